This design comes from an exercise in tuning for small area on the open sky130 flow, not from production work.
In this exercise RTL edits were held to simulation tests only and were not proved equivalent to the original.
Order is by start time. A run may have started before the one above it ended, and the first run may already hold edits.
Some runs may be left out. An edit can pass the tests and still lose a function that they never use.
No activity file was given, so power comes from the tool's default toggle rates. The flow treats the clock pin as an ideal source, which a real chip does not have.

===== flow/design.v =====
package dbg_pkg;
  localparam int NUM_REGS = 32;
  localparam int XLEN     = 32;
  localparam int IDX_W    = $clog2(NUM_REGS);
  typedef enum logic [1:0] {
    INIT,    
    IDLE,    
    PRIME,   
    COPY     
  } trk_state_t;
  typedef logic [XLEN-1:0]  word_t;
  typedef logic [IDX_W-1:0] reg_idx_t;
  localparam reg_idx_t LAST_IDX = reg_idx_t'(NUM_REGS - 1);
endpackage
import dbg_pkg::*;
module reg_shadow_ram (
  input  logic              clk,
  input  logic              we,
  input  dbg_pkg::reg_idx_t waddr,
  input  dbg_pkg::word_t    wdata,
  input  dbg_pkg::reg_idx_t raddr,
  output dbg_pkg::word_t    rdata
);
  dbg_pkg::word_t mem [0:NUM_REGS-1];
  always_ff @(posedge clk) begin
    if (we) begin
      mem[waddr] <= wdata;
    end
    rdata <= mem[raddr];
  end
endmodule
import dbg_pkg::*;
module reg_debug_tracker #(
  parameter int HOLD_FRAMES = 4,
  parameter int HOLD_W      = $clog2(HOLD_FRAMES + 1)
) (
  input  logic                 clk,
  input  logic                 reset,
  input  logic                 wb_we,
  input  logic [dbg_pkg::IDX_W-1:0] wb_rd,
  input  logic [dbg_pkg::XLEN-1:0]  wb_data,
  input  logic                 frame_start,
  input  logic                 freeze,
  output logic [dbg_pkg::NUM_REGS*dbg_pkg::XLEN-1:0] regs_out,
  output logic [dbg_pkg::NUM_REGS-1:0] changed_mask,
  output logic                 busy
);
  localparam logic [HOLD_W-1:0] HOLD_LOAD = HOLD_W'(HOLD_FRAMES);
  dbg_pkg::trk_state_t        state;
  dbg_pkg::reg_idx_t          idx;        
  dbg_pkg::reg_idx_t          rd_addr;    
  logic [HOLD_W-1:0] cnt [NUM_REGS];
  dbg_pkg::word_t             snap [NUM_REGS];  
  for (genvar g = 0; g < NUM_REGS; g++) begin : g_regs_out
    assign regs_out[XLEN*g +: XLEN] = snap[g];
  end
  logic frozen;
  assign frozen = freeze;
  logic wb_accept;
  logic frame_accept;
  assign wb_accept    = (state != INIT) && wb_we && (wb_rd != '0);
  assign frame_accept = (state == IDLE) && frame_start && !frozen;
  logic     ram_we;
  dbg_pkg::reg_idx_t ram_waddr;
  dbg_pkg::word_t    ram_wdata;
  dbg_pkg::word_t    ram_rdata;
  always_comb begin
    ram_we    = wb_accept;
    ram_waddr = wb_rd;
    ram_wdata = wb_data;
    if (state == INIT) begin
      ram_we    = 1'b1;
      ram_waddr = idx;
      ram_wdata = '0;
    end
  end
  reg_shadow_ram u_ram (
    .clk   (clk),
    .we    (ram_we),
    .waddr (ram_waddr),
    .wdata (ram_wdata),
    .raddr (rd_addr),
    .rdata (ram_rdata)
  );
  always_ff @(posedge clk) begin
    if (reset) begin
      state   <= INIT;
      idx     <= '0;
      rd_addr <= '0;
      busy    <= 1'b1;
    end else begin
      unique case (state)
        INIT: begin
          if (idx == LAST_IDX) begin
            state <= IDLE;
            idx   <= '0;
            busy  <= 1'b0;
          end else begin
            idx <= idx + 1'b1;
          end
        end
        IDLE: begin
          if (frame_accept) begin
            state   <= PRIME;
            idx     <= '0;
            rd_addr <= '0;
            busy    <= 1'b1;
          end
        end
        PRIME: begin
          state   <= COPY;
          rd_addr <= rd_addr + 1'b1;
        end
        COPY: begin
          rd_addr <= rd_addr + 1'b1;
          if (idx == LAST_IDX) begin
            state <= IDLE;
            idx   <= '0;
            busy  <= 1'b0;
          end else begin
            idx <= idx + 1'b1;
          end
        end
        default: begin
          state <= INIT;
          idx   <= '0;
          busy  <= 1'b1;
        end
      endcase
    end
  end
  always_ff @(posedge clk) begin
    if (reset) begin
      for (int k = 0; k < NUM_REGS; k++) begin
        snap[k] <= '0;
      end
    end else if (state == COPY) begin
      snap[idx] <= ram_rdata;
    end
  end
  always_ff @(posedge clk) begin
    if (reset) begin
      changed_mask <= '0;
      for (int i = 0; i < NUM_REGS; i++) begin
        cnt[i] <= '0;
      end
    end else begin
      for (int i = 0; i < NUM_REGS; i++) begin
        if (wb_accept && (wb_rd == i)) begin
          cnt[i] <= HOLD_LOAD;
        end else if (frame_accept && (cnt[i] != '0)) begin
          cnt[i] <= cnt[i] - 1'b1;
        end
        if (frame_accept) begin
          changed_mask[i] <= (cnt[i] != '0);
        end
      end
    end
  end
endmodule

===== flow/run.sh =====
#!/bin/bash
# synth_recipe.tcl (not shown) runs the flow's synth.tcl, then flattens the netlist and writes it again
# the make line also repeats each setting of config.mk as NAME=value (left out here)
make -C /OpenROAD-flow-scripts/flow DESIGN_CONFIG=/design/flow/config.mk WORK_HOME=/design/flow/orfs CLKGATE_MAP_FILE= SYNTH_SCRIPT=/design/flow/synth_recipe.tcl finish

===== flow/config.mk =====
export PLATFORM = sky130hd
export DESIGN_NAME = reg_debug_tracker
export DESIGN_NICKNAME = reg_debug_tracker
export VERILOG_FILES = /design/flow/design.v
export SDC_FILE = /design/flow/constraint.sdc
export NUM_CORES = 4
export LEC_CHECK = 0
export CAP_MARGIN = 20
export CORE_MARGIN = 2
export CORE_UTILIZATION = 40
export PLACE_DENSITY = 0.6
export SLEW_MARGIN = 20

===== flow/constraint.sdc =====
create_clock -name core_clock -period 5.0 [get_ports {clk}]
set_input_delay 1.0000 -clock core_clock [delete_from_list [all_inputs] [get_ports {clk}]]
set_output_delay 1.0000 -clock core_clock [all_outputs]
set_load 0.01 [all_outputs]

==> reports/summary.md, run 1 <==
The run finished with no timing, DRC or antenna violations. The number of buffers inserted during clock tree synthesis was 222; the count of hold-fix buffers inserted at cts was 0. Along the worst path, the maximum fanout reaches 32.

The tools report the data required time of the critical path as 5.49 ns. After clock tree synthesis, the setup repair step added 0 buffers. The number of different library cells in the post-synthesis netlist was 60; the power density over cell area was 428 nW/um^2. The pin count of the biggest net entering global routing was 110.

The number of antenna-violating nets in the routed design is 0. The via count of the first global-routing pass is 46600, and the total global routing overflow is 0. The detailed router placed 49100 vias in this run. The run gives 4 as the deepest level of the CTS H-tree.

Counting along the longest clock path gives a buffer depth of 3. On the worst path, the slowest cell contributes a delay of 0.94 ns. CTS placed an instance of clkbuf_16 at the clock tree root.

The share of layout cells above drive strength 1 was 0.141. Number of pins exceeding their max-slew limit in the final report: 0. The share of power burned in combinational logic was 0.139; the gate count of the mapped netlist was 4952. Counting tap cells, the placed design contains a total of 8684 instances. The tools report the reg-to-reg critical path endpoint as u_ram.mem[12][5].

In the synthesized netlist the dominant register cell turns out to be edfxtp_1. The tool flagged a number of max-cap violations equal to 0. For this run, the top clock speed supported by timing is 290 MHz. After clock tree synthesis, the clock-pin slew on the worst setup and hold paths is 0.06 ns. Setup repair after global routing left no endpoint under its margin. The logic depth of the worst register-to-register path was 5. The final sum of negative setup slack came out at 0 ns. The cell taking the most area after synthesis is edfxtp_1. The routability congestion estimate from global placement is 0.851, and the switching power total is 13.4 mW. Clock latency on the worst-skew pair, taken at its later pin, is 0.89 ns. The initial core utilization was 0.402; the number of filler cells placed in the layout was 17300.

The tools report the kind of launch point of the worst setup path as a register. Kind of critical path: register to register. Number of buffer and inverter stages on the critical path: 1. The area fraction of the dominant cell type after synthesis was 0.722. The slowest stage of the critical path is the nor2_4 cell.

The first-pass detailed-route iteration total was 5; the final clock period utilization by the worst path was 0.689. TritonCTS built the clock tree. The count of input and output buffers came out at 1098. In the post-synthesis netlist, the biggest area contributors are edfxtp_1 (72%), and2_1 (7.5%), mux4_2 (5.0%). A synthesized cell averages 17.2 um^2. The aggregate global-route resource usage was 0.256; the number of vias per cell was 5.37.

The post-synthesis to final-layout area growth was 26.6%. The most critical setup path has its startpoint at state[0]. The number of nets in the layout was 6225.

Dividing the detail-routed wire length by the instance count gives 31.2 um. For this block, the initial DRC count from the detailed router was 5607. The synthesized area came out at 85200 um^2.

VDD sags by at most 0.000392 V. Data on the critical path arrives at its endpoint at 3.93 ns. The worst-case hold slack came out at 0.434 ns.

Part of the power in registers: 0.495. The sequential element share of the synthesized area is 0.762. The startpoint of the lowest-slack register-to-register path is state[0]. For this run, the number of standard cells in the final layout without fillers is 9138.

STA classifies the critical path endpoint as a register. The commonest cells after synthesis are edfxtp_1 (2048), and2_1 (1028), clkbuf_1 (251), mux4_2 (191), nor2_1 (180). In this design, the largest share of critical-path delay is due to simple AND/OR/NAND/NOR gates. The die covers 217000 um^2.

The number of antenna violations at the first check in global routing was 39; the final routed DRC violation total was 0. The first global-routing pass estimated 386000 um of wire. The static leakage power was 36.5 nW; the minimum clock period was 3.44 ns. In this run, post-CTS repair resized a total of 0 instances.

Worst setup path endpoint: u_ram.mem[12][5]. Final HPWL from detailed placement: 186000 um. The run gives 0.509 as the post-layout utilization of the core. The core region is 212000 um^2. The fraction of registers with async set/reset was 0.

Worst hold-check path type: input port to register. The number of placement rows was 169. The critical path goes through inv_1 -> ha_1 -> mux2i_1 -> o211ai_4 -> nor2_4.

Internal power comes to 32.8 mW. Setup violations remaining at the end of the flow were counted as 0. Yosys mapped a number of flops with a built-in enable equal to 2048. The horizontal die dimension was 466 um. Measured along the y axis, the die boundary spans 466 um.

The clock drives 2221 sinks. The clock share of power is 0.366. The cell depth of the worst setup path works out to 5. For the worst slew slack as a fraction of its limit, the log shows 0.239.

1099 I/O pins were placed. The fraction of power spent switching nets was 0.290; the total count of hold-check failures in the final report was 0. After detailed placement, the total cell area comes to 100000 um^2.

Total wire length after detailed routing: 285000 um. The register bit count reported by yosys works out to 2221. Yosys instantiated no cell more often than edfxtp_1.

For the post-route clock skew, the log shows 0.0757 ns. The actual transition at the worst max-transition pin works out to 1.14 ns. The final non-filler cell area is 108000 um^2.

The count of synthesis-stage warnings from yosys was 3. The setup check on the worst reg-to-reg path leaves a slack of 1.56 ns.
## worst min path at each step
stage	slack, ns	to	start	depth (start not counted)
floorplan	0.47	cnt[4][1]	cnt[4][1]	1
global placement	0.47	changed_mask[4]	changed_mask[4]	2
detailed placement	0.47	changed_mask[13]	changed_mask[13]	2
CTS	0.35	changed_mask[3]	reset	2
global route	0.40	changed_mask[4]	reset	2
finish	0.43	changed_mask[3]	reset	2
## cells by family after synthesis
group                    synth area share
XOR/XNOR                          0.00360
flip-flops                          0.762
buffers and inverters              0.0228
AO/OA/AOI/OAI                      0.0312
adder cells (fa/ha/maj)            0.0112
multiplexers                       0.0667
AND/OR/NAND/NOR                     0.102
## stage by stage
stage          setup WS [ns]  power, mW
4_1_cts                 1.48       46.5
5_1_grt                 1.37       47.3
6_report                1.56       46.2
3_3_place_gp           0.830       29.5
3_5_place_dp           0.757       29.7
2_1_floorplan           1.48       24.7
## placed cells by master, fill, tap and decap left out, drive strengths merged, types with 3 or more instances in the layout
cell / instances
nand2: 85
xnor2: 32
nor3: 31
and2: 1029
inv: 108
clkinvlp: 9
o211ai: 4
a2111oi: 27
mux2: 3
nand3: 7
and4bb: 31
nand3b: 4
ha: 76
o221ai: 32
nor2: 181
a211oi: 37
or2: 34
bufinv: 23
nand2b: 4
and3b: 7
o22ai: 31
dfxtp: 173
o2111ai: 3
nor2b: 40
clkinv: 85
o21ai: 35
a21oi: 104
edfxtp: 2048
xor2: 3
diode: 24
clkdlybuf4s50: 1097
a21o: 3
clkbuf: 286
mux4: 191
mux2i: 135
buf: 176
a22oi: 99
## flip-flops by register name, summed over array words and instances (netlist names)
name and count:
snap 1024, u_ram.mem 1024, cnt 96, changed_mask 32
u_ram.rdata 32, idx 5, rd_addr 5, state 2
busy 1
## power by group through the flow
stage / Clock, mW / Combinational (mW) / Sequential [mW]
2_1_floorplan: 0 / 2.12 / 22.5
3_3_place_gp: 0 / 6.32 / 23.2
3_5_place_dp: 0 / 6.45 / 23.3
4_1_cts: 17.1 / 6.45 / 22.9
5_1_grt: 17.8 / 6.56 / 22.9
6_report: 16.9 / 6.41 / 22.8
## layer usage
layer	track usage	vias to the layer above	part of all wire
li1	-	20700	-
met1	0.330	25600	0.39
met2	0.433	2332	0.50
met3	0.0502	369	0.078
met4	0.0866	8	0.032
met5	0	-	0.00018
## final cells by class
| type | instances | area [um^2] | area share |
|---|---|---|---|
| Antenna cell | 24 | 60.1 | 0.000557 |
| Clock buffer | 286 | 5910 | 0.0547 |
| Clock inverter | 124 | 1490 | 0.0138 |
| Inverter | 101 | 379 | 0.00351 |
| Multi-Input combinational cell | 2288 | 18800 | 0.174 |
| Sequential cell | 2221 | 65000 | 0.603 |
| Tap cell | 2821 | 3530 | 0.0327 |
| Timing Repair Buffer | 1273 | 12700 | 0.118 |
==> inputs of run 2 (changes only) <==
==> flow/design.v (replaced) <==
package dbg_pkg;
  localparam int NUM_REGS = 32;
  localparam int XLEN     = 32;
  localparam int IDX_W    = $clog2(NUM_REGS);
  typedef enum logic [1:0] {
    INIT,    
    IDLE,    
    PRIME,   
    COPY     
  } trk_state_t;
  typedef logic [XLEN-1:0]  word_t;
  typedef logic [IDX_W-1:0] reg_idx_t;
  localparam reg_idx_t LAST_IDX = reg_idx_t'(NUM_REGS - 1);
endpackage
import dbg_pkg::*;
module reg_shadow_ram (
  input  logic              clk,
  input  logic              we,
  input  dbg_pkg::reg_idx_t waddr,
  input  dbg_pkg::word_t    wdata,
  input  logic [dbg_pkg::NUM_REGS-1:0] clr,
  output logic [dbg_pkg::NUM_REGS*dbg_pkg::XLEN-1:0] words
);
  dbg_pkg::word_t mem [1:NUM_REGS-1];
  assign words[XLEN-1:0] = '0;
  for (genvar k = 1; k < NUM_REGS; k++) begin : g_word
    logic           sel, hold;
    dbg_pkg::word_t sel_v, hold_v;
    assign sel    = we && (waddr == k);
    assign hold   = !sel && !clr[k];
    assign sel_v  = {XLEN{sel}};
    assign hold_v = {XLEN{hold}};
    always_ff @(posedge clk) begin
      mem[k] <= (sel_v & wdata) | (hold_v & mem[k]);
    end
    assign words[XLEN*k +: XLEN] = mem[k];
  end
endmodule
import dbg_pkg::*;
module reg_debug_tracker #(
  parameter int HOLD_FRAMES = 4,
  parameter int HOLD_W      = $clog2(HOLD_FRAMES + 1)
) (
  input  logic                 clk,
  input  logic                 reset,
  input  logic                 wb_we,
  input  logic [dbg_pkg::IDX_W-1:0] wb_rd,
  input  logic [dbg_pkg::XLEN-1:0]  wb_data,
  input  logic                 frame_start,
  input  logic                 freeze,
  output logic [dbg_pkg::NUM_REGS*dbg_pkg::XLEN-1:0] regs_out,
  output logic [dbg_pkg::NUM_REGS-1:0] changed_mask,
  output logic                 busy
);
  localparam logic [HOLD_W-1:0] HOLD_LOAD = HOLD_W'(HOLD_FRAMES);
  dbg_pkg::trk_state_t        state;
  dbg_pkg::reg_idx_t          idx;        
  dbg_pkg::word_t             snap [1:NUM_REGS-1];  
  assign regs_out[XLEN-1:0] = '0;
  for (genvar g = 1; g < NUM_REGS; g++) begin : g_regs_out
    assign regs_out[XLEN*g +: XLEN] = snap[g];
  end
  logic frozen;
  assign frozen = freeze;
  logic wb_accept;
  logic frame_accept;
  assign wb_accept    = (state != INIT) && wb_we && (wb_rd != '0);
  assign frame_accept = (state == IDLE) && frame_start && !frozen;
  logic              pw_v;
  dbg_pkg::reg_idx_t pw_a;
  dbg_pkg::word_t    pw_d;
  logic [NUM_REGS*XLEN-1:0] shadow;
  logic [NUM_REGS-1:0]      idx_hit;    
  logic [NUM_REGS-1:0]      sweep_clr;
  always_ff @(posedge clk) begin
    pw_v <= wb_accept;
    pw_a <= wb_rd;
    pw_d <= wb_data;
  end
  for (genvar k = 0; k < NUM_REGS; k++) begin : g_idx_hit
    assign idx_hit[k]   = (idx == k);
    assign sweep_clr[k] = (state == INIT) && idx_hit[k];
  end
  reg_shadow_ram u_ram (
    .clk   (clk),
    .we    (pw_v),
    .waddr (pw_a),
    .wdata (pw_d),
    .clr   (sweep_clr),
    .words (shadow)
  );
  always_ff @(posedge clk) begin
    if (reset) begin
      state   <= INIT;
      idx     <= '0;
      busy    <= 1'b1;
    end else begin
      unique case (state)
        INIT: begin
          if (idx == LAST_IDX) begin
            state <= IDLE;
            idx   <= '0;
            busy  <= 1'b0;
          end else begin
            idx <= idx + 1'b1;
          end
        end
        IDLE: begin
          if (frame_accept) begin
            state   <= PRIME;
            idx     <= '0;
            busy    <= 1'b1;
          end
        end
        PRIME: begin
          state   <= COPY;
        end
        COPY: begin
          if (idx == LAST_IDX) begin
            state <= IDLE;
            idx   <= '0;
            busy  <= 1'b0;
          end else begin
            idx <= idx + 1'b1;
          end
        end
        default: begin
          state <= INIT;
          idx   <= '0;
          busy  <= 1'b1;
        end
      endcase
    end
  end
  for (genvar k = 1; k < NUM_REGS; k++) begin : g_snap
    logic           ld, ld_ok, hd_ok;
    dbg_pkg::word_t ld_v, hd_v;
    assign ld    = (state == COPY) && idx_hit[k];
    assign ld_ok = !reset && ld;
    assign hd_ok = !reset && !ld;
    assign ld_v  = {XLEN{ld_ok}};
    assign hd_v  = {XLEN{hd_ok}};
    always_ff @(posedge clk) begin
      snap[k] <= (ld_v & shadow[XLEN*k +: XLEN]) | (hd_v & snap[k]);
    end
  end
  localparam logic [2:0] HS_IDLE = 3'b000, HS_NEW = 3'b001, HS_HOLD = 3'b101;
  logic [2:0] hs [1:NUM_REGS-1];
  function automatic logic [2:0] hs_next(input logic [2:0] s, input logic w, input logic f);
    logic nz;    
    nz = (s != HS_IDLE) && (s != 3'b100);
    if (w) begin
      if (f) hs_next = nz ? HS_HOLD : HS_NEW;
      else   hs_next = (s[2] | s[1]) ? HS_HOLD : HS_NEW;
    end else if (f) begin
      case (s)
        HS_NEW, HS_HOLD: hs_next = 3'b011;
        3'b011:          hs_next = 3'b111;
        3'b111:          hs_next = 3'b110;
        3'b110:          hs_next = 3'b100;
        default:         hs_next = HS_IDLE;
      endcase
    end else begin
      hs_next = s;
    end
  endfunction
  assign changed_mask[0] = 1'b0;
  for (genvar i = 1; i < NUM_REGS; i++) begin : g_hs
    assign changed_mask[i] = hs[i][2] | hs[i][1];
    always_ff @(posedge clk) begin
      if (reset) hs[i] <= HS_IDLE;
      else       hs[i] <= hs_next(hs[i], wb_accept && (wb_rd == i), frame_accept);
    end
  end
endmodule
==> run 2 against run 1 <==
Against the previous run: hold slack improved by 0.0097 ns; critical path depth down 1; first-iteration DRC count shrank 5.1%; via count rose by 3.6%; synthesized cell count grew 9.9%; clock-buffer cell count grew 24; total power fell by 12%; wire length fell by 4.6%; critical path type unchanged; critical endpoint is now snap[23][13]; highest routed layer is now met4.
==> reports/summary.md, run 2 <==
The kind of capture point of the worst setup path is a register (unchanged). The count of input and output buffers is 1065 (was 1098), and the wire length of the first global-routing pass is 374000 um (was 386000 um). The worst slew slack as a fraction of its limit is 0.189 (was 0.239).

The worst hold-check path type is register to register (was input port to register). The horizontal die dimension is 410 um (was 466 um). Most common library cells after synthesis: dfxtp_1 (2123), a22o_1 (1920), clkbuf_1 (463), nor2_1 (151), nand2_1 (146) (was edfxtp_1 (2048), and2_1 (1028), clkbuf_1 (251), mux4_2 (191), nor2_1 (180)).

The run gives 0 ns (unchanged) as the final sum of negative setup slack. The run gives 6345 (was 6225) as the number of nets in the layout. The total wire length after detailed routing came out at 272000 um (was 285000 um). The final HPWL from detailed placement is 170000 um (was 186000 um). The logs give 0.0303 ns (was 0.0757 ns) for the post-route clock skew and 1.89 ns (was 1.56 ns) for the register-to-register setup slack. The cell taking the most area after synthesis was dfxtp_1 (was edfxtp_1). The maximum buffer depth of the clock tree was 3 (unchanged); the maximum net fanout on the critical path was 32 (unchanged).

The run gives 74 (was 110) as the pin count of the biggest net entering global routing. The run gives 0.824 (was 0.851) as the routability congestion estimate from global placement. Global-route layer with the greatest usage: met2 (unchanged). The area fraction of the dominant cell type after synthesis came out at 0.643 (was 0.722). For the final count of negative-setup-slack endpoints, the log shows 0 (unchanged).

The peak per-stage delay on the critical path works out to 0.99 ns (was 0.94 ns). The logs give 0 (unchanged) for the number of antenna-violating nets in the routed design and 0.402 (about the same) for the initial core utilization. The peak clock frequency supported by timing was 322 MHz (was 290 MHz); the number of setup buffers added after CTS was 0 (unchanged). The actual transition at the worst max-transition pin is 1.21 ns (was 1.14 ns). The CTS sink count was 2123 (was 2221). The average size of a mapped cell is 12.1 um^2 (was 17.2 um^2), and the final routed DRC violation total is 0 (unchanged). Highest-count cells in the layout ignoring fill and taps: dfxtp_1 (2091), a22o_1 (1920), clkdlybuf4s50_1 (1064) (was edfxtp_1 (2048), clkdlybuf4s50_1 (1097), and2_1 (1028)). The tools report the first-pass detailed-route iteration total as 6 (was 5). The worst-skew pair later-pin latency is 0.86 ns (was 0.89 ns). The cell with the largest stage delay on the worst path is dfxtp_1 (was nor2_4). Clock slew at the register clock pins of the worst setup and hold paths: 0.07 ns (was 0.06 ns).

The met2 usage in global routing was 0.481 (was 0.433); the die height was 410 um (was 466 um). The static leakage power is 33.5 nW (was 36.5 nW). The count of hold-fix buffers inserted at cts was 0 (unchanged); the deepest level of the CTS H-tree was 4 (unchanged). The number of buffers inserted during clock tree synthesis is 210 (was 222). Critical Path, Cell by Cell: nor2b_1 -> and2_1 -> a21oi_4 -> a22o_1 (was inv_1 -> ha_1 -> mux2i_1 -> o211ai_4 -> nor2_4). The aggregate global-route resource usage was 0.309 (was 0.256). The logs give 0.0765 (was 0.0502) for the met3 demand-to-capacity share in global routing and 5.78 ns (was 5.49 ns) for the data required time of the critical path.

Worst setup slack after layout: 1.89 ns (was 1.56 ns). The number of synthesized flops with an enable pin came out at 0 (was 2048). The routed length per placed instance came out at 31.4 um (was 31.2 um). The tools report the number of placement rows as 149 (was 169).

The post-synthesis to final-layout area growth was 30.7% (was 26.6%); the number of different library cells in the post-synthesis netlist was 48 (was 60). The post-placement setup slack is 1.63 ns (was 0.757 ns). The met1 track demand over resource was 0.392 (was 0.330); the number of vias per cell was 5.87 (was 5.37). The number of buffer and inverter stages on the critical path came out at 0 (was 1). The dominant synthesized flop cell was dfxtp_1 (was edfxtp_1). The run gives 5442 (was 4952) as the gate count of the mapped netlist. The category of cells accounting for the largest share of critical-path delay was compound AO/OA/AOI/OAI gates (was simple AND/OR/NAND/NOR gates). The run gives 168000 um^2 (was 217000 um^2) as the die area. The number of antenna violations at the first check in global routing is 9 (was 39). For the synthesized area, the log shows 66100 um^2 (was 85200 um^2).

The max-capacitance violation count was 0 (unchanged); the fraction of registers with async set/reset was 0 (unchanged). The register bit count reported by yosys works out to 2123 (was 2221). TritonCTS built the clock tree.

The tools report the total global routing overflow as 0 (unchanged). Kind of launch point of the worst setup path: a register (unchanged). The number of DRC markers after the initial detailed-route iteration came out at 5320 (was 5607). Setup repair after global routing left no endpoint under its margin. The share of layout cells above drive strength 1 came out at 0.0988 (was 0.141).

The count of synthesis-stage warnings from yosys was 5 (was 3). The count of boundary I/O pins is 1099 (unchanged), and the number of resized instances in the post-cts repair step is 0 (unchanged). The kind of critical path is register to register (unchanged).

The tools report the cell at the root of the clock tree as clkbuf_16 (unchanged). The minimum clock period came out at 3.11 ns (was 3.44 ns). For the number of pins exceeding their max-slew limit in the final report, the log shows 0 (unchanged). The area of the core region came out at 164000 um^2 (was 212000 um^2). The data arrival time at the worst-slack endpoint came out at 3.89 ns (was 3.93 ns).

The flow ran to the end and the layout has no timing, DRC or antenna violations. The run gives 47400 (was 46600) as the via count of the first global-routing pass. The largest voltage drop on the vdd net is 0.000388 V (was 0.000392 V). Biggest registers after layout: snap: 992 flops, u_ram.mem: 992 flops, hs: 93 flops (was snap: 1024 flops, u_ram.mem: 1024 flops, cnt: 96 flops). The most instantiated library cell after synthesis is dfxtp_1 (was edfxtp_1). The most common library cell in the layout ignoring fill and taps is dfxtp_1 (was edfxtp_1). Area contributors post-synth: dfxtp_1 (64%), a22o_1 (25%), clkbuf_1 (2.6%) (was edfxtp_1 (72%), and2_1 (7.5%), mux4_2 (5.0%)). The total count of hold-check failures in the final report is 0 (unchanged), and the final clock period utilization by the worst path is 0.621 (was 0.689). The power density over cell area is 470 nW/um^2 (was 428 nW/um^2), and the sequential element share of the synthesized area is 0.643 (was 0.762). The total number of vias came out at 50800 (was 49100).
## run 2: area by class of cell
cell class                 instances  area (um^2)
fill                           14200        78100
clock buffer                     310         6120
sequential                      2123        42600
clock inverter                    75          962
timing repair buffer            1179        11700
antenna                            2         5.00
inverter                           5         18.8
tap                             2189         2740
multi-input combinational       2774        22200
## run 2: report_power, final
part           switching, mW  internal, mW
logic                   1.58          1.83
clock network           6.90          9.29
registers               1.48          19.5
total                   9.96          30.6
## run 2: stage by stage
step           instance area, um^2  hold slack [ns]  std cells   util  total power [mW]
2_1_floorplan                66200            0.436       5474      -              23.4
3_5_place_dp                 79100            0.449       8262  0.481              24.6
3_3_place_gp                 79000            0.443       8259  0.480              24.4
6_report                     86400            0.444       8657  0.525              40.6
4_1_cts                      86100            0.440       8647  0.524              40.6
5_1_grt                      86300            0.470       8655  0.525              41.9
## run 2: cell families (layout without fill, tap and decap cells)
group | Yosys count | in the layout | synth area share
buffers and inverters | 577 | 1569 | 0.0361
AND/OR/NAND/NOR | 572 | 572 | 0.0422
adder cells (fa/ha/maj) | 10 | 10 | 0.00189
multiplexers | 29 | 29 | 0.00439
other | 1 | 35 | 0.0000567
flip-flops | 2123 | 2123 | 0.643
AO/OA/AOI/OAI | 2130 | 2130 | 0.272
## run 2: worst paths after layout
kind	from	endpoint	cells after the start
worst max-delay path	idx[3]	snap[23][13]	4
worst min-delay path	u_ram.mem[27][31]	snap[27][31]	1
worst max register to register	idx[3]	snap[23][13]	4
worst min register to register	u_ram.mem[27][31]	snap[27][31]	1
## run 2: routing by layer
metal / share of wire / up-vias
met2: 0.45 / 2542
met5: 0 / -
met1: 0.41 / 25600
met4: 0.059 / 0
li1: - / 22200
met3: 0.085 / 510
## run 2: worst reg2reg max path: cells and delay by family (launching register included)
kind,cells,cell delay [ns]
flops,1,0.99
simple gates,2,0.81
compound gates,2,1.23
==> inputs of run 3 (changes only) <==
==> flow/flow/run.sh (new file) <==
#!/bin/bash
# Standard ORFS layout (standard.sh, unchanged synthesis), with two changes:
#  - port buffers are the smallest buffer, sky130_fd_sc_hd__buf_1, instead of the cell
#    buffer_ports picks by default;
#  - clock tree synthesis runs without dummy loads.
# make's full output goes to flow.log in the work folder; ORFS keeps each step's log under
# orfs/logs/.
set -euo pipefail
bash standard.sh \
  "BUFFER_PORTS_ARGS=-buffer_cell sky130_fd_sc_hd__buf_1" \
  "CTS_ARGS=-sink_clustering_enable -repair_clock_nets -dont_use_dummy_load" \
  finish > flow.log 2>&1
==> flow/standard.sh (new file) <==
#!/bin/bash
# synth_recipe.tcl (not shown) runs the flow's synth.tcl, then flattens the netlist and writes it again
# the make line also repeats each setting of config.mk as NAME=value (left out here)
make -C /OpenROAD-flow-scripts/flow DESIGN_CONFIG=/design/flow/config.mk WORK_HOME=/design/flow/orfs CLKGATE_MAP_FILE= SYNTH_SCRIPT=/design/flow/synth_recipe.tcl "${@:-finish}"
removed: flow/run.sh
==> run 3 against run 2 <==
Against the previous run: sequential share of layout area is 5.4 points higher; final area is 10% lower; highest routed layer unchanged; still clean on timing, DRC and antenna; utilization is 5.2 points lower; area after synthesis stayed put; combinational power hardly changed.
==> reports/summary.md, run 3 <==
The flow ran to the end and the layout has no timing, DRC or antenna violations. The logs give 0 (unchanged) for the number of pins exceeding their max-slew limit in the final report and 0 ns (unchanged) for the final sum of negative setup slack. The area of the core region is 164000 um^2 (unchanged).

The area after detailed placement was 72400 um^2 (was 79100 um^2). TritonCTS built the clock tree. The number of synthesized flops with an enable pin came out at 0 (unchanged).

Most common library cell in the layout ignoring fill and taps: dfxtp_1 (unchanged). The worst slew slack as a fraction of its limit is 0.221 (was 0.189). The cell with the largest stage delay on the worst path is nor2_4 (was dfxtp_1). For the routability congestion estimate from global placement, the log shows 0.823 (was 0.824).

The number of resized instances in the post-cts repair step is 0 (unchanged). The logs give 105000 um (was 110000 um) for the met1 layer wirelength in the final routing and 0.402 (unchanged) for the initial core utilization. The logs give 5122 (was 5320) for the number of DRC markers after the initial detailed-route iteration and 1099 (unchanged) for the count of boundary I/O pins.

The actual transition at the worst max-transition pin was 1.17 ns (was 1.21 ns); the pin count of the biggest net entering global routing was 123 (was 74). The run gives 14900 (was 14200) as the number of filler cells placed in the layout. The tools report the number of nets in the layout as 6349 (was 6345).

The kind of capture point of the worst setup path was a register (unchanged). The final routed DRC violation total is 0 (unchanged), and the CTS sink count is 2123 (unchanged). The maximum buffer depth of the clock tree came out at 3 (unchanged).

The post-synthesis to final-layout area growth is 17.7% (was 30.7%). First-pass detailed-route iteration total: 5 (was 6). The adder and majority cell fraction of the synthesized area is 0.00189 (unchanged), and the register bit count reported by yosys is 2123 (unchanged). The data arrival time at the worst-slack endpoint is 3.83 ns (was 3.89 ns), and the number of different library cells in the post-synthesis netlist is 48 (unchanged). Maximum net fanout on the critical path: 32 (unchanged). Detailed route wirelength on metal3: 22700 um (was 23000 um). The final cell count without fillers was 8488 (was 8657). The total global routing overflow came out at 0 (unchanged). Most common library cells after synthesis: dfxtp_1 (2123), a22o_1 (1920), clkbuf_1 (463), nor2_1 (151), nand2_1 (146) (unchanged). Area fraction of the dominant cell type after synthesis: 0.643 (unchanged). The post-layout total power is 37.5 mW (was 40.6 mW). The static leakage power is 30.2 nW (was 33.5 nW), and the sequential element share of the synthesized area is 0.643 (unchanged).

The minimum clock period was 3.10 ns (was 3.11 ns); the worst-skew pair later-pin latency was 0.86 ns (about the same). The number of vias per cell was 5.94 (was 5.87); the logic depth of the worst register-to-register path was 5 (was 4). The deepest level of the CTS H-tree is 4 (unchanged). Area contributors post-synth: dfxtp_1 (64%), a22o_1 (25%), clkbuf_1 (2.6%) (unchanged). Share of synthesized area spent on multiplexers: 0.00439 (unchanged). The number of antenna violations at the first check in global routing was 6 (was 9).

The total count of hold-check failures in the final report was 0 (unchanged). For the die area, the log shows 168000 um^2 (unchanged). The most instantiated library cell after synthesis is dfxtp_1 (unchanged).

The peak per-stage delay on the critical path was 1.03 ns (was 0.99 ns). The tools report the number of setup buffers added after CTS as 0 (unchanged). The tools report the wire length on met2 as 118000 um (was 123000 um).

Fraction of the mapped netlist area in simple logic gates: 0.0422 (unchanged). The cell at the root of the clock tree is clkbuf_16 (unchanged). The kind of launch point of the worst setup path was a register (unchanged). The tools report the number of placement rows as 149 (unchanged). The die height came out at 410 um (unchanged). The hold path endpoint was pw_d[22] (was snap[27][31]).

The complex-gate fraction of the synthesized area is 0.272 (unchanged). The run gives 0.295 (was 0.309) as the aggregate global-route resource usage. The logs give 5.73 ns (was 5.78 ns) for the data required time of the critical path and 46100 (was 47400) for the via count of the first global-routing pass. Kind of critical path: register to register (unchanged). Highest-count cells in the layout ignoring fill and taps: dfxtp_1 (2091), a22o_1 (1920), buf_1 (1064) (was dfxtp_1 (2091), a22o_1 (1920), clkdlybuf4s50_1 (1064)). The tools report the largest voltage drop on the vdd net as 0.000365 V (was 0.000388 V).

The logs give 5 (unchanged) for the count of synthesis-stage warnings from yosys and 0 (unchanged) for the number of antenna-violating nets in the routed design. The post-synthesis xor/xnor area fraction was 0 (unchanged). Reg-to-reg critical path endpoint: snap[21][6] (was snap[23][13]).

Register-to-register setup slack: 1.90 ns (was 1.89 ns). The horizontal die dimension was 410 um (unchanged); the number of buffer and inverter stages on the critical path was 0 (unchanged). The clock slew at the register clock pins of the worst setup and hold paths works out to 0.06 ns (was 0.07 ns). The hold path depth was 1 (unchanged).

The dominant combinational cell family by area after synthesis is compound AO/OA/AOI/OAI gates (unchanged). The power density over cell area was 482 nW/um^2 (was 470 nW/um^2). The final count of negative-setup-slack endpoints came out at 0 (unchanged). Setup repair after global routing left no endpoint under its margin. The tools report the final HPWL from detailed placement as 165000 um (was 170000 um). The tools report the gate count of the mapped netlist as 5442 (unchanged).

The peak clock frequency supported by timing was 323 MHz (was 322 MHz); the total number of vias was 50500 (was 50800). Biggest registers after layout: snap: 992 flops, u_ram.mem: 992 flops, hs: 93 flops (unchanged). The final clock period utilization by the worst path is 0.619 (was 0.621), and the count of input and output buffers is 1065 (unchanged).

Average size of a mapped cell: 12.1 um^2 (unchanged). The fraction of registers with async set/reset came out at 0 (unchanged). The run gives 261000 um (was 272000 um) as the total wire length after detailed routing.

The routed length per placed instance came out at 30.8 um (was 31.4 um). The tools report the hold path startpoint as wb_data[22] (was u_ram.mem[27][31]). Number of buffers inserted during clock tree synthesis: 206 (was 210).

The post-route clock skew is 0.0811 ns (was 0.0303 ns), and the total placed cells including tap cells is 8272 (was 8262). The dominant synthesized flop cell is dfxtp_1 (unchanged). The share of layout cells above drive strength 1 is 0.0831 (was 0.0988). The tools report the wire length of the first global-routing pass as 359000 um (was 374000 um).

For the final non-filler cell area, the log shows 77800 um^2 (was 86400 um^2). The worst hold-check path type is input port to register (was register to register). Max-capacitance violation count: 0 (unchanged). Category of cells accounting for the largest share of critical-path delay: simple AND/OR/NAND/NOR gates (was compound AO/OA/AOI/OAI gates). The cell taking the most area after synthesis is dfxtp_1 (unchanged). The synthesized area was 66100 um^2 (unchanged). The uppermost layer routed is met4 (unchanged). The tools report the count of hold-fix buffers inserted at cts as 0 (unchanged).

Startpoint of the lowest-slack register-to-register path: state[0] (was idx[3]). Critical Path, Cell by Cell: ha_1 -> nor2b_1 -> nand3b_1 -> nor2_4 -> a22o_1 (was nor2b_1 -> and2_1 -> a21oi_4 -> a22o_1).
-- run 3: cell types whose count changed in the layout (fill, tap and decap cells not counted), moves of 4 or more --
cell,delta
clkbuf_16,-6
clkinv_2,-34
buf_1,+1064
clkbuf_1,-53
clkbuf_8,-45
nor2_4,-5
clkdlybuf4s50_1,-1064
buf_4,+8
nor2_2,+5
inv_16,-4
clkinvlp_4,-10
bufinv_16,-15
-- run 3: through the flow --
stage,setup slack [ns],hold slack (ns),utilization
2_1_floorplan,2.66,0.436,-
3_3_place_gp,1.54,0.444,0.440
3_5_place_dp,1.53,0.449,0.440
4_1_cts,1.94,0.187,0.472
5_1_grt,1.73,0.203,0.473
6_report,1.90,0.236,0.473
-- run 3: cell type report --
cell class,count,area (um^2),area share
flip-flops and latches,2123,42500,0.547
multi-input cells,2774,22200,0.285
well taps,2189,2740,0.0352
inverters,5,18.8,0.000241
diodes,4,10.0,0.000129
clock buffers,206,5150,0.0663
repair buffers,1187,5100,0.0656
-- run 3: worst max path at each step --
stage	start	to	slack, ns	cells past startpoint
detailed placement	reset	snap[21][17]	1.53	5
global route	state[0]	snap[23][24]	1.73	5
floorplan	wb_rd[4]	hs[8][2]	2.66	5
global placement	reset	snap[23][12]	1.54	5
finish	state[0]	snap[21][6]	1.90	5
CTS	idx[3]	snap[18][19]	1.94	4
-- run 3: report_power, final --
part	internal, mW	leakage, nW	switching [mW]
clock	7.17	2.54	6.00
sequential	19.5	17.3	1.45
combinational	1.81	10.4	1.59
total	28.5	30.2	9.04
-- run 3: worst register-to-register path, cell delays in order (launching register included) --
cell and delay, ns:
dfxtp_1 0.38, ha_1 0.59, nor2b_1 0.31, nand3b_1 0.45, nor2_4 1.03, a22o_1 0.26
-- run 3: cells by family (layout without fill, tap and decap cells) --
logic type	count (synthesis)	in the layout
compound gates	2130	2130
fa+ha+maj	10	10
buf+inv	577	1398
flops	2123	2123
mux	29	29
other cells	1	37
simple gates	572	572
-- run 3: routing by layer --
layer	global-route usage	vias to the layer above
met5	0	-
met4	0.161	0
met3	0.0771	548
met2	0.457	2466
met1	0.373	25400
li1	-	22000
==> inputs of run 4 (changes only) <==
--- a/flow/flow/run.sh
+++ b/flow/flow/run.sh
@@ -9,4 +9,4 @@
 bash standard.sh \
   "BUFFER_PORTS_ARGS=-buffer_cell sky130_fd_sc_hd__buf_1" \
-  "CTS_ARGS=-sink_clustering_enable -repair_clock_nets -dont_use_dummy_load" \
+  "CTS_ARGS=-sink_clustering_enable -repair_clock_nets -dont_use_dummy_load -buf_list {sky130_fd_sc_hd__clkbuf_2 sky130_fd_sc_hd__clkbuf_4} -sink_clustering_size 20" \
   finish > flow.log 2>&1
==> run 4 against run 3 <==
Against the previous run: still clean on timing, DRC and antenna; via count up 4.2%; critical path depth fell by 3; combinational power is essentially flat; critical path type is now register to output pin; largest cell class unchanged.
==> reports/summary.md, run 4 <==
The total wire length after detailed routing is 265000 um (was 261000 um), and the static leakage power is 30.4 nW (was 30.2 nW). The run gives 6 (was 5) as the first-pass detailed-route iteration total. Most common library cells after synthesis: dfxtp_1 (2123), a22o_1 (1920), clkbuf_1 (463), nor2_1 (151), nand2_1 (146) (unchanged). The power density over cell area was 463 nW/um^2 (was 482 nW/um^2). The multi-input gate area in the final layout was 22200 um^2 (unchanged).

The final clock period utilization by the worst path came out at 0.647 (was 0.619). The register bit count reported by yosys is 2123 (unchanged). For the number of nets in the layout, the log shows 6739 (was 6349).

The fraction of registers with async set/reset was 0 (unchanged). Highest-count cells in the layout ignoring fill and taps: dfxtp_1 (2091), a22o_1 (1920), buf_1 (1064) (unchanged). For the die area, the log shows 168000 um^2 (unchanged).

For the footprint of the flip-flops and latches, the log shows 42500 um^2 (unchanged). The dominant synthesized flop cell was dfxtp_1 (unchanged). The worst slew slack as a fraction of its limit was 0.217 (was 0.221); the share of layout cells above drive strength 1 was 0.131 (was 0.0831). The routed length per placed instance is 29.9 um (was 30.8 um).

The tools report the aggregate global-route resource usage as 0.299 (was 0.295). The number of pins exceeding their max-slew limit in the final report was 0 (unchanged). The final count of negative-setup-slack endpoints came out at 0 (unchanged).

The tools report the number of placement rows as 149 (unchanged). Area contributors post-synth: dfxtp_1 (64%), a22o_1 (25%), clkbuf_1 (2.6%) (unchanged). The area of the core region was 164000 um^2 (unchanged).

The number of different library cells in the post-synthesis netlist was 48 (unchanged). The flow ran to the end and the layout has no timing, DRC or antenna violations. Setup repair after global routing left no endpoint under its margin. Biggest registers after layout: snap: 992 flops, u_ram.mem: 992 flops, hs: 93 flops (unchanged).

The clock slew at the register clock pins of the worst setup and hold paths was 0.06 ns (about the same); the worst-skew pair later-pin latency was 1.45 ns (was 0.86 ns). The count of boundary I/O pins is 1099 (unchanged), and the data required time of the critical path is 4.00 ns (was 5.73 ns). The most common library cell in the layout ignoring fill and taps was dfxtp_1 (unchanged).

The data arrival time at the worst-slack endpoint was 2.23 ns (was 3.83 ns); the number of filler cells placed in the layout was 15300 (was 14900). The average size of a mapped cell is 12.1 um^2 (unchanged), and the number of antenna violations at the first check in global routing is 10 (was 6). The final sum of negative setup slack was 0 ns (unchanged). The wire length of the first global-routing pass is 365000 um (was 359000 um). Kind of launch point of the worst setup path: a register (unchanged).

Number of synthesized flops with an enable pin: 0 (unchanged). The number of setup buffers added after CTS came out at 0 (unchanged). Kind of critical path: register to output pin (was register to register).

The maximum net fanout on the critical path is 6 (was 32), and the post-placement setup slack is 1.53 ns (unchanged). The worst setup slack after layout is 1.77 ns (was 1.90 ns), and the final HPWL from detailed placement is 165000 um (unchanged). The die height was 410 um (unchanged); the actual transition at the worst max-transition pin was 1.17 ns (about the same). The via count of the first global-routing pass was 49100 (was 46100); the area fraction of the dominant cell type after synthesis was 0.643 (unchanged).

The peak clock frequency supported by timing is 309 MHz (was 323 MHz). The worst hold-check path type is input port to register (unchanged). The run gives 123 (unchanged) as the pin count of the biggest net entering global routing. The tools report the count of synthesis-stage warnings from yosys as 5 (unchanged). The kind of capture point of the worst setup path is an output pin (was a register).

The minimum clock period came out at 3.23 ns (was 3.10 ns). The largest voltage drop on the vdd net is 0.000262 V (was 0.000365 V), and the synthesized area is 66100 um^2 (unchanged). The post-route clock skew came out at 0.152 ns (was 0.0811 ns). The number of DRC markers after the initial detailed-route iteration was 4998 (was 5122). For the total number of vias, the log shows 52600 (was 50500). The maximum buffer depth of the clock tree came out at 4 (was 3). The total global routing overflow was 0 (unchanged). The tools report the initial core utilization as 0.402 (unchanged). The sequential element share of the synthesized area was 0.643 (unchanged); the gate count of the mapped netlist was 5442 (unchanged).

For the routability congestion estimate from global placement, the log shows 0.823 (unchanged). The deepest level of the CTS H-tree was 6 (was 4); the horizontal die dimension was 410 um (unchanged). For the number of antenna-violating nets in the routed design, the log shows 0 (unchanged). The tools report the total count of hold-check failures in the final report as 0 (unchanged). The number of buffers inserted during clock tree synthesis was 558 (was 206). The count of input and output buffers works out to 1065 (unchanged). The CTS sink count came out at 2123 (unchanged). Cell at the root of the clock tree: clkbuf_4 (was clkbuf_16). For the final routed DRC violation total, the log shows 0 (unchanged). The cell taking the most area after synthesis was dfxtp_1 (unchanged).

The most instantiated library cell after synthesis is dfxtp_1 (unchanged). The post-synthesis to final-layout area growth works out to 16.8% (was 17.7%). TritonCTS built the clock tree. The number of vias per cell was 5.92 (was 5.94); the max-capacitance violation count was 0 (unchanged).
run 4: cell counts after synthesis:
Identical to the previous run, type by type.
run 4: stage by stage:
stage	instance area, um^2	power [mW]	instances	utilization	hold WS (ns)
after detailed placement	72400	24.5	8272	0.440	0.449
after CTS	77000	35.8	8869	0.468	0.0729
after floorplan	66200	23.4	5474	-	0.436
final	77200	35.7	8883	0.469	0.261
after global routing	77200	37.3	8880	0.469	0.128
after global placement	72300	24.4	8267	0.440	0.444
run 4: area by class of cell:
type	instances	area share
diodes	9	0.000292
clock buffers	558	0.0543
inverters	5	0.000243
multi-input cells	2774	0.287
flip-flops and latches	2123	0.551
well taps	2189	0.0355
repair buffers	1225	0.0710
run 4: final timing paths:
path | start | endpoint | slack (ns) | depth (start not counted)
setup / recovery | hs[5][1] | changed_mask[5] | 1.77 | 2
hold / removal | wb_data[30] | pw_d[30] | 0.26 | 2
setup reg to reg | state[0] | snap[21][17] | 1.92 | 5
hold reg to reg | u_ram.mem[17][17] | snap[17][17] | 0.32 | 1
run 4: repair_timing:
item,CTS,global route
hold endpoints to repair,44,0
resized for setup,0,0
hold buffers,39,0
endpoints found under the setup margin,0,0
run 4: worst max-delay path, stage by stage (launching register included):
cell and delay [ns]:
dfxtp_1 0.35, or2_2 0.33, buf_1 0.14
run 4: report_power, final:
group,internal (mW),total (mW),switching (mW)
sequential,19.5,21.0,1.46
clock,5.08,11.3,6.26
combinational,1.83,3.42,1.59
run 4: per-layer routing:
metal,part of all wire,global-route usage,vias to the layer above,wire length [um]
li1,-,-,22900,-
met1,0.39,0.369,26100,104000
met2,0.45,0.459,2949,120000
met3,0.097,0.0928,607,25800
met4,0.059,0.176,0,15600
met5,0,0,-,0
run 4: cells by family (layout without fill, tap and decap cells):
logic type / count (synthesis) / count (layout) / share of synthesized area
multiplexers: 29 / 29 / 0.00439
AO/OA/AOI/OAI: 2130 / 2130 / 0.272
AND/OR/NAND/NOR: 572 / 572 / 0.0422
flip-flops: 2123 / 2123 / 0.643
other: 1 / 42 / 0.0000567
adder cells (fa/ha/maj): 10 / 10 / 0.00189
buffers and inverters: 577 / 1788 / 0.0361
==> inputs of run 5 (changes only) <==
--- a/flow/flow/run.sh
+++ b/flow/flow/run.sh
@@ -9,4 +9,4 @@
 bash standard.sh \
   "BUFFER_PORTS_ARGS=-buffer_cell sky130_fd_sc_hd__buf_1" \
-  "CTS_ARGS=-sink_clustering_enable -repair_clock_nets -dont_use_dummy_load -buf_list {sky130_fd_sc_hd__clkbuf_2 sky130_fd_sc_hd__clkbuf_4} -sink_clustering_size 20" \
+  "CTS_ARGS=-sink_clustering_enable -repair_clock_nets -dont_use_dummy_load -buf_list {sky130_fd_sc_hd__clkbuf_4 sky130_fd_sc_hd__clkbuf_8}" \
   finish > flow.log 2>&1
==> run 5 against run 4 <==
Against the previous run: still clean; area after synthesis did not move; sequential share of layout area down 0.45 points; utilization grew 0.39 points; fmax up 4.1%; global-route usage fell by 0.14 points; first-iteration DRC count is 4.2% higher; flip-flop and latch count stayed put; total power increased by 3.0%; cell count fell by 2.4%.
==> reports/summary.md, run 5 <==
The run finished with no timing, DRC or antenna violations. The register bit count reported by yosys is 2123 (unchanged), and the aggregate global-route resource usage is 0.298 (was 0.299). Number of vias per cell: 5.94 (was 5.92). The worst-skew pair later-pin latency was 1.07 ns (was 1.45 ns).

For the final routed DRC violation total, the log shows 0 (unchanged). The tools report the number of different library cells in the post-synthesis netlist as 48 (unchanged). The deepest level of the CTS H-tree came out at 5 (was 6).

The count of input and output buffers was 1065 (unchanged). The most common library cell in the layout ignoring fill and taps is dfxtp_1 (unchanged). The pin count of the biggest net entering global routing was 123 (unchanged); the final count of negative-setup-slack endpoints was 0 (unchanged).

The routability congestion estimate from global placement was 0.823 (unchanged); the cell depth of the worst setup path was 5 (was 2). The worst setup path endpoint is snap[21][17] (was changed_mask[5]). The category of cells accounting for the largest share of critical-path delay was simple AND/OR/NAND/NOR gates (was flip-flops). The kind of critical path is register to register (was register to output pin).

Horizontal die dimension: 410 um (unchanged). The logs give 0.402 (unchanged) for the initial core utilization and 5.91 ns (was 4.00 ns) for the data required time of the critical path. The final non-filler cell area is 77800 um^2 (was 77200 um^2), and the static leakage power is 30.4 nW (about the same).

The run gives 1.89 ns (was 1.92 ns) as the register-to-register setup slack. The dominant synthesized flop cell is dfxtp_1 (unchanged). Post-layout total power: 36.8 mW (was 35.7 mW).

The total placed cells including tap cells is 8272 (unchanged). For the die area, the log shows 168000 um^2 (unchanged). The number of pins exceeding their max-slew limit in the final report came out at 0 (unchanged). The tools report the max-capacitance violation count as 0 (unchanged).

The run gives 165000 um (unchanged) as the final HPWL from detailed placement. The run gives 27.6 mW (was 26.4 mW) as the internal cell power. The first-pass detailed-route iteration total was 5 (was 6). The fraction of power spent switching nets came out at 0.250 (was 0.261). The die height came out at 410 um (unchanged). Total global routing overflow: 0 (unchanged). The worst hold-check path type was input port to register (unchanged). The peak per-stage delay on the critical path works out to 1.05 ns (was 0.35 ns). The most instantiated library cell after synthesis is dfxtp_1 (unchanged). Actual transition at the worst max-transition pin: 1.18 ns (was 1.17 ns). The total count of hold-check failures in the final report came out at 0 (unchanged). For the sequential element share of the synthesized area, the log shows 0.643 (unchanged). The clock slew at the register clock pins of the worst setup and hold paths is 0.06 ns (about the same), and the number of antenna-violating nets in the routed design is 0 (unchanged). Biggest registers after layout: snap: 992 flops, u_ram.mem: 992 flops, hs: 93 flops (unchanged).

The wire length of the first global-routing pass was 363000 um (was 365000 um). The startpoint of the lowest-slack register-to-register path was state[0] (unchanged). The area fraction of the dominant cell type after synthesis came out at 0.643 (unchanged). Cell at the root of the clock tree: clkbuf_8 (was clkbuf_4). The run gives 0.235 ns (was 0.261 ns) as the worst-case hold slack. Area contributors post-synth: dfxtp_1 (64%), a22o_1 (25%), clkbuf_1 (2.6%) (unchanged). Fraction of registers with async set/reset: 0 (unchanged).

The via count of the first global-routing pass was 47500 (was 49100); the final sum of negative setup slack was 0 ns (unchanged). The tools report the area of the core region as 164000 um^2 (unchanged). The routed length per placed instance came out at 30.4 um (was 29.9 um). The largest voltage drop on the vdd net came out at 0.000280 V (was 0.000262 V). The tools report the number of antenna violations at the first check in global routing as 8 (was 10). Highest-count cells in the layout ignoring fill and taps: dfxtp_1 (2091), a22o_1 (1920), buf_1 (1064) (unchanged).

The post-synthesis to final-layout area growth was 17.8% (was 16.8%); the minimum clock period was 3.11 ns (was 3.23 ns). The tools report the post-route clock skew as 0.112 ns (was 0.152 ns). The launching element of the worst setup path is state[0] (was hs[5][1]).

The peak clock frequency supported by timing was 322 MHz (was 309 MHz). The tools report the number of resized instances in the post-cts repair step as 0 (unchanged). The clock share of power was 0.337 (was 0.317). The reg-to-reg critical path endpoint is snap[21][17] (unchanged). Cell taking the most area after synthesis: dfxtp_1 (unchanged).

The logic depth of the worst register-to-register path works out to 5 (unchanged). The number of synthesized flops with an enable pin was 0 (unchanged); the power density over cell area was 473 nW/um^2 (was 463 nW/um^2). The share of power burned in combinational logic was 0.093 (was 0.096). Part of the power in registers: 0.570 (was 0.587). The run gives 2123 (unchanged) as the CTS sink count. The share of layout cells above drive strength 1 was 0.104 (was 0.131).

The gate count of the mapped netlist is 5442 (unchanged). The total number of vias is 51500 (was 52600). Final clock period utilization by the worst path: 0.621 (was 0.647).

The number of buffers inserted during clock tree synthesis came out at 355 (was 558). The switching power total is 9.21 mW (was 9.31 mW), and the number of placement rows is 149 (unchanged). The final cell count without fillers is 8672 (was 8883).

The tools report the kind of launch point of the worst setup path as a register (unchanged). Synthesized area: 66100 um^2 (unchanged). Setup repair after global routing left no endpoint under its margin. The cell with the largest stage delay on the worst path is nor2_4 (was dfxtp_1). The kind of capture point of the worst setup path is a register (was an output pin). The worst slew slack as a fraction of its limit came out at 0.215 (was 0.217).

The count of synthesis-stage warnings from yosys was 5 (unchanged); the area after detailed placement was 72400 um^2 (unchanged). The maximum net fanout on the critical path came out at 32 (was 6). Critical Path, Cell by Cell: ha_1 -> nor2b_1 -> nand3b_1 -> nor2_4 -> a22o_1 (was or2_2 -> buf_1). The data arrival time at the worst-slack endpoint came out at 4.02 ns (was 2.23 ns). The count of boundary I/O pins came out at 1099 (unchanged). For the total wire length after detailed routing, the log shows 264000 um (was 265000 um).

TritonCTS built the clock tree. The number of filler cells placed in the layout was 15000 (was 15300). Number of buffer and inverter stages on the critical path: 0 (was 1). The run gives 5209 (was 4998) as the number of DRC markers after the initial detailed-route iteration.

The maximum buffer depth of the clock tree is 4 (unchanged), and the average size of a mapped cell is 12.1 um^2 (unchanged). The number of nets in the layout is 6530 (was 6739). Most common library cells after synthesis: dfxtp_1 (2123), a22o_1 (1920), clkbuf_1 (463), nor2_1 (151), nand2_1 (146) (unchanged). The tools report the number of setup buffers added after CTS as 0 (unchanged).
[run 5: changes by cell type in the layout (fill, tap and decap cells not counted), sizes merged]
cell	previous run	this run
clkbuf	559	356
dlygate4sd3	39	32
diode	9	7
buf	1185	1186
[run 5: power by group through the flow]
stage / logic (mW) / clock network (mW) / registers, mW
2_1_floorplan: 2.56 / 0 / 20.8
3_3_place_gp: 3.22 / 0 / 21.1
3_5_place_dp: 3.34 / 0 / 21.2
4_1_cts: 3.39 / 12.6 / 20.9
5_1_grt: 3.72 / 13.3 / 21.2
6_report: 3.42 / 12.4 / 21.0
[run 5: worst min-delay path by stage]
| stage | cells after the start | slack, ns | end | from |
|---|---|---|---|---|
| after floorplan | 2 | 0.44 | u_ram.mem[15][0] | u_ram.mem[15][0] |
| after global placement | 2 | 0.44 | u_ram.mem[31][15] | u_ram.mem[31][15] |
| after detailed placement | 2 | 0.45 | u_ram.mem[31][12] | u_ram.mem[31][12] |
| after CTS | 1 | 0.11 | pw_a[4] | wb_rd[4] |
| after global routing | 1 | 0.15 | pw_a[4] | wb_rd[4] |
| final | 1 | 0.24 | pw_a[4] | wb_rd[4] |
[run 5: cell type report]
type                            count  area [um^2]  area share
Timing Repair Buffer             1219         5430      0.0698
Antenna cell                        7         17.5    0.000225
Inverter                            5         18.8    0.000241
Multi-Input combinational cell   2774        22200       0.285
Clock buffer                      355         4890      0.0628
Tap cell                         2189         2740      0.0352
Sequential cell                  2123        42500       0.547
[run 5: timing repair]
item / 4_1_cts / 5_1_grt
endpoints found under the setup margin: 0 / 0
hold endpoints to repair: 32 / 0
hold buffers: 32 / 0
[run 5: cell families (layout without fill, tap and decap cells)]
group | Yosys count | count (layout) | synth area share
compound gates | 2130 | 2130 | 0.272
flops | 2123 | 2123 | 0.643
buf+inv | 577 | 1579 | 0.0361
simple gates | 572 | 572 | 0.0422
mux | 29 | 29 | 0.00439
fa+ha+maj | 10 | 10 | 0.00189
other cells | 1 | 40 | 0.0000567
[run 5: stage by stage]
step	util	setup WS [ns]
2_1_floorplan	-	2.66
3_3_place_gp	0.440	1.54
3_5_place_dp	0.440	1.53
4_1_cts	0.472	1.93
5_1_grt	0.473	1.71
6_report	0.473	1.89
[run 5: per-layer routing]
| layer | track usage | up-vias | wire length (um) |
|---|---|---|---|
| met1 | 0.373 | 25900 | 105000 |
| met5 | 0 | - | 0 |
| met3 | 0.0845 | 570 | 24500 |
| li1 | - | 22300 | - |
| met4 | 0.173 | 0 | 15700 |
| met2 | 0.457 | 2721 | 119000 |
[run 5: worst reg2reg max path: stages (launching register included)]
cell and delay (ns):
dfxtp_1 0.38, ha_1 0.59, nor2b_1 0.31, nand3b_1 0.44, nor2_4 1.05, a22o_1 0.27
==> inputs of run 6 (changes only) <==
--- a/flow/flow/run.sh
+++ b/flow/flow/run.sh
@@ -9,4 +9,4 @@
 bash standard.sh \
   "BUFFER_PORTS_ARGS=-buffer_cell sky130_fd_sc_hd__buf_1" \
-  "CTS_ARGS=-sink_clustering_enable -repair_clock_nets -dont_use_dummy_load -buf_list {sky130_fd_sc_hd__clkbuf_4 sky130_fd_sc_hd__clkbuf_8}" \
+  "CTS_ARGS=-sink_clustering_enable -repair_clock_nets -dont_use_dummy_load -buf_list {sky130_fd_sc_hd__clkbuf_4 sky130_fd_sc_hd__clkbuf_8} -sink_clustering_size 16 -sink_clustering_max_diameter 40" \
   finish > flow.log 2>&1
--- a/flow/config.mk
+++ b/flow/config.mk
@@ -8,5 +8,5 @@
 export CAP_MARGIN = 20
 export CORE_MARGIN = 2
-export CORE_UTILIZATION = 40
-export PLACE_DENSITY = 0.6
+export CORE_UTILIZATION = 60
+export PLACE_DENSITY = 0.7
 export SLEW_MARGIN = 20
==> run 6 against run 5 <==
Against the previous run: final area is 4.7% lower; cell count fell by 11%; area after synthesis did not move; sequential share of layout area grew 2.7 points; synthesized cell count unchanged; largest power group unchanged.
==> reports/summary.md, run 6 <==
Setup repair after global routing left no endpoint under its margin. The share of layout cells above drive strength 1 was 0.0820 (was 0.104); the peak clock frequency supported by timing was 337 MHz (was 322 MHz). The logs give 2.03 ns (was 1.89 ns) for the worst setup slack after layout and 66100 um^2 (unchanged) for the synthesized area. The register bit count reported by yosys was 2123 (unchanged); the CTS sink count was 2123 (unchanged).

The worst-skew pair later-pin latency is 0.93 ns (was 1.07 ns), and the number of placement rows is 121 (was 149). The logs give 3 (was 4) for the maximum buffer depth of the clock tree and 0 (unchanged) for the max-capacitance violation count. The number of antenna-violating nets in the routed design is 0 (unchanged), and the number of resized instances in the post-cts repair step is 0 (unchanged).

Startpoint of the lowest-slack register-to-register path: idx[3] (was state[0]). The post-route clock skew was 0.0815 ns (was 0.112 ns). The most common library cell in the layout ignoring fill and taps was dfxtp_1 (unchanged). The run gives 5 (unchanged) as the count of synthesis-stage warnings from yosys. Biggest registers after layout: snap: 992 flops, u_ram.mem: 992 flops, hs: 93 flops (unchanged). Highest-count cells in the layout ignoring fill and taps: dfxtp_1 (2091), a22o_1 (1920), buf_1 (1064) (unchanged). The static leakage power was 29.1 nW (was 30.4 nW). The routed length per placed instance was 32.3 um (was 30.4 um); the number of synthesized flops with an enable pin was 0 (unchanged). The worst hold-check path type is input port to register (unchanged).

Routability congestion estimate from global placement: 0.880 (was 0.823). The logs give 0.225 (was 0.215) for the worst slew slack as a fraction of its limit and 48 (unchanged) for the number of different library cells in the post-synthesis netlist. The final HPWL from detailed placement is 158000 um (was 165000 um). The launching element of the worst setup path is idx[3] (was state[0]).

The wire length of the first global-routing pass came out at 347000 um (was 363000 um). The number of DRC markers after the initial detailed-route iteration was 5973 (was 5209); the post-layout utilization of the core was 0.681 (was 0.473). The power density over cell area works out to 445 nW/um^2 (was 473 nW/um^2).

First-pass detailed-route iteration total: 7 (was 5). The most instantiated library cell after synthesis was dfxtp_1 (unchanged). TritonCTS built the clock tree. For the pin count of the biggest net entering global routing, the log shows 122 (was 123).

The count of boundary I/O pins was 1099 (unchanged); the post-placement setup slack was 1.55 ns (was 1.53 ns). The area of the core region was 109000 um^2 (was 164000 um^2); the fraction of power spent switching nets was 0.252 (was 0.250). The tools report the number of buffers inserted during clock tree synthesis as 193 (was 355). The final clock period utilization by the worst path is 0.594 (was 0.621).

The number of vias per cell came out at 6.68 (was 5.94). The count of input and output buffers came out at 1065 (unchanged). The largest voltage drop on the vdd net is 0.000294 V (was 0.000280 V), and the average size of a mapped cell is 12.1 um^2 (unchanged).

For the total wire length after detailed routing, the log shows 249000 um (was 264000 um). For the number of pins exceeding their max-slew limit in the final report, the log shows 0 (unchanged). Most common library cells after synthesis: dfxtp_1 (2123), a22o_1 (1920), clkbuf_1 (463), nor2_1 (151), nand2_1 (146) (unchanged).

The total number of vias was 51500 (about the same). Area contributors post-synth: dfxtp_1 (64%), a22o_1 (25%), clkbuf_1 (2.6%) (unchanged). The flow ran to the end and the layout has no timing, DRC or antenna violations. The kind of critical path was register to register (unchanged). The logs give 113000 um^2 (was 168000 um^2) for the die area and 0.103 (was 0.093) for the share of power burned in combinational logic. The tools report the cell at the root of the clock tree as clkbuf_8 (unchanged).

The logic depth of the worst register-to-register path is 4 (was 5), and the part of the power in registers is 0.634 (was 0.570). The clock slew at the register clock pins of the worst setup and hold paths is 0.09 ns (was 0.06 ns), and the post-synthesis to final-layout area growth is 12.3% (was 17.8%). The tools report the kind of capture point of the worst setup path as a register (unchanged). The sequential element share of the synthesized area was 0.643 (unchanged); the internal cell power was 24.7 mW (was 27.6 mW). The maximum net fanout on the critical path works out to 32 (unchanged). The kind of launch point of the worst setup path was a register (unchanged). The final count of negative-setup-slack endpoints was 0 (unchanged). The logs give 0 (unchanged) for the final routed DRC violation total and 2.03 ns (was 1.89 ns) for the register-to-register setup slack. The area fraction of the dominant cell type after synthesis came out at 0.643 (unchanged). The run gives 0 (was 32) as the count of hold-fix buffers inserted at cts.

Minimum clock period: 2.97 ns (was 3.11 ns). The total global routing overflow came out at 0 (unchanged). Cell taking the most area after synthesis: dfxtp_1 (unchanged). The switching power total came out at 8.32 mW (was 9.21 mW). The post-layout total power is 33.0 mW (was 36.8 mW), and the final sum of negative setup slack is 0 ns (unchanged). The horizontal die dimension was 336 um (was 410 um).

The tools report the reg-to-reg critical path endpoint as snap[22][19] (was snap[21][17]). The run gives 0 (unchanged) as the total count of hold-check failures in the final report. The run gives 4 (was 5) as the deepest level of the CTS H-tree.

The worst setup path endpoint is snap[22][19] (was snap[21][17]). The fraction of registers with async set/reset works out to 0 (unchanged). The number of nets in the layout is 6345 (was 6530). The gate count of the mapped netlist came out at 5442 (unchanged).

The die height came out at 336 um (was 410 um). Dominant synthesized flop cell: dfxtp_1 (unchanged). The aggregate global-route resource usage came out at 0.422 (was 0.298). The clock share of power was 0.264 (was 0.337). Actual transition at the worst max-transition pin: 1.16 ns (was 1.18 ns). The logs give 5.84 ns (was 5.91 ns) for the data required time of the critical path and 3.81 ns (was 4.02 ns) for the data arrival time at the worst-slack endpoint. The tools report the via count of the first global-routing pass as 46500 (was 47500). The logs give 0 (unchanged) for the number of setup buffers added after CTS and 8 (unchanged) for the number of antenna violations at the first check in global routing. The run gives 0.606 (was 0.402) as the initial core utilization.
## run 6: worst min-delay path by stage
stage	from	endpoint	slack, ns	cells after the start
2_1_floorplan	u_ram.mem[15][0]	u_ram.mem[15][0]	0.44	2
3_3_place_gp	u_ram.mem[31][6]	u_ram.mem[31][6]	0.44	2
3_5_place_dp	u_ram.mem[31][20]	u_ram.mem[31][20]	0.45	2
4_1_cts	wb_data[14]	pw_d[14]	0.13	1
5_1_grt	wb_data[19]	pw_d[19]	0.17	1
6_report	wb_data[14]	pw_d[14]	0.18	1
## run 6: power by group through the flow
| stage | Clock, mW | Combinational (mW) | Sequential, mW |
|---|---|---|---|
| floorplan | 0 | 2.56 | 20.8 |
| global placement | 0 | 3.17 | 21.1 |
| global route | 9.35 | 3.65 | 21.1 |
| CTS | 8.69 | 3.33 | 20.8 |
| detailed placement | 0 | 3.31 | 21.2 |
| finish | 8.71 | 3.39 | 20.9 |
## run 6: cell type report
type,instances,area (um^2)
antenna,5,12.5
clock buffer,193,2660
fill,8459,34800
inverter,5,18.8
multi-input combinational,2774,22000
sequential,2123,42500
tap,1414,1770
timing repair buffer,1196,5180
## run 6: cell families (layout without fill, tap and decap cells)
family | Yosys count | count (layout) | share of synthesized area
muxes | 29 | 29 | 0.00439
and+or+nand+nor | 572 | 572 | 0.0422
AOI/OAI and AO/OA | 2130 | 2130 | 0.272
buffers and inverters | 577 | 1394 | 0.0361
other | 1 | 38 | 0.0000567
DFF | 2123 | 2123 | 0.643
adders and majority gates | 10 | 10 | 0.00189
## run 6: critical path, cell delays in order, from the launching register on
cell and delay, ns:
dfxtp_1 0.94, nor2b_1 0.35, and2_1 0.42, a21oi_4 0.90
a22o_1 0.29
## run 6: per-stage QoR
stage	hold WS [ns]	instances	area (um^2)
2_1_floorplan	0.436	5474	66200
3_3_place_gp	0.444	7502	71300
3_5_place_dp	0.449	7505	71300
4_1_cts	0.132	7698	74000
5_1_grt	0.166	7709	74200
6_report	0.179	7710	74200
## run 6: per-layer routing
metal	routed length [um]	GRT usage
met1	92400	0.523
met5	12	0
met2	108000	0.633
met3	28900	0.132
met4	20200	0.287
==> inputs of run 7 (changes only) <==
--- a/flow/flow/run.sh
+++ b/flow/flow/run.sh
@@ -9,4 +9,4 @@
 bash standard.sh \
   "BUFFER_PORTS_ARGS=-buffer_cell sky130_fd_sc_hd__buf_1" \
-  "CTS_ARGS=-sink_clustering_enable -repair_clock_nets -dont_use_dummy_load -buf_list {sky130_fd_sc_hd__clkbuf_4 sky130_fd_sc_hd__clkbuf_8} -sink_clustering_size 16 -sink_clustering_max_diameter 40" \
+  "CTS_ARGS=-sink_clustering_enable -repair_clock_nets -dont_use_dummy_load -buf_list {sky130_fd_sc_hd__clkbuf_8 sky130_fd_sc_hd__clkbuf_16} -sink_clustering_size 20 -sink_clustering_max_diameter 60" \
   finish > flow.log 2>&1
==> run 7 against run 6 <==
Against the previous run: die area is the same; critical path type unchanged; critical endpoint unchanged; total power up 4.8%; largest cell class unchanged; utilization increased by 0.70 points; global-route usage is essentially flat.
==> reports/summary.md, run 7 <==
The flow ran to the end and the layout has no timing, DRC or antenna violations. The run gives 340 MHz (was 337 MHz) as the peak clock frequency supported by timing. TritonCTS built the clock tree.

The die height was 336 um (unchanged); the number of buffers inserted during clock tree synthesis was 138 (was 193). Post-route clock skew: 0.0622 ns (was 0.0815 ns). For the count of synthesis-stage warnings from yosys, the log shows 5 (unchanged). Area contributors post-synth: dfxtp_1 (64%), a22o_1 (25%), clkbuf_1 (2.6%) (unchanged).

The hold path startpoint was wb_data[14] (unchanged). Number of placement rows: 121 (unchanged). The met1 track demand over resource was 0.522 (was 0.523); the number of antenna-violating nets in the routed design was 0 (unchanged). The post-placement setup slack is 1.55 ns (unchanged), and the deepest level of the CTS H-tree is 4 (unchanged). The logs give 0.643 (unchanged) for the sequential element share of the synthesized area and 0.422 (about the same) for the aggregate global-route resource usage. The number of setup buffers added after CTS is 0 (unchanged), and the gate count of the mapped netlist is 5442 (unchanged).

The pin count of the biggest net entering global routing was 122 (unchanged). The logs give 0 (unchanged) for the number of pins exceeding their max-slew limit in the final report and 6 (was 7) for the first-pass detailed-route iteration total. The area of the core region is 109000 um^2 (unchanged). The worst slew slack as a fraction of its limit is 0.217 (was 0.225). The worst setup slack after layout came out at 2.05 ns (was 2.03 ns). Largest voltage drop on the vdd net: 0.000321 V (was 0.000294 V). The cell at the root of the clock tree is clkbuf_16 (was clkbuf_8). The tools report the final HPWL from detailed placement as 158000 um (unchanged).

The tools report the area after detailed placement as 71300 um^2 (unchanged). The tools report the number of antenna violations at the first check in global routing as 4 (was 8). The count of boundary I/O pins was 1099 (unchanged).

The initial core utilization came out at 0.606 (unchanged). The total count of hold-check failures in the final report is 0 (unchanged), and the register bit count reported by yosys is 2123 (unchanged). The run gives 2123 (unchanged) as the CTS sink count. For the number of nets in the layout, the log shows 6289 (was 6345). The logs give 0 (unchanged) for the total global routing overflow and 0.319 ns (was 0.179 ns) for the worst-case hold slack.

Number of synthesized flops with an enable pin: 0 (unchanged). The horizontal die dimension came out at 336 um (unchanged). The kind of capture point of the worst setup path is a register (unchanged). The run gives 0.132 (about the same) as the met3 demand-to-capacity share in global routing. The maximum buffer depth of the clock tree is 3 (unchanged), and the maximum net fanout on the critical path is 32 (unchanged). The wire length of the first global-routing pass was 347000 um (about the same). The run gives 0 (unchanged) as the final count of negative-setup-slack endpoints. The number of filler cells placed in the layout was 8321 (was 8459); the minimum clock period was 2.95 ns (was 2.97 ns). The run gives 3.65 ns (was 3.81 ns) as the data arrival time at the worst-slack endpoint. The most common library cell in the layout ignoring fill and taps is dfxtp_1 (unchanged).

The cell with the largest stage delay on the worst path is dfxtp_1 (unchanged). The number of vias per cell came out at 6.70 (was 6.68). The total wire length after detailed routing is 249000 um (about the same), and the post-synthesis to final-layout area growth is 13.4% (was 12.3%). Share of layout cells above drive strength 1: 0.0738 (was 0.0820).

Biggest registers after layout: snap: 992 flops, u_ram.mem: 992 flops, hs: 93 flops (unchanged). The count of input and output buffers is 1065 (unchanged). The static leakage power is 29.4 nW (was 29.1 nW). The number of different library cells in the post-synthesis netlist came out at 48 (unchanged).

The launching element of the worst setup path is idx[3] (unchanged). Most common library cells after synthesis: dfxtp_1 (2123), a22o_1 (1920), clkbuf_1 (463), nor2_1 (151), nand2_1 (146) (unchanged). The met2 usage in global routing came out at 0.628 (was 0.633). The run gives 0.77 ns (was 0.93 ns) as the worst-skew pair later-pin latency.

For the count of hold-fix buffers inserted at cts, the log shows 0 (unchanged). The tools report the die area as 113000 um^2 (unchanged). The kind of launch point of the worst setup path was a register (unchanged). Highest-count cells in the layout ignoring fill and taps: dfxtp_1 (2091), a22o_1 (1920), buf_1 (1064) (unchanged). The area fraction of the dominant cell type after synthesis is 0.643 (unchanged). The final sum of negative setup slack was 0 ns (unchanged). The routability congestion estimate from global placement was 0.880 (unchanged); the clock slew at the register clock pins of the worst setup and hold paths was 0.08 ns (was 0.09 ns). The global-route layer with the greatest usage was met2 (unchanged).

The actual transition at the worst max-transition pin is 1.17 ns (was 1.16 ns). For the data required time of the critical path, the log shows 5.70 ns (was 5.84 ns). The cell taking the most area after synthesis was dfxtp_1 (unchanged). Power density over cell area: 462 nW/um^2 (was 445 nW/um^2). The startpoint of the lowest-slack register-to-register path is idx[3] (unchanged). The average size of a mapped cell is 12.1 um^2 (unchanged), and the final non-filler cell area is 75000 um^2 (was 74200 um^2). Kind of critical path: register to register (unchanged). The run gives 46400 (was 46500) as the via count of the first global-routing pass. The routed length per placed instance is 32.5 um (was 32.3 um). The final clock period utilization by the worst path works out to 0.589 (was 0.594).

For the synthesized area, the log shows 66100 um^2 (unchanged). For the final routed DRC violation total, the log shows 0 (unchanged). The dominant synthesized flop cell was dfxtp_1 (unchanged).

The tools report the post-layout utilization of the core as 0.688 (was 0.681). The tools report the total number of vias as 51300 (was 51500). Setup repair after global routing left no endpoint under its margin.

Worst hold-check path type: input port to register (unchanged). The number of DRC markers after the initial detailed-route iteration was 5866 (was 5973); the number of resized instances in the post-cts repair step was 0 (unchanged). Critical Path, Cell by Cell: nor2b_1 -> and2_1 -> a21oi_4 -> a22o_1 (unchanged). Max-capacitance violation count: 0 (unchanged).

The most instantiated library cell after synthesis is dfxtp_1 (unchanged). The peak per-stage delay on the critical path was 0.96 ns (was 0.94 ns). The fraction of registers with async set/reset works out to 0 (unchanged).
==> run 7: cell count changes in the layout (fill, tap and decap cells not counted) <==
cell	delta
buf_16	-1
clkbuf_8	-193
diode_2	-3
clkbuf_16	+138
==> run 7: per-stage QoR <==
stage          instances  total power [mW]
2_1_floorplan       5474              23.4
3_3_place_gp        7502              24.3
3_5_place_dp        7505              24.5
4_1_cts             7643              34.5
5_1_grt             7651              35.7
6_report            7651              34.6
==> run 7: report_power, final <==
group          internal, mW  switching (mW)
registers              19.5            1.46
logic                  1.81            1.59
clock network          4.89            5.40
==> run 7: metal layers <==
layer  wire length, um  part of all wire
met1             92000              0.37
met2            107000              0.43
met3             28700              0.12
met4             20800             0.084
met5                12          0.000048
==> run 7: final cells by class <==
type	instances	area, um^2	share of cell area
sequential	2123	42500	0.568
multi-input combinational	2774	22000	0.294
timing repair buffer	1195	5150	0.0688
clock buffer	138	3450	0.0461
tap	1414	1770	0.0236
inverter	5	18.8	0.000250
antenna	2	5.00	0.0000668
==> run 7: cells by family after synthesis <==
group	count (synthesis)	share of synthesized area
compound gates	2130	0.272
flops	2123	0.643
buf+inv	577	0.0361
simple gates	572	0.0422
mux	29	0.00439
fa+ha+maj	10	0.00189
other cells	1	0.0000567
==> run 7: path summary, 6_finish.rpt <==
kind	depth (start not counted)	slack, ns	to
max	4	2.05	snap[22][19]
min	1	0.32	pw_d[14]
max reg2reg	4	2.05	snap[22][19]
min reg2reg	1	0.43	snap[15][23]
==> run 7: critical path, delay by kind of cell (launching register included) <==
kind	cells	cell delay, ns
flip-flops	1	0.96
AND/OR/NAND/NOR	2	0.77
AO/OA/AOI/OAI	2	1.18
==> inputs of run 8 (changes only) <==
--- a/flow/flow/run.sh
+++ b/flow/flow/run.sh
@@ -9,4 +9,4 @@
 bash standard.sh \
   "BUFFER_PORTS_ARGS=-buffer_cell sky130_fd_sc_hd__buf_1" \
-  "CTS_ARGS=-sink_clustering_enable -repair_clock_nets -dont_use_dummy_load -buf_list {sky130_fd_sc_hd__clkbuf_8 sky130_fd_sc_hd__clkbuf_16} -sink_clustering_size 20 -sink_clustering_max_diameter 60" \
+  "CTS_ARGS=-sink_clustering_enable -repair_clock_nets -dont_use_dummy_load -buf_list {sky130_fd_sc_hd__clkbuf_16} -sink_clustering_size 30 -sink_clustering_max_diameter 80" \
   finish > flow.log 2>&1
==> run 8 against run 7 <==
Against the previous run: synthesized cell count unchanged; still clean on timing, DRC and antenna; area after synthesis unchanged; non-clock buffer count did not move; largest cell class unchanged; combinational power barely moved; clock skew shrank 0.028 ns; global-route usage down 0.34 points; flip-flop and latch count is the same; sequential share of layout area rose by 1.1 points.
==> reports/summary.md, run 8 <==
The tools report the number of filler cells placed in the layout as 8476 (was 8321). The number of antenna-violating nets in the routed design is 0 (unchanged). The count of input and output buffers came out at 1065 (unchanged).

The worst slew slack as a fraction of its limit is 0.211 (was 0.217). Register bit count reported by yosys: 2123 (unchanged). The final sum of negative setup slack is 0 ns (unchanged).

Cell with the largest stage delay on the worst path: dfxtp_1 (unchanged). The run gives 0.880 (unchanged) as the routability congestion estimate from global placement. The run gives 8 (was 6) as the first-pass detailed-route iteration total. The logs give 0.0347 ns (was 0.0622 ns) for the post-route clock skew and 121 (unchanged) for the number of placement rows. For the max-capacitance violation count, the log shows 0 (unchanged). Final non-filler cell area: 73500 um^2 (was 75000 um^2).

Dominant synthesized flop cell: dfxtp_1 (unchanged). Number of setup buffers added after CTS: 0 (unchanged). Critical Path, Cell by Cell: nor2b_1 -> and2_1 -> a21oi_4 -> a22o_1 (unchanged). The fraction of registers with async set/reset was 0 (unchanged); the logic depth of the worst register-to-register path was 4 (unchanged). The count of hold-fix buffers inserted at cts is 0 (unchanged).

For the initial core utilization, the log shows 0.606 (unchanged). The cell at the root of the clock tree was clkbuf_16 (unchanged). For the maximum buffer depth of the clock tree, the log shows 3 (unchanged). Biggest registers after layout: snap: 992 flops, u_ram.mem: 992 flops, hs: 93 flops (unchanged). The run gives 51000 (was 51300) as the total number of vias. Most common library cells after synthesis: dfxtp_1 (2123), a22o_1 (1920), clkbuf_1 (463), nor2_1 (151), nand2_1 (146) (unchanged). The dominant combinational cell family by area after synthesis is compound AO/OA/AOI/OAI gates (unchanged). The run gives 109000 um^2 (unchanged) as the area of the core region.

The via count of the first global-routing pass was 45900 (was 46400); the clock slew at the register clock pins of the worst setup and hold paths was 0.11 ns (was 0.08 ns). The share of layout cells above drive strength 1 was 0.0652 (was 0.0738). The tools report the data required time of the critical path as 5.63 ns (was 5.70 ns). The fraction of the mapped netlist area in simple logic gates is 0.0422 (unchanged), and the aggregate global-route resource usage is 0.419 (was 0.422). The final routed DRC violation total came out at 0 (unchanged). The CTS sink count was 2123 (unchanged); the minimum clock period was 2.99 ns (was 2.95 ns).

Setup repair after global routing left no endpoint under its margin. The total count of hold-check failures in the final report is 0 (unchanged). The tools report the gate count of the mapped netlist as 5442 (unchanged). The count of boundary I/O pins was 1099 (unchanged); the die height was 336 um (unchanged).

The die area is 113000 um^2 (unchanged), and the power density over cell area is 439 nW/um^2 (was 462 nW/um^2). The area fraction of the dominant cell type after synthesis works out to 0.643 (unchanged). The horizontal die dimension was 336 um (unchanged); the wire length of the first global-routing pass was 345000 um (was 347000 um). The number of antenna violations at the first check in global routing is 5 (was 4). The maximum net fanout on the critical path was 32 (unchanged); the pin count of the biggest net entering global routing was 122 (unchanged). The worst setup slack after layout came out at 2.01 ns (was 2.05 ns). The kind of critical path was register to register (unchanged). Final clock period utilization by the worst path: 0.598 (was 0.589). The most common library cell in the layout ignoring fill and taps was dfxtp_1 (unchanged).

The peak per-stage delay on the critical path is 0.96 ns (about the same). The number of buffers inserted during clock tree synthesis is 81 (was 138), and the number of DRC markers after the initial detailed-route iteration is 6096 (was 5866). The hold path depth was 1 (unchanged). The worst hold-check path type was input port to register (unchanged). The run gives 334 MHz (was 340 MHz) as the peak clock frequency supported by timing. The static leakage power was 28.7 nW (was 29.4 nW); the actual transition at the worst max-transition pin was 1.18 ns (was 1.17 ns). The worst-skew pair later-pin latency came out at 0.71 ns (was 0.77 ns). The run finished with no timing, DRC or antenna violations. The number of vias per cell was 6.71 (was 6.70). Largest voltage drop on the vdd net: 0.000302 V (was 0.000321 V). The kind of capture point of the worst setup path is a register (unchanged). The tools report the count of synthesis-stage warnings from yosys as 5 (unchanged).

Cell taking the most area after synthesis: dfxtp_1 (unchanged). The post-placement setup slack was 1.55 ns (unchanged). The complex-gate fraction of the synthesized area was 0.272 (unchanged); the sequential element share of the synthesized area was 0.643 (unchanged). The share of synthesized area spent on multiplexers came out at 0.00439 (unchanged). The tools report the area after detailed placement as 71300 um^2 (unchanged).

The tools report the kind of launch point of the worst setup path as a register (unchanged). The total global routing overflow is 0 (unchanged), and the post-synthesis xor/xnor area fraction is 0 (unchanged). The number of resized instances in the post-cts repair step is 0 (unchanged), and the routed length per placed instance is 32.6 um (was 32.5 um). The tools report the final count of negative-setup-slack endpoints as 0 (unchanged).

The number of buffer and inverter stages on the critical path came out at 0 (unchanged). The post-synthesis to final-layout area growth works out to 11.3% (was 13.4%). The synthesized area was 66100 um^2 (unchanged). Area contributors post-synth: dfxtp_1 (64%), a22o_1 (25%), clkbuf_1 (2.6%) (unchanged). Highest-count cells in the layout ignoring fill and taps: dfxtp_1 (2091), a22o_1 (1920), buf_1 (1064) (unchanged). The most instantiated library cell after synthesis is dfxtp_1 (unchanged). The category of cells accounting for the largest share of critical-path delay is compound AO/OA/AOI/OAI gates (unchanged). The logs give 3.62 ns (was 3.65 ns) for the data arrival time at the worst-slack endpoint and 0 (unchanged) for the number of pins exceeding their max-slew limit in the final report. The number of nets in the layout was 6232 (was 6289); the adder and majority cell fraction of the synthesized area was 0.00189 (unchanged).

The cell depth of the worst setup path came out at 4 (unchanged). The final HPWL from detailed placement is 158000 um (unchanged). The number of synthesized flops with an enable pin was 0 (unchanged); the number of different library cells in the post-synthesis netlist was 48 (unchanged). The total wire length after detailed routing is 248000 um (was 249000 um). The tools report the deepest level of the CTS H-tree as 3 (was 4).

TritonCTS built the clock tree. The average size of a mapped cell works out to 12.1 um^2 (unchanged).
[run 8: cell count changes in the layout (fill, tap and decap cells not counted), sizes merged]
cell | previous run | this run
clkbuf | 139 | 82
[run 8: worst paths after layout]
kind,startpoint,to,slack [ns]
worst max-delay path,idx[3],snap[22][19],2.01
worst min-delay path,wb_data[7],pw_d[7],0.38
worst max register to register,idx[3],snap[22][19],2.01
worst min register to register,u_ram.mem[11][17],snap[11][17],0.46
[run 8: cells by family (layout without fill, tap and decap cells)]
logic type / after synthesis / in the layout
flip-flops: 2123 / 2123
adder cells (fa/ha/maj): 10 / 10
multiplexers: 29 / 29
AO/OA/AOI/OAI: 2130 / 2130
AND/OR/NAND/NOR: 572 / 572
other: 1 / 35
buffers and inverters: 577 / 1281
[run 8: worst reg2reg max path, cell delays in order, from the launching register on]
cell,delay [ns]
dfxtp_1,0.96
nor2b_1,0.36
and2_1,0.41
a21oi_4,0.89
a22o_1,0.31
[run 8: layout make-up]
type | instances | area [um^2] | share of cell area
inverters | 5 | 18.8 | 0.000255
diodes | 2 | 5.00 | 0.0000681
repair buffers | 1195 | 5150 | 0.0701
multi-input cells | 2774 | 22000 | 0.299
flip-flops and latches | 2123 | 42500 | 0.579
well taps | 1414 | 1770 | 0.0241
clock buffers | 81 | 2030 | 0.0276
[run 8: where the power goes]
| group | internal (mW) | switching (mW) |
|---|---|---|
| Clock | 2.94 | 5.00 |
| Combinational | 1.81 | 1.59 |
| Sequential | 19.5 | 1.46 |
| Total | 24.2 | 8.04 |
[run 8: through the flow]
| stage | util | cells | hold WS, ns | total power [mW] |
|---|---|---|---|---|
| floorplan | - | 5474 | 0.436 | 23.4 |
| global placement | 0.654 | 7502 | 0.444 | 24.3 |
| detailed placement | 0.654 | 7505 | 0.449 | 24.5 |
| CTS | 0.673 | 7586 | 0.346 | 32.1 |
| global route | 0.675 | 7593 | 0.346 | 33.3 |
| finish | 0.675 | 7594 | 0.376 | 32.3 |
[run 8: metal layers]
layer / part of all wire / track usage / up-vias
met5: 0 / 0 / -
met4: 0.083 / 0.282 / 0
met3: 0.12 / 0.126 / 668
met2: 0.43 / 0.629 / 3186
met1: 0.37 / 0.522 / 25400
li1: - / - / 21700
==> inputs of run 9 (changes only) <==
--- a/flow/design.v
+++ b/flow/design.v
@@ -145,30 +145,21 @@
     end
   end
-  localparam logic [2:0] HS_IDLE = 3'b000, HS_NEW = 3'b001, HS_HOLD = 3'b101;
+  logic run, f_run, nf_run, w_run;    
+  assign run    = !reset;
+  assign f_run  = frame_accept && run;
+  assign nf_run = !frame_accept && run;
+  assign w_run  = wb_accept && run;
   logic [2:0] hs [1:NUM_REGS-1];
-  function automatic logic [2:0] hs_next(input logic [2:0] s, input logic w, input logic f);
-    logic nz;    
-    nz = (s != HS_IDLE) && (s != 3'b100);
-    if (w) begin
-      if (f) hs_next = nz ? HS_HOLD : HS_NEW;
-      else   hs_next = (s[2] | s[1]) ? HS_HOLD : HS_NEW;
-    end else if (f) begin
-      case (s)
-        HS_NEW, HS_HOLD: hs_next = 3'b011;
-        3'b011:          hs_next = 3'b111;
-        3'b111:          hs_next = 3'b110;
-        3'b110:          hs_next = 3'b100;
-        default:         hs_next = HS_IDLE;
-      endcase
-    end else begin
-      hs_next = s;
-    end
-  endfunction
   assign changed_mask[0] = 1'b0;
   for (genvar i = 1; i < NUM_REGS; i++) begin : g_hs
+    logic w, t1, t2;
+    assign w  = w_run && (wb_rd == i);
+    assign t1 = (f_run & hs[i][1]) | (nf_run & hs[i][2]);
+    assign t2 = (f_run & hs[i][0]) | (nf_run & hs[i][1]);
     assign changed_mask[i] = hs[i][2] | hs[i][1];
     always_ff @(posedge clk) begin
-      if (reset) hs[i] <= HS_IDLE;
-      else       hs[i] <= hs_next(hs[i], wb_accept && (wb_rd == i), frame_accept);
+      hs[i] <= {t1 | (w & t2),
+                t2 & !w,
+                w | (hs[i][0] & run & !(frame_accept & hs[i][2] & hs[i][1]))};
     end
   end
--- a/flow/flow/run.sh
+++ b/flow/flow/run.sh
@@ -9,4 +9,4 @@
 bash standard.sh \
   "BUFFER_PORTS_ARGS=-buffer_cell sky130_fd_sc_hd__buf_1" \
-  "CTS_ARGS=-sink_clustering_enable -repair_clock_nets -dont_use_dummy_load -buf_list {sky130_fd_sc_hd__clkbuf_16} -sink_clustering_size 30 -sink_clustering_max_diameter 80" \
+  "CTS_ARGS=-sink_clustering_enable -repair_clock_nets -dont_use_dummy_load -buf_list {sky130_fd_sc_hd__clkbuf_4 sky130_fd_sc_hd__clkbuf_8} -sink_clustering_size 20 -sink_clustering_max_diameter 50" \
   finish > flow.log 2>&1
--- a/flow/config.mk
+++ b/flow/config.mk
@@ -8,5 +8,5 @@
 export CAP_MARGIN = 20
 export CORE_MARGIN = 2
-export CORE_UTILIZATION = 60
-export PLACE_DENSITY = 0.7
+export CORE_UTILIZATION = 75
+export PLACE_DENSITY = 0.8
 export SLEW_MARGIN = 20
==> run 9 against run 8 <==
Against the previous run: the flow now stops in I/O pin placement (3_2_place_iop); area after synthesis down 0.54%; synthesized cell count down 0.61%.
==> reports/summary.md, run 9 <==
The run stopped with a tool error. It got as far as I/O pin placement (3_2_place_iop) and failed there. The first error in the log reads "[ERROR PPL-0024] Number of IO pins (1099) exceeds maximum number of available positions (1082). Increase the die perimeter from 1200.16um to 1494.64um". The die height is 300 um (was 336 um). The tools report the count of synthesis-stage warnings from yosys as 5 (unchanged). Dominant synthesized flop cell: dfxtp_1 (unchanged). The tools report the gate count of the mapped netlist as 5409 (was 5442). For the synthesized area, the log shows 65700 um^2 (was 66100 um^2).

The register bit count reported by yosys came out at 2123 (unchanged). The sequential element share of the synthesized area came out at 0.647 (was 0.643). The average size of a mapped cell is 12.2 um^2 (was 12.1 um^2), and the horizontal die dimension is 300 um (was 336 um). The number of different library cells in the post-synthesis netlist was 44 (was 48). Most common library cells after synthesis: dfxtp_1 (2123), a22o_1 (1920), clkbuf_1 (489), nand2_1 (218), nor2_1 (120) (was dfxtp_1 (2123), a22o_1 (1920), clkbuf_1 (463), nor2_1 (151), nand2_1 (146)). The cell taking the most area after synthesis was dfxtp_1 (unchanged). The number of synthesized flops with an enable pin came out at 0 (unchanged). The number of placement rows was 108 (was 121); the fraction of registers with async set/reset was 0 (unchanged). Area fraction of the dominant cell type after synthesis: 0.647 (was 0.643).

The initial core utilization was 0.758 (was 0.606). Area contributors post-synth: dfxtp_1 (65%), a22o_1 (26%), clkbuf_1 (2.8%) (was dfxtp_1 (64%), a22o_1 (25%), clkbuf_1 (2.6%)). The most instantiated library cell after synthesis was dfxtp_1 (unchanged).
[run 9: cell count changes after synthesis, moves of 27 or more]
cell,delta
a31oi_1,+30
buf_2,-33
nand2_1,+72
nand3_1,-30
nand3b_1,-30
nor2_1,-31
nor2b_1,-27
[run 9: logic make-up after synthesis]
group	count (synthesis)	synth area share
AOI/OAI and AO/OA	2143	0.276
DFF	2123	0.647
buffers and inverters	577	0.0357
and+or+nand+nor	545	0.0381
muxes	10	0.00152
adders and majority gates	10	0.00190
other	1	0.0000571
==> inputs of run 10 (changes only) <==
--- a/flow/config.mk
+++ b/flow/config.mk
@@ -8,5 +8,5 @@
 export CAP_MARGIN = 20
 export CORE_MARGIN = 2
-export CORE_UTILIZATION = 75
-export PLACE_DENSITY = 0.8
+export CORE_UTILIZATION = 60
+export PLACE_DENSITY = 0.7
 export SLEW_MARGIN = 20
==> run 10 against run 9 <==
Against the previous run: area after synthesis stayed put; synthesized cell count stayed put; the run now finishes clean.
==> reports/summary.md, run 10 <==
The run finished with no timing, DRC or antenna violations. The tools report the number of resized instances in the post-cts repair step as 0. The logs give 44 (unchanged) for the number of different library cells in the post-synthesis netlist and 1.78 ns for the post-placement setup slack.

The register bit count reported by yosys is 2123 (unchanged). At the pin with the least slew margin, the transition time is 1.20 ns. The final HPWL from detailed placement is 159000 um.

The tools report the kind of launch point of the worst setup path as a register. The number of DRC markers after the initial detailed-route iteration is 5968, and the peak per-stage delay on the critical path is 0.97 ns. The most instantiated library cell after synthesis was dfxtp_1 (unchanged). Clock tree synthesis selected as its root buffer the cell clkbuf_8. The count of input and output buffers works out to 1065.

After detailed routing, the number of remaining DRC violations is 0. TritonCTS created 148 clock buffers. The number of synthesized flops with an enable pin came out at 0 (unchanged). The largest individual stage delay along the critical path comes from the cell dfxtp_1. The average size of a mapped cell came out at 12.2 um^2 (unchanged).

Data arrives at the worst endpoint at 3.86 ns. After clock tree synthesis, the clock-pin slew on the worst setup and hold paths is 0.11 ns. STA puts the critical path data required time at 5.79 ns. The total number of vias is 50900, and the routed length per placed instance is 32.3 um. The total wire length after detailed routing was 247000 um; the max-capacitance violation count was 0. The gate count of the mapped netlist is 5409 (unchanged), and the peak clock frequency supported by timing is 326 MHz. The power density over cell area was 438 nW/um^2; the maximum net fanout on the critical path was 32. In this run the static leakage power is 28.5 nW. The first-pass detailed-route iteration total is 5. The dominant synthesized flop cell is dfxtp_1 (unchanged).

Final hold analysis gives a worst-case slack of 0.205 ns. Fraction of registers with async set/reset: 0 (unchanged). Adding up every negative setup slack in the final design gives 0 ns. The first global-routing pass estimated 343000 um of wire. The fraction of power spent switching nets was 0.253; the number of vias per cell was 6.67.

Area contributors post-synth: dfxtp_1 (65%), a22o_1 (26%), clkbuf_1 (2.8%) (unchanged). Internal power comes to 23.9 mW. The clock share of power is 0.242, and the share of power burned in combinational logic is 0.104.

Cell taking the most area after synthesis: dfxtp_1 (unchanged). The part of the power in registers was 0.654; the count of synthesis-stage warnings from yosys was 5 (unchanged). The number of placement rows came out at 121 (was 108). The final count of negative-setup-slack endpoints is 0. Setup repair after global routing left no endpoint under its margin. Most common library cells after synthesis: dfxtp_1 (2123), a22o_1 (1920), clkbuf_1 (489), nand2_1 (218), nor2_1 (120) (unchanged). Via count of the first global-routing pass: 45600. In the layout the commonest cells are dfxtp_1 (2091), a22o_1 (1920), buf_1 (1064).

For the total count of hold-check failures in the final report, the log shows 0. The congestion estimate from routability-driven global placement came to 0.900. The area fraction of the dominant cell type after synthesis was 0.647 (unchanged); the die area was 112000 um^2. The horizontal die dimension was 335 um (was 300 um); the CTS sink count was 2123. The worst setup slack after layout was 1.93 ns. The critical path goes through nor2b_1 -> and2_1 -> a21oi_4 -> a22o_1. The number of pins exceeding their max-slew limit in the final report came out at 0. The kind of critical path is register to register.

Entering global routing, the biggest net connects 70 pins. The initial core utilization was 0.605 (was 0.758); the register-to-register setup slack was 1.93 ns. For this design the total switching power over the nets is 8.12 mW. The worst slew slack as a fraction of its limit was 0.196. The worst hold-check path type was input port to register. Across the routed clock network, the largest skew measured is 0.0836 ns.

In the final layout, the registers with the most flip-flops are snap: 992 flops, u_ram.mem: 992 flops, hs: 93 flops. The aggregate global-route resource usage is 0.420, and the number of setup buffers added after CTS is 0. The H-tree was split into 4 levels.

The synthesized area was 65700 um^2 (unchanged). The final clock period utilization by the worst path works out to 0.613. Relative to the synthesized area, the layout overhead comes to 11.3%. The sequential element share of the synthesized area is 0.647 (unchanged), and the count of boundary I/O pins is 1099.

TritonCTS built the clock tree. The tools report the kind of capture point of the worst setup path as a register. For the largest voltage drop on the vdd net, the log shows 0.000305 V. The share of layout cells above drive strength 1 is 0.0790, and the maximum buffer depth of the clock tree is 3.

For the finished layout, the period the worst path requires is 3.07 ns. The later pin in the worst-skew pair is clocked with a latency of 0.89 ns. The area of the core region came out at 109000 um^2. The most common library cell in the layout ignoring fill and taps is dfxtp_1. The run gives 0 as the number of antenna-violating nets in the routed design.

The total overflow left after global routing is 0. The number of antenna violations at the first check in global routing is 7. Number of nets in the layout: 6267. The die height was 335 um (was 300 um); the count of hold-fix buffers inserted at cts was 0.

For the post-layout total power, the log shows 32.1 mW.
## run 10: critical path, delay by kind of cell, from the launching register on
family / cells / cell delay (ns)
and+or+nand+nor: 2 / 0.79
AOI/OAI and AO/OA: 2 / 1.20
DFF: 1 / 0.97
## run 10: area by class of cell
cell class / count / area, um^2
Sequential cell: 2123 / 42500
Fill cell: 8427 / 35500
Multi-Input combinational cell: 2741 / 21700
Tap cell: 1414 / 1770
Antenna cell: 4 / 10.0
Clock buffer: 148 / 2040
Timing Repair Buffer: 1194 / 5070
Inverter: 7 / 26.3
## run 10: kinds of logic (layout without fill, tap and decap cells)
kind of cell,Yosys count,count (layout),synth area share
adder cells (fa/ha/maj),10,10,0.00190
flip-flops,2123,2123,0.647
AO/OA/AOI/OAI,2143,2143,0.276
multiplexers,10,10,0.00152
other,1,37,0.0000571
AND/OR/NAND/NOR,545,545,0.0381
buffers and inverters,577,1349,0.0357
## run 10: power groups by stage
| stage | registers [mW] | logic [mW] | clock network (mW) |
|---|---|---|---|
| finish | 21.0 | 3.34 | 7.76 |
| floorplan | 20.8 | 2.56 | 0 |
| global route | 21.2 | 3.61 | 8.37 |
| detailed placement | 21.2 | 3.26 | 0 |
| global placement | 21.1 | 3.14 | 0 |
| CTS | 20.9 | 3.29 | 7.76 |
## run 10: metrics by stage
stage | cell area, um^2 | util | cells
final | 73200 | 0.673 | 7631
after global routing | 73200 | 0.673 | 7630
after floorplan | 65800 | - | 5441
after global placement | 71000 | 0.653 | 7474
after detailed placement | 71000 | 0.653 | 7475
after CTS | 73000 | 0.672 | 7623
## run 10: path summary, 6_finish.rpt
| path | to | start | depth (start not counted) |
|---|---|---|---|
| worst max-delay path | snap[19][1] | idx[3] | 4 |
| worst min-delay path | pw_d[23] | wb_data[23] | 1 |
| worst max register to register | snap[19][1] | idx[3] | 4 |
| worst min register to register | snap[9][16] | u_ram.mem[9][16] | 1 |
## run 10: layer usage
metal  vias up  wire length (um)  GRT usage  part of all wire
met5         -                 0          0                 0
met4         0             18400      0.274             0.074
met3       638             28700      0.129              0.12
met2      3259            107000      0.623              0.43
met1     25300             92600      0.530              0.38
li1      21700                 -          -                 -
==> inputs of run 11 (changes only) <==
--- a/flow/flow/run.sh
+++ b/flow/flow/run.sh
@@ -9,4 +9,4 @@
 bash standard.sh \
   "BUFFER_PORTS_ARGS=-buffer_cell sky130_fd_sc_hd__buf_1" \
-  "CTS_ARGS=-sink_clustering_enable -repair_clock_nets -dont_use_dummy_load -buf_list {sky130_fd_sc_hd__clkbuf_4 sky130_fd_sc_hd__clkbuf_8} -sink_clustering_size 20 -sink_clustering_max_diameter 50" \
+  "CTS_ARGS=-sink_clustering_enable -repair_clock_nets -dont_use_dummy_load -buf_list {sky130_fd_sc_hd__clkbuf_16} -sink_clustering_size 24 -sink_clustering_max_diameter 60" \
   finish > flow.log 2>&1
==> run 11 against run 10 <==
Against the previous run: total power increased by 7.3%; sequential power about the same; clock power increased by about 30%; final area increased by 1.9%; critical path type unchanged; highest routed layer is now met5.
==> reports/summary.md, run 11 <==
The run gives 0.626 (was 0.623) as the met2 usage in global routing. The synthesized area was 65700 um^2 (unchanged); the number of resized instances in the post-cts repair step was 0 (unchanged). The maximum net fanout on the critical path was 32 (unchanged); the clock share of power was 0.293 (was 0.242). The number of antenna violations at the first check in global routing is 5 (was 7). The total global routing overflow was 0 (unchanged); the max-capacitance violation count was 0 (unchanged). The kind of capture point of the worst setup path was a register (unchanged).

The run gives 0.605 (unchanged) as the initial core utilization. Aggregate global-route resource usage: 0.421 (was 0.420). Biggest registers after layout: snap: 992 flops, u_ram.mem: 992 flops, hs: 93 flops (unchanged).

The final routed DRC violation total is 0 (unchanged), and the fraction of the mapped netlist area in simple logic gates is 0.0381 (unchanged). The dominant synthesized flop cell is dfxtp_1 (unchanged). The peak clock frequency supported by timing was 330 MHz (was 326 MHz). The post-synthesis to final-layout area growth is 13.4% (was 11.3%). The logs give 0.0582 ns (was 0.0836 ns) for the post-route clock skew and 247000 um (about the same) for the total wire length after detailed routing. Cell at the root of the clock tree: clkbuf_16 (was clkbuf_8).

Area contributors post-synth: dfxtp_1 (65%), a22o_1 (26%), clkbuf_1 (2.8%) (unchanged). The logs give 121 (unchanged) for the number of placement rows and 2123 (unchanged) for the CTS sink count. The register bit count reported by yosys came out at 2123 (unchanged).

The worst hold-check path type was input port to register (unchanged). The routability congestion estimate from global placement was 0.900 (unchanged). For the number of filler cells placed in the layout, the log shows 8232 (was 8427).

For the final sum of negative setup slack, the log shows 0 ns (unchanged). The data arrival time at the worst-slack endpoint was 3.71 ns (was 3.86 ns); the area after detailed placement was 71000 um^2 (unchanged). The tools report the met3 demand-to-capacity share in global routing as 0.133 (was 0.129). The post-synthesis xor/xnor area fraction was 0 (unchanged). TritonCTS built the clock tree. The actual transition at the worst max-transition pin is 1.23 ns (was 1.20 ns), and the fraction of registers with async set/reset is 0 (unchanged).

Total count of hold-check failures in the final report: 0 (unchanged). The final HPWL from detailed placement was 159000 um (unchanged); the average size of a mapped cell was 12.2 um^2 (unchanged). Highest-count cells in the layout ignoring fill and taps: dfxtp_1 (2091), a22o_1 (1920), buf_1 (1064) (unchanged). The final count of negative-setup-slack endpoints came out at 0 (unchanged). The tools report the post-placement setup slack as 1.78 ns (unchanged).

For the number of DRC markers after the initial detailed-route iteration, the log shows 5754 (was 5968). The adder and majority cell fraction of the synthesized area is 0.00190 (unchanged). The most instantiated library cell after synthesis is dfxtp_1 (unchanged). The complex-gate fraction of the synthesized area is 0.276 (unchanged), and the power density over cell area is 462 nW/um^2 (was 438 nW/um^2). The logs give 1099 (unchanged) for the count of boundary I/O pins and 0.000331 V (was 0.000305 V) for the largest voltage drop on the vdd net. The minimum clock period works out to 3.03 ns (was 3.07 ns).

The run gives 70 (unchanged) as the pin count of the biggest net entering global routing. The die area came out at 112000 um^2 (unchanged). Switching power total: 8.40 mW (was 8.12 mW). The gate count of the mapped netlist came out at 5409 (unchanged). The count of input and output buffers was 1065 (unchanged); the peak per-stage delay on the critical path was 0.94 ns (was 0.97 ns). Dominant combinational cell family by area after synthesis: compound AO/OA/AOI/OAI gates (unchanged). The kind of critical path was register to register (unchanged). The kind of launch point of the worst setup path was a register (unchanged). The cell taking the most area after synthesis is dfxtp_1 (unchanged). The number of synthesized flops with an enable pin is 0 (unchanged).

The area of the core region was 109000 um^2 (unchanged). The via count of the first global-routing pass was 45700 (was 45600). Critical Path, Cell by Cell: nor2b_1 -> and2_1 -> a21oi_4 -> a22o_1 (unchanged). Most common library cells after synthesis: dfxtp_1 (2123), a22o_1 (1920), clkbuf_1 (489), nand2_1 (218), nor2_1 (120) (unchanged). The part of the power in registers is 0.609 (was 0.654). Most common library cell in the layout ignoring fill and taps: dfxtp_1 (unchanged). The count of hold-fix buffers inserted at cts is 0 (unchanged). The share of synthesized area spent on multiplexers is 0.00152 (unchanged). Final non-filler cell area: 74500 um^2 (was 73200 um^2). The footprint of the flip-flops and latches is 42500 um^2 (unchanged), and the fraction of power spent switching nets is 0.244 (was 0.253). The number of buffers inserted during clock tree synthesis was 133 (was 148).

For the number of different library cells in the post-synthesis netlist, the log shows 44 (unchanged). The final clock period utilization by the worst path was 0.606 (was 0.613); the worst-skew pair later-pin latency was 0.75 ns (was 0.89 ns). The run gives 51000 (was 50900) as the total number of vias. Cell with the largest stage delay on the worst path: dfxtp_1 (unchanged). The run finished with no timing, DRC or antenna violations. The tools report the deepest level of the CTS H-tree as 4 (unchanged). For the sequential element share of the synthesized area, the log shows 0.647 (unchanged).

Number of setup buffers added after CTS: 0 (unchanged). Internal cell power: 26.0 mW (was 23.9 mW). The share of layout cells above drive strength 1 was 0.0772 (was 0.0790); the wire length of the first global-routing pass was 344000 um (was 343000 um). The global-route layer with the greatest usage was met2 (unchanged). The number of vias per cell came out at 6.69 (was 6.67). Share of power burned in combinational logic: 0.097 (was 0.104). The die height was 335 um (unchanged). The area fraction of the dominant cell type after synthesis is 0.647 (unchanged), and the data required time of the critical path is 5.68 ns (was 5.79 ns).

The run gives 21700 um^2 (unchanged) as the multi-input gate area in the final layout. The tools report the count of synthesis-stage warnings from yosys as 5 (unchanged). The tools report the static leakage power as 29.1 nW (was 28.5 nW).

The horizontal die dimension came out at 335 um (unchanged). The clock slew at the register clock pins of the worst setup and hold paths is 0.08 ns (was 0.11 ns). The first-pass detailed-route iteration total was 6 (was 5); the number of pins exceeding their max-slew limit in the final report was 0 (unchanged). For the worst setup slack after layout, the log shows 1.97 ns (was 1.93 ns).

The routed length per placed instance is 32.4 um (was 32.3 um), and the worst slew slack as a fraction of its limit is 0.179 (was 0.196). The number of nets in the layout was 6255 (was 6267). Setup repair after global routing left no endpoint under its margin. The logs give 0 (unchanged) for the number of antenna-violating nets in the routed design and 0.531 (was 0.530) for the met1 track demand over resource. The maximum buffer depth of the clock tree was 3 (unchanged).
==> run 11: changes by cell type in the layout (fill, tap and decap cells not counted), sizes merged <==
cell    before   now
clkbuf     149   134
buf       1193  1196
==> run 11: worst paths after layout <==
check	startpoint	to	slack (ns)	cells past startpoint
worst max-delay path	idx[3]	snap[19][8]	1.97	4
worst min-delay path	wb_data[9]	pw_d[9]	0.33	1
worst max register to register	idx[3]	snap[19][8]	1.97	4
worst min register to register	u_ram.mem[5][19]	snap[5][19]	0.44	1
==> run 11: per-stage QoR <==
step / hold slack (ns) / instances / power, mW / util
global route: 0.303 / 7617 / 35.5 / 0.686
global placement: 0.444 / 7474 / 24.3 / 0.653
CTS: 0.298 / 7608 / 34.3 / 0.684
finish: 0.330 / 7619 / 34.4 / 0.686
floorplan: 0.436 / 5441 / 23.4 / -
detailed placement: 0.449 / 7475 / 24.5 / 0.653
==> run 11: kinds of logic after synthesis <==
| group | Yosys count |
|---|---|
| mux | 10 |
| simple gates | 545 |
| other cells | 1 |
| fa+ha+maj | 10 |
| compound gates | 2143 |
| flops | 2123 |
| buf+inv | 577 |
==> run 11: per-layer routing <==
metal | up-vias | part of all wire
li1 | 21800 | -
met1 | 25400 | 0.37
met2 | 3189 | 0.43
met3 | 630 | 0.12
met4 | 2 | 0.075
met5 | - | 0.000089
==> run 11: cell type report <==
cell class                 instances  share of cell area
sequential                      2123               0.571
multi-input combinational       2741               0.291
timing repair buffer            1197              0.0691
clock buffer                     133              0.0447
tap                             1414              0.0237
inverter                           7            0.000353
antenna                            4            0.000134
==> run 11: power groups by stage <==
| stage | clock network [mW] | registers, mW | logic (mW) |
|---|---|---|---|
| 6_report | 10.1 | 21.0 | 3.35 |
| 5_1_grt | 10.7 | 21.2 | 3.62 |
| 4_1_cts | 10.1 | 20.9 | 3.30 |
| 3_5_place_dp | 0 | 21.2 | 3.26 |
| 3_3_place_gp | 0 | 21.1 | 3.14 |
| 2_1_floorplan | 0 | 20.8 | 2.56 |
==> run 11: worst max-delay path, delay by kind of cell (launching register included) <==
family	cells	cell delay [ns]
flops	1	0.94
simple gates	2	0.78
compound gates	2	1.23
==> inputs of run 12 (changes only) <==
--- a/flow/flow/run.sh
+++ b/flow/flow/run.sh
@@ -9,4 +9,4 @@
 bash standard.sh \
   "BUFFER_PORTS_ARGS=-buffer_cell sky130_fd_sc_hd__buf_1" \
-  "CTS_ARGS=-sink_clustering_enable -repair_clock_nets -dont_use_dummy_load -buf_list {sky130_fd_sc_hd__clkbuf_16} -sink_clustering_size 24 -sink_clustering_max_diameter 60" \
+  "CTS_ARGS=-sink_clustering_enable -repair_clock_nets -dont_use_dummy_load -buf_list {sky130_fd_sc_hd__clkbuf_8} -sink_clustering_size 16 -sink_clustering_max_diameter 45" \
   finish > flow.log 2>&1
==> run 12 against run 11 <==
Against the previous run: clock-buffer cell count is 41 higher; flip-flop and latch count is the same; wire length decreased by 0.15%; register-to-register slack about the same; fmax down 0.27%; still clean on timing, DRC and antenna; sequential power barely moved; total power is 5.2% lower; largest power group unchanged; clock power decreased by 18%; final area is 1.4% lower; utilization is 0.94 points lower.
==> reports/summary.md, run 12 <==
The logs give 21700 um^2 (unchanged) for the multi-input gate area in the final layout and 1.96 ns (was 1.97 ns) for the worst setup slack after layout. Biggest registers after layout: snap: 992 flops, u_ram.mem: 992 flops, hs: 93 flops (unchanged). Area contributors post-synth: dfxtp_1 (65%), a22o_1 (26%), clkbuf_1 (2.8%) (unchanged).

Kind of launch point of the worst setup path: a register (unchanged). The logs give 0.102 ns (was 0.0582 ns) for the post-route clock skew and 0 (unchanged) for the number of antenna-violating nets in the routed design. The final sum of negative setup slack is 0 ns (unchanged), and the largest voltage drop on the vdd net is 0.000298 V (was 0.000331 V).

The share of power burned in combinational logic came out at 0.102 (was 0.097). The sequential element share of the synthesized area came out at 0.647 (unchanged). The hold path startpoint is wb_data[4] (was wb_data[9]). The total wire length after detailed routing is 247000 um (about the same), and the final routed DRC violation total is 0 (unchanged).

The peak clock frequency supported by timing came out at 329 MHz (was 330 MHz). The average size of a mapped cell is 12.2 um^2 (unchanged), and the gate count of the mapped netlist is 5409 (unchanged). For the total placed cells including tap cells, the log shows 7475 (unchanged).

Power density over cell area: 444 nW/um^2 (was 462 nW/um^2). The kind of capture point of the worst setup path was a register (unchanged). The tools report the startpoint of the lowest-slack register-to-register path as idx[3] (unchanged). The initial core utilization is 0.605 (unchanged). The run gives 51000 (about the same) as the total number of vias. Worst hold-check path type: input port to register (unchanged).

The clock slew at the register clock pins of the worst setup and hold paths is 0.10 ns (was 0.08 ns). The count of boundary I/O pins came out at 1099 (unchanged). The number of filler cells placed in the layout is 8346 (was 8232). Share of layout cells above drive strength 1: 0.0829 (was 0.0772). The number of antenna violations at the first check in global routing was 9 (was 5). For the area after detailed placement, the log shows 71000 um^2 (unchanged). The max-capacitance violation count came out at 0 (unchanged). The number of nets in the layout was 6293 (was 6255); the worst slew slack as a fraction of its limit was 0.185 (was 0.179). The cell with the largest stage delay on the worst path was dfxtp_1 (unchanged).

The reg-to-reg critical path endpoint is snap[19][1] (was snap[19][8]). For the number of setup buffers added after CTS, the log shows 0 (unchanged). The area of the core region is 109000 um^2 (unchanged), and the area fraction of the dominant cell type after synthesis is 0.647 (unchanged). The count of input and output buffers works out to 1065 (unchanged). The die area came out at 112000 um^2 (unchanged). TritonCTS built the clock tree.

The tools report the internal cell power as 24.4 mW (was 26.0 mW). The data arrival time at the worst-slack endpoint is 3.86 ns (was 3.71 ns), and the die height is 335 um (unchanged). The number of pins exceeding their max-slew limit in the final report was 0 (unchanged). Total global routing overflow: 0 (unchanged).

The post-placement setup slack was 1.78 ns (unchanged). The clock share of power was 0.255 (was 0.293); the pin count of the biggest net entering global routing was 70 (unchanged). The data required time of the critical path was 5.82 ns (was 5.68 ns). The final non-filler cell area was 73500 um^2 (was 74500 um^2). The logs give 5868 (was 5754) for the number of DRC markers after the initial detailed-route iteration and 3 (unchanged) for the maximum buffer depth of the clock tree.

Highest-count cells in the layout ignoring fill and taps: dfxtp_1 (2091), a22o_1 (1920), buf_1 (1064) (unchanged). The tools report the number of different library cells in the post-synthesis netlist as 44 (unchanged). Cell taking the most area after synthesis: dfxtp_1 (unchanged). The count of synthesis-stage warnings from yosys came out at 5 (unchanged).

Hold path endpoint: pw_d[4] (was pw_d[9]). The hold path depth was 1 (unchanged). Post-synthesis to final-layout area growth: 11.8% (was 13.4%). The static leakage power was 28.7 nW (was 29.1 nW); the number of placement rows was 121 (unchanged). The most common library cell in the layout ignoring fill and taps was dfxtp_1 (unchanged).

The final HPWL from detailed placement is 159000 um (unchanged), and the routability congestion estimate from global placement is 0.900 (unchanged). The kind of critical path was register to register (unchanged). For the wire length of the first global-routing pass, the log shows 344000 um (about the same). The maximum net fanout on the critical path came out at 32 (unchanged). The tools report the count of hold-fix buffers inserted at cts as 0 (unchanged).

The footprint of the flip-flops and latches is 42500 um^2 (unchanged), and the actual transition at the worst max-transition pin is 1.22 ns (was 1.23 ns). The cell at the root of the clock tree was clkbuf_8 (was clkbuf_16). CTS sink count: 2123 (unchanged). The final count of negative-setup-slack endpoints is 0 (unchanged), and the part of the power in registers is 0.642 (was 0.609).

Setup repair after global routing left no endpoint under its margin. Critical Path, Cell by Cell: nor2b_1 -> and2_1 -> a21oi_4 -> a22o_1 (unchanged). The via count of the first global-routing pass is 46000 (was 45700), and the number of resized instances in the post-cts repair step is 0 (unchanged).

The run gives 0.90 ns (was 0.75 ns) as the worst-skew pair later-pin latency. The routed length per placed instance is 32.2 um (was 32.4 um), and the fraction of registers with async set/reset is 0 (unchanged). Most common library cells after synthesis: dfxtp_1 (2123), a22o_1 (1920), clkbuf_1 (489), nand2_1 (218), nor2_1 (120) (unchanged). The flow ran to the end and the layout has no timing, DRC or antenna violations. The logs give 0 (unchanged) for the total count of hold-check failures in the final report and 32.6 mW (was 34.4 mW) for the post-layout total power. The peak per-stage delay on the critical path is 0.97 ns (was 0.94 ns). The number of buffer and inverter stages on the critical path works out to 0 (unchanged). The logic depth of the worst register-to-register path was 4 (unchanged); the fraction of power spent switching nets was 0.253 (was 0.244). The synthesized area was 65700 um^2 (unchanged).

The number of synthesized flops with an enable pin was 0 (unchanged). The first-pass detailed-route iteration total was 6 (unchanged). The number of buffers inserted during clock tree synthesis is 174 (was 133), and the number of vias per cell is 6.66 (was 6.69). The run gives 1.96 ns (was 1.97 ns) as the register-to-register setup slack. The aggregate global-route resource usage was 0.421 (about the same); the minimum clock period was 3.04 ns (was 3.03 ns). The most instantiated library cell after synthesis is dfxtp_1 (unchanged). Final cell count without fillers: 7656 (was 7619).

The register bit count reported by yosys was 2123 (unchanged). Category of cells accounting for the largest share of critical-path delay: compound AO/OA/AOI/OAI gates (unchanged). The deepest level of the CTS H-tree is 4 (unchanged), and the switching power total is 8.25 mW (was 8.40 mW).

The horizontal die dimension was 335 um (unchanged); the final clock period utilization by the worst path was 0.608 (was 0.606). The dominant synthesized flop cell was dfxtp_1 (unchanged).
## run 12: cell counts after synthesis
Identical to the previous run, type by type.
## run 12: how the worst max path moves through the flow
stage	to	cells past startpoint	startpoint
finish	snap[19][1]	4	idx[3]
CTS	snap[19][11]	4	idx[3]
detailed placement	snap[3][2]	5	reset
global placement	hs[12][1]	4	reset
global route	snap[3][16]	4	idx[3]
floorplan	hs[12][1]	4	reset
## run 12: kinds of logic after synthesis
| logic type | after synthesis | share of synthesized area |
|---|---|---|
| other | 1 | 0.0000571 |
| adders and majority gates | 10 | 0.00190 |
| DFF | 2123 | 0.647 |
| muxes | 10 | 0.00152 |
| buffers and inverters | 577 | 0.0357 |
| and+or+nand+nor | 545 | 0.0381 |
| AOI/OAI and AO/OA | 2143 | 0.276 |
## run 12: power groups by stage
stage	logic, mW	registers, mW	clock network [mW]
floorplan	2.56	20.8	0
global placement	3.14	21.1	0
detailed placement	3.26	21.2	0
CTS	3.29	20.9	8.33
global route	3.61	21.2	8.96
finish	3.34	21.0	8.33
## run 12: worst register-to-register path, cell delays in order (launching register included)
cell and delay [ns]:
dfxtp_1 0.97, nor2b_1 0.36, and2_1 0.43, a21oi_4 0.93, a22o_1 0.33
## run 12: final cells by class
cell class                 instances  share of cell area
tap                             1414              0.0241
timing repair buffer            1194              0.0690
clock buffer                     174              0.0326
antenna                            3            0.000102
multi-input combinational       2741               0.295
inverter                           7            0.000357
sequential                      2123               0.579
## run 12: metal layers
layer	GRT usage	up-vias	share of wire
met3	0.137	667	0.12
li1	-	21800	-
met2	0.625	3277	0.43
met1	0.524	25200	0.37
met5	0.00261	-	0.00027
met4	0.280	6	0.077
## run 12: stage by stage
| step | hold slack [ns] | util |
|---|---|---|
| 2_1_floorplan | 0.436 | - |
| 3_3_place_gp | 0.444 | 0.653 |
| 3_5_place_dp | 0.449 | 0.653 |
| 4_1_cts | 0.135 | 0.675 |
| 5_1_grt | 0.161 | 0.676 |
| 6_report | 0.196 | 0.676 |
==> inputs of run 13 (changes only) <==
--- a/flow/flow/run.sh
+++ b/flow/flow/run.sh
@@ -3,5 +3,6 @@
 #  - port buffers are the smallest buffer, sky130_fd_sc_hd__buf_1, instead of the cell
 #    buffer_ports picks by default;
-#  - clock tree synthesis runs without dummy loads.
+#  - clock tree synthesis builds the tree from clkbuf_8 only, with sink clusters of at most
+#    16 flip-flops within 45 um, and without dummy loads.
 # make's full output goes to flow.log in the work folder; ORFS keeps each step's log under
 # orfs/logs/.
--- a/flow/config.mk
+++ b/flow/config.mk
@@ -6,7 +6,7 @@
 export NUM_CORES = 4
 export LEC_CHECK = 0
-export CAP_MARGIN = 20
+export CAP_MARGIN = 5
 export CORE_MARGIN = 2
 export CORE_UTILIZATION = 60
 export PLACE_DENSITY = 0.7
-export SLEW_MARGIN = 20
+export SLEW_MARGIN = 5
==> run 13 against run 12 <==
Against the previous run: clock-buffer cell count unchanged; clock power about the same; global-route usage decreased by 0.098 points; largest power group unchanged; highest routed layer is now met4; critical path depth did not move; sequential share of layout area increased by 0.11 points.
==> reports/summary.md, run 13 <==
The kind of critical path was register to register (unchanged). The logs give 0 ns (unchanged) for the final sum of negative setup slack and 0 (unchanged) for the final count of negative-setup-slack endpoints. Setup repair after global routing left no endpoint under its margin. Launching element of the worst setup path: idx[3] (unchanged). The initial core utilization was 0.605 (unchanged); the actual transition at the worst max-transition pin was 1.25 ns (was 1.22 ns).

The fraction of registers with async set/reset came out at 0 (unchanged). Most instantiated library cell after synthesis: dfxtp_1 (unchanged). For the total count of hold-check failures in the final report, the log shows 0 (unchanged). The logs give 0.000289 V (was 0.000298 V) for the largest voltage drop on the vdd net and 0 (unchanged) for the total global routing overflow.

The tools report the max-capacitance violation count as 0 (unchanged). The deepest level of the CTS H-tree was 4 (unchanged); the data arrival time at the worst-slack endpoint was 3.86 ns (about the same). The number of resized instances in the post-cts repair step is 0 (unchanged), and the count of input and output buffers is 1065 (unchanged). The logs give 0.675 (was 0.676) for the post-layout utilization of the core and 0 (unchanged) for the number of pins exceeding their max-slew limit in the final report. The startpoint of the lowest-slack register-to-register path was idx[3] (unchanged). For the number of antenna violations at the first check in global routing, the log shows 3 (was 9). The CTS sink count is 2123 (unchanged). The number of vias per cell came out at 6.65 (was 6.66). The count of boundary I/O pins is 1099 (unchanged). The maximum net fanout on the critical path was 32 (unchanged). The tools report the data required time of the critical path as 5.79 ns (was 5.82 ns). For the number of DRC markers after the initial detailed-route iteration, the log shows 5408 (was 5868). The kind of launch point of the worst setup path is a register (unchanged). For the maximum buffer depth of the clock tree, the log shows 3 (unchanged). The tools report the cell at the root of the clock tree as clkbuf_8 (unchanged). The horizontal die dimension was 335 um (unchanged). Peak clock frequency supported by timing: 326 MHz (was 329 MHz).

The final clock period utilization by the worst path works out to 0.614 (was 0.608). The hold path startpoint is wb_data[13] (was wb_data[4]). Number of placement rows: 121 (unchanged). The tools report the total number of vias as 50900 (was 51000). The logs give 0.900 (unchanged) for the routability congestion estimate from global placement and 0.164 (was 0.185) for the worst slew slack as a fraction of its limit.

Most common library cell in the layout ignoring fill and taps: dfxtp_1 (unchanged). Share of layout cells above drive strength 1: 0.0821 (was 0.0829). The register bit count reported by yosys is 2123 (unchanged), and the die area is 112000 um^2 (unchanged). The number of filler cells placed in the layout is 8367 (was 8346), and the static leakage power is 28.7 nW (about the same). The number of setup buffers added after CTS was 0 (unchanged). The tools report the number of antenna-violating nets in the routed design as 0 (unchanged).

The clock slew at the register clock pins of the worst setup and hold paths was 0.09 ns (was 0.10 ns). The routed length per placed instance is 32.3 um (was 32.2 um), and the number of synthesized flops with an enable pin is 0 (unchanged). The flow ran to the end and the layout has no timing, DRC or antenna violations. The pin count of the biggest net entering global routing came out at 70 (unchanged).

Dominant synthesized flop cell: dfxtp_1 (unchanged). TritonCTS built the clock tree. The aggregate global-route resource usage is 0.420 (was 0.421), and the number of nets in the layout is 6288 (was 6293).

The number of different library cells in the post-synthesis netlist is 44 (unchanged), and the worst-skew pair later-pin latency is 0.92 ns (was 0.90 ns). Post-synthesis to final-layout area growth: 11.6% (was 11.8%). The tools report the count of synthesis-stage warnings from yosys as 5 (unchanged).

The final HPWL from detailed placement is 159000 um (about the same). Kind of capture point of the worst setup path: a register (unchanged). Biggest registers after layout: snap: 992 flops, u_ram.mem: 992 flops, hs: 93 flops (unchanged).

Area contributors post-synth: dfxtp_1 (65%), a22o_1 (26%), clkbuf_1 (2.8%) (unchanged). Via count of the first global-routing pass: 45800 (was 46000). The run gives 32.6 mW (about the same) as the post-layout total power.

The total wire length after detailed routing is 247000 um (about the same), and the area fraction of the dominant cell type after synthesis is 0.647 (unchanged). Synthesized area: 65700 um^2 (unchanged). The post-route clock skew was 0.0927 ns (was 0.102 ns). Highest-count cells in the layout ignoring fill and taps: dfxtp_1 (2091), a22o_1 (1920), buf_1 (1064) (unchanged). Most common library cells after synthesis: dfxtp_1 (2123), a22o_1 (1920), clkbuf_1 (489), nand2_1 (218), nor2_1 (120) (unchanged).

The average size of a mapped cell works out to 12.2 um^2 (unchanged). The worst hold-check path type was input port to register (unchanged). The minimum clock period is 3.07 ns (was 3.04 ns). The sequential element share of the synthesized area is 0.647 (unchanged), and the final routed DRC violation total is 0 (unchanged). Die height: 335 um (unchanged).

For the area of the core region, the log shows 109000 um^2 (unchanged). The logs give 343000 um (was 344000 um) for the wire length of the first global-routing pass and 174 (unchanged) for the number of buffers inserted during clock tree synthesis. Cell taking the most area after synthesis: dfxtp_1 (unchanged).

The power density over cell area came out at 444 nW/um^2 (about the same). The logs give 5409 (unchanged) for the gate count of the mapped netlist and 0 (unchanged) for the count of hold-fix buffers inserted at cts. First-pass detailed-route iteration total: 9 (was 6).
run 13: cell count changes in the layout (fill, tap and decap cells not counted), sizes merged:
cell	previous run	this run
buf	1193	1188
diode	3	2
run 13: per-stage QoR:
stage | hold WS (ns) | area (um^2) | instances | setup WS [ns]
2_1_floorplan | 0.436 | 65800 | 5441 | 2.57
3_3_place_gp | 0.444 | 71000 | 7474 | 1.79
3_5_place_dp | 0.450 | 71000 | 7474 | 1.79
4_1_cts | 0.105 | 73400 | 7648 | 2.00
5_1_grt | 0.152 | 73400 | 7650 | 1.80
6_report | 0.172 | 73400 | 7650 | 1.93
run 13: cell type report:
class / instances / area, um^2 / share of cell area
multi-input cells: 2741 / 21700 / 0.296
well taps: 1414 / 1770 / 0.0241
inverters: 7 / 26.3 / 0.000358
clock buffers: 174 / 2390 / 0.0326
repair buffers: 1189 / 4930 / 0.0672
flip-flops and latches: 2123 / 42500 / 0.580
diodes: 2 / 5.00 / 0.0000682
run 13: final timing paths:
path,endpoint,slack [ns],cells past startpoint
worst max-delay path,snap[19][20],1.93,4
worst max register to register,snap[19][20],1.93,4
worst min-delay path,pw_d[13],0.17,1
worst min register to register,snap[1][7],0.42,1
run 13: critical path, stage by stage, from the launching register on:
cell     delay, ns
dfxtp_1       0.97
nor2b_1       0.36
and2_1        0.42
a21oi_4       0.93
a22o_1        0.27
run 13: metal layers:
layer  routed length (um)  up-vias  global-route usage  part of all wire
met3                28400      657               0.132              0.11
met5                    0        -                   0                 0
li1                     -    21800                   -                 -
met4                18600        0               0.270             0.076
met1                93100    25300               0.527              0.38
met2               107000     3156               0.627              0.43
run 13: kinds of logic (layout without fill, tap and decap cells):
| logic type | Yosys count | count (layout) | synth area share |
|---|---|---|---|
| buffers and inverters | 577 | 1370 | 0.0357 |
| adder cells (fa/ha/maj) | 10 | 10 | 0.00190 |
| flip-flops | 2123 | 2123 | 0.647 |
| AND/OR/NAND/NOR | 545 | 545 | 0.0381 |
| multiplexers | 10 | 10 | 0.00152 |
| other | 1 | 35 | 0.0000571 |
| AO/OA/AOI/OAI | 2143 | 2143 | 0.276 |
run 13: where the power goes:
| group | total [mW] | internal (mW) | switching [mW] |
|---|---|---|---|
| Clock | 8.32 | 3.11 | 5.22 |
| Combinational | 3.32 | 1.79 | 1.53 |
| Sequential | 21.0 | 19.5 | 1.48 |
| Total | 32.6 | 24.4 | 8.23 |
==> inputs of run 14 (changes only) <==
==> flow/flow/run.sh (replaced) <==
#!/bin/bash
# Standard ORFS layout (standard.sh, unchanged synthesis), with two changes:
#  - port buffers are the smallest buffer, sky130_fd_sc_hd__buf_1, instead of the cell
#    buffer_ports picks by default;
#  - clock tree synthesis builds the tree from clkbuf_16 only, with sink clusters of at most
#    28 flip-flops within 70 um, and without dummy loads.
# make's full output goes to flow.log in the work folder; ORFS keeps each step's log under
# orfs/logs/.
set -euo pipefail
bash standard.sh \
  "BUFFER_PORTS_ARGS=-buffer_cell sky130_fd_sc_hd__buf_1" \
  "CTS_ARGS=-sink_clustering_enable -repair_clock_nets -dont_use_dummy_load -buf_list {sky130_fd_sc_hd__clkbuf_16} -sink_clustering_size 28 -sink_clustering_max_diameter 70" \
  finish > flow.log 2>&1
==> run 14 against run 13 <==
Against the previous run: critical path depth is the same; area after synthesis unchanged; largest power group unchanged; setup slack improved by 0.034 ns; wire length shrank 0.48%; critical endpoint is now snap[2][20]; global-route usage fell by 0.30 points; final area up 0.11%; still clean on timing, DRC and antenna; non-clock buffer count stayed put; synthesized cell count unchanged; combinational power about the same; utilization grew 0.074 points.
==> reports/summary.md, run 14 <==
The tools report the met1 layer wirelength in the final routing as 92600 um (was 93100 um). The routability congestion estimate from global placement was 0.900 (unchanged). The worst slew slack as a fraction of its limit is 0.150 (was 0.164), and the area fraction of the dominant cell type after synthesis is 0.647 (unchanged). The run gives 99 (was 174) as the number of buffers inserted during clock tree synthesis. The tools report the detailed route wirelength on metal3 as 28000 um (was 28400 um).

The launching element of the worst setup path is idx[3] (unchanged). TritonCTS built the clock tree. Total count of hold-check failures in the final report: 0 (unchanged). The routed length per placed instance is 32.4 um (was 32.3 um), and the power density over cell area is 448 nW/um^2 (was 444 nW/um^2). The logic depth of the worst register-to-register path is 4 (unchanged).

Share of layout cells above drive strength 1: 0.0710 (was 0.0821). For the worst-skew pair later-pin latency, the log shows 0.73 ns (was 0.92 ns). The number of antenna-violating nets in the routed design is 0 (unchanged), and the total global routing overflow is 0 (unchanged).

Critical Path, Cell by Cell: nor2b_1 -> and2_1 -> a21oi_4 -> a22o_1 (unchanged). The area of the core region is 109000 um^2 (unchanged), and the count of input and output buffers is 1065 (unchanged). The number of filler cells placed in the layout is 8320 (was 8367). Setup repair after global routing left no endpoint under its margin. The CTS sink count came out at 2123 (unchanged). Biggest registers after layout: snap: 992 flops, u_ram.mem: 992 flops, hs: 93 flops (unchanged). The dominant synthesized flop cell is dfxtp_1 (unchanged).

The number of synthesized flops with an enable pin came out at 0 (unchanged). The footprint of the flip-flops and latches was 42500 um^2 (unchanged). For the synthesized area, the log shows 65700 um^2 (unchanged). The final clock period utilization by the worst path was 0.608 (was 0.614). Area contributors post-synth: dfxtp_1 (65%), a22o_1 (26%), clkbuf_1 (2.8%) (unchanged).

Uppermost layer routed: met4 (unchanged). The maximum buffer depth of the clock tree was 3 (unchanged); the final count of negative-setup-slack endpoints was 0 (unchanged). Post-layout utilization of the core: 0.676 (was 0.675). The number of antenna violations at the first check in global routing is 2 (was 3). The kind of capture point of the worst setup path is a register (unchanged). The gate count of the mapped netlist is 5409 (unchanged). The horizontal die dimension is 335 um (unchanged).

For the initial core utilization, the log shows 0.605 (unchanged). The cell taking the most area after synthesis was dfxtp_1 (unchanged). Worst hold-check path type: input port to register (unchanged). The via count of the first global-routing pass came out at 45100 (was 45800).

The register bit count reported by yosys was 2123 (unchanged). The count of hold-fix buffers inserted at cts was 0 (unchanged); the die area was 112000 um^2 (unchanged). The run gives 5.63 ns (was 5.79 ns) as the data required time of the critical path. The tools report the hold path startpoint as wb_data[4] (was wb_data[13]). The flow ran to the end and the layout has no timing, DRC or antenna violations. The register-to-register setup slack is 1.96 ns (was 1.93 ns). The peak clock frequency supported by timing was 329 MHz (was 326 MHz); the count of boundary I/O pins was 1099 (unchanged).

The fraction of registers with async set/reset is 0 (unchanged). The total number of vias is 50500 (was 50900). Cell with the largest stage delay on the worst path: dfxtp_1 (unchanged). The reg-to-reg critical path endpoint was snap[2][20] (was snap[19][20]). The average size of a mapped cell was 12.2 um^2 (unchanged); the number of resized instances in the post-cts repair step was 0 (unchanged). The clock slew at the register clock pins of the worst setup and hold paths was 0.10 ns (was 0.09 ns); the aggregate global-route resource usage was 0.417 (was 0.420). The actual transition at the worst max-transition pin works out to 1.27 ns (was 1.25 ns).

The tools report the kind of launch point of the worst setup path as a register (unchanged). For the static leakage power, the log shows 28.6 nW (was 28.7 nW). Highest-count cells in the layout ignoring fill and taps: dfxtp_1 (2091), a22o_1 (1920), buf_1 (1064) (unchanged). The logs give 6 (was 9) for the first-pass detailed-route iteration total and 0.647 (unchanged) for the sequential element share of the synthesized area. The most instantiated library cell after synthesis is dfxtp_1 (unchanged). The number of setup buffers added after CTS came out at 0 (unchanged). The most common library cell in the layout ignoring fill and taps was dfxtp_1 (unchanged). For the number of pins exceeding their max-slew limit in the final report, the log shows 0 (unchanged). The post-synthesis to final-layout area growth came out at 11.8% (was 11.6%). The count of synthesis-stage warnings from yosys is 5 (unchanged), and the hold path depth is 1 (unchanged). The number of nets in the layout was 6213 (was 6288); the die height was 335 um (unchanged). The run gives 0 (unchanged) as the final routed DRC violation total.

The logs give 0.000327 V (was 0.000289 V) for the largest voltage drop on the vdd net and 5653 (was 5408) for the number of DRC markers after the initial detailed-route iteration. For the multi-input gate area in the final layout, the log shows 21700 um^2 (unchanged). Maximum net fanout on the critical path: 32 (unchanged). Most common library cells after synthesis: dfxtp_1 (2123), a22o_1 (1920), clkbuf_1 (489), nand2_1 (218), nor2_1 (120) (unchanged). Number of placement rows: 121 (unchanged).

The cell at the root of the clock tree was clkbuf_16 (was clkbuf_8). The tools report the deepest level of the CTS H-tree as 3 (was 4). The startpoint of the lowest-slack register-to-register path is idx[3] (unchanged). The peak per-stage delay on the critical path works out to 0.98 ns (was 0.97 ns).

For the pin count of the biggest net entering global routing, the log shows 70 (unchanged). The post-route clock skew was 0.0660 ns (was 0.0927 ns). For the wire length of the first global-routing pass, the log shows 342000 um (was 343000 um). The number of vias per cell is 6.66 (was 6.65). The number of different library cells in the post-synthesis netlist came out at 44 (unchanged). The tools report the max-capacitance violation count as 0 (unchanged).

For the wire length on met2, the log shows 107000 um (about the same). The kind of critical path is register to register (unchanged). Total wire length after detailed routing: 246000 um (was 247000 um).

The tools report the hold path endpoint as pw_d[4] (was pw_d[13]). The run gives 3.67 ns (was 3.86 ns) as the data arrival time at the worst-slack endpoint. The final HPWL from detailed placement was 159000 um (unchanged). The final sum of negative setup slack came out at 0 ns (unchanged). The minimum clock period works out to 3.04 ns (was 3.07 ns).
-- run 14: cell counts after synthesis --
Identical to the previous run, type by type.
-- run 14: area by class of cell --
class | count | area share
Clock buffer | 99 | 0.0337
Multi-Input combinational cell | 2741 | 0.295
Sequential cell | 2123 | 0.579
Tap cell | 1414 | 0.0241
Inverter | 7 | 0.000358
Antenna cell | 1 | 0.0000341
Timing Repair Buffer | 1189 | 0.0671
-- run 14: per-layer routing --
| layer | up-vias | global-route usage |
|---|---|---|
| li1 | 21600 | - |
| met1 | 25200 | 0.527 |
| met5 | - | 0 |
| met3 | 627 | 0.129 |
| met2 | 2986 | 0.627 |
| met4 | 0 | 0.252 |
-- run 14: stage by stage --
step | instance area (um^2) | hold slack, ns | setup slack (ns) | total power [mW] | cells
after floorplan | 65800 | 0.436 | 2.57 | 23.4 | 5441
after global placement | 71000 | 0.444 | 1.79 | 24.3 | 7474
after detailed placement | 71000 | 0.450 | 1.79 | 24.5 | 7474
after CTS | 73500 | 0.317 | 2.02 | 32.8 | 7573
after global routing | 73500 | 0.317 | 1.79 | 34.0 | 7573
final | 73500 | 0.350 | 1.96 | 32.9 | 7574
-- run 14: worst max-delay path by stage --
| stage | depth (start not counted) | slack (ns) | endpoint |
|---|---|---|---|
| 3_5_place_dp | 4 | 1.79 | hs[12][1] |
| 2_1_floorplan | 4 | 2.57 | hs[12][1] |
| 5_1_grt | 4 | 1.79 | snap[2][20] |
| 4_1_cts | 4 | 2.02 | snap[19][24] |
| 6_report | 4 | 1.96 | snap[2][20] |
| 3_3_place_gp | 4 | 1.79 | hs[12][1] |
-- run 14: kinds of logic after synthesis --
| family | synth area share |
|---|---|
| AO/OA/AOI/OAI | 0.276 |
| flip-flops | 0.647 |
| buffers and inverters | 0.0357 |
| AND/OR/NAND/NOR | 0.0381 |
| multiplexers | 0.00152 |
| adder cells (fa/ha/maj) | 0.00190 |
| other | 0.0000571 |
-- run 14: critical path: cells and delay by family (launching register included) --
| family | cells | cell delay (ns) |
|---|---|---|
| AOI/OAI and AO/OA | 2 | 1.22 |
| DFF | 1 | 0.98 |
| and+or+nand+nor | 2 | 0.76 |
-- run 14: power by group --
| group | total [mW] | leakage, nW | internal (mW) | switching, mW |
|---|---|---|---|---|
| Clock | 8.66 | 1.22 | 3.54 | 5.12 |
| Combinational | 3.32 | 10.1 | 1.79 | 1.53 |
| Sequential | 21.0 | 17.3 | 19.5 | 1.49 |
| Total | 32.9 | 28.6 | 24.8 | 8.14 |
==> inputs of run 15 (changes only) <==
==> flow/flow/run.sh (replaced) <==
#!/bin/bash
# Standard ORFS layout (standard.sh, unchanged synthesis), with two changes:
#  - port buffers are the smallest buffer, sky130_fd_sc_hd__buf_1, instead of the cell
#    buffer_ports picks by default;
#  - clock tree synthesis builds the tree from clkbuf_8 only, with sink clusters of at most
#    16 flip-flops within 45 um, and without dummy loads.
# make's full output goes to flow.log in the work folder; ORFS keeps each step's log under
# orfs/logs/.
set -euo pipefail
bash standard.sh \
  "BUFFER_PORTS_ARGS=-buffer_cell sky130_fd_sc_hd__buf_1" \
  "CTS_ARGS=-sink_clustering_enable -repair_clock_nets -dont_use_dummy_load -buf_list {sky130_fd_sc_hd__clkbuf_8} -sink_clustering_size 16 -sink_clustering_max_diameter 45" \
  finish > flow.log 2>&1
--- a/flow/config.mk
+++ b/flow/config.mk
@@ -6,7 +6,7 @@
 export NUM_CORES = 4
 export LEC_CHECK = 0
-export CAP_MARGIN = 5
+export CAP_MARGIN = 0
 export CORE_MARGIN = 2
 export CORE_UTILIZATION = 60
 export PLACE_DENSITY = 0.7
-export SLEW_MARGIN = 5
+export SLEW_MARGIN = 0
==> run 15 against run 14 <==
Against the previous run: wire length grew 0.48%; global-route usage grew 0.30 points; sequential power is essentially flat; final area shrank 0.11%; combinational power is essentially flat; clock-buffer cell count grew 75; still clean; largest power group unchanged; critical path type unchanged; cell count grew 1.0%; critical endpoint is now snap[19][20].
==> reports/summary.md, run 15 <==
Number of nets in the layout: 6288 (was 6213). Actual transition at the worst max-transition pin: 1.25 ns (was 1.27 ns). Kind of critical path: register to register (unchanged).

The dominant synthesized flop cell is dfxtp_1 (unchanged). The data arrival time at the worst-slack endpoint is 3.86 ns (was 3.67 ns), and the via count of the first global-routing pass is 45800 (was 45100). For the gate count of the mapped netlist, the log shows 5409 (unchanged). The total global routing overflow is 0 (unchanged).

The total count of hold-check failures in the final report is 0 (unchanged). The tools report the area of the core region as 109000 um^2 (unchanged). The sequential element share of the synthesized area is 0.647 (unchanged). The flow ran to the end and the layout has no timing, DRC or antenna violations.

The run gives 247000 um (was 246000 um) as the total wire length after detailed routing. The power density over cell area is 444 nW/um^2 (was 448 nW/um^2), and the count of hold-fix buffers inserted at cts is 0 (unchanged). The total number of vias was 50900 (was 50500); the maximum buffer depth of the clock tree was 3 (unchanged).

The share of layout cells above drive strength 1 was 0.0821 (was 0.0710). Aggregate global-route resource usage: 0.420 (was 0.417). The tools report the synthesized area as 65700 um^2 (unchanged). The cell taking the most area after synthesis was dfxtp_1 (unchanged).

Static leakage power: 28.7 nW (was 28.6 nW). The number of buffers inserted during clock tree synthesis is 174 (was 99), and the post-synthesis to final-layout area growth is 11.6% (was 11.8%). The most instantiated library cell after synthesis was dfxtp_1 (unchanged). Peak clock frequency supported by timing: 326 MHz (was 329 MHz). The final cell count without fillers came out at 7650 (was 7574). Cell at the root of the clock tree: clkbuf_8 (was clkbuf_16).

The routed length per placed instance is 32.3 um (was 32.4 um). The logs give 1099 (unchanged) for the count of boundary I/O pins and 42500 um^2 (unchanged) for the footprint of the flip-flops and latches. The data required time of the critical path is 5.79 ns (was 5.63 ns), and the horizontal die dimension is 335 um (unchanged). The number of antenna violations at the first check in global routing was 3 (was 2); the count of input and output buffers was 1065 (unchanged). The number of filler cells placed in the layout is 8367 (was 8320). For the post-route clock skew, the log shows 0.0927 ns (was 0.0660 ns). The final count of negative-setup-slack endpoints is 0 (unchanged). Maximum net fanout on the critical path: 32 (unchanged).

The CTS sink count is 2123 (unchanged), and the die area is 112000 um^2 (unchanged). The multi-input gate area in the final layout was 21700 um^2 (unchanged). The number of setup buffers added after CTS was 0 (unchanged). The run gives 5408 (was 5653) as the number of DRC markers after the initial detailed-route iteration. The tools report the worst-skew pair later-pin latency as 0.92 ns (was 0.73 ns). Final sum of negative setup slack: 0 ns (unchanged). Biggest registers after layout: snap: 992 flops, u_ram.mem: 992 flops, hs: 93 flops (unchanged). The number of pins exceeding their max-slew limit in the final report is 0 (unchanged), and the number of placement rows is 121 (unchanged). The initial core utilization was 0.605 (unchanged); the die height was 335 um (unchanged). Area contributors post-synth: dfxtp_1 (65%), a22o_1 (26%), clkbuf_1 (2.8%) (unchanged). Kind of capture point of the worst setup path: a register (unchanged). Fraction of registers with async set/reset: 0 (unchanged). Routability congestion estimate from global placement: 0.900 (unchanged). The number of vias per cell came out at 6.65 (was 6.66). Setup repair after global routing left no endpoint under its margin. The most common library cell in the layout ignoring fill and taps is dfxtp_1 (unchanged). The number of synthesized flops with an enable pin works out to 0 (unchanged). The average size of a mapped cell came out at 12.2 um^2 (unchanged).

The number of different library cells in the post-synthesis netlist was 44 (unchanged); the final clock period utilization by the worst path was 0.614 (was 0.608). The minimum clock period is 3.07 ns (was 3.04 ns). The tools report the pin count of the biggest net entering global routing as 70 (unchanged). The number of antenna-violating nets in the routed design came out at 0 (unchanged). Final non-filler cell area: 73400 um^2 (was 73500 um^2).

For the worst slew slack as a fraction of its limit, the log shows 0.164 (was 0.150). Register-to-register setup slack: 1.93 ns (was 1.96 ns). The total placed cells including tap cells came out at 7474 (unchanged). The tools report the number of resized instances in the post-cts repair step as 0 (unchanged). Highest-count cells in the layout ignoring fill and taps: dfxtp_1 (2091), a22o_1 (1920), buf_1 (1064) (unchanged). The worst-case hold slack was 0.172 ns (was 0.350 ns); the first-pass detailed-route iteration total was 9 (was 6). Wire length of the first global-routing pass: 343000 um (was 342000 um).

The kind of launch point of the worst setup path is a register (unchanged). The final routed DRC violation total is 0 (unchanged). The run gives 5 (unchanged) as the count of synthesis-stage warnings from yosys. Worst hold-check path type: input port to register (unchanged). The tools report the area after detailed placement as 71000 um^2 (unchanged).

Most common library cells after synthesis: dfxtp_1 (2123), a22o_1 (1920), clkbuf_1 (489), nand2_1 (218), nor2_1 (120) (unchanged). The register bit count reported by yosys is 2123 (unchanged), and the final HPWL from detailed placement is 159000 um (unchanged). The logs give 0.000289 V (was 0.000327 V) for the largest voltage drop on the vdd net and 0 (unchanged) for the max-capacitance violation count. The area fraction of the dominant cell type after synthesis was 0.647 (unchanged).

The tools report the deepest level of the CTS H-tree as 4 (was 3). TritonCTS built the clock tree. The clock slew at the register clock pins of the worst setup and hold paths was 0.09 ns (was 0.10 ns).
run 15: cell types whose count changed in the layout (fill, tap and decap cells not counted), sizes merged:
cell    delta
diode      +1
clkbuf    +75
run 15: final timing paths:
path                  endpoint  cells past startpoint       startpoint
setup / recovery  snap[19][20]                      4           idx[3]
hold / removal        pw_d[13]                      1      wb_data[13]
setup reg to reg  snap[19][20]                      4           idx[3]
hold reg to reg     snap[1][7]                      1  u_ram.mem[1][7]
run 15: power by group:
group          internal (mW)  switching (mW)  total [mW]
clock network           3.11            5.22        8.32
registers               19.5            1.48        21.0
logic                   1.79            1.53        3.32
run 15: area by class of cell:
class	instances	area share
diodes	2	0.0000682
clock buffers	174	0.0326
inverters	7	0.000358
multi-input cells	2741	0.296
flip-flops and latches	2123	0.580
well taps	1414	0.0241
repair buffers	1189	0.0672
run 15: per-layer routing:
layer  GRT usage  wire (um)  vias up
met4       0.270      18600        0
met3       0.132      28400      657
met5           0          0        -
met2       0.627     107000     3156
met1       0.527      93100    25300
li1            -          -    21800
run 15: through the flow:
step / worst slack [ns] / power (mW) / utilization
after global routing: 1.80 / 33.7 / 0.675
after floorplan: 2.57 / 23.4 / -
after global placement: 1.79 / 24.3 / 0.653
after detailed placement: 1.79 / 24.5 / 0.653
after CTS: 2.00 / 32.5 / 0.675
final: 1.93 / 32.6 / 0.675
run 15: worst max-delay path, stage by stage, from the launching register on:
cell and delay [ns]:
dfxtp_1 0.97, nor2b_1 0.36, and2_1 0.42, a21oi_4 0.93
a22o_1 0.27
run 15: kinds of logic after synthesis:
logic type               share of synthesized area
other                                    0.0000571
AND/OR/NAND/NOR                             0.0381
buffers and inverters                       0.0357
multiplexers                               0.00152
AO/OA/AOI/OAI                                0.276
flip-flops                                   0.647
adder cells (fa/ha/maj)                    0.00190
==> inputs of run 16 (changes only) <==
--- a/flow/config.mk
+++ b/flow/config.mk
@@ -6,7 +6,7 @@
 export NUM_CORES = 4
 export LEC_CHECK = 0
-export CAP_MARGIN = 0
+export CAP_MARGIN = 20
 export CORE_MARGIN = 2
-export CORE_UTILIZATION = 60
-export PLACE_DENSITY = 0.7
-export SLEW_MARGIN = 0
+export CORE_UTILIZATION = 50
+export PLACE_DENSITY = 0.6
+export SLEW_MARGIN = 20
==> run 16 against run 15 <==
Against the previous run: global-route usage fell by 6.0 points; critical path depth rose by 2; fmax rose by 3.1%; clock power rose by 5.4%; total power rose by 1.3%; critical path type unchanged; highest routed layer is now met5; via count fell by 1.7%; flip-flop and latch count did not move; largest cell class unchanged; register-to-register slack improved by 0.09 ns; cell count rose by 4.8%; clock skew rose by 0.029 ns; critical endpoint is now snap[3][22]; die area rose by 20%.
==> reports/summary.md, run 16 <==
The flow ran to the end and the layout has no timing, DRC or antenna violations. The final cell count without fillers is 8020 (was 7650). The most instantiated library cell after synthesis was dfxtp_1 (unchanged). The die area was 134000 um^2 (was 112000 um^2). The clock slew at the register clock pins of the worst setup and hold paths works out to 0.10 ns (was 0.09 ns). Number of different library cells in the post-synthesis netlist: 44 (unchanged). The cell taking the most area after synthesis was dfxtp_1 (unchanged).

The worst setup slack after layout is 2.02 ns (was 1.93 ns), and the gate count of the mapped netlist is 5409 (unchanged). The number of nets in the layout is 6312 (was 6288). The most common library cell in the layout ignoring fill and taps is dfxtp_1 (unchanged).

The final clock period utilization by the worst path came out at 0.596 (was 0.614). The tools report the wire length of the first global-routing pass as 353000 um (was 343000 um). Average size of a mapped cell: 12.2 um^2 (unchanged). Die height: 367 um (was 335 um). The maximum net fanout on the critical path came out at 23 (was 32). The run gives 63 (was 70) as the pin count of the biggest net entering global routing. The worst-skew pair later-pin latency came out at 0.96 ns (was 0.92 ns). The minimum clock period was 2.98 ns (was 3.07 ns); the initial core utilization was 0.502 (was 0.605).

The via count of the first global-routing pass was 45600 (was 45800); the footprint of the flip-flops and latches was 42500 um^2 (about the same). The final count of negative-setup-slack endpoints was 0 (unchanged). The category of cells accounting for the largest share of critical-path delay is simple AND/OR/NAND/NOR gates (was compound AO/OA/AOI/OAI gates). The actual transition at the worst max-transition pin was 1.13 ns (was 1.25 ns); the worst slew slack as a fraction of its limit was 0.244 (was 0.164). The share of layout cells above drive strength 1 is 0.0858 (was 0.0821), and the static leakage power is 28.9 nW (was 28.7 nW).

The count of input and output buffers was 1065 (unchanged); the area of the core region was 131000 um^2 (was 109000 um^2). The final routed DRC violation total was 0 (unchanged); the number of synthesized flops with an enable pin was 0 (unchanged). The sequential element share of the synthesized area is 0.647 (unchanged).

The number of vias per cell works out to 6.24 (was 6.65). The logs give 5.79 ns (about the same) for the data required time of the critical path and 5 (unchanged) for the count of synthesis-stage warnings from yosys. Critical Path, Cell by Cell: ha_1 -> nor2b_1 -> and2_1 -> a21oi_4 -> buf_16 -> a22o_1 (was nor2b_1 -> and2_1 -> a21oi_4 -> a22o_1).

For the number of DRC markers after the initial detailed-route iteration, the log shows 5578 (was 5408). For the total wire length after detailed routing, the log shows 253000 um (was 247000 um). TritonCTS built the clock tree. Biggest registers after layout: snap: 992 flops, u_ram.mem: 992 flops, hs: 93 flops (unchanged). The tools report the cell at the root of the clock tree as clkbuf_8 (unchanged).

The deepest level of the CTS H-tree was 4 (unchanged); the first-pass detailed-route iteration total was 6 (was 9). The tools report the startpoint of the lowest-slack register-to-register path as state[0] (was idx[3]). The register bit count reported by yosys came out at 2123 (unchanged). The post-placement setup slack was 1.68 ns (was 1.79 ns); the final sum of negative setup slack was 0 ns (unchanged). Number of filler cells placed in the layout: 11300 (was 8367). Kind of critical path: register to register (unchanged). The tools report the kind of launch point of the worst setup path as a register (unchanged). The launching element of the worst setup path was state[0] (was idx[3]).

The synthesized area was 65700 um^2 (unchanged); the largest voltage drop on the vdd net was 0.000283 V (was 0.000289 V). The tools report the number of buffers inserted during clock tree synthesis as 190 (was 174). The peak per-stage delay on the critical path came out at 0.60 ns (was 0.97 ns). Max-capacitance violation count: 0 (unchanged). The CTS sink count was 2123 (unchanged); the multi-input gate area in the final layout was 21700 um^2 (about the same). The number of buffer and inverter stages on the critical path is 1 (was 0), and the number of setup buffers added after CTS is 0 (unchanged).

The run gives 0 (unchanged) as the count of hold-fix buffers inserted at cts. The logs give 0 (unchanged) for the number of pins exceeding their max-slew limit in the final report and 7818 (was 7474) for the total placed cells including tap cells. The post-route clock skew is 0.122 ns (was 0.0927 ns), and the fraction of registers with async set/reset is 0 (unchanged). The peak clock frequency supported by timing was 336 MHz (was 326 MHz); the power density over cell area was 445 nW/um^2 (was 444 nW/um^2). Setup repair after global routing left no endpoint under its margin. The count of boundary I/O pins was 1099 (unchanged); the post-layout utilization of the core was 0.567 (was 0.675). The tools report the number of antenna-violating nets in the routed design as 0 (unchanged). The cell with the largest stage delay on the worst path was nor2b_1 (was dfxtp_1). The total count of hold-check failures in the final report was 0 (unchanged). The routed length per placed instance was 31.5 um (was 32.3 um); the area fraction of the dominant cell type after synthesis was 0.647 (unchanged). The tools report the kind of capture point of the worst setup path as a register (unchanged).

The worst-case hold slack was 0.129 ns (was 0.172 ns). The maximum buffer depth of the clock tree is 3 (unchanged), and the post-synthesis to final-layout area growth is 13.0% (was 11.6%). The run gives 133 (was 121) as the number of placement rows. The worst hold-check path type is input port to register (unchanged). Area contributors post-synth: dfxtp_1 (65%), a22o_1 (26%), clkbuf_1 (2.8%) (unchanged). The total global routing overflow is 0 (unchanged), and the horizontal die dimension is 367 um (was 335 um). For the number of resized instances in the post-cts repair step, the log shows 0 (unchanged).

The tools report the final HPWL from detailed placement as 164000 um (was 159000 um). The hold path startpoint is wb_data[1] (was wb_data[13]). The data arrival time at the worst-slack endpoint is 3.77 ns (was 3.86 ns). The run gives 0.861 (was 0.900) as the routability congestion estimate from global placement. The aggregate global-route resource usage is 0.360 (was 0.420).

The dominant synthesized flop cell was dfxtp_1 (unchanged). Most common library cells after synthesis: dfxtp_1 (2123), a22o_1 (1920), clkbuf_1 (489), nand2_1 (218), nor2_1 (120) (unchanged). The total number of vias came out at 50100 (was 50900). Highest-count cells in the layout ignoring fill and taps: dfxtp_1 (2091), a22o_1 (1920), buf_1 (1064) (unchanged). The run gives 13 (was 3) as the number of antenna violations at the first check in global routing.
## run 16: final timing paths
| check | to | slack (ns) | cells past startpoint |
|---|---|---|---|
| setup reg to reg | snap[3][22] | 2.02 | 6 |
| hold / removal | pw_d[1] | 0.13 | 1 |
| hold reg to reg | snap[15][18] | 0.40 | 1 |
| setup / recovery | snap[3][22] | 2.02 | 6 |
## run 16: cell families after synthesis
kind of cell | after synthesis | synth area share
muxes | 10 | 0.00152
adders and majority gates | 10 | 0.00190
buffers and inverters | 577 | 0.0357
other | 1 | 0.0000571
and+or+nand+nor | 545 | 0.0381
DFF | 2123 | 0.647
AOI/OAI and AO/OA | 2143 | 0.276
## run 16: power by group
part | switching (mW) | internal, mW
clock network | 5.40 | 3.37
logic | 1.55 | 1.80
registers | 1.43 | 19.5
## run 16: per-layer routing
metal  global-route usage  part of all wire  vias up
met5                    0           0.00018        -
met4                0.193             0.060        2
met3                0.101             0.096      507
met2                0.553              0.44     2577
met1                0.458              0.40    25100
li1                     -                 -    21800
## run 16: layout make-up
type | instances | area share
flip-flops and latches | 2123 | 0.573
inverters | 7 | 0.000354
repair buffers | 1197 | 0.0691
diodes | 7 | 0.000236
well taps | 1755 | 0.0296
clock buffers | 190 | 0.0352
multi-input cells | 2741 | 0.293
## run 16: worst reg2reg max path, cell delays in order, from the launching register on
cell	delay [ns]
dfxtp_1	0.40
ha_1	0.59
nor2b_1	0.61
and2_1	0.51
a21oi_4	0.22
buf_16	0.27
a22o_1	0.27
## run 16: stage by stage
stage	cell area (um^2)	power [mW]
floorplan	65800	23.4
finish	74300	33.0
global placement	71400	24.3
CTS	74100	33.0
global route	74300	34.3
detailed placement	71500	24.5
==> inputs of run 17 (changes only) <==
==> flow/run.sh (new file) <==
#!/bin/bash
# synth_recipe.tcl (not shown) runs the flow's synth.tcl, then flattens the netlist and writes it again
# the make line also repeats each setting of config.mk as NAME=value (left out here)
make -C /OpenROAD-flow-scripts/flow DESIGN_CONFIG=/design/flow/config.mk WORK_HOME=/design/flow/orfs CLKGATE_MAP_FILE= SYNTH_SCRIPT=/design/flow/synth_recipe.tcl finish
--- a/flow/config.mk
+++ b/flow/config.mk
@@ -8,5 +8,8 @@
 export CAP_MARGIN = 20
 export CORE_MARGIN = 2
-export CORE_UTILIZATION = 50
-export PLACE_DENSITY = 0.6
+export CORE_UTILIZATION = 60
+export CTS_BUF_LIST = sky130_fd_sc_hd__clkbuf_8
+export CTS_CLUSTER_DIAMETER = 45
+export CTS_CLUSTER_SIZE = 16
+export PLACE_DENSITY = 0.7
 export SLEW_MARGIN = 20
removed: flow/flow/run.sh
removed: flow/standard.sh
==> run 17 against run 16 <==
Against the previous run: still clean on timing, DRC and antenna; register-to-register slack lost 0.08 ns; combinational power increased by 1%; sequential share of layout area shrank 5.2 points; via count up 3.6%; sequential power is essentially flat; critical path type is now register to output pin; critical endpoint is now regs_out[60]; largest cell class unchanged.
==> reports/summary.md, run 17 <==
The post-layout total power came out at 35.1 mW (was 33.0 mW). Peak clock frequency supported by timing: 318 MHz (was 336 MHz). The tools report the number of antenna violations at the first check in global routing as 2 (was 13). The tools report the worst-skew pair later-pin latency as 0.92 ns (was 0.96 ns). The category of cells accounting for the largest share of critical-path delay is buffers and inverters (was simple AND/OR/NAND/NOR gates). The cell with the largest stage delay on the worst path is clkdlybuf4s50_1 (was nor2b_1). The run gives 0.097 (was 0.101) as the share of power burned in combinational logic. Fraction of registers with async set/reset: 0 (unchanged). The most common library cell in the layout ignoring fill and taps is dfxtp_1 (unchanged). The number of filler cells placed in the layout came out at 7285 (was 11300).

The final clock period utilization by the worst path works out to 0.628 (was 0.596). Hold path endpoint: snap[12][9] (was pw_d[1]). The run finished with no timing, DRC or antenna violations.

The number of resized instances in the post-cts repair step was 0 (unchanged). The post-route clock skew was 0.0402 ns (was 0.122 ns). The run gives 0.217 (was 0.244) as the worst slew slack as a fraction of its limit. The logic depth of the worst register-to-register path is 4 (was 6). Startpoint of the lowest-slack register-to-register path: idx[3] (was state[0]).

The number of antenna-violating nets in the routed design was 0 (unchanged). The most instantiated library cell after synthesis was dfxtp_1 (unchanged). Post-synthesis to final-layout area growth: 24.3% (was 13.0%).

The tools report the final routed DRC violation total as 0 (unchanged). Highest-count cells in the layout ignoring fill and taps: dfxtp_1 (2091), a22o_1 (1920), clkdlybuf4s50_1 (1064) (was dfxtp_1 (2091), a22o_1 (1920), buf_1 (1064)). Fraction of power spent switching nets: 0.257 (was 0.254). Most common library cells after synthesis: dfxtp_1 (2123), a22o_1 (1920), clkbuf_1 (489), nand2_1 (218), nor2_1 (120) (unchanged). The cell taking the most area after synthesis was dfxtp_1 (unchanged).

For the area of the core region, the log shows 109000 um^2 (was 131000 um^2). The cell at the root of the clock tree was clkbuf_8 (unchanged). The tools report the first-pass detailed-route iteration total as 6 (unchanged). The number of placement rows was 121 (was 133); the number of DRC markers after the initial detailed-route iteration was 5740 (was 5578). The share of layout cells above drive strength 1 is 0.0986 (was 0.0858). The total global routing overflow is 0 (unchanged). The data arrival time at the worst-slack endpoint was 2.14 ns (was 3.77 ns). The logs give 0 (unchanged) for the number of pins exceeding their max-slew limit in the final report and 5 (unchanged) for the count of synthesis-stage warnings from yosys.

The register bit count reported by yosys came out at 2123 (unchanged). The number of vias per cell was 6.66 (was 6.24). The tools report the multi-input gate area in the final layout as 21700 um^2 (about the same).

The kind of critical path is register to output pin (was register to register). The run gives 4 (unchanged) as the deepest level of the CTS H-tree. The number of buffer and inverter stages on the critical path was 1 (unchanged). TritonCTS built the clock tree.

Reg-to-reg critical path endpoint: snap[2][28] (was snap[3][22]). The sequential element share of the synthesized area is 0.647 (unchanged). The number of nets in the layout is 6299 (was 6312). Hold path startpoint: u_ram.mem[12][9] (was wb_data[1]). The maximum net fanout on the critical path was 2 (was 23). The minimum clock period is 3.14 ns (was 2.98 ns).

The final sum of negative setup slack came out at 0 ns (unchanged). The routed length per placed instance is 32.7 um (was 31.5 um). The power density over cell area works out to 429 nW/um^2 (was 445 nW/um^2). The final HPWL from detailed placement was 163000 um (was 164000 um); the maximum buffer depth of the clock tree was 3 (unchanged). The worst hold-check path type is register to register (was input port to register).

The launching element of the worst setup path is snap[1][28] (was state[0]). The die height is 335 um (was 367 um), and the gate count of the mapped netlist is 5409 (unchanged). The count of input and output buffers is 1065 (unchanged), and the number of synthesized flops with an enable pin is 0 (unchanged).

The register-to-register setup slack was 1.94 ns (was 2.02 ns); the max-capacitance violation count was 0 (unchanged). The peak per-stage delay on the critical path was 0.87 ns (was 0.60 ns); the number of different library cells in the post-synthesis netlist was 44 (unchanged). The dominant synthesized flop cell was dfxtp_1 (unchanged). The number of setup buffers added after CTS is 0 (unchanged).

The count of hold-fix buffers inserted at cts was 0 (unchanged); the average size of a mapped cell was 12.2 um^2 (unchanged). Via count of the first global-routing pass: 47900 (was 45600). Area contributors post-synth: dfxtp_1 (65%), a22o_1 (26%), clkbuf_1 (2.8%) (unchanged). The logs give 0.902 (was 0.861) for the routability congestion estimate from global placement and 112000 um^2 (was 134000 um^2) for the die area. The logs give 65700 um^2 (unchanged) for the synthesized area and 0 (unchanged) for the final count of negative-setup-slack endpoints. Setup repair after global routing left no endpoint under its margin. The tools report the largest voltage drop on the vdd net as 0.000323 V (was 0.000283 V). The kind of launch point of the worst setup path is a register (unchanged). The hold path depth was 1 (unchanged); the total wire length after detailed routing was 255000 um (was 253000 um).

Critical Path, Cell by Cell: clkdlybuf4s50_1 (was ha_1 -> nor2b_1 -> and2_1 -> a21oi_4 -> buf_16 -> a22o_1). Biggest registers after layout: snap: 992 flops, u_ram.mem: 992 flops, hs: 93 flops (unchanged). For the pin count of the biggest net entering global routing, the log shows 65 (was 63). The actual transition at the worst max-transition pin is 1.17 ns (was 1.13 ns), and the part of the power in registers is 0.599 (was 0.633). The run gives 4.00 ns (was 5.79 ns) as the data required time of the critical path. The count of boundary I/O pins was 1099 (unchanged). The total count of hold-check failures in the final report is 0 (unchanged).

The clock slew at the register clock pins of the worst setup and hold paths is 0.10 ns (about the same), and the static leakage power is 31.9 nW (was 28.9 nW). The CTS sink count is 2123 (unchanged). The logs give 356000 um (was 353000 um) for the wire length of the first global-routing pass and 178 (was 190) for the number of buffers inserted during clock tree synthesis. The run gives 42500 um^2 (about the same) as the footprint of the flip-flops and latches.

The tools report the internal cell power as 26.1 mW (was 24.6 mW). For the clock share of power, the log shows 0.304 (was 0.266). The aggregate global-route resource usage was 0.436 (was 0.360).

The kind of capture point of the worst setup path was an output pin (was a register). For the initial core utilization, the log shows 0.605 (was 0.502). The area fraction of the dominant cell type after synthesis came out at 0.647 (unchanged). The switching power total is 9.00 mW (was 8.38 mW), and the total number of vias is 51800 (was 50100). The horizontal die dimension is 335 um (was 367 um).
==> run 17: cell counts after synthesis <==
No cell type changed its count.
==> run 17: cell families (layout without fill, tap and decap cells) <==
family / after synthesis / after routing / share of synthesized area
multiplexers: 10 / 10 / 0.00152
AO/OA/AOI/OAI: 2143 / 2143 / 0.276
AND/OR/NAND/NOR: 545 / 545 / 0.0381
buffers and inverters: 577 / 1505 / 0.0357
adder cells (fa/ha/maj): 10 / 10 / 0.00190
other: 1 / 35 / 0.0000571
flip-flops: 2123 / 2123 / 0.647
==> run 17: power by group through the flow <==
stage	clock, mW	sequential, mW	combinational [mW]
2_1_floorplan	0	20.8	2.56
4_1_cts	10.7	20.9	3.34
3_3_place_gp	0	21.1	3.17
6_report	10.7	21.0	3.40
5_1_grt	11.4	21.2	3.66
3_5_place_dp	0	21.2	3.31
==> run 17: metrics by stage <==
step | area (um^2) | util | hold WS, ns | worst slack (ns) | cells
after floorplan | 65800 | - | 0.436 | 2.57 | 5441
after global routing | 81700 | 0.752 | 0.478 | 1.83 | 7784
after global placement | 77600 | 0.714 | 0.444 | 1.73 | 7474
after detailed placement | 77600 | 0.714 | 0.450 | 1.62 | 7474
final | 81700 | 0.752 | 0.452 | 1.86 | 7785
after CTS | 81500 | 0.750 | 0.456 | 1.83 | 7776
==> run 17: how the worst max path moves through the flow <==
| stage | endpoint | slack [ns] | depth (start not counted) |
|---|---|---|---|
| global placement | hs[9][1] | 1.73 | 6 |
| finish | regs_out[60] | 1.86 | 1 |
| CTS | changed_mask[8] | 1.83 | 2 |
| floorplan | hs[12][1] | 2.57 | 4 |
| detailed placement | hs[3][1] | 1.62 | 6 |
| global route | regs_out[174] | 1.83 | 1 |
==> run 17: metal layers <==
metal  track usage  routed length (um)  up-vias
met5             0                   0        -
met4         0.301               20400        0
met3         0.148               30600      699
met2         0.648              110000     3330
met1         0.535               93200    25900
li1              -                   -    21900
==> run 17: cell type report <==
| class | count | share of cell area |
|---|---|---|
| Sequential cell | 2123 | 0.521 |
| Multi-Input combinational cell | 2741 | 0.266 |
| Timing Repair Buffer | 1196 | 0.144 |
| Clock buffer | 195 | 0.0328 |
| Tap cell | 1414 | 0.0216 |
| Clock inverter | 107 | 0.0148 |
| Inverter | 7 | 0.000321 |
| Antenna cell | 2 | 0.0000612 |
==> inputs of run 18 (changes only) <==
--- a/flow/design.v
+++ b/flow/design.v
@@ -53,5 +53,4 @@
   output logic                 busy
 );
-  localparam logic [HOLD_W-1:0] HOLD_LOAD = HOLD_W'(HOLD_FRAMES);
   dbg_pkg::trk_state_t        state;
   dbg_pkg::reg_idx_t          idx;        
==> flow/flow/run.sh (new file) <==
#!/bin/bash
# Standard ORFS layout (standard.sh, unchanged synthesis), with two changes:
#  - port buffers are the smallest buffer, sky130_fd_sc_hd__buf_1, instead of the cell
#    buffer_ports picks by default;
#  - clock tree synthesis builds the tree from clkbuf_8 only, with sink clusters of at most
#    16 flip-flops within 45 um, and without dummy loads.
# make's full output goes to flow.log in the work folder; ORFS keeps each step's log under
# orfs/logs/.
set -euo pipefail
bash standard.sh \
  "BUFFER_PORTS_ARGS=-buffer_cell sky130_fd_sc_hd__buf_1" \
  "CTS_ARGS=-sink_clustering_enable -repair_clock_nets -dont_use_dummy_load -buf_list {sky130_fd_sc_hd__clkbuf_8} -sink_clustering_size 16 -sink_clustering_max_diameter 45" \
  finish > flow.log 2>&1
==> flow/standard.sh (new file) <==
#!/bin/bash
# synth_recipe.tcl (not shown) runs the flow's synth.tcl, then flattens the netlist and writes it again
# the make line also repeats each setting of config.mk as NAME=value (left out here)
make -C /OpenROAD-flow-scripts/flow DESIGN_CONFIG=/design/flow/config.mk WORK_HOME=/design/flow/orfs CLKGATE_MAP_FILE= SYNTH_SCRIPT=/design/flow/synth_recipe.tcl "${@:-finish}"
==> flow/config.mk (replaced) <==
export PLATFORM = sky130hd
export DESIGN_NAME = reg_debug_tracker
export DESIGN_NICKNAME = reg_debug_tracker
export VERILOG_FILES = /design/flow/design.v
export SDC_FILE = /design/flow/constraint.sdc
export NUM_CORES = 4
export LEC_CHECK = 0
export CAP_MARGIN = 5
export CORE_MARGIN = 2
export CORE_UTILIZATION = 60
export PLACE_DENSITY = 0.7
export SLEW_MARGIN = 5
removed: flow/run.sh
==> run 18 against run 17 <==
Against the previous run: wire length fell by 3.1%; setup slack improved by 0.069 ns; global-route usage fell by 1.6 points; flip-flop and latch count did not move; sequential power barely moved; register-to-register slack barely moved; hold slack got worse by 0.28 ns; via count fell by 1.8%; clock power fell by 22%; critical path type is now register to register; highest routed layer unchanged.
==> reports/summary.md, run 18 <==
The total wire length after detailed routing was 247000 um (was 255000 um). The tools report the final sum of negative setup slack as 0 ns (unchanged). Biggest registers after layout: snap: 992 flops, u_ram.mem: 992 flops, hs: 93 flops (unchanged). The worst setup path endpoint is snap[19][20] (was regs_out[60]). For the final count of negative-setup-slack endpoints, the log shows 0 (unchanged).

Launching element of the worst setup path: idx[3] (was snap[1][28]). The register bit count reported by yosys is 2123 (unchanged), and the number of different library cells in the post-synthesis netlist is 44 (unchanged). The run gives 3.86 ns (was 2.14 ns) as the data arrival time at the worst-slack endpoint.

Cell with the largest stage delay on the worst path: dfxtp_1 (was clkdlybuf4s50_1). The flow ran to the end and the layout has no timing, DRC or antenna violations. Peak per-stage delay on the critical path: 0.97 ns (was 0.87 ns). For the post-layout total power, the log shows 32.6 mW (was 35.1 mW). Most common library cell in the layout ignoring fill and taps: dfxtp_1 (unchanged). The tools report the kind of capture point of the worst setup path as a register (was an output pin). Horizontal die dimension: 335 um (unchanged). Setup repair after global routing left no endpoint under its margin.

The dominant synthesized flop cell was dfxtp_1 (unchanged). For the number of nets in the layout, the log shows 6288 (was 6299). The number of antenna-violating nets in the routed design is 0 (unchanged). The cell taking the most area after synthesis is dfxtp_1 (unchanged).

The post-route clock skew was 0.0927 ns (was 0.0402 ns). The uppermost layer routed is met4 (unchanged). The logs give 5.79 ns (was 4.00 ns) for the data required time of the critical path and 0.605 (unchanged) for the initial core utilization. The logic depth of the worst register-to-register path was 4 (unchanged). The run gives 0 (unchanged) as the number of resized instances in the post-cts repair step.

The wire length on met2 is 107000 um (was 110000 um), and the power density over cell area is 444 nW/um^2 (was 429 nW/um^2). The tools report the maximum buffer depth of the clock tree as 3 (unchanged). The tools report the gate count of the mapped netlist as 5409 (unchanged).

The number of pins exceeding their max-slew limit in the final report is 0 (unchanged), and the maximum net fanout on the critical path is 32 (was 2). The number of synthesized flops with an enable pin was 0 (unchanged). The minimum clock period was 3.07 ns (was 3.14 ns).

The tools report the synthesized area as 65700 um^2 (unchanged). The actual transition at the worst max-transition pin was 1.25 ns (was 1.17 ns); the post-synthesis to final-layout area growth was 11.6% (was 24.3%). The kind of launch point of the worst setup path was a register (unchanged).

The tools report the reg-to-reg critical path endpoint as snap[19][20] (was snap[2][28]). The total global routing overflow was 0 (unchanged). The tools report the static leakage power as 28.7 nW (was 31.9 nW). Die area: 112000 um^2 (unchanged). The via count of the first global-routing pass is 45800 (was 47900). Cell at the root of the clock tree: clkbuf_8 (unchanged).

Most common library cells after synthesis: dfxtp_1 (2123), a22o_1 (1920), clkbuf_1 (489), nand2_1 (218), nor2_1 (120) (unchanged). Number of buffers inserted during clock tree synthesis: 174 (was 178). The wire length of the first global-routing pass came out at 343000 um (was 356000 um).

The kind of critical path was register to register (was register to output pin). The first-pass detailed-route iteration total was 9 (was 6). Largest voltage drop on the vdd net: 0.000289 V (was 0.000323 V). The sequential element share of the synthesized area came out at 0.647 (unchanged). The routed length per placed instance came out at 32.3 um (was 32.7 um). The aggregate global-route resource usage was 0.420 (was 0.436). TritonCTS built the clock tree. The worst-case hold slack came out at 0.172 ns (was 0.452 ns).

For the detailed route wirelength on metal3, the log shows 28400 um (was 30600 um). The run gives 2123 (unchanged) as the CTS sink count. The final cell count without fillers was 7650 (was 7785); the pin count of the biggest net entering global routing was 70 (was 65). The number of placement rows is 121 (unchanged), and the number of antenna violations at the first check in global routing is 3 (was 2). The number of DRC markers after the initial detailed-route iteration came out at 5408 (was 5740).

Startpoint of the lowest-slack register-to-register path: idx[3] (unchanged). The total number of vias is 50900 (was 51800), and the count of hold-fix buffers inserted at cts is 0 (unchanged). The logs give 0 (unchanged) for the number of setup buffers added after CTS and 0 (unchanged) for the total count of hold-check failures in the final report. The die height works out to 335 um (unchanged). The worst-skew pair later-pin latency is 0.92 ns (about the same). Register-to-register setup slack: 1.93 ns (was 1.94 ns). The met1 layer wirelength in the final routing was 93100 um (was 93200 um).

The worst hold-check path type was input port to register (was register to register). The fraction of registers with async set/reset is 0 (unchanged), and the deepest level of the CTS H-tree is 4 (unchanged). Total placed cells including tap cells: 7474 (unchanged). The run gives 0.675 (was 0.752) as the post-layout utilization of the core. The average size of a mapped cell is 12.2 um^2 (unchanged). Critical Path, Cell by Cell: nor2b_1 -> and2_1 -> a21oi_4 -> a22o_1 (was clkdlybuf4s50_1). The max-capacitance violation count is 0 (unchanged). The number of vias per cell came out at 6.65 (was 6.66). Area fraction of the dominant cell type after synthesis: 0.647 (unchanged). The logs give 109000 um^2 (unchanged) for the area of the core region and 0 (unchanged) for the final routed DRC violation total. The count of boundary I/O pins was 1099 (unchanged); the clock slew at the register clock pins of the worst setup and hold paths was 0.09 ns (was 0.10 ns). Area contributors post-synth: dfxtp_1 (65%), a22o_1 (26%), clkbuf_1 (2.8%) (unchanged).

The worst slew slack as a fraction of its limit is 0.164 (was 0.217), and the share of layout cells above drive strength 1 is 0.0821 (was 0.0986). Highest-count cells in the layout ignoring fill and taps: dfxtp_1 (2091), a22o_1 (1920), buf_1 (1064) (was dfxtp_1 (2091), a22o_1 (1920), clkdlybuf4s50_1 (1064)). Peak clock frequency supported by timing: 326 MHz (was 318 MHz).

Most instantiated library cell after synthesis: dfxtp_1 (unchanged). The final clock period utilization by the worst path is 0.614 (was 0.628), and the routability congestion estimate from global placement is 0.900 (was 0.902). The run gives 5 (unchanged) as the count of synthesis-stage warnings from yosys. Count of input and output buffers: 1065 (unchanged). The final HPWL from detailed placement was 159000 um (was 163000 um).
## run 18: cell counts after synthesis
No cell type changed its count.
## run 18: kinds of logic (layout without fill, tap and decap cells)
kind of cell,after synthesis,in the layout,share of synthesized area
AO/OA/AOI/OAI,2143,2143,0.276
flip-flops,2123,2123,0.647
buffers and inverters,577,1370,0.0357
AND/OR/NAND/NOR,545,545,0.0381
adder cells (fa/ha/maj),10,10,0.00190
multiplexers,10,10,0.00152
other,1,35,0.0000571
## run 18: worst max-delay path: cells and delay by family (launching register included)
kind / cells / cell delay, ns
AOI/OAI and AO/OA: 2 / 1.20
and+or+nand+nor: 2 / 0.78
DFF: 1 / 0.97
## run 18: metal layers
| metal | up-vias | GRT usage |
|---|---|---|
| li1 | 21800 | - |
| met1 | 25300 | 0.527 |
| met2 | 3156 | 0.627 |
| met3 | 657 | 0.132 |
| met4 | 0 | 0.270 |
| met5 | - | 0 |
## run 18: how the worst min path moves through the flow
stage / from / end / slack [ns] / cells past startpoint
6_report: wb_data[13] / pw_d[13] / 0.17 / 1
5_1_grt: wb_data[13] / pw_d[13] / 0.15 / 1
4_1_cts: wb_data[13] / pw_d[13] / 0.10 / 1
3_5_place_dp: u_ram.mem[15][26] / u_ram.mem[15][26] / 0.45 / 2
3_3_place_gp: u_ram.mem[31][20] / u_ram.mem[31][20] / 0.44 / 2
2_1_floorplan: u_ram.mem[15][0] / u_ram.mem[15][0] / 0.44 / 2
## run 18: metrics by stage
stage	area (um^2)	setup WS, ns
2_1_floorplan	65800	2.57
3_3_place_gp	71000	1.79
3_5_place_dp	71000	1.79
4_1_cts	73400	2.00
5_1_grt	73400	1.80
6_report	73400	1.93
## run 18: power breakdown
group          total (mW)  switching (mW)  internal (mW)
Clock                8.32            5.22           3.11
Sequential           21.0            1.48           19.5
Combinational        3.32            1.53           1.79
## run 18: layout make-up
cell class                 instances  area (um^2)
multi-input combinational       2741        21700
timing repair buffer            1189         4930
inverter                           7         26.3
clock buffer                     174         2390
antenna                            2         5.00
tap                             1414         1770
fill                            8367        35300
sequential                      2123        42500
==> inputs of run 19 (changes only) <==
==> flow/flow/run.sh (replaced) <==
#!/bin/bash
# Standard ORFS layout (standard.sh, unchanged synthesis), with two changes:
#  - port buffers are the smallest buffer, sky130_fd_sc_hd__buf_1, instead of the cell
#    buffer_ports picks by default;
#  - clock tree synthesis builds the tree from clkbuf_8 only, with sink clusters of at most
#    18 flip-flops within 45 um, and without dummy loads.
# make's full output goes to flow.log in the work folder; ORFS keeps each step's log under
# orfs/logs/.
set -euo pipefail
bash standard.sh \
  "BUFFER_PORTS_ARGS=-buffer_cell sky130_fd_sc_hd__buf_1" \
  "CTS_ARGS=-sink_clustering_enable -repair_clock_nets -dont_use_dummy_load -buf_list {sky130_fd_sc_hd__clkbuf_8} -sink_clustering_size 18 -sink_clustering_max_diameter 45" \
  finish > flow.log 2>&1
==> run 19 against run 18 <==
Against the previous run: still clean; sequential power is essentially flat; wire length shrank 0.10%; clock skew grew 0.039 ns; register-to-register slack gained 0.03 ns; via count grew 0.21%; area after synthesis is the same; utilization shrank 0.076 points; cell count is essentially flat; critical path type unchanged; critical endpoint is now snap[3][5]; highest routed layer unchanged.
==> reports/summary.md, run 19 <==
The count of synthesis-stage warnings from yosys is 5 (unchanged). TritonCTS built the clock tree. The count of boundary I/O pins is 1099 (unchanged), and the post-synthesis to final-layout area growth is 11.5% (was 11.6%).

The number of nets in the layout was 6282 (was 6288). The logs give 109000 um^2 (unchanged) for the area of the core region and 0 (unchanged) for the number of antenna-violating nets in the routed design. The tools report the deepest level of the CTS H-tree as 4 (unchanged). The count of hold-fix buffers inserted at cts is 0 (unchanged), and the worst setup slack after layout is 1.95 ns (was 1.93 ns). The run gives 6 (was 9) as the first-pass detailed-route iteration total. The tools report the multi-input gate area in the final layout as 21700 um^2 (unchanged). Highest-count cells in the layout ignoring fill and taps: dfxtp_1 (2091), a22o_1 (1920), buf_1 (1064) (unchanged). Number of antenna violations at the first check in global routing: 3 (unchanged). The routed length per placed instance works out to 32.3 um (about the same). The run gives 0 (unchanged) as the total global routing overflow. The gate count of the mapped netlist is 5409 (unchanged), and the pin count of the biggest net entering global routing is 70 (unchanged). Number of setup buffers added after CTS: 0 (unchanged). The kind of critical path is register to register (unchanged).

The final clock period utilization by the worst path is 0.609 (was 0.614). The maximum net fanout on the critical path was 32 (unchanged); the register-to-register setup slack was 1.95 ns (was 1.93 ns). The peak per-stage delay on the critical path came out at 0.96 ns (was 0.97 ns).

Critical Path, Cell by Cell: nor2b_1 -> and2_1 -> a21oi_4 -> a22o_1 (unchanged). The number of synthesized flops with an enable pin came out at 0 (unchanged). Cell taking the most area after synthesis: dfxtp_1 (unchanged). The peak clock frequency supported by timing was 328 MHz (was 326 MHz).

The worst hold-check path type is input port to register (unchanged). The largest voltage drop on the vdd net was 0.000303 V (was 0.000289 V); the static leakage power was 28.6 nW (was 28.7 nW). The area fraction of the dominant cell type after synthesis came out at 0.647 (unchanged). The average size of a mapped cell was 12.2 um^2 (unchanged); the number of DRC markers after the initial detailed-route iteration was 5562 (was 5408). The wire length of the first global-routing pass is 343000 um (about the same).

The hold path startpoint is wb_data[20] (was wb_data[13]). The max-capacitance violation count is 0 (unchanged). Area contributors post-synth: dfxtp_1 (65%), a22o_1 (26%), clkbuf_1 (2.8%) (unchanged). The tools report the post-layout total power as 32.5 mW (was 32.6 mW). The tools report the launching element of the worst setup path as idx[3] (unchanged). Setup repair after global routing left no endpoint under its margin.

The number of pins exceeding their max-slew limit in the final report was 0 (unchanged). The kind of launch point of the worst setup path is a register (unchanged). The tools report the number of different library cells in the post-synthesis netlist as 44 (unchanged). The tools report the worst setup path endpoint as snap[3][5] (was snap[19][20]). The number of placement rows is 121 (unchanged). The cell with the largest stage delay on the worst path is dfxtp_1 (unchanged). The routability congestion estimate from global placement is 0.900 (unchanged).

Biggest registers after layout: snap: 992 flops, u_ram.mem: 992 flops, hs: 93 flops (unchanged). The kind of capture point of the worst setup path is a register (unchanged). The tools report the data required time of the critical path as 5.79 ns (about the same).

The clock slew at the register clock pins of the worst setup and hold paths came out at 0.11 ns (was 0.09 ns). For the post-placement setup slack, the log shows 1.79 ns (unchanged). The horizontal die dimension was 335 um (unchanged); the power density over cell area was 443 nW/um^2 (was 444 nW/um^2).

The tools report the number of resized instances in the post-cts repair step as 0 (unchanged). The logs give 0.419 (was 0.420) for the aggregate global-route resource usage and 0.647 (unchanged) for the sequential element share of the synthesized area. The register bit count reported by yosys was 2123 (unchanged). The reg-to-reg critical path endpoint is snap[3][5] (was snap[19][20]). The logs give 42500 um^2 (unchanged) for the footprint of the flip-flops and latches and 0 ns (unchanged) for the final sum of negative setup slack. Most common library cells after synthesis: dfxtp_1 (2123), a22o_1 (1920), clkbuf_1 (489), nand2_1 (218), nor2_1 (120) (unchanged).

The die area is 112000 um^2 (unchanged), and the count of input and output buffers is 1065 (unchanged). For the total number of vias, the log shows 51000 (was 50900). The number of vias per cell was 6.67 (was 6.65); the logic depth of the worst register-to-register path was 4 (unchanged). The synthesized area is 65700 um^2 (unchanged). The dominant synthesized flop cell was dfxtp_1 (unchanged). The initial core utilization is 0.605 (unchanged).

Startpoint of the lowest-slack register-to-register path: idx[3] (unchanged). The total wire length after detailed routing was 247000 um (about the same). The flow ran to the end and the layout has no timing, DRC or antenna violations. The run gives 0 (unchanged) as the final routed DRC violation total. The die height works out to 335 um (unchanged).

The actual transition at the worst max-transition pin was 1.25 ns (about the same). The number of buffers inserted during clock tree synthesis was 168 (was 174). The tools report the cell at the root of the clock tree as clkbuf_8 (unchanged). The via count of the first global-routing pass is 45700 (was 45800), and the share of layout cells above drive strength 1 is 0.0812 (was 0.0821). The CTS sink count was 2123 (unchanged). Most common library cell in the layout ignoring fill and taps: dfxtp_1 (unchanged).

The minimum clock period works out to 3.05 ns (was 3.07 ns). The post-route clock skew was 0.132 ns (was 0.0927 ns); the worst-skew pair later-pin latency was 0.93 ns (was 0.92 ns). The fraction of registers with async set/reset is 0 (unchanged). The logs give 0 (unchanged) for the final count of negative-setup-slack endpoints and 3.83 ns (was 3.86 ns) for the data arrival time at the worst-slack endpoint. The worst slew slack as a fraction of its limit was 0.166 (was 0.164); the final HPWL from detailed placement was 159000 um (unchanged). The logs give 8343 (was 8367) for the number of filler cells placed in the layout and 3 (unchanged) for the maximum buffer depth of the clock tree. For the total count of hold-check failures in the final report, the log shows 0 (unchanged). Most instantiated library cell after synthesis: dfxtp_1 (unchanged).
==> run 19: cell counts after synthesis <==
No cell type changed its count.
==> run 19: cell families (layout without fill, tap and decap cells) <==
family | count (synthesis) | after routing | share of synthesized area
AOI/OAI and AO/OA | 2143 | 2143 | 0.276
adders and majority gates | 10 | 10 | 0.00190
buffers and inverters | 577 | 1364 | 0.0357
DFF | 2123 | 2123 | 0.647
muxes | 10 | 10 | 0.00152
other | 1 | 35 | 0.0000571
and+or+nand+nor | 545 | 545 | 0.0381
==> run 19: worst max-delay path: cells and delay by family (launching register included) <==
family | cells | cell delay, ns
AND/OR/NAND/NOR | 2 | 0.80
AO/OA/AOI/OAI | 2 | 1.21
flip-flops | 1 | 0.96
==> run 19: per-stage QoR <==
stage | cells | util | hold slack [ns] | instance area [um^2]
floorplan | 5441 | - | 0.436 | 65800
global placement | 7474 | 0.653 | 0.444 | 71000
detailed placement | 7474 | 0.653 | 0.450 | 71000
CTS | 7642 | 0.674 | 0.118 | 73300
global route | 7644 | 0.674 | 0.143 | 73300
finish | 7644 | 0.674 | 0.183 | 73300
==> run 19: worst min path at each step <==
stage | endpoint | slack [ns] | cells after the start
4_1_cts | pw_d[20] | 0.12 | 1
5_1_grt | pw_d[20] | 0.14 | 1
2_1_floorplan | u_ram.mem[15][0] | 0.44 | 2
3_3_place_gp | u_ram.mem[31][20] | 0.44 | 2
6_report | pw_d[20] | 0.18 | 1
3_5_place_dp | u_ram.mem[15][26] | 0.45 | 2
==> run 19: final cells by class <==
cell class                      instances  share of cell area
Tap cell                             1414              0.0241
Antenna cell                            2           0.0000683
Clock buffer                          168              0.0315
Multi-Input combinational cell       2741               0.296
Sequential cell                      2123               0.581
Timing Repair Buffer                 1189              0.0673
Inverter                                7            0.000358
==> run 19: where the power goes <==
group          total [mW]  internal (mW)  switching [mW]
sequential           21.0           19.5            1.49
combinational        3.32           1.79            1.53
clock                8.18           3.00            5.17
total                32.5           24.3            8.19
==> run 19: routing by layer <==
metal  vias to the layer above  wire (um)  GRT usage  part of all wire
li1                      21800          -          -                 -
met1                     25400      93000      0.525              0.38
met2                      3158     107000      0.627              0.43
met3                       662      28500      0.136              0.12
met4                         0      18000      0.264             0.073
met5                         -          0          0                 0

-- static timing again, ports no longer ideal --
The flow's constraints put no driver on any port. The routed layouts listed below were extracted and timed again, unchanged, in two steps. Step 1 (the two cells are an assumption about what drives the block):
set clk [get_ports {clk}]
set_driving_cell -lib_cell sky130_fd_sc_hd__clkbuf_16 $clk
set_driving_cell -lib_cell sky130_fd_sc_hd__buf_2 [delete_from_list [all_inputs] $clk]
Step 2 moves the port delays by t, midway between the first and last clock arrival at a register: inputs arrive t later, outputs are due t later. That takes back most of the time a late clock gives input paths. Slacks: no drivers / after step 1 / after step 2; pairs: no drivers / after step 1.
run | t, ns | setup slack, ns | worst data-port slew with drivers (ns)
run 1 | 0.931 | 1.556 / 1.556 / 0.709 | 0.15
run 2 | 0.937 | 1.893 / 1.860 / 1.568 | 0.05
run 3 | 0.906 | 1.905 / 1.905 / 1.471 | 0.09
run 4 | 1.460 | 1.766 / 1.679 / 1.312 | 0.08
run 5 | 1.102 | 1.894 / 1.894 / 1.437 | 0.08
run 6 | 0.971 | 2.029 / 2.029 / 1.476 | 0.11
run 7 | 0.819 | 2.055 / 2.055 / 1.433 | 0.12
run 8 | 0.778 | 2.009 / 2.009 / 1.481 | 0.13
run 10 | 0.925 | 1.934 / 1.934 / 1.692 | 0.09
run 11 | 0.813 | 1.970 / 1.970 / 1.709 | 0.09
run 12 | 0.936 | 1.962 / 1.962 / 1.669 | 0.09
run 13 | 0.958 | 1.928 / 1.928 / 1.724 | 0.08
run 14 | 0.772 | 1.962 / 1.962 / 1.715 | 0.08
run 15 | 0.958 | 1.928 / 1.928 / 1.724 | 0.08
run 16 | 0.980 | 2.019 / 2.019 / 1.568 | 0.10
run 17 | 0.984 | 1.859 / 1.774 / 1.588 | 0.05
run 18 | 0.958 | 1.928 / 1.928 / 1.724 | 0.08
run 19 | 0.945 | 1.954 / 1.954 / 1.687 | 0.08
After both steps setup and hold are still met in every run listed. For run 1, which loses most, drivers alone change the setup slack by 0.000 ns; drivers and shift together by -0.847 ns.
